Background: an optimization exercise with open tools, aiming at a short achievable clock period and few clock cycles per item. Do not read the settings as production practice. The RTL was checked by simulation tests, not by an equivalence proof against the original design. Order is by start time. A run may have started before the one above it ended, and the first run may already hold edits. The series may have gaps, and a smaller design here may also do less where the tests do not look.

--- design/flow/constraint.sdc ---
create_clock -name core_clock -period 5.5 [get_ports {clk}]
set_input_delay 1.1000 -clock core_clock [delete_from_list [all_inputs] [get_ports {clk}]]
set_output_delay 1.1000 -clock core_clock [all_outputs]
set_load 0.01 [all_outputs]
--- design/flow/design.v ---
package tst_pkg;
    localparam int MAX_STRIPS_DEF = 10;
    localparam int COORD_BITS_DEF = 16;
    localparam int VEC_BITS    = 48;
    localparam int STRIP_BITS  = 4;
    localparam int SLOT_BITS   = 3;
    localparam int REM_BITS    = 4;
    localparam int LANES       = 3;
    localparam int LEG_LANES   = 6;
    localparam int QUEUE_DEPTH = 2;
    localparam logic [SLOT_BITS-1:0] SLOT_STRIP_END = 3'd5;
    localparam logic [SLOT_BITS-1:0] SLOT_TOP_END   = 3'd2;
    typedef enum logic [1:0] {
        F_IDLE,
        F_DIV,
        F_PUSH
    } front_state_t;
    typedef enum logic [1:0] {
        B_IDLE,
        B_STRIP,
        B_TOP
    } back_state_t;
    localparam int JOB_BITS_DEF = 6 * LANES * COORD_BITS_DEF + STRIP_BITS
                                + LEG_LANES * (COORD_BITS_DEF + REM_BITS + 1);
endpackage
import tst_pkg::*;
module tst_front
#(
    parameter int MAX_STRIPS = MAX_STRIPS_DEF,
    parameter int COORD_BITS = COORD_BITS_DEF
)
(
    input  logic                            clk,
    input  logic                            rst_n,
    input  logic                            start,
    output logic                            busy,
    input  logic [VEC_BITS-1:0]             corner_bottom_left,
    input  logic [VEC_BITS-1:0]             corner_bottom_right,
    input  logic [VEC_BITS-1:0]             corner_top,
    input  logic [VEC_BITS-1:0]             normal_left,
    input  logic [VEC_BITS-1:0]             normal_right,
    input  logic [VEC_BITS-1:0]             normal_top,
    input  logic [STRIP_BITS-1:0]           subdivision_count,
    input  logic                            queue_full,
    output logic                            push,
    output logic [(6 * LANES * COORD_BITS + STRIP_BITS + LEG_LANES * (COORD_BITS + REM_BITS + 1))-1:0] job
);
    localparam int CB    = COORD_BITS;
    localparam int VW    = LANES * CB;
    localparam int CNT_W = $clog2(CB + 1);
    tst_pkg::front_state_t state_reg, state_next;
    logic                  accept;
    logic                  div_step;
    logic [CNT_W-1:0]      cnt_reg;
    logic [VW-1:0]         bl_reg, br_reg, tp_reg, nl_reg, nr_reg, nt_reg;
    logic [STRIP_BITS-1:0] n_reg, n_sat;
    logic [CB-1:0]         dq_reg  [LEG_LANES];
    logic [REM_BITS-1:0]   dr_reg  [LEG_LANES];
    logic                  sg_reg  [LEG_LANES];
    logic [LEG_LANES*CB-1:0]       q_flat;
    logic [LEG_LANES*REM_BITS-1:0] r_flat;
    logic [LEG_LANES-1:0]          s_flat;
    always_comb
    begin
        if (subdivision_count == '0)
            n_sat = STRIP_BITS'(1);
        else if (subdivision_count > STRIP_BITS'(MAX_STRIPS))
            n_sat = STRIP_BITS'(MAX_STRIPS);
        else
            n_sat = subdivision_count;
    end
    always_comb
    begin
        state_next = state_reg;
        case (state_reg)
            F_IDLE:
            begin
                if (start)
                    state_next = F_DIV;
            end
            F_DIV:
            begin
                if (cnt_reg == CNT_W'(CB - 1))
                    state_next = F_PUSH;
            end
            F_PUSH:
            begin
                if (!queue_full)
                    state_next = F_IDLE;
            end
            default:
            begin
                state_next = F_IDLE;
            end
        endcase
    end
    always_comb
    begin
        busy     = (state_reg != F_IDLE);
        accept   = start && (state_reg == F_IDLE);
        div_step = (state_reg == F_DIV);
        push     = (state_reg == F_PUSH) && !queue_full;
    end
    always_ff @(posedge clk or negedge rst_n)
    begin
        if (!rst_n)
        begin
            state_reg <= F_IDLE;
            cnt_reg   <= '0;
        end
        else
        begin
            state_reg <= state_next;
            if (accept)
                cnt_reg <= '0;
            else if (div_step)
                cnt_reg <= cnt_reg + CNT_W'(1);
        end
    end
    always_ff @(posedge clk)
    begin
        if (accept)
        begin
            bl_reg <= corner_bottom_left[VW-1:0];
            br_reg <= corner_bottom_right[VW-1:0];
            tp_reg <= corner_top[VW-1:0];
            nl_reg <= normal_left[VW-1:0];
            nr_reg <= normal_right[VW-1:0];
            nt_reg <= normal_top[VW-1:0];
            n_reg  <= n_sat;
        end
    end
    for (genvar j = 0; j < LEG_LANES; j++)
    begin : g_div
        localparam int LANE = j % LANES;
        logic [CB-1:0]         base_lane, top_lane;
        logic [CB:0]           diff, mag;
        logic [REM_BITS:0]     trial;
        logic                  fits;
        assign base_lane = (j < LANES) ? corner_bottom_left[LANE*CB +: CB]
                                       : corner_bottom_right[LANE*CB +: CB];
        assign top_lane  = corner_top[LANE*CB +: CB];
        assign diff      = {top_lane[CB-1], top_lane} - {base_lane[CB-1], base_lane};
        assign mag       = diff[CB] ? (CB+1)'(-diff) : diff;
        assign trial     = {dr_reg[j], dq_reg[j][CB-1]};
        assign fits      = (trial >= {1'b0, n_reg});
        always_ff @(posedge clk)
        begin
            if (accept)
            begin
                dq_reg[j] <= mag[CB-1:0];
                dr_reg[j] <= '0;
                sg_reg[j] <= diff[CB];
            end
            else if (div_step)
            begin
                dq_reg[j] <= {dq_reg[j][CB-2:0], fits};
                dr_reg[j] <= fits ? REM_BITS'(trial - {1'b0, n_reg}) : trial[REM_BITS-1:0];
            end
        end
        assign q_flat[j*CB +: CB]             = dq_reg[j];
        assign r_flat[j*REM_BITS +: REM_BITS] = dr_reg[j];
        assign s_flat[j]                      = sg_reg[j];
    end
    assign job = {s_flat, r_flat, q_flat, n_reg, nt_reg, nr_reg, nl_reg, tp_reg, br_reg, bl_reg};
endmodule
import tst_pkg::*;
module tst_queue
#(
    parameter int DATA_W = JOB_BITS_DEF
)
(
    input  logic              clk,
    input  logic              rst_n,
    input  logic              push,
    input  logic [DATA_W-1:0] wr_data,
    output logic              full,
    input  logic              pop,
    output logic [DATA_W-1:0] rd_data,
    output logic              empty
);
    localparam int PTR_W = (QUEUE_DEPTH > 1) ? $clog2(QUEUE_DEPTH) : 1;
    localparam int CNT_W = $clog2(QUEUE_DEPTH + 1);
    logic [DATA_W-1:0] entry_reg [QUEUE_DEPTH];
    logic [PTR_W-1:0]  wr_ptr_reg, rd_ptr_reg;
    logic [CNT_W-1:0]  count_reg;
    assign full    = (count_reg == CNT_W'(QUEUE_DEPTH));
    assign empty   = (count_reg == '0);
    assign rd_data = entry_reg[rd_ptr_reg];
    always_ff @(posedge clk)
    begin
        if (push)
            entry_reg[wr_ptr_reg] <= wr_data;
    end
    always_ff @(posedge clk or negedge rst_n)
    begin
        if (!rst_n)
        begin
            wr_ptr_reg <= '0;
            rd_ptr_reg <= '0;
            count_reg  <= '0;
        end
        else
        begin
            if (push)
                wr_ptr_reg <= wr_ptr_reg + PTR_W'(1);
            if (pop)
                rd_ptr_reg <= rd_ptr_reg + PTR_W'(1);
            if (push && !pop)
                count_reg <= count_reg + CNT_W'(1);
            else if (pop && !push)
                count_reg <= count_reg - CNT_W'(1);
        end
    end
endmodule
import tst_pkg::*;
module tst_back
#(
    parameter int COORD_BITS = COORD_BITS_DEF
)
(
    input  logic                            clk,
    input  logic                            rst_n,
    input  logic                            empty,
    input  logic [(6 * LANES * COORD_BITS + STRIP_BITS + LEG_LANES * (COORD_BITS + REM_BITS + 1))-1:0] rd_data,
    output logic                            pop,
    output logic                            vertex_valid,
    output logic [VEC_BITS-1:0]             vertex_position,
    output logic [VEC_BITS-1:0]             vertex_normal,
    output logic                            last_vertex
);
    localparam int CB  = COORD_BITS;
    localparam int VW  = LANES * CB;
    localparam int O_N = 6 * VW;
    localparam int O_Q = O_N + STRIP_BITS;
    localparam int O_R = O_Q + LEG_LANES * CB;
    localparam int O_S = O_R + LEG_LANES * REM_BITS;
    tst_pkg::back_state_t state_reg, state_next;
    logic [VW-1:0]         bl_reg, br_reg, tp_reg, nl_reg, nr_reg, nt_reg;
    logic [STRIP_BITS-1:0] n_reg, job_n;
    logic [STRIP_BITS-1:0] strip_index_reg;
    logic [SLOT_BITS-1:0]  vertex_slot_reg;
    logic [CB-1:0]         step_q_reg [LEG_LANES];
    logic [REM_BITS-1:0]   step_r_reg [LEG_LANES];
    logic                  sg_reg     [LEG_LANES];
    logic [CB-1:0]         cur_q_reg  [LEG_LANES];
    logic [REM_BITS-1:0]   cur_r_reg  [LEG_LANES];
    logic [CB-1:0]         nxt_q_reg  [LEG_LANES];
    logic [REM_BITS-1:0]   nxt_r_reg  [LEG_LANES];
    logic [VW-1:0]         l_cur, r_cur, l_nxt, r_nxt;
    logic [VW-1:0]         pos_sel, nrm_sel;
    logic                  emit, advance, finish, last_strip;
    logic                  vertex_valid_reg, last_vertex_reg;
    logic [VEC_BITS-1:0]   vertex_position_reg, vertex_normal_reg;
    assign job_n      = rd_data[O_N +: STRIP_BITS];
    assign last_strip = (strip_index_reg + STRIP_BITS'(1)) == (n_reg - STRIP_BITS'(1));
    always_comb
    begin
        state_next = state_reg;
        case (state_reg)
            B_IDLE:
            begin
                if (!empty)
                    state_next = (job_n > STRIP_BITS'(1)) ? B_STRIP : B_TOP;
            end
            B_STRIP:
            begin
                if (vertex_slot_reg == SLOT_STRIP_END && last_strip)
                    state_next = B_TOP;
            end
            B_TOP:
            begin
                if (vertex_slot_reg == SLOT_TOP_END)
                    state_next = B_IDLE;
            end
            default:
            begin
                state_next = B_IDLE;
            end
        endcase
    end
    always_comb
    begin
        pop     = 1'b0;
        emit    = 1'b0;
        advance = 1'b0;
        finish  = 1'b0;
        pos_sel = l_cur;
        nrm_sel = nl_reg;
        case (state_reg)
            B_IDLE:
            begin
                pop = !empty;
            end
            B_STRIP:
            begin
                emit    = 1'b1;
                advance = (vertex_slot_reg == SLOT_STRIP_END);
                case (vertex_slot_reg)
                    3'd1:
                    begin
                        pos_sel = r_cur;
                        nrm_sel = nr_reg;
                    end
                    3'd2, 3'd4:
                    begin
                        pos_sel = r_nxt;
                        nrm_sel = nr_reg;
                    end
                    3'd5:
                    begin
                        pos_sel = l_nxt;
                        nrm_sel = nl_reg;
                    end
                    default:
                    begin
                        pos_sel = l_cur;
                        nrm_sel = nl_reg;
                    end
                endcase
            end
            B_TOP:
            begin
                emit   = 1'b1;
                finish = (vertex_slot_reg == SLOT_TOP_END);
                case (vertex_slot_reg)
                    3'd0:
                    begin
                        pos_sel = l_cur;
                        nrm_sel = nl_reg;
                    end
                    3'd1:
                    begin
                        pos_sel = r_cur;
                        nrm_sel = nr_reg;
                    end
                    default:
                    begin
                        pos_sel = tp_reg;
                        nrm_sel = nt_reg;
                    end
                endcase
            end
            default:
            begin
                pop = 1'b0;
            end
        endcase
    end
    always_ff @(posedge clk or negedge rst_n)
    begin
        if (!rst_n)
        begin
            state_reg       <= B_IDLE;
            strip_index_reg <= '0;
            vertex_slot_reg <= '0;
        end
        else
        begin
            state_reg <= state_next;
            if (pop)
            begin
                strip_index_reg <= '0;
                vertex_slot_reg <= '0;
            end
            else if (emit)
            begin
                if (advance || finish)
                    vertex_slot_reg <= '0;
                else
                    vertex_slot_reg <= vertex_slot_reg + SLOT_BITS'(1);
                if (advance)
                    strip_index_reg <= strip_index_reg + STRIP_BITS'(1);
                else if (finish)
                    strip_index_reg <= '0;
            end
        end
    end
    always_ff @(posedge clk)
    begin
        if (pop)
        begin
            bl_reg <= rd_data[0*VW +: VW];
            br_reg <= rd_data[1*VW +: VW];
            tp_reg <= rd_data[2*VW +: VW];
            nl_reg <= rd_data[3*VW +: VW];
            nr_reg <= rd_data[4*VW +: VW];
            nt_reg <= rd_data[5*VW +: VW];
            n_reg  <= job_n;
        end
    end
    for (genvar j = 0; j < LEG_LANES; j++)
    begin : g_leg
        localparam int LANE = j % LANES;
        logic [REM_BITS:0]   sum_r;
        logic                wrap;
        logic [CB-1:0]       new_q;
        logic [REM_BITS-1:0] new_r;
        logic [CB-1:0]       base_lane, cur_pt, nxt_pt;
        assign sum_r = {1'b0, nxt_r_reg[j]} + {1'b0, step_r_reg[j]};
        assign wrap  = (sum_r >= {1'b0, n_reg});
        assign new_r = wrap ? REM_BITS'(sum_r - {1'b0, n_reg}) : sum_r[REM_BITS-1:0];
        assign new_q = nxt_q_reg[j] + step_q_reg[j] + CB'(wrap);
        assign base_lane = (j < LANES) ? bl_reg[LANE*CB +: CB] : br_reg[LANE*CB +: CB];
        assign cur_pt    = sg_reg[j] ? base_lane - cur_q_reg[j] : base_lane + cur_q_reg[j];
        assign nxt_pt    = sg_reg[j] ? base_lane - nxt_q_reg[j] : base_lane + nxt_q_reg[j];
        if (j < LANES)
        begin : g_left
            assign l_cur[LANE*CB +: CB] = cur_pt;
            assign l_nxt[LANE*CB +: CB] = nxt_pt;
        end
        else
        begin : g_right
            assign r_cur[LANE*CB +: CB] = cur_pt;
            assign r_nxt[LANE*CB +: CB] = nxt_pt;
        end
        always_ff @(posedge clk)
        begin
            if (pop)
            begin
                step_q_reg[j] <= rd_data[O_Q + j*CB +: CB];
                step_r_reg[j] <= rd_data[O_R + j*REM_BITS +: REM_BITS];
                sg_reg[j]     <= rd_data[O_S + j];
                cur_q_reg[j]  <= '0;
                cur_r_reg[j]  <= '0;
                nxt_q_reg[j]  <= rd_data[O_Q + j*CB +: CB];
                nxt_r_reg[j]  <= rd_data[O_R + j*REM_BITS +: REM_BITS];
            end
            else if (advance)
            begin
                cur_q_reg[j] <= nxt_q_reg[j];
                cur_r_reg[j] <= nxt_r_reg[j];
                nxt_q_reg[j] <= new_q;
                nxt_r_reg[j] <= new_r;
            end
        end
    end
    always_ff @(posedge clk or negedge rst_n)
    begin
        if (!rst_n)
        begin
            vertex_valid_reg <= 1'b0;
            last_vertex_reg  <= 1'b0;
        end
        else
        begin
            vertex_valid_reg <= emit;
            last_vertex_reg  <= finish;
        end
    end
    always_ff @(posedge clk)
    begin
        if (emit)
        begin
            vertex_position_reg <= VEC_BITS'(pos_sel);
            vertex_normal_reg   <= VEC_BITS'(nrm_sel);
        end
    end
    assign vertex_valid    = vertex_valid_reg;
    assign last_vertex     = last_vertex_reg;
    assign vertex_position = vertex_position_reg;
    assign vertex_normal   = vertex_normal_reg;
endmodule
import tst_pkg::*;
module triangle_strip_tessellator
#(
    parameter int MAX_STRIPS = MAX_STRIPS_DEF,
    parameter int COORD_BITS = COORD_BITS_DEF
)
(
    input  logic                  clk,
    input  logic                  rst_n,
    input  logic                  start,
    output logic                  busy,
    input  logic [VEC_BITS-1:0]   corner_bottom_left,
    input  logic [VEC_BITS-1:0]   corner_bottom_right,
    input  logic [VEC_BITS-1:0]   corner_top,
    input  logic [VEC_BITS-1:0]   normal_left,
    input  logic [VEC_BITS-1:0]   normal_right,
    input  logic [VEC_BITS-1:0]   normal_top,
    input  logic                  cfg_wr_en,
    input  logic [STRIP_BITS-1:0] cfg_wr_data,
    output logic                  vertex_valid,
    output logic [VEC_BITS-1:0]   vertex_position,
    output logic [VEC_BITS-1:0]   vertex_normal,
    output logic                  last_vertex
);
    localparam int JOB_W = (6 * LANES * COORD_BITS + STRIP_BITS + LEG_LANES * (COORD_BITS + REM_BITS + 1));
    logic [STRIP_BITS-1:0] subdivision_count_reg;
    logic                  push, pop, full, empty;
    logic [JOB_W-1:0]      wr_job, rd_job;
    always_ff @(posedge clk or negedge rst_n)
    begin
        if (!rst_n)
            subdivision_count_reg <= STRIP_BITS'(1);
        else if (cfg_wr_en)
            subdivision_count_reg <= cfg_wr_data;
    end
    tst_front #(
        .MAX_STRIPS (MAX_STRIPS),
        .COORD_BITS (COORD_BITS)
    ) u_front (
        .clk                 (clk),
        .rst_n               (rst_n),
        .start               (start),
        .busy                (busy),
        .corner_bottom_left  (corner_bottom_left),
        .corner_bottom_right (corner_bottom_right),
        .corner_top          (corner_top),
        .normal_left         (normal_left),
        .normal_right        (normal_right),
        .normal_top          (normal_top),
        .subdivision_count   (subdivision_count_reg),
        .queue_full          (full),
        .push                (push),
        .job                 (wr_job)
    );
    tst_queue #(
        .DATA_W (JOB_W)
    ) u_queue (
        .clk     (clk),
        .rst_n   (rst_n),
        .push    (push),
        .wr_data (wr_job),
        .full    (full),
        .pop     (pop),
        .rd_data (rd_job),
        .empty   (empty)
    );
    tst_back #(
        .COORD_BITS (COORD_BITS)
    ) u_back (
        .clk             (clk),
        .rst_n           (rst_n),
        .empty           (empty),
        .rd_data         (rd_job),
        .pop             (pop),
        .vertex_valid    (vertex_valid),
        .vertex_position (vertex_position),
        .vertex_normal   (vertex_normal),
        .last_vertex     (last_vertex)
    );
endmodule
--- design/flow/run.sh ---
#!/bin/bash
# synth_recipe.tcl (not shown) runs the flow's synth.tcl, then flattens the netlist and writes it again
# the make line also repeats each setting of config.mk as NAME=value (left out here)
make -C /OpenROAD-flow-scripts/flow DESIGN_CONFIG=/design/flow/config.mk WORK_HOME=/design/flow/orfs CLKGATE_MAP_FILE= SYNTH_SCRIPT=/design/flow/synth_recipe.tcl finish
--- design/flow/config.mk ---
export PLATFORM = sky130hd
export DESIGN_NAME = triangle_strip_tessellator
export DESIGN_NICKNAME = triangle_strip_tessellator
export VERILOG_FILES = /design/flow/design.v
export SDC_FILE = /design/flow/constraint.sdc
export NUM_CORES = 4
export LEC_CHECK = 0
export CAP_MARGIN = 20
export CORE_MARGIN = 2
export CORE_UTILIZATION = 40
export SLEW_MARGIN = 20
==> run notes, run 1 <==
result of the run finished clean; DRC violation count after routing 0; kind of start point of the critical path flip-flop; destination of the worst register-to-register timing path u_back.nxt_q_reg[1][14]; RSZ-0062 raised after global routing false; clk sinks 2010; placed instance count 11100; cell type contributing the most total cell area after synthesis sky130_fd_sc_hd__edfxtp_1; DPL Wire Length 186 mm; Pre-antenna DRT Iters 7; Final Hold Violating Endpoints 0; H-tree Lvls 4; minimum setup slack among reg-to-reg paths 0.26 ns; total global routing track utilization 0.209; fraction of the cycle the final worst path needs 0.952; final estimated routing congestion in global placement 0.905; Crit Path Max Fanout 5; floorplan die area 245000 µm²; largest net degree at the start of global routing 139; NumNets Final 8912; CTS Hold Bufs 0; die span in x 495 µm; minimum period implied by the final worst setup slack 5.24 ns; Boundary Pins 395; Vias per Instance 5.47; maximum cell stage delay along the critical path 0.42 ns; area share of the largest cell type after synthesis 0.580; DRC violation total after the first TritonRoute iteration 5195; wire length of the first global-routing pass 386 mm; vias in the first global route 60700; Critical Path AT 5.83 ns; cell with the biggest individual delay on the critical path sky130_fd_sc_hd__fa_1; fraction of final layout cells sized beyond drive strength 1 0.113; start of the worst register-to-register path u_back.nxt_r_reg[1][0]; capturing element type of the critical path flip-flop; clock skew 0.0937 ns; Post-Route WL 264 mm; Max-Cap Viols 0; worst reg-to-reg path cell count 21; antenna violations before repair 24; Reg clk slew, reported paths 0.06 ns; Critical Path RT 6.09 ns; Clock Path Buffers 3; fin. max-slew vios 0; postcts setup bufs 0; worst-path cell chain ha_1 -> fa_1 -> xor2_1 -> ha_1 -> a21o_1 -> a31o_2 -> a21oi_1 -> buf_4 -> fa_1 -> fa_1 -> nor2b_1 -> o21ai_0 -> a21boi_0 -> o21ai_0 -> a21boi_0 -> o21ai_0 -> a21oi_1 -> nor3_1 -> o41ai_1 -> xnor2_1 -> o21ai_0; remaining antenna violation count 0; placeable core region 240000 µm²; routed wire length per instance 23.0 µm; quantity of gates resized following cts 0; main area contributors after synthesis sky130_fd_sc_hd__edfxtp_1 58%, sky130_fd_sc_hd__ha_1 6.0%, sky130_fd_sc_hd__mux2_2 5.1%, sky130_fd_sc_hd__xnor2_1 3.5%, sky130_fd_sc_hd__a21oi_1 3.1%; commonest register cell after synthesis sky130_fd_sc_hd__edfxtp_1; share of the core filled with cells 0.466; ys async rst share 0.0129; most numerous cell on the critical path sky130_fd_sc_hd__o21ai_0; worst-case headroom to the max-slew limit 0.279; cell count after synthesis 7626; top post-synthesis cells by count 1864 x sky130_fd_sc_hd__edfxtp_1, 665 x sky130_fd_sc_hd__nand2_1, 601 x sky130_fd_sc_hd__a21oi_1; Min-Delay Path Class input port to asynchronous set/reset pin; TritonCTS clock tree built; number of buffers created by CTS 216; clock latency of the later-clocked register in the worst-skew pair 0.90 ns; proportion of synthesized chip area in sequential cells 0.611; cell with the most instances after synthesis sky130_fd_sc_hd__edfxtp_1; number of flip-flops in the largest register 836; class of the most critical setup path flip-flop to flip-flop; Synth Cell Area 96600 µm²; count of state elements after synthesis 2010; number of fill cells in the layout 21100; number of buffer cells added on primary ports 394; final standard cell count with taps included and fillers excluded 11500; num rows 180; library cells used by synthesis 90; Worst-Margin Slew 1.08 ns; number of flops mapped to enable cells by yosys 1864; Mean Syn Cell Area 12.7 µm²; root buffer cell sky130_fd_sc_hd__clkbuf_16; count of yosys warnings during synthesis 14; Die Y-Extent 495 µm; maximum clock frequency 191 MHz; area growth from synthesis to layout 16.0%; setup-violating endpoint count in the final report 0; global route overflow 0; net count of the mapped netlist 8432; via count 62800; Initial Utilization 0.402
==> cell families (layout without fill, tap and decap cells) <==
logic type	after synthesis	count (layout)	synth area share
compound gates	1741	1741	0.111
xor+xnor	553	553	0.0501
fa+ha+maj	510	510	0.0698
buf+inv	584	1246	0.0227
flops	2010	2010	0.611
mux	469	469	0.0542
other cells	0	16	0
simple gates	1759	1759	0.0812
==> per-stage QoR <==
step                      hold slack, ns  cell area, µm²  worst slack [ns]  setup TNS, ns
after global placement             0.422          105000             0.140              0
after detailed placement           0.429          105000            0.0520              0
after CTS                          0.260          112000           0.00823              0
final                              0.314          112000             0.265              0
after global routing               0.315          112000           0.00380              0
after floorplan                    0.421           96600             -1.95       -1425.90
==> area by class of cell <==
cell class              count  area [µm²]  share of cell area
clock inverters           122        1290              0.0116
well taps                3185        3990              0.0356
inverters                 338        1290              0.0115
clock buffers             278        5730              0.0511
diodes                     16        40.0            0.000358
multi-input cells        5032       35500               0.317
flip-flops and latches   2010       59000               0.527
repair buffers            508        5080              0.0454
==> placed cells by master, fill, tap and decap left out, types with 91 or more instances in the layout <==
master,Yosys,layout
sky130_fd_sc_hd__o21ai_0,422,421
sky130_fd_sc_hd__dfxtp_1,120,120
sky130_fd_sc_hd__nor2_1,539,533
sky130_fd_sc_hd__clkdlybuf4s50_1,0,393
sky130_fd_sc_hd__xor2_1,166,166
sky130_fd_sc_hd__buf_4,0,91
sky130_fd_sc_hd__xnor2_1,387,387
sky130_fd_sc_hd__mux2_2,435,435
sky130_fd_sc_hd__a22oi_1,132,132
sky130_fd_sc_hd__nand2_1,665,661
sky130_fd_sc_hd__clkbuf_16,0,216
sky130_fd_sc_hd__nor3_1,145,144
sky130_fd_sc_hd__a21o_1,110,110
sky130_fd_sc_hd__ha_1,462,461
sky130_fd_sc_hd__edfxtp_1,1864,1864
sky130_fd_sc_hd__inv_1,334,330
sky130_fd_sc_hd__a21oi_1,601,597
==> critical path, delay by kind of cell (launching register included) <==
kind / cells / cell delay, ns
AO/OA/AOI/OAI: 11 / 2.00
adder cells (fa/ha/maj): 5 / 1.87
flip-flops: 1 / 0.37
XOR/XNOR: 2 / 0.36
AND/OR/NAND/NOR: 2 / 0.21
buffers and inverters: 1 / 0.16
==> routing by layer <==
layer | global-route usage | share of wire | vias to the layer above | routed length (µm)
met5 | 0 | 0.00068 | - | 180
met4 | 0.0789 | 0.038 | 26 | 9960
met3 | 0.0343 | 0.062 | 422 | 16400
met2 | 0.324 | 0.45 | 1885 | 118000
met1 | 0.295 | 0.45 | 31100 | 119000
li1 | - | - | 29400 | -
==> how the worst max path moves through the flow <==
stage / startpoint / end / slack (ns) / cells past startpoint
after floorplan: u_front.state_reg[0] / u_queue.entry_reg[0][0] / -1.95 / 3
after global placement: u_back.nxt_r_reg[5][0] / u_back.nxt_q_reg[5][14] / 0.14 / 21
after detailed placement: u_back.nxt_r_reg[5][0] / u_back.nxt_q_reg[5][14] / 0.05 / 21
after CTS: u_back.nxt_r_reg[5][0] / u_back.nxt_q_reg[5][14] / 0.008 / 21
after global routing: u_back.nxt_r_reg[1][0] / u_back.nxt_q_reg[1][14] / 0.004 / 21
final: u_back.nxt_r_reg[1][0] / u_back.nxt_q_reg[1][14] / 0.26 / 21
Testbench counts, summed over its fixed seeds: cycles 10,358, vertices 9,852.
Power of run 1 is not shown: the default activity estimate is doubtful for this run.
==> inputs of run 2 (changes only) <==
==> design/flow/design.v (replaced) <==
package tst_pkg;
    localparam int MAX_STRIPS_DEF = 10;
    localparam int COORD_BITS_DEF = 16;
    localparam int VEC_BITS    = 48;
    localparam int STRIP_BITS  = 4;
    localparam int REM_BITS    = 4;
    localparam int LANES       = 3;
    localparam int LEG_LANES   = 6;
    localparam int QUEUE_DEPTH = 4;
    localparam int DIV_STEPS   = 4;
    localparam int SIDE_BITS_DEF = 6 * LANES * COORD_BITS_DEF;
    localparam int RES_BITS_DEF  = LEG_LANES * (COORD_BITS_DEF + REM_BITS + 1) + STRIP_BITS;
endpackage
import tst_pkg::*;
module tst_front
#(
    parameter int MAX_STRIPS = MAX_STRIPS_DEF,
    parameter int COORD_BITS = COORD_BITS_DEF
)
(
    input  logic                            clk,
    input  logic                            rst_n,
    input  logic                            start,
    output logic                            busy,
    input  logic [VEC_BITS-1:0]             corner_bottom_left,
    input  logic [VEC_BITS-1:0]             corner_bottom_right,
    input  logic [VEC_BITS-1:0]             corner_top,
    input  logic [VEC_BITS-1:0]             normal_left,
    input  logic [VEC_BITS-1:0]             normal_right,
    input  logic [VEC_BITS-1:0]             normal_top,
    input  logic                            cfg_wr_en,
    input  logic [STRIP_BITS-1:0]           cfg_wr_data,
    input  logic                            pop,
    output logic                            side_we,
    output logic [6*LANES*COORD_BITS-1:0]   side_wdata,
    output logic                            res_we,
    output logic [LEG_LANES*(COORD_BITS+REM_BITS+1)+STRIP_BITS-1:0] res_wdata
);
    localparam int CB    = COORD_BITS;
    localparam int VW    = LANES * CB;
    localparam int NST   = (CB + DIV_STEPS - 1) / DIV_STEPS;
    localparam int CNT_W = $clog2(QUEUE_DEPTH + 1);
    localparam int R_OFF = LEG_LANES * CB;
    localparam int S_OFF = R_OFF + LEG_LANES * REM_BITS;
    localparam int N_OFF = S_OFF + LEG_LANES;
    logic                  busy_reg, acc_reg, wr_en_reg;
    logic [STRIP_BITS-1:0] wr_data_reg, n_reg, n_sat;
    logic [CNT_W-1:0]      cnt_reg, cnt_next;
    logic                  accept;
    logic [VW-1:0]         bl_in, br_in, tp_in, nl_in, nr_in, nt_in;
    assign busy   = busy_reg;
    assign accept = start && !busy_reg;
    always_comb
    begin
        cnt_next = cnt_reg;
        if (accept && !pop)
            cnt_next = cnt_reg + CNT_W'(1);
        else if (pop && !accept)
            cnt_next = cnt_reg - CNT_W'(1);
    end
    always_ff @(posedge clk or negedge rst_n)
    begin
        if (!rst_n)
        begin
            busy_reg  <= 1'b0;
            acc_reg   <= 1'b0;
            wr_en_reg <= 1'b0;
            cnt_reg   <= '0;
        end
        else
        begin
            busy_reg  <= (cnt_next == CNT_W'(QUEUE_DEPTH));
            acc_reg   <= accept;
            wr_en_reg <= cfg_wr_en;
            cnt_reg   <= cnt_next;
        end
    end
    always_ff @(posedge clk)
    begin
        wr_data_reg <= cfg_wr_data;
        bl_in       <= corner_bottom_left[VW-1:0];
        br_in       <= corner_bottom_right[VW-1:0];
        tp_in       <= corner_top[VW-1:0];
        nl_in       <= normal_left[VW-1:0];
        nr_in       <= normal_right[VW-1:0];
        nt_in       <= normal_top[VW-1:0];
    end
    always_comb
    begin
        if (wr_data_reg == '0)
            n_sat = STRIP_BITS'(1);
        else if (wr_data_reg > STRIP_BITS'(MAX_STRIPS))
            n_sat = STRIP_BITS'(MAX_STRIPS);
        else
            n_sat = wr_data_reg;
    end
    always_ff @(posedge clk or negedge rst_n)
    begin
        if (!rst_n)
            n_reg <= STRIP_BITS'(1);
        else if (wr_en_reg)
            n_reg <= n_sat;
    end
    assign side_we    = acc_reg;
    assign side_wdata = {nt_in, nr_in, nl_in, tp_in, br_in, bl_in};
    logic [NST-1:0]                         v_st;
    logic [NST-1:0][STRIP_BITS-1:0]         n_st;
    logic [NST-1:0][LEG_LANES*CB-1:0]       w_st;
    logic [NST-1:0][LEG_LANES*REM_BITS-1:0] r_st;
    logic [NST-1:0][LEG_LANES-1:0]          s_st;
    logic [LEG_LANES-1:0][CB:0]             dp_reg;
    logic [LEG_LANES-1:0][CB-1:0]           dn_reg;
    always_ff @(posedge clk or negedge rst_n)
    begin
        if (!rst_n)
            v_st <= '0;
        else
            v_st <= {v_st[NST-2:0], acc_reg};
    end
    always_ff @(posedge clk)
        n_st[0] <= n_reg;
    for (genvar j = 0; j < LEG_LANES; j++)
    begin : g_sub
        localparam int LANE = j % LANES;
        logic [CB-1:0] base_lane, top_lane;
        assign base_lane = (j < LANES) ? bl_in[LANE*CB +: CB] : br_in[LANE*CB +: CB];
        assign top_lane  = tp_in[LANE*CB +: CB];
        always_ff @(posedge clk)
        begin
            dp_reg[j] <= {top_lane[CB-1], top_lane} - {base_lane[CB-1], base_lane};
            dn_reg[j] <= base_lane - top_lane;
        end
    end
    for (genvar s = 1; s <= NST; s++)
    begin : g_st
        localparam int K0 = (s - 1) * DIV_STEPS;
        localparam int K1 = (s * DIV_STEPS < CB) ? s * DIV_STEPS : CB;
        logic [STRIP_BITS-1:0]         n_in;
        logic [LEG_LANES*CB-1:0]       w_out;
        logic [LEG_LANES*REM_BITS-1:0] r_out;
        logic [LEG_LANES-1:0]          s_in;
        assign n_in = n_st[s-1];
        for (genvar j = 0; j < LEG_LANES; j++)
        begin : g_l
            logic [CB-1:0]       w_in, w;
            logic [REM_BITS-1:0] r_in, r;
            logic [REM_BITS:0]   trial;
            logic                fits;
            if (s == 1)
            begin : g_first
                assign s_in[j] = dp_reg[j][CB];
                assign w_in    = dp_reg[j][CB] ? dn_reg[j] : dp_reg[j][CB-1:0];
                assign r_in    = '0;
            end
            else
            begin : g_next
                assign s_in[j] = s_st[s-1][j];
                assign w_in    = w_st[s-1][j*CB +: CB];
                assign r_in    = r_st[s-1][j*REM_BITS +: REM_BITS];
            end
            always_comb
            begin
                w     = w_in;
                r     = r_in;
                trial = '0;
                fits  = 1'b0;
                for (int k = K0; k < K1; k++)
                begin
                    trial = {r, w[CB-1]};
                    fits  = (trial >= {1'b0, n_in});
                    r     = fits ? REM_BITS'(trial - {1'b0, n_in}) : trial[REM_BITS-1:0];
                    w     = {w[CB-2:0], fits};
                end
            end
            assign w_out[j*CB +: CB]             = w;
            assign r_out[j*REM_BITS +: REM_BITS] = r;
        end
        if (s < NST)
        begin : g_reg
            always_ff @(posedge clk)
            begin
                n_st[s] <= n_in;
                w_st[s] <= w_out;
                r_st[s] <= r_out;
                s_st[s] <= s_in;
            end
        end
        else
        begin : g_out
            assign res_we = v_st[NST-1];
            for (genvar j = 0; j < LEG_LANES; j++)
            begin : g_q
                assign res_wdata[j*CB +: CB] = w_out[j*CB +: CB] ^ {CB{s_in[j]}};
            end
            assign res_wdata[R_OFF +: LEG_LANES*REM_BITS] = r_out;
            assign res_wdata[S_OFF +: LEG_LANES]          = s_in;
            assign res_wdata[N_OFF +: STRIP_BITS]         = n_in;
        end
    end
endmodule
import tst_pkg::*;
module tst_queue
#(
    parameter int SIDE_W = SIDE_BITS_DEF,
    parameter int RES_W  = RES_BITS_DEF
)
(
    input  logic              clk,
    input  logic              rst_n,
    input  logic              side_we,
    input  logic [SIDE_W-1:0] side_wdata,
    input  logic              res_we,
    input  logic [RES_W-1:0]  res_wdata,
    input  logic              pop,
    output logic [SIDE_W-1:0] side_rdata,
    output logic [RES_W-1:0]  res_rdata,
    output logic              res_avail
);
    localparam int D     = QUEUE_DEPTH;
    localparam int CNT_W = $clog2(D + 1);
    logic [D-1:0][SIDE_W-1:0] side_reg;
    logic [D-1:0][RES_W-1:0]  res_reg;
    logic [D-1:0]      side_wp_reg, res_wp_reg, rp_reg;
    logic [CNT_W-1:0]  res_cnt_reg, res_cnt_next;
    logic              avail_reg;
    assign res_avail = avail_reg;
    always_comb
    begin
        res_cnt_next = res_cnt_reg;
        if (res_we && !pop)
            res_cnt_next = res_cnt_reg + CNT_W'(1);
        else if (pop && !res_we)
            res_cnt_next = res_cnt_reg - CNT_W'(1);
    end
    always_ff @(posedge clk or negedge rst_n)
    begin
        if (!rst_n)
        begin
            side_wp_reg <= D'(1);
            res_wp_reg  <= D'(1);
            rp_reg      <= D'(1);
            res_cnt_reg <= '0;
            avail_reg   <= 1'b0;
        end
        else
        begin
            if (side_we)
                side_wp_reg <= {side_wp_reg[D-2:0], side_wp_reg[D-1]};
            if (res_we)
                res_wp_reg <= {res_wp_reg[D-2:0], res_wp_reg[D-1]};
            if (pop)
                rp_reg <= {rp_reg[D-2:0], rp_reg[D-1]};
            res_cnt_reg <= res_cnt_next;
            avail_reg   <= (res_cnt_next != '0);
        end
    end
    for (genvar i = 0; i < D; i++)
    begin : g_entry
        always_ff @(posedge clk)
        begin
            if (side_we && side_wp_reg[i])
                side_reg[i] <= side_wdata;
            if (res_we && res_wp_reg[i])
                res_reg[i] <= res_wdata;
        end
    end
    always_comb
    begin
        side_rdata = '0;
        res_rdata  = '0;
        for (int i = 0; i < D; i++)
        begin
            side_rdata = side_rdata | (side_reg[i] & {SIDE_W{rp_reg[i]}});
            res_rdata  = res_rdata  | (res_reg[i]  & {RES_W{rp_reg[i]}});
        end
    end
endmodule
import tst_pkg::*;
module tst_back
#(
    parameter int COORD_BITS = COORD_BITS_DEF
)
(
    input  logic                            clk,
    input  logic                            rst_n,
    input  logic                            res_avail,
    input  logic [6*LANES*COORD_BITS-1:0]   side_rdata,
    input  logic [LEG_LANES*(COORD_BITS+REM_BITS+1)+STRIP_BITS-1:0] res_rdata,
    output logic                            pop,
    output logic                            vertex_valid,
    output logic [VEC_BITS-1:0]             vertex_position,
    output logic [VEC_BITS-1:0]             vertex_normal,
    output logic                            last_vertex
);
    localparam int CB    = COORD_BITS;
    localparam int VW    = LANES * CB;
    localparam int R_OFF = LEG_LANES * CB;
    localparam int S_OFF = R_OFF + LEG_LANES * REM_BITS;
    localparam int N_OFF = S_OFF + LEG_LANES;
    logic                  active_reg, strip_reg, first_reg;
    logic [5:0]            slot_reg;
    logic [STRIP_BITS-1:0] left_reg, n_reg, job_n;
    logic                  last, load, adv, step;
    logic [VW-1:0]         tp_reg, nl_reg, nr_reg, nt_reg;
    logic [VW-1:0]         l_cur, r_cur, l_nxt, r_nxt;
    logic [VW-1:0]         pos_sel, nrm_sel;
    logic                  vertex_valid_reg, last_vertex_reg;
    logic [VEC_BITS-1:0]   vertex_position_reg, vertex_normal_reg;
    assign job_n = res_rdata[N_OFF +: STRIP_BITS];
    assign last  = active_reg && !strip_reg && slot_reg[2];
    assign load  = (!active_reg || last) && res_avail;
    assign pop   = load;
    assign adv   = active_reg && strip_reg && slot_reg[5];
    assign step  = adv || (first_reg && slot_reg[1]);
    always_ff @(posedge clk or negedge rst_n)
    begin
        if (!rst_n)
        begin
            active_reg <= 1'b0;
            strip_reg  <= 1'b0;
            first_reg  <= 1'b0;
            slot_reg   <= 6'd1;
            left_reg   <= '0;
        end
        else if (load)
        begin
            active_reg <= 1'b1;
            strip_reg  <= (job_n > STRIP_BITS'(1));
            first_reg  <= 1'b1;
            slot_reg   <= 6'd1;
            left_reg   <= job_n - STRIP_BITS'(1);
        end
        else
        begin
            if (slot_reg[1])
                first_reg <= 1'b0;
            if (last)
            begin
                active_reg <= 1'b0;
                slot_reg   <= 6'd1;
            end
            else if (adv)
            begin
                slot_reg <= 6'd1;
                left_reg <= left_reg - STRIP_BITS'(1);
                if (left_reg == STRIP_BITS'(1))
                    strip_reg <= 1'b0;
            end
            else if (active_reg)
                slot_reg <= {slot_reg[4:0], 1'b0};
        end
    end
    always_ff @(posedge clk)
    begin
        if (load)
        begin
            tp_reg <= side_rdata[2*VW +: VW];
            nl_reg <= side_rdata[3*VW +: VW];
            nr_reg <= side_rdata[4*VW +: VW];
            nt_reg <= side_rdata[5*VW +: VW];
            n_reg  <= job_n;
        end
    end
    for (genvar j = 0; j < LEG_LANES; j++)
    begin : g_leg
        localparam int LANE = j % LANES;
        logic [CB-1:0]       cur_reg, nxt_reg, step_q_reg;
        logic [REM_BITS-1:0] step_r_reg, rem_reg, rem_nxt_reg;
        logic                sg_reg, wrap_reg;
        logic [REM_BITS:0]   sum_r;
        logic [CB-1:0]       base_lane;
        assign base_lane = (j < LANES) ? side_rdata[0*VW + LANE*CB +: CB]
                                       : side_rdata[1*VW + LANE*CB +: CB];
        assign sum_r     = {1'b0, rem_reg} + {1'b0, step_r_reg};
        always_ff @(posedge clk)
        begin
            wrap_reg    <= (sum_r >= {1'b0, n_reg});
            rem_nxt_reg <= (sum_r >= {1'b0, n_reg}) ? REM_BITS'(sum_r - {1'b0, n_reg})
                                                    : sum_r[REM_BITS-1:0];
            if (load)
            begin
                cur_reg    <= base_lane;
                nxt_reg    <= base_lane;
                rem_reg    <= '0;
                step_q_reg <= res_rdata[j*CB +: CB];
                step_r_reg <= res_rdata[R_OFF + j*REM_BITS +: REM_BITS];
                sg_reg     <= res_rdata[S_OFF + j];
            end
            else if (step)
            begin
                nxt_reg <= nxt_reg + step_q_reg + CB'(sg_reg ^ wrap_reg);
                rem_reg <= rem_nxt_reg;
                if (adv)
                    cur_reg <= nxt_reg;
            end
        end
        if (j < LANES)
        begin : g_left
            assign l_cur[LANE*CB +: CB] = cur_reg;
            assign l_nxt[LANE*CB +: CB] = nxt_reg;
        end
        else
        begin : g_right
            assign r_cur[LANE*CB +: CB] = cur_reg;
            assign r_nxt[LANE*CB +: CB] = nxt_reg;
        end
    end
    logic sel_lc, sel_rc, sel_rn, sel_ln, sel_tp, sel_nl, sel_nr, sel_nt;
    assign sel_lc = slot_reg[0] || slot_reg[3];
    assign sel_rc = slot_reg[1];
    assign sel_rn = (strip_reg && slot_reg[2]) || slot_reg[4];
    assign sel_ln = slot_reg[5];
    assign sel_tp = !strip_reg && slot_reg[2];
    assign sel_nl = slot_reg[0] || slot_reg[3] || slot_reg[5];
    assign sel_nr = slot_reg[1] || (strip_reg && slot_reg[2]) || slot_reg[4];
    assign sel_nt = !strip_reg && slot_reg[2];
    assign pos_sel = (l_cur  & {VW{sel_lc}}) | (r_cur & {VW{sel_rc}}) | (r_nxt & {VW{sel_rn}})
                   | (l_nxt  & {VW{sel_ln}}) | (tp_reg & {VW{sel_tp}});
    assign nrm_sel = (nl_reg & {VW{sel_nl}}) | (nr_reg & {VW{sel_nr}}) | (nt_reg & {VW{sel_nt}});
    always_ff @(posedge clk or negedge rst_n)
    begin
        if (!rst_n)
        begin
            vertex_valid_reg <= 1'b0;
            last_vertex_reg  <= 1'b0;
        end
        else
        begin
            vertex_valid_reg <= active_reg;
            last_vertex_reg  <= last;
        end
    end
    always_ff @(posedge clk)
    begin
        vertex_position_reg <= VEC_BITS'(pos_sel);
        vertex_normal_reg   <= VEC_BITS'(nrm_sel);
    end
    assign vertex_valid    = vertex_valid_reg;
    assign last_vertex     = last_vertex_reg;
    assign vertex_position = vertex_position_reg;
    assign vertex_normal   = vertex_normal_reg;
endmodule
import tst_pkg::*;
module triangle_strip_tessellator
#(
    parameter int MAX_STRIPS = MAX_STRIPS_DEF,
    parameter int COORD_BITS = COORD_BITS_DEF
)
(
    input  logic                  clk,
    input  logic                  rst_n,
    input  logic                  start,
    output logic                  busy,
    input  logic [VEC_BITS-1:0]   corner_bottom_left,
    input  logic [VEC_BITS-1:0]   corner_bottom_right,
    input  logic [VEC_BITS-1:0]   corner_top,
    input  logic [VEC_BITS-1:0]   normal_left,
    input  logic [VEC_BITS-1:0]   normal_right,
    input  logic [VEC_BITS-1:0]   normal_top,
    input  logic                  cfg_wr_en,
    input  logic [STRIP_BITS-1:0] cfg_wr_data,
    output logic                  vertex_valid,
    output logic [VEC_BITS-1:0]   vertex_position,
    output logic [VEC_BITS-1:0]   vertex_normal,
    output logic                  last_vertex
);
    localparam int SIDE_W = 6 * LANES * COORD_BITS;
    localparam int RES_W  = LEG_LANES * (COORD_BITS + REM_BITS + 1) + STRIP_BITS;
    logic              side_we, res_we, pop, res_avail;
    logic [SIDE_W-1:0] side_wdata, side_rdata;
    logic [RES_W-1:0]  res_wdata, res_rdata;
    tst_front #(
        .MAX_STRIPS (MAX_STRIPS),
        .COORD_BITS (COORD_BITS)
    ) u_front (
        .clk                 (clk),
        .rst_n               (rst_n),
        .start               (start),
        .busy                (busy),
        .corner_bottom_left  (corner_bottom_left),
        .corner_bottom_right (corner_bottom_right),
        .corner_top          (corner_top),
        .normal_left         (normal_left),
        .normal_right        (normal_right),
        .normal_top          (normal_top),
        .cfg_wr_en           (cfg_wr_en),
        .cfg_wr_data         (cfg_wr_data),
        .pop                 (pop),
        .side_we             (side_we),
        .side_wdata          (side_wdata),
        .res_we              (res_we),
        .res_wdata           (res_wdata)
    );
    tst_queue #(
        .SIDE_W (SIDE_W),
        .RES_W  (RES_W)
    ) u_queue (
        .clk        (clk),
        .rst_n      (rst_n),
        .side_we    (side_we),
        .side_wdata (side_wdata),
        .res_we     (res_we),
        .res_wdata  (res_wdata),
        .pop        (pop),
        .side_rdata (side_rdata),
        .res_rdata  (res_rdata),
        .res_avail  (res_avail)
    );
    tst_back #(
        .COORD_BITS (COORD_BITS)
    ) u_back (
        .clk             (clk),
        .rst_n           (rst_n),
        .res_avail       (res_avail),
        .side_rdata      (side_rdata),
        .res_rdata       (res_rdata),
        .pop             (pop),
        .vertex_valid    (vertex_valid),
        .vertex_position (vertex_position),
        .vertex_normal   (vertex_normal),
        .last_vertex     (last_vertex)
    );
endmodule
==> run 2 against run 1 <==
The layout now fails its checks (setup timing). Global-route usage decreased by 0.080 points. Utilization rose by 3.0 points. Register-to-register slack worse by 0.90 ns. Area after synthesis is 39% higher. Clock skew is 0.036 ns lower. Die area increased by 38%. Hold slack worse by 0.052 ns.
==> run notes, run 2 <==
result of the run complete, but fails checks; list of failed layout checks setup timing; fraction of final layout cells sized beyond drive strength 1 0.205; most common cell after layout, fill and taps aside sky130_fd_sc_hd__edfxtp_1; Synth Cell Area 134000 µm²; met3 global-route usage 0.0293; count of yosys warnings during synthesis 3; largest net degree at the start of global routing 104; global route overflow 0; area growth from synthesis to layout 23.4%; num rows 212; number of flip-flops in the largest register 1152; worst setup slack after layout -0.632 ns; class of the most critical setup path flip-flop to flip-flop; Post-Route WL 371 mm; cell area reported after detailed placement 148000 µm²; floorplan die area 339000 µm²; NumNets Final 12200; die span in x 583 µm; antenna violations before repair 38; number of fill cells in the layout 27900; cell count after synthesis 9737; Max-Cap Viols 0; via count 85000; wire length of the first global-routing pass 537 mm; number of flops mapped to enable cells by yosys 2186; routed wire length per instance 23.6 µm; count of state elements after synthesis 3259; commonest register cell after synthesis sky130_fd_sc_hd__edfxtp_1; clock latency of the later-clocked register in the worst-skew pair 0.93 ns; ys async rst share 0.0138; library cells used by synthesis 81; routing usage on met1 0.294; Vias per Instance 5.41; placed instance count 14800; total global routing track utilization 0.209; final standard cell count with taps included and fillers excluded 15700; Boundary Pins 395; capturing element type of the critical path flip-flop; worst-case headroom to the max-slew limit 0.274; Mean Syn Cell Area 13.8 µm²; cell type contributing the most total cell area after synthesis sky130_fd_sc_hd__edfxtp_1; clock skew 0.0575 ns; H-tree Lvls 5; most frequent cells in the layout 2186 x sky130_fd_sc_hd__edfxtp_1, 1008 x sky130_fd_sc_hd__dfxtp_1, 834 x sky130_fd_sc_hd__buf_4; remaining antenna violation count 0; vias in the first global route 85100; DPL Wire Length 243 mm; final cell area excluding filler cells 165000 µm²; number of buffers created by CTS 341; final estimated routing congestion in global placement 0.877; most used routing layer met2; Worst-Margin Slew 1.08 ns; Die Y-Extent 583 µm; Min-Delay Path Class input port to asynchronous set/reset pin; Critical Path AT 6.79 ns; proportion of synthesized chip area in sequential cells 0.652; cell with the most instances after synthesis sky130_fd_sc_hd__edfxtp_1; kind of start point of the critical path flip-flop; fraction of the cycle the final worst path needs 1.11; net count of the mapped netlist 10900; root buffer cell sky130_fd_sc_hd__clkbuf_16; share of the core filled with cells 0.496; top post-synthesis cells by count 2186 x sky130_fd_sc_hd__edfxtp_1, 1028 x sky130_fd_sc_hd__dfxtp_1, 760 x sky130_fd_sc_hd__a22oi_1; Clock Path Buffers 4; TritonCTS clock tree built; setup-violating endpoint count in the final report 133; fin. max-slew vios 0; minimum period implied by the final worst setup slack 6.13 ns; Crit Path Max Fanout 4; Critical Path RT 6.16 ns; placeable core region 333000 µm²; main area contributors after synthesis sky130_fd_sc_hd__edfxtp_1 49%, sky130_fd_sc_hd__dfxtp_1 15%, sky130_fd_sc_hd__ha_1 6.5%, sky130_fd_sc_hd__a22oi_1 4.3%, sky130_fd_sc_hd__mux2_2 2.0%; Final Hold Violating Endpoints 0; met2 capacity usage during global routing 0.337; area share of the largest cell type after synthesis 0.490; DRC violation count after routing 0; clk sinks 3259; Initial Utilization 0.402; Pre-antenna DRT Iters 8; number of buffer cells added on primary ports 394; Reg clk slew, reported paths 0.06 ns; maximum clock frequency 163 MHz; DRC violation total after the first TritonRoute iteration 7187; RSZ-0062 raised after global routing true
[run 2: cell families after synthesis]
| logic type | share of synthesized area |
|---|---|
| xor+xnor | 0.0315 |
| compound gates | 0.118 |
| simple gates | 0.0560 |
| buf+inv | 0.0258 |
| fa+ha+maj | 0.0841 |
| flops | 0.652 |
| mux | 0.0326 |
[run 2: path summary, 6_finish.rpt]
kind	start	end	slack [ns]	depth (start not counted)
min in group core_clock	u_front.w_st[163]	u_front.w_st[263]	0.30	0
max	u_front.n_st[13]	u_queue.res_reg[378]	-0.63	27
max in group asynchronous	rst_n	u_back.slot_reg[1]	4.24	2
max reg2reg	u_front.n_st[13]	u_queue.res_reg[378]	-0.63	27
min	rst_n	u_back.left_reg[1]	0.26	1
min reg2reg	u_front.w_st[163]	u_front.w_st[263]	0.30	0
[run 2: per-layer routing]
metal  up-vias  wire, µm
met5         -        14
met4         2      9770
met3       501     23500
met2      2736    174000
met1     42800    164000
li1      39000         -
[run 2: area by class of cell]
type | count | area [µm²] | share of cell area
Antenna cell | 5 | 12.5 | 0.0000757
Clock inverter | 181 | 1890 | 0.0114
Timing Repair Buffer | 1318 | 11800 | 0.0712
Clock buffer | 456 | 9580 | 0.0580
Inverter | 551 | 2090 | 0.0127
Sequential cell | 3259 | 87400 | 0.529
Multi-Input combinational cell | 5560 | 47000 | 0.284
Tap cell | 4387 | 5490 | 0.0332
[run 2: per-stage QoR]
step | hold WS [ns] | setup slack [ns] | TNS [ns]
after floorplan | 0.310 | -2.28 | -934.27
after global placement | 0.311 | -0.781 | -73.50
after detailed placement | 0.312 | -0.786 | -109.28
after CTS | 0.216 | -0.650 | -80.10
after global routing | 0.255 | -0.898 | -81.50
final | 0.262 | -0.632 | -40.63
[run 2: what timing repair did]
item,CTS,global route
hold buffers,0,0
cloned,0,3
setup endpoints to repair,210,210
pin swaps,37,275
gates resized for setup,102,670
setup buffers,38,198
endpoints found under the hold margin,0,0
[run 2: critical path, cell delays in order, from the launching register on]
cell and delay [ns]:
sky130_fd_sc_hd__dfxtp_4 0.36, sky130_fd_sc_hd__clkinvlp_4 0.11, sky130_fd_sc_hd__ha_4 0.23, sky130_fd_sc_hd__nor2b_4 0.13, sky130_fd_sc_hd__o31a_4 0.29, sky130_fd_sc_hd__nor2_4 0.16
sky130_fd_sc_hd__mux2_4 0.32, sky130_fd_sc_hd__inv_2 0.07, sky130_fd_sc_hd__ha_4 0.19, sky130_fd_sc_hd__a21o_1 0.20, sky130_fd_sc_hd__a22o_4 0.23, sky130_fd_sc_hd__a211oi_4 0.24
sky130_fd_sc_hd__mux2_4 0.34, sky130_fd_sc_hd__inv_4 0.06, sky130_fd_sc_hd__ha_4 0.18, sky130_fd_sc_hd__nor2b_1 0.12, sky130_fd_sc_hd__o21ai_1 0.12, sky130_fd_sc_hd__nand2b_1 0.09
sky130_fd_sc_hd__a31o_2 0.24, sky130_fd_sc_hd__a21oi_4 0.15, sky130_fd_sc_hd__nand2_2 0.09, sky130_fd_sc_hd__mux2i_2 0.23, sky130_fd_sc_hd__ha_1 0.29, sky130_fd_sc_hd__a21o_1 0.18
sky130_fd_sc_hd__a21o_1 0.16, sky130_fd_sc_hd__and2_4 0.14, sky130_fd_sc_hd__or4_4 0.59, sky130_fd_sc_hd__mux2_4 0.34
Testbench counts for the RTL of run 2, summed over its fixed seeds: cycles 9,916, vertices 9,852.
Power of run 2 is not shown: the default activity estimate is doubtful for this run.
==> inputs of run 3 (changes only) <==
==> design/flow/design.v (replaced) <==
package tst_pkg;
    localparam int MAX_STRIPS_DEF = 10;
    localparam int COORD_BITS_DEF = 16;
    localparam int VEC_BITS    = 48;
    localparam int STRIP_BITS  = 4;
    localparam int REM_BITS    = 4;
    localparam int LANES       = 3;
    localparam int LEG_LANES   = 6;
    localparam int DIV_SPC     = 1;
    localparam int SIDE_BITS_DEF = 6 * LANES * COORD_BITS_DEF;
    localparam int RES_BITS_DEF  = LEG_LANES * (COORD_BITS_DEF + REM_BITS + 1) + STRIP_BITS;
endpackage
import tst_pkg::*;
module tst_front
#(
    parameter int MAX_STRIPS = MAX_STRIPS_DEF
)
(
    input  logic                  clk,
    input  logic                  rst_n,
    input  logic                  start,
    output logic                  busy,
    input  logic                  cfg_wr_en,
    input  logic [STRIP_BITS-1:0] cfg_wr_data,
    output logic [STRIP_BITS-1:0] n_cur,
    output logic [1:0]            acc,
    input  logic                  pop,
    output logic [1:0]            release_slot,
    output logic                  rsel
);
    logic                  busy_reg, wp_reg, rp_reg, accept;
    logic [1:0]            occ_reg, occ_next;
    logic [STRIP_BITS-1:0] n_reg, n_sat;
    always_comb
    begin
        if (cfg_wr_data == '0)
            n_sat = STRIP_BITS'(1);
        else if (cfg_wr_data > STRIP_BITS'(MAX_STRIPS))
            n_sat = STRIP_BITS'(MAX_STRIPS);
        else
            n_sat = cfg_wr_data;
    end
    always_ff @(posedge clk or negedge rst_n)
    begin
        if (!rst_n)
            n_reg <= STRIP_BITS'(1);
        else if (cfg_wr_en)
            n_reg <= n_sat;
    end
    assign n_cur = n_reg;
    assign busy            = busy_reg;
    assign accept          = start && !busy_reg;
    assign acc[0]          = accept && !wp_reg;
    assign acc[1]          = accept &&  wp_reg;
    assign release_slot[0] = pop && !rp_reg;
    assign release_slot[1] = pop &&  rp_reg;
    assign rsel            = rp_reg;
    assign occ_next        = (occ_reg & ~release_slot) | acc;
    always_ff @(posedge clk or negedge rst_n)
    begin
        if (!rst_n)
        begin
            busy_reg <= 1'b0;
            wp_reg   <= 1'b0;
            rp_reg   <= 1'b0;
            occ_reg  <= '0;
        end
        else
        begin
            busy_reg <= occ_next[wp_reg ^ accept];
            wp_reg   <= wp_reg ^ accept;
            rp_reg   <= rp_reg ^ pop;
            occ_reg  <= occ_next;
        end
    end
endmodule
import tst_pkg::*;
module tst_queue
#(
    parameter int COORD_BITS = COORD_BITS_DEF
)
(
    input  logic                            clk,
    input  logic                            rst_n,
    input  logic                            acc,
    input  logic                            release_i,
    input  logic [LANES*COORD_BITS-1:0]     bl,
    input  logic [LANES*COORD_BITS-1:0]     br,
    input  logic [LANES*COORD_BITS-1:0]     tp,
    input  logic [LANES*COORD_BITS-1:0]     nl,
    input  logic [LANES*COORD_BITS-1:0]     nr,
    input  logic [LANES*COORD_BITS-1:0]     nt,
    input  logic [STRIP_BITS-1:0]           n_in,
    output logic                            ready,
    output logic [6*LANES*COORD_BITS-1:0]   side_data,
    output logic [LEG_LANES*(COORD_BITS+REM_BITS+1)+STRIP_BITS-1:0] res_data
);
    localparam int CB    = COORD_BITS;
    localparam int VW    = LANES * CB;
    localparam int NCYC  = CB / (2 * DIV_SPC);
    localparam int CYC_W = $clog2(NCYC + 1);
    localparam int R_OFF = LEG_LANES * CB;
    localparam int S_OFF = R_OFF + LEG_LANES * REM_BITS;
    localparam int N_OFF = S_OFF + LEG_LANES;
    function automatic logic [5:0] div4_step(input logic [STRIP_BITS-1:0] n,
                                             input logic [REM_BITS-1:0] r,
                                             input logic [1:0] b);
        case ({n, r, b})
            10'd64: div4_step = 6'd0;
            10'd65: div4_step = 6'd1;
            10'd66: div4_step = 6'd2;
            10'd67: div4_step = 6'd3;
            10'd128: div4_step = 6'd0;
            10'd129: div4_step = 6'd4;
            10'd130: div4_step = 6'd1;
            10'd131: div4_step = 6'd5;
            10'd132: div4_step = 6'd2;
            10'd133: div4_step = 6'd6;
            10'd134: div4_step = 6'd3;
            10'd135: div4_step = 6'd7;
            10'd192: div4_step = 6'd0;
            10'd193: div4_step = 6'd4;
            10'd194: div4_step = 6'd8;
            10'd195: div4_step = 6'd1;
            10'd196: div4_step = 6'd5;
            10'd197: div4_step = 6'd9;
            10'd198: div4_step = 6'd2;
            10'd199: div4_step = 6'd6;
            10'd200: div4_step = 6'd10;
            10'd201: div4_step = 6'd3;
            10'd202: div4_step = 6'd7;
            10'd203: div4_step = 6'd11;
            10'd256: div4_step = 6'd0;
            10'd257: div4_step = 6'd4;
            10'd258: div4_step = 6'd8;
            10'd259: div4_step = 6'd12;
            10'd260: div4_step = 6'd1;
            10'd261: div4_step = 6'd5;
            10'd262: div4_step = 6'd9;
            10'd263: div4_step = 6'd13;
            10'd264: div4_step = 6'd2;
            10'd265: div4_step = 6'd6;
            10'd266: div4_step = 6'd10;
            10'd267: div4_step = 6'd14;
            10'd268: div4_step = 6'd3;
            10'd269: div4_step = 6'd7;
            10'd270: div4_step = 6'd11;
            10'd271: div4_step = 6'd15;
            10'd320: div4_step = 6'd0;
            10'd321: div4_step = 6'd4;
            10'd322: div4_step = 6'd8;
            10'd323: div4_step = 6'd12;
            10'd324: div4_step = 6'd16;
            10'd325: div4_step = 6'd1;
            10'd326: div4_step = 6'd5;
            10'd327: div4_step = 6'd9;
            10'd328: div4_step = 6'd13;
            10'd329: div4_step = 6'd17;
            10'd330: div4_step = 6'd2;
            10'd331: div4_step = 6'd6;
            10'd332: div4_step = 6'd10;
            10'd333: div4_step = 6'd14;
            10'd334: div4_step = 6'd18;
            10'd335: div4_step = 6'd3;
            10'd336: div4_step = 6'd7;
            10'd337: div4_step = 6'd11;
            10'd338: div4_step = 6'd15;
            10'd339: div4_step = 6'd19;
            10'd384: div4_step = 6'd0;
            10'd385: div4_step = 6'd4;
            10'd386: div4_step = 6'd8;
            10'd387: div4_step = 6'd12;
            10'd388: div4_step = 6'd16;
            10'd389: div4_step = 6'd20;
            10'd390: div4_step = 6'd1;
            10'd391: div4_step = 6'd5;
            10'd392: div4_step = 6'd9;
            10'd393: div4_step = 6'd13;
            10'd394: div4_step = 6'd17;
            10'd395: div4_step = 6'd21;
            10'd396: div4_step = 6'd2;
            10'd397: div4_step = 6'd6;
            10'd398: div4_step = 6'd10;
            10'd399: div4_step = 6'd14;
            10'd400: div4_step = 6'd18;
            10'd401: div4_step = 6'd22;
            10'd402: div4_step = 6'd3;
            10'd403: div4_step = 6'd7;
            10'd404: div4_step = 6'd11;
            10'd405: div4_step = 6'd15;
            10'd406: div4_step = 6'd19;
            10'd407: div4_step = 6'd23;
            10'd448: div4_step = 6'd0;
            10'd449: div4_step = 6'd4;
            10'd450: div4_step = 6'd8;
            10'd451: div4_step = 6'd12;
            10'd452: div4_step = 6'd16;
            10'd453: div4_step = 6'd20;
            10'd454: div4_step = 6'd24;
            10'd455: div4_step = 6'd1;
            10'd456: div4_step = 6'd5;
            10'd457: div4_step = 6'd9;
            10'd458: div4_step = 6'd13;
            10'd459: div4_step = 6'd17;
            10'd460: div4_step = 6'd21;
            10'd461: div4_step = 6'd25;
            10'd462: div4_step = 6'd2;
            10'd463: div4_step = 6'd6;
            10'd464: div4_step = 6'd10;
            10'd465: div4_step = 6'd14;
            10'd466: div4_step = 6'd18;
            10'd467: div4_step = 6'd22;
            10'd468: div4_step = 6'd26;
            10'd469: div4_step = 6'd3;
            10'd470: div4_step = 6'd7;
            10'd471: div4_step = 6'd11;
            10'd472: div4_step = 6'd15;
            10'd473: div4_step = 6'd19;
            10'd474: div4_step = 6'd23;
            10'd475: div4_step = 6'd27;
            10'd512: div4_step = 6'd0;
            10'd513: div4_step = 6'd4;
            10'd514: div4_step = 6'd8;
            10'd515: div4_step = 6'd12;
            10'd516: div4_step = 6'd16;
            10'd517: div4_step = 6'd20;
            10'd518: div4_step = 6'd24;
            10'd519: div4_step = 6'd28;
            10'd520: div4_step = 6'd1;
            10'd521: div4_step = 6'd5;
            10'd522: div4_step = 6'd9;
            10'd523: div4_step = 6'd13;
            10'd524: div4_step = 6'd17;
            10'd525: div4_step = 6'd21;
            10'd526: div4_step = 6'd25;
            10'd527: div4_step = 6'd29;
            10'd528: div4_step = 6'd2;
            10'd529: div4_step = 6'd6;
            10'd530: div4_step = 6'd10;
            10'd531: div4_step = 6'd14;
            10'd532: div4_step = 6'd18;
            10'd533: div4_step = 6'd22;
            10'd534: div4_step = 6'd26;
            10'd535: div4_step = 6'd30;
            10'd536: div4_step = 6'd3;
            10'd537: div4_step = 6'd7;
            10'd538: div4_step = 6'd11;
            10'd539: div4_step = 6'd15;
            10'd540: div4_step = 6'd19;
            10'd541: div4_step = 6'd23;
            10'd542: div4_step = 6'd27;
            10'd543: div4_step = 6'd31;
            10'd576: div4_step = 6'd0;
            10'd577: div4_step = 6'd4;
            10'd578: div4_step = 6'd8;
            10'd579: div4_step = 6'd12;
            10'd580: div4_step = 6'd16;
            10'd581: div4_step = 6'd20;
            10'd582: div4_step = 6'd24;
            10'd583: div4_step = 6'd28;
            10'd584: div4_step = 6'd32;
            10'd585: div4_step = 6'd1;
            10'd586: div4_step = 6'd5;
            10'd587: div4_step = 6'd9;
            10'd588: div4_step = 6'd13;
            10'd589: div4_step = 6'd17;
            10'd590: div4_step = 6'd21;
            10'd591: div4_step = 6'd25;
            10'd592: div4_step = 6'd29;
            10'd593: div4_step = 6'd33;
            10'd594: div4_step = 6'd2;
            10'd595: div4_step = 6'd6;
            10'd596: div4_step = 6'd10;
            10'd597: div4_step = 6'd14;
            10'd598: div4_step = 6'd18;
            10'd599: div4_step = 6'd22;
            10'd600: div4_step = 6'd26;
            10'd601: div4_step = 6'd30;
            10'd602: div4_step = 6'd34;
            10'd603: div4_step = 6'd3;
            10'd604: div4_step = 6'd7;
            10'd605: div4_step = 6'd11;
            10'd606: div4_step = 6'd15;
            10'd607: div4_step = 6'd19;
            10'd608: div4_step = 6'd23;
            10'd609: div4_step = 6'd27;
            10'd610: div4_step = 6'd31;
            10'd611: div4_step = 6'd35;
            10'd640: div4_step = 6'd0;
            10'd641: div4_step = 6'd4;
            10'd642: div4_step = 6'd8;
            10'd643: div4_step = 6'd12;
            10'd644: div4_step = 6'd16;
            10'd645: div4_step = 6'd20;
            10'd646: div4_step = 6'd24;
            10'd647: div4_step = 6'd28;
            10'd648: div4_step = 6'd32;
            10'd649: div4_step = 6'd36;
            10'd650: div4_step = 6'd1;
            10'd651: div4_step = 6'd5;
            10'd652: div4_step = 6'd9;
            10'd653: div4_step = 6'd13;
            10'd654: div4_step = 6'd17;
            10'd655: div4_step = 6'd21;
            10'd656: div4_step = 6'd25;
            10'd657: div4_step = 6'd29;
            10'd658: div4_step = 6'd33;
            10'd659: div4_step = 6'd37;
            10'd660: div4_step = 6'd2;
            10'd661: div4_step = 6'd6;
            10'd662: div4_step = 6'd10;
            10'd663: div4_step = 6'd14;
            10'd664: div4_step = 6'd18;
            10'd665: div4_step = 6'd22;
            10'd666: div4_step = 6'd26;
            10'd667: div4_step = 6'd30;
            10'd668: div4_step = 6'd34;
            10'd669: div4_step = 6'd38;
            10'd670: div4_step = 6'd3;
            10'd671: div4_step = 6'd7;
            10'd672: div4_step = 6'd11;
            10'd673: div4_step = 6'd15;
            10'd674: div4_step = 6'd19;
            10'd675: div4_step = 6'd23;
            10'd676: div4_step = 6'd27;
            10'd677: div4_step = 6'd31;
            10'd678: div4_step = 6'd35;
            10'd679: div4_step = 6'd39;
            default: div4_step = 6'd0;
        endcase
    endfunction
    logic                  run_reg, ready_reg;
    logic [CYC_W-1:0]      cyc_reg;
    logic [VW-1:0]         bl_reg, br_reg, tp_reg, nl_reg, nr_reg, nt_reg;
    logic [STRIP_BITS-1:0] n_reg;
    assign ready = ready_reg;
    always_ff @(posedge clk or negedge rst_n)
    begin
        if (!rst_n)
        begin
            run_reg   <= 1'b0;
            ready_reg <= 1'b0;
            cyc_reg   <= '0;
        end
        else if (acc)
        begin
            run_reg   <= 1'b1;
            ready_reg <= 1'b0;
            cyc_reg   <= '0;
        end
        else
        begin
            if (run_reg)
                cyc_reg <= cyc_reg + CYC_W'(1);
            if (run_reg && cyc_reg == CYC_W'(NCYC))
            begin
                run_reg   <= 1'b0;
                ready_reg <= 1'b1;
            end
            else if (release_i)
                ready_reg <= 1'b0;
        end
    end
    always_ff @(posedge clk)
    begin
        if (acc)
        begin
            bl_reg <= bl;
            br_reg <= br;
            tp_reg <= tp;
            nl_reg <= nl;
            nr_reg <= nr;
            nt_reg <= nt;
            n_reg  <= n_in;
        end
    end
    assign side_data = {nt_reg, nr_reg, nl_reg, tp_reg, br_reg, bl_reg};
    assign res_data[N_OFF +: STRIP_BITS] = n_reg;
    for (genvar j = 0; j < LEG_LANES; j++)
    begin : g_div
        localparam int LANE = j % LANES;
        logic [CB-1:0]       base_lane, top_lane, w_reg, w_step;
        logic [CB:0]         dp, dn;
        logic [REM_BITS-1:0] r_reg, r_step;
        logic                sg_reg;
        assign base_lane = (j < LANES) ? bl_reg[LANE*CB +: CB] : br_reg[LANE*CB +: CB];
        assign top_lane  = tp_reg[LANE*CB +: CB];
        assign dp        = {top_lane[CB-1], top_lane} - {base_lane[CB-1], base_lane};
        assign dn        = {base_lane[CB-1], base_lane} - {top_lane[CB-1], top_lane};
        always_comb
        begin
            logic [5:0] t;
            w_step = w_reg;
            r_step = r_reg;
            for (int k = 0; k < DIV_SPC; k++)
            begin
                t      = div4_step(n_reg, r_step, w_step[CB-1 -: 2]);
                r_step = t[5:2];
                w_step = {w_step[CB-3:0], t[1:0]};
            end
        end
        always_ff @(posedge clk)
        begin
            if (run_reg)
            begin
                if (cyc_reg == '0)
                begin
                    w_reg  <= dp[CB] ? dn[CB-1:0] : dp[CB-1:0];
                    r_reg  <= '0;
                    sg_reg <= dp[CB];
                end
                else
                begin
                    w_reg <= w_step;
                    r_reg <= r_step;
                end
            end
        end
        assign res_data[j*CB +: CB]                 = w_reg ^ {CB{sg_reg}};
        assign res_data[R_OFF + j*REM_BITS +: REM_BITS] = r_reg;
        assign res_data[S_OFF + j]                  = sg_reg;
    end
endmodule
import tst_pkg::*;
module tst_back
#(
    parameter int COORD_BITS = COORD_BITS_DEF
)
(
    input  logic                            clk,
    input  logic                            rst_n,
    input  logic                            res_avail,
    input  logic [6*LANES*COORD_BITS-1:0]   side_rdata,
    input  logic [LEG_LANES*(COORD_BITS+REM_BITS+1)+STRIP_BITS-1:0] res_rdata,
    output logic                            pop,
    output logic                            vertex_valid,
    output logic [VEC_BITS-1:0]             vertex_position,
    output logic [VEC_BITS-1:0]             vertex_normal,
    output logic                            last_vertex
);
    localparam int CB    = COORD_BITS;
    localparam int VW    = LANES * CB;
    localparam int R_OFF = LEG_LANES * CB;
    localparam int S_OFF = R_OFF + LEG_LANES * REM_BITS;
    localparam int N_OFF = S_OFF + LEG_LANES;
    logic                  active_reg, strip_reg, first_reg;
    logic [5:0]            slot_reg;
    logic [STRIP_BITS-1:0] left_reg, n_reg, job_n;
    logic                  last, load, adv, step;
    logic [VW-1:0]         tp_reg, nl_reg, nr_reg, nt_reg;
    logic [VW-1:0]         l_cur, r_cur, l_nxt, r_nxt;
    logic [VW-1:0]         pos_sel, nrm_sel;
    logic                  vertex_valid_reg, last_vertex_reg;
    logic [VEC_BITS-1:0]   vertex_position_reg, vertex_normal_reg;
    assign job_n = res_rdata[N_OFF +: STRIP_BITS];
    assign last  = active_reg && !strip_reg && slot_reg[2];
    assign load  = (!active_reg || last) && res_avail;
    assign pop   = load;
    assign adv   = active_reg && strip_reg && slot_reg[5];
    assign step  = adv || (first_reg && slot_reg[1]);
    always_ff @(posedge clk or negedge rst_n)
    begin
        if (!rst_n)
        begin
            active_reg <= 1'b0;
            strip_reg  <= 1'b0;
            first_reg  <= 1'b0;
            slot_reg   <= 6'd1;
            left_reg   <= '0;
        end
        else if (load)
        begin
            active_reg <= 1'b1;
            strip_reg  <= (job_n > STRIP_BITS'(1));
            first_reg  <= 1'b1;
            slot_reg   <= 6'd1;
            left_reg   <= job_n - STRIP_BITS'(1);
        end
        else
        begin
            if (slot_reg[1])
                first_reg <= 1'b0;
            if (last)
            begin
                active_reg <= 1'b0;
                slot_reg   <= 6'd1;
            end
            else if (adv)
            begin
                slot_reg <= 6'd1;
                left_reg <= left_reg - STRIP_BITS'(1);
                if (left_reg == STRIP_BITS'(1))
                    strip_reg <= 1'b0;
            end
            else if (active_reg)
                slot_reg <= {slot_reg[4:0], 1'b0};
        end
    end
    always_ff @(posedge clk)
    begin
        if (load)
        begin
            tp_reg <= side_rdata[2*VW +: VW];
            nl_reg <= side_rdata[3*VW +: VW];
            nr_reg <= side_rdata[4*VW +: VW];
            nt_reg <= side_rdata[5*VW +: VW];
            n_reg  <= job_n;
        end
    end
    for (genvar j = 0; j < LEG_LANES; j++)
    begin : g_leg
        localparam int LANE = j % LANES;
        logic [CB-1:0]       cur_reg, nxt_reg, step_q_reg;
        logic [REM_BITS-1:0] step_r_reg, rem_reg, rem_nxt_reg;
        logic                sg_reg, wrap_reg;
        logic [REM_BITS:0]   sum_r;
        logic [CB-1:0]       base_lane;
        assign base_lane = (j < LANES) ? side_rdata[0*VW + LANE*CB +: CB]
                                       : side_rdata[1*VW + LANE*CB +: CB];
        assign sum_r     = {1'b0, rem_reg} + {1'b0, step_r_reg};
        always_ff @(posedge clk)
        begin
            wrap_reg    <= (sum_r >= {1'b0, n_reg});
            rem_nxt_reg <= (sum_r >= {1'b0, n_reg}) ? REM_BITS'(sum_r - {1'b0, n_reg})
                                                    : sum_r[REM_BITS-1:0];
            if (load)
            begin
                cur_reg    <= base_lane;
                nxt_reg    <= base_lane;
                rem_reg    <= '0;
                step_q_reg <= res_rdata[j*CB +: CB];
                step_r_reg <= res_rdata[R_OFF + j*REM_BITS +: REM_BITS];
                sg_reg     <= res_rdata[S_OFF + j];
            end
            else if (step)
            begin
                nxt_reg <= nxt_reg + step_q_reg + CB'(sg_reg ^ wrap_reg);
                rem_reg <= rem_nxt_reg;
                if (adv)
                    cur_reg <= nxt_reg;
            end
        end
        if (j < LANES)
        begin : g_left
            assign l_cur[LANE*CB +: CB] = cur_reg;
            assign l_nxt[LANE*CB +: CB] = nxt_reg;
        end
        else
        begin : g_right
            assign r_cur[LANE*CB +: CB] = cur_reg;
            assign r_nxt[LANE*CB +: CB] = nxt_reg;
        end
    end
    logic sel_lc, sel_rc, sel_rn, sel_ln, sel_tp, sel_nl, sel_nr, sel_nt;
    assign sel_lc = slot_reg[0] || slot_reg[3];
    assign sel_rc = slot_reg[1];
    assign sel_rn = (strip_reg && slot_reg[2]) || slot_reg[4];
    assign sel_ln = slot_reg[5];
    assign sel_tp = !strip_reg && slot_reg[2];
    assign sel_nl = slot_reg[0] || slot_reg[3] || slot_reg[5];
    assign sel_nr = slot_reg[1] || (strip_reg && slot_reg[2]) || slot_reg[4];
    assign sel_nt = !strip_reg && slot_reg[2];
    assign pos_sel = (l_cur  & {VW{sel_lc}}) | (r_cur & {VW{sel_rc}}) | (r_nxt & {VW{sel_rn}})
                   | (l_nxt  & {VW{sel_ln}}) | (tp_reg & {VW{sel_tp}});
    assign nrm_sel = (nl_reg & {VW{sel_nl}}) | (nr_reg & {VW{sel_nr}}) | (nt_reg & {VW{sel_nt}});
    always_ff @(posedge clk or negedge rst_n)
    begin
        if (!rst_n)
        begin
            vertex_valid_reg <= 1'b0;
            last_vertex_reg  <= 1'b0;
        end
        else
        begin
            vertex_valid_reg <= active_reg;
            last_vertex_reg  <= last;
        end
    end
    always_ff @(posedge clk)
    begin
        vertex_position_reg <= VEC_BITS'(pos_sel);
        vertex_normal_reg   <= VEC_BITS'(nrm_sel);
    end
    assign vertex_valid    = vertex_valid_reg;
    assign last_vertex     = last_vertex_reg;
    assign vertex_position = vertex_position_reg;
    assign vertex_normal   = vertex_normal_reg;
endmodule
import tst_pkg::*;
module triangle_strip_tessellator
#(
    parameter int MAX_STRIPS = MAX_STRIPS_DEF,
    parameter int COORD_BITS = COORD_BITS_DEF
)
(
    input  logic                  clk,
    input  logic                  rst_n,
    input  logic                  start,
    output logic                  busy,
    input  logic [VEC_BITS-1:0]   corner_bottom_left,
    input  logic [VEC_BITS-1:0]   corner_bottom_right,
    input  logic [VEC_BITS-1:0]   corner_top,
    input  logic [VEC_BITS-1:0]   normal_left,
    input  logic [VEC_BITS-1:0]   normal_right,
    input  logic [VEC_BITS-1:0]   normal_top,
    input  logic                  cfg_wr_en,
    input  logic [STRIP_BITS-1:0] cfg_wr_data,
    output logic                  vertex_valid,
    output logic [VEC_BITS-1:0]   vertex_position,
    output logic [VEC_BITS-1:0]   vertex_normal,
    output logic                  last_vertex
);
    localparam int VW     = LANES * COORD_BITS;
    localparam int SIDE_W = 6 * VW;
    localparam int RES_W  = LEG_LANES * (COORD_BITS + REM_BITS + 1) + STRIP_BITS;
    logic [1:0]            acc, ready, release_slot;
    logic                  rsel, pop, head_ready;
    logic [STRIP_BITS-1:0] n_cur;
    logic [SIDE_W-1:0]     side_data [2];
    logic [RES_W-1:0]      res_data  [2];
    logic [SIDE_W-1:0]     side_rdata;
    logic [RES_W-1:0]      res_rdata;
    tst_front #(
        .MAX_STRIPS (MAX_STRIPS)
    ) u_front (
        .clk          (clk),
        .rst_n        (rst_n),
        .start        (start),
        .busy         (busy),
        .cfg_wr_en    (cfg_wr_en),
        .cfg_wr_data  (cfg_wr_data),
        .n_cur        (n_cur),
        .acc          (acc),
        .pop          (pop),
        .release_slot (release_slot),
        .rsel         (rsel)
    );
    for (genvar i = 0; i < 2; i++)
    begin : g_slot
        tst_queue #(
            .COORD_BITS (COORD_BITS)
        ) u_slot (
            .clk       (clk),
            .rst_n     (rst_n),
            .acc       (acc[i]),
            .release_i (release_slot[i]),
            .bl        (corner_bottom_left[VW-1:0]),
            .br        (corner_bottom_right[VW-1:0]),
            .tp        (corner_top[VW-1:0]),
            .nl        (normal_left[VW-1:0]),
            .nr        (normal_right[VW-1:0]),
            .nt        (normal_top[VW-1:0]),
            .n_in      (n_cur),
            .ready     (ready[i]),
            .side_data (side_data[i]),
            .res_data  (res_data[i])
        );
    end
    assign head_ready = rsel ? ready[1]     : ready[0];
    assign side_rdata = rsel ? side_data[1] : side_data[0];
    assign res_rdata  = rsel ? res_data[1]  : res_data[0];
    tst_back #(
        .COORD_BITS (COORD_BITS)
    ) u_back (
        .clk             (clk),
        .rst_n           (rst_n),
        .res_avail       (head_ready),
        .side_rdata      (side_rdata),
        .res_rdata       (res_rdata),
        .pop             (pop),
        .vertex_valid    (vertex_valid),
        .vertex_position (vertex_position),
        .vertex_normal   (vertex_normal),
        .last_vertex     (last_vertex)
    );
endmodule
--- a/design/flow/config.mk
+++ b/design/flow/config.mk
@@ -6,6 +6,8 @@
 export NUM_CORES = 4
 export LEC_CHECK = 0
+export ABC_CLOCK_PERIOD_IN_PS = 2000
 export CAP_MARGIN = 20
 export CORE_MARGIN = 2
-export CORE_UTILIZATION = 40
+export CORE_UTILIZATION = 50
+export SETUP_SLACK_MARGIN = 3.0
 export SLEW_MARGIN = 20
==> run 3 against run 2 <==
The run now fails in 1_2_yosys.
==> run notes, run 3 <==
error msg ERROR: TCL interpreter returned an error: Source files actually used in the design:; result of the run did not finish; stage at which the run stopped 1_2_yosys; count of yosys warnings during synthesis 6
Testbench counts for the RTL of run 3, summed over its fixed seeds: cycles 9,958, vertices 9,852.
==> inputs of run 4 (changes only) <==
--- a/design/flow/config.mk
+++ b/design/flow/config.mk
@@ -10,4 +10,6 @@
 export CORE_MARGIN = 2
 export CORE_UTILIZATION = 50
+export CTS_CLUSTER_DIAMETER = 80
+export CTS_CLUSTER_SIZE = 50
 export SETUP_SLACK_MARGIN = 3.0
 export SLEW_MARGIN = 20
==> run 4 against run 3 <==
The flow again stops in 1_2_yosys.
==> run notes, run 4 <==
error msg ERROR: TCL interpreter returned an error: Source files actually used in the design:; result of the run did not finish; stage at which the run stopped 1_2_yosys; count of yosys warnings during synthesis 6
==> inputs of run 5 (changes only) <==
--- a/design/flow/design.v
+++ b/design/flow/design.v
@@ -104,229 +104,26 @@
     localparam int N_OFF = S_OFF + LEG_LANES;
     function automatic logic [5:0] div4_step(input logic [STRIP_BITS-1:0] n,
-                                             input logic [REM_BITS-1:0] r,
-                                             input logic [1:0] b);
-        case ({n, r, b})
-            10'd64: div4_step = 6'd0;
-            10'd65: div4_step = 6'd1;
-            10'd66: div4_step = 6'd2;
-            10'd67: div4_step = 6'd3;
-            10'd128: div4_step = 6'd0;
-            10'd129: div4_step = 6'd4;
-            10'd130: div4_step = 6'd1;
-            10'd131: div4_step = 6'd5;
-            10'd132: div4_step = 6'd2;
-            10'd133: div4_step = 6'd6;
-            10'd134: div4_step = 6'd3;
-            10'd135: div4_step = 6'd7;
-            10'd192: div4_step = 6'd0;
-            10'd193: div4_step = 6'd4;
-            10'd194: div4_step = 6'd8;
-            10'd195: div4_step = 6'd1;
-            10'd196: div4_step = 6'd5;
-            10'd197: div4_step = 6'd9;
-            10'd198: div4_step = 6'd2;
-            10'd199: div4_step = 6'd6;
-            10'd200: div4_step = 6'd10;
-            10'd201: div4_step = 6'd3;
-            10'd202: div4_step = 6'd7;
-            10'd203: div4_step = 6'd11;
-            10'd256: div4_step = 6'd0;
-            10'd257: div4_step = 6'd4;
-            10'd258: div4_step = 6'd8;
-            10'd259: div4_step = 6'd12;
-            10'd260: div4_step = 6'd1;
-            10'd261: div4_step = 6'd5;
-            10'd262: div4_step = 6'd9;
-            10'd263: div4_step = 6'd13;
-            10'd264: div4_step = 6'd2;
-            10'd265: div4_step = 6'd6;
-            10'd266: div4_step = 6'd10;
-            10'd267: div4_step = 6'd14;
-            10'd268: div4_step = 6'd3;
-            10'd269: div4_step = 6'd7;
-            10'd270: div4_step = 6'd11;
-            10'd271: div4_step = 6'd15;
-            10'd320: div4_step = 6'd0;
-            10'd321: div4_step = 6'd4;
-            10'd322: div4_step = 6'd8;
-            10'd323: div4_step = 6'd12;
-            10'd324: div4_step = 6'd16;
-            10'd325: div4_step = 6'd1;
-            10'd326: div4_step = 6'd5;
-            10'd327: div4_step = 6'd9;
-            10'd328: div4_step = 6'd13;
-            10'd329: div4_step = 6'd17;
-            10'd330: div4_step = 6'd2;
-            10'd331: div4_step = 6'd6;
-            10'd332: div4_step = 6'd10;
-            10'd333: div4_step = 6'd14;
-            10'd334: div4_step = 6'd18;
-            10'd335: div4_step = 6'd3;
-            10'd336: div4_step = 6'd7;
-            10'd337: div4_step = 6'd11;
-            10'd338: div4_step = 6'd15;
-            10'd339: div4_step = 6'd19;
-            10'd384: div4_step = 6'd0;
-            10'd385: div4_step = 6'd4;
-            10'd386: div4_step = 6'd8;
-            10'd387: div4_step = 6'd12;
-            10'd388: div4_step = 6'd16;
-            10'd389: div4_step = 6'd20;
-            10'd390: div4_step = 6'd1;
-            10'd391: div4_step = 6'd5;
-            10'd392: div4_step = 6'd9;
-            10'd393: div4_step = 6'd13;
-            10'd394: div4_step = 6'd17;
-            10'd395: div4_step = 6'd21;
-            10'd396: div4_step = 6'd2;
-            10'd397: div4_step = 6'd6;
-            10'd398: div4_step = 6'd10;
-            10'd399: div4_step = 6'd14;
-            10'd400: div4_step = 6'd18;
-            10'd401: div4_step = 6'd22;
-            10'd402: div4_step = 6'd3;
-            10'd403: div4_step = 6'd7;
-            10'd404: div4_step = 6'd11;
-            10'd405: div4_step = 6'd15;
-            10'd406: div4_step = 6'd19;
-            10'd407: div4_step = 6'd23;
-            10'd448: div4_step = 6'd0;
-            10'd449: div4_step = 6'd4;
-            10'd450: div4_step = 6'd8;
-            10'd451: div4_step = 6'd12;
-            10'd452: div4_step = 6'd16;
-            10'd453: div4_step = 6'd20;
-            10'd454: div4_step = 6'd24;
-            10'd455: div4_step = 6'd1;
-            10'd456: div4_step = 6'd5;
-            10'd457: div4_step = 6'd9;
-            10'd458: div4_step = 6'd13;
-            10'd459: div4_step = 6'd17;
-            10'd460: div4_step = 6'd21;
-            10'd461: div4_step = 6'd25;
-            10'd462: div4_step = 6'd2;
-            10'd463: div4_step = 6'd6;
-            10'd464: div4_step = 6'd10;
-            10'd465: div4_step = 6'd14;
-            10'd466: div4_step = 6'd18;
-            10'd467: div4_step = 6'd22;
-            10'd468: div4_step = 6'd26;
-            10'd469: div4_step = 6'd3;
-            10'd470: div4_step = 6'd7;
-            10'd471: div4_step = 6'd11;
-            10'd472: div4_step = 6'd15;
-            10'd473: div4_step = 6'd19;
-            10'd474: div4_step = 6'd23;
-            10'd475: div4_step = 6'd27;
-            10'd512: div4_step = 6'd0;
-            10'd513: div4_step = 6'd4;
-            10'd514: div4_step = 6'd8;
-            10'd515: div4_step = 6'd12;
-            10'd516: div4_step = 6'd16;
-            10'd517: div4_step = 6'd20;
-            10'd518: div4_step = 6'd24;
-            10'd519: div4_step = 6'd28;
-            10'd520: div4_step = 6'd1;
-            10'd521: div4_step = 6'd5;
-            10'd522: div4_step = 6'd9;
-            10'd523: div4_step = 6'd13;
-            10'd524: div4_step = 6'd17;
-            10'd525: div4_step = 6'd21;
-            10'd526: div4_step = 6'd25;
-            10'd527: div4_step = 6'd29;
-            10'd528: div4_step = 6'd2;
-            10'd529: div4_step = 6'd6;
-            10'd530: div4_step = 6'd10;
-            10'd531: div4_step = 6'd14;
-            10'd532: div4_step = 6'd18;
-            10'd533: div4_step = 6'd22;
-            10'd534: div4_step = 6'd26;
-            10'd535: div4_step = 6'd30;
-            10'd536: div4_step = 6'd3;
-            10'd537: div4_step = 6'd7;
-            10'd538: div4_step = 6'd11;
-            10'd539: div4_step = 6'd15;
-            10'd540: div4_step = 6'd19;
-            10'd541: div4_step = 6'd23;
-            10'd542: div4_step = 6'd27;
-            10'd543: div4_step = 6'd31;
-            10'd576: div4_step = 6'd0;
-            10'd577: div4_step = 6'd4;
-            10'd578: div4_step = 6'd8;
-            10'd579: div4_step = 6'd12;
-            10'd580: div4_step = 6'd16;
-            10'd581: div4_step = 6'd20;
-            10'd582: div4_step = 6'd24;
-            10'd583: div4_step = 6'd28;
-            10'd584: div4_step = 6'd32;
-            10'd585: div4_step = 6'd1;
-            10'd586: div4_step = 6'd5;
-            10'd587: div4_step = 6'd9;
-            10'd588: div4_step = 6'd13;
-            10'd589: div4_step = 6'd17;
-            10'd590: div4_step = 6'd21;
-            10'd591: div4_step = 6'd25;
-            10'd592: div4_step = 6'd29;
-            10'd593: div4_step = 6'd33;
-            10'd594: div4_step = 6'd2;
-            10'd595: div4_step = 6'd6;
-            10'd596: div4_step = 6'd10;
-            10'd597: div4_step = 6'd14;
-            10'd598: div4_step = 6'd18;
-            10'd599: div4_step = 6'd22;
-            10'd600: div4_step = 6'd26;
-            10'd601: div4_step = 6'd30;
-            10'd602: div4_step = 6'd34;
-            10'd603: div4_step = 6'd3;
-            10'd604: div4_step = 6'd7;
-            10'd605: div4_step = 6'd11;
-            10'd606: div4_step = 6'd15;
-            10'd607: div4_step = 6'd19;
-            10'd608: div4_step = 6'd23;
-            10'd609: div4_step = 6'd27;
-            10'd610: div4_step = 6'd31;
-            10'd611: div4_step = 6'd35;
-            10'd640: div4_step = 6'd0;
-            10'd641: div4_step = 6'd4;
-            10'd642: div4_step = 6'd8;
-            10'd643: div4_step = 6'd12;
-            10'd644: div4_step = 6'd16;
-            10'd645: div4_step = 6'd20;
-            10'd646: div4_step = 6'd24;
-            10'd647: div4_step = 6'd28;
-            10'd648: div4_step = 6'd32;
-            10'd649: div4_step = 6'd36;
-            10'd650: div4_step = 6'd1;
-            10'd651: div4_step = 6'd5;
-            10'd652: div4_step = 6'd9;
-            10'd653: div4_step = 6'd13;
-            10'd654: div4_step = 6'd17;
-            10'd655: div4_step = 6'd21;
-            10'd656: div4_step = 6'd25;
-            10'd657: div4_step = 6'd29;
-            10'd658: div4_step = 6'd33;
-            10'd659: div4_step = 6'd37;
-            10'd660: div4_step = 6'd2;
-            10'd661: div4_step = 6'd6;
-            10'd662: div4_step = 6'd10;
-            10'd663: div4_step = 6'd14;
-            10'd664: div4_step = 6'd18;
-            10'd665: div4_step = 6'd22;
-            10'd666: div4_step = 6'd26;
-            10'd667: div4_step = 6'd30;
-            10'd668: div4_step = 6'd34;
-            10'd669: div4_step = 6'd38;
-            10'd670: div4_step = 6'd3;
-            10'd671: div4_step = 6'd7;
-            10'd672: div4_step = 6'd11;
-            10'd673: div4_step = 6'd15;
-            10'd674: div4_step = 6'd19;
-            10'd675: div4_step = 6'd23;
-            10'd676: div4_step = 6'd27;
-            10'd677: div4_step = 6'd31;
-            10'd678: div4_step = 6'd35;
-            10'd679: div4_step = 6'd39;
-            default: div4_step = 6'd0;
-        endcase
+                                             input logic [STRIP_BITS:0]   n2,
+                                             input logic [STRIP_BITS+1:0] n3,
+                                             input logic [REM_BITS-1:0]   r,
+                                             input logic [1:0]            b);
+        logic [5:0]          v;
+        logic                ge1, ge2, ge3;
+        logic [REM_BITS-1:0] ro;
+        logic [1:0]          q;
+        v   = {r, b};
+        ge1 = (v >= 6'(n));
+        ge2 = (v >= 6'(n2));
+        ge3 = (v >= 6'(n3));
+        if (ge3)
+            ro = v[3:0] - n3[3:0];
+        else if (ge2)
+            ro = v[3:0] - n2[3:0];
+        else if (ge1)
+            ro = v[3:0] - n[3:0];
+        else
+            ro = v[3:0];
+        q = {ge2, ge3 | (ge1 & ~ge2)};
+        div4_step = {ro, q};
     endfunction
     logic                  run_reg, ready_reg;
@@ -334,4 +131,6 @@
     logic [VW-1:0]         bl_reg, br_reg, tp_reg, nl_reg, nr_reg, nt_reg;
     logic [STRIP_BITS-1:0] n_reg;
+    logic [STRIP_BITS:0]   n2_reg;
+    logic [STRIP_BITS+1:0] n3_reg;
     assign ready = ready_reg;
     always_ff @(posedge clk or negedge rst_n)
@@ -373,4 +172,6 @@
             nt_reg <= nt;
             n_reg  <= n_in;
+            n2_reg <= {n_in, 1'b0};
+            n3_reg <= {2'b00, n_in} + {1'b0, n_in, 1'b0};
         end
     end
@@ -388,12 +189,13 @@
         assign dp        = {top_lane[CB-1], top_lane} - {base_lane[CB-1], base_lane};
         assign dn        = {base_lane[CB-1], base_lane} - {top_lane[CB-1], top_lane};
+        logic [5:0]          t;
         always_comb
         begin
-            logic [5:0] t;
+            t      = '0;
             w_step = w_reg;
             r_step = r_reg;
             for (int k = 0; k < DIV_SPC; k++)
             begin
-                t      = div4_step(n_reg, r_step, w_step[CB-1 -: 2]);
+                t      = div4_step(n_reg, n2_reg, n3_reg, r_step, w_step[CB-1 -: 2]);
                 r_step = t[5:2];
                 w_step = {w_step[CB-3:0], t[1:0]};
--- a/design/flow/config.mk
+++ b/design/flow/config.mk
@@ -10,6 +10,4 @@
 export CORE_MARGIN = 2
 export CORE_UTILIZATION = 50
-export CTS_CLUSTER_DIAMETER = 80
-export CTS_CLUSTER_SIZE = 50
 export SETUP_SLACK_MARGIN = 3.0
 export SLEW_MARGIN = 20
==> run 5 against run 4 <==
Now clean on timing, DRC and antenna.
==> run notes, run 5 <==
result of the run finished clean; TNS Setup 0 ns; DRC violation total after the first TritonRoute iteration 7142; Pre-antenna DRT Iters 7; via count 67800; wire length of the first global-routing pass 427 mm; remaining antenna violation count 0; cell with the most instances after synthesis sky130_fd_sc_hd__edfxtp_1; top post-synthesis cells by count 1360 x sky130_fd_sc_hd__edfxtp_1, 874 x sky130_fd_sc_hd__nand2_1, 677 x sky130_fd_sc_hd__ha_1; number of fill cells in the layout 13000; final standard cell count with taps included and fillers excluded 11400; clock latency of the later-clocked register in the worst-skew pair 0.87 ns; clk sinks 1546; commonest register cell after synthesis sky130_fd_sc_hd__edfxtp_1; cell count after synthesis 7868; Reg clk slew, reported paths 0.06 ns; global route overflow 0; area share of the largest cell type after synthesis 0.470; clock skew 0.0600 ns; num rows 153; Final Hold Violating Endpoints 0; setup-violating endpoint count in the final report 0; final estimated routing congestion in global placement 0.946; kind of start point of the critical path flip-flop; RSZ-0062 raised after global routing true; count of state elements after synthesis 1546; worst setup slack after layout 2.19 ns; Initial Utilization 0.502; net count of the mapped netlist 8926; number of buffer cells added on primary ports 394; placed instance count 10300; largest net degree at the start of global routing 92; worst-case headroom to the max-slew limit 0.270; number of flops mapped to enable cells by yosys 1360; most frequent cells in the layout 1360 x sky130_fd_sc_hd__edfxtp_1, 806 x sky130_fd_sc_hd__nand2_1, 513 x sky130_fd_sc_hd__buf_4; root buffer cell sky130_fd_sc_hd__clkbuf_16; class of the most critical setup path flip-flop to flip-flop; CTS Hold Bufs 0; Max-Cap Viols 0; Critical Path AT 3.88 ns; Crit Path Max Fanout 3; routed wire length per instance 26.2 µm; maximum clock frequency 302 MHz; Critical Path RT 6.07 ns; library cells used by synthesis 94; total global routing track utilization 0.322; TritonCTS clock tree built; worst slack at placement 1.34 ns; vias in the first global route 65800; count of yosys warnings during synthesis 6; area growth from synthesis to layout 31.8%; Boundary Pins 395; DRC violation count after routing 0; antenna violations before repair 32; number of flip-flops in the largest register 192; Mean Syn Cell Area 11.0 µm²; number of buffers created by CTS 173; cell type contributing the most total cell area after synthesis sky130_fd_sc_hd__edfxtp_1; Worst-Margin Slew 1.10 ns; share of the core filled with cells 0.661; capturing element type of the critical path flip-flop; placeable core region 173000 µm²; fraction of final layout cells sized beyond drive strength 1 0.298; die span in x 421 µm; DPL Wire Length 193 mm; Clock Path Buffers 3; Synth Cell Area 86900 µm²; floorplan die area 177000 µm²; H-tree Lvls 4; minimum period implied by the final worst setup slack 3.31 ns; proportion of synthesized chip area in sequential cells 0.515; Vias per Instance 5.93; main area contributors after synthesis sky130_fd_sc_hd__edfxtp_1 47%, sky130_fd_sc_hd__ha_1 9.7%, sky130_fd_sc_hd__nand2_1 3.8%, sky130_fd_sc_hd__o21ai_0 3.6%, sky130_fd_sc_hd__dfxtp_1 3.5%; Min-Delay Path Class input port to asynchronous set/reset pin; fraction of the cycle the final worst path needs 0.602; ys async rst share 0.0233; Post-Route WL 300 mm; most common cell after layout, fill and taps aside sky130_fd_sc_hd__edfxtp_1; Die Y-Extent 421 µm; NumNets Final 10000; fin. max-slew vios 0
-- run 5: final timing paths --
path | cells past startpoint | start | slack [ns] | end
min in group core_clock | 2 | u_back.g_leg[2].rem_nxt_reg[3] | 0.43 | u_back.g_leg[2].rem_reg[3]
min reg2reg | 2 | u_back.g_leg[2].rem_nxt_reg[3] | 0.43 | u_back.g_leg[2].rem_reg[3]
min | 1 | rst_n | 0.36 | u_front.busy_reg
max in group asynchronous | 1 | rst_n | 4.49 | u_front.rp_reg
max reg2reg | 13 | u_back.g_leg[2].sg_reg | 2.19 | u_back.g_leg[2].nxt_reg[15]
max | 13 | u_back.g_leg[2].sg_reg | 2.19 | u_back.g_leg[2].nxt_reg[15]
-- run 5: cell families (layout without fill, tap and decap cells) --
family | after synthesis | in the layout | synth area share
multiplexers | 327 | 327 | 0.0408
adder cells (fa/ha/maj) | 763 | 763 | 0.117
other | 0 | 4 | 0
buffers and inverters | 905 | 2133 | 0.0397
AND/OR/NAND/NOR | 1822 | 1828 | 0.0929
AO/OA/AOI/OAI | 2004 | 2007 | 0.144
XOR/XNOR | 501 | 501 | 0.0505
flip-flops | 1546 | 1546 | 0.515
-- run 5: routing by layer --
metal,part of all wire,up-vias,track usage
met5,0.00088,-,0
met4,0.043,40,0.105
met2,0.45,2927,0.503
met3,0.088,654,0.0641
met1,0.42,33600,0.448
li1,-,30600,-
-- run 5: layout make-up --
cell class	instances	area (µm²)	area share
Clock inverter	88	1080	0.00944
Clock buffer	239	4720	0.0412
Multi-Input combinational cell	5426	46600	0.407
Inverter	575	2290	0.0200
Timing Repair inverter	5	47.5	0.000415
Antenna cell	4	10.0	0.0000874
Timing Repair Buffer	1226	12100	0.106
Tap cell	2325	2910	0.0254
Sequential cell	1546	44800	0.391
-- run 5: worst max-delay path, stage by stage, from the launching register on --
cell                       delay [ns]
sky130_fd_sc_hd__edfxtp_1        0.41
sky130_fd_sc_hd__xnor2_2         0.19
sky130_fd_sc_hd__fa_2            0.31
sky130_fd_sc_hd__nor2b_2         0.07
sky130_fd_sc_hd__o31a_1          0.34
sky130_fd_sc_hd__o21a_2          0.27
sky130_fd_sc_hd__a21bo_4         0.25
sky130_fd_sc_hd__a311oi_4        0.26
sky130_fd_sc_hd__buf_6           0.17
sky130_fd_sc_hd__nor2_4          0.06
sky130_fd_sc_hd__a211o_1         0.34
sky130_fd_sc_hd__a21oi_2         0.14
sky130_fd_sc_hd__xnor2_1         0.14
sky130_fd_sc_hd__a21oi_1         0.08
-- run 5: stage by stage --
step           hold WS, ns  area [µm²]
5_1_grt              0.407      115000
2_1_floorplan        0.418       87000
3_3_place_gp         0.423       93500
3_5_place_dp         0.431       93500
4_1_cts              0.356      109000
6_report             0.361      115000
-- run 5: repair_timing --
action | CTS | global route
gates resized for setup | 1866 | 822
gates cloned | 31 | 6
pin swaps | 490 | 554
setup endpoints to repair | 1252 | 756
setup buffers | 468 | 249
Testbench counts for the RTL of run 5, summed over its fixed seeds: cycles 9,958, vertices 9,852.
Power of run 5 is not shown: the default activity estimate is doubtful for this run.
==> inputs of run 6 (changes only) <==
--- a/design/flow/design.v
+++ b/design/flow/design.v
@@ -14,5 +14,6 @@
 module tst_front
 #(
-    parameter int MAX_STRIPS = MAX_STRIPS_DEF
+    parameter int MAX_STRIPS = MAX_STRIPS_DEF,
+    parameter int COORD_BITS = COORD_BITS_DEF
 )
 (
@@ -23,4 +24,8 @@
     input  logic                  cfg_wr_en,
     input  logic [STRIP_BITS-1:0] cfg_wr_data,
+    input  logic [VEC_BITS-1:0]   corner_bottom_left,
+    input  logic [VEC_BITS-1:0]   corner_bottom_right,
+    input  logic [VEC_BITS-1:0]   corner_top,
+    output logic [LEG_LANES*(COORD_BITS+1)-1:0] dp,
     output logic [STRIP_BITS-1:0] n_cur,
     output logic [1:0]            acc,
@@ -74,4 +79,63 @@
         end
     end
+    localparam int CB = COORD_BITS;
+    for (genvar j = 0; j < LEG_LANES; j++)
+    begin : g_sub
+        localparam int LANE = j % LANES;
+        logic [CB-1:0] base_lane, top_lane;
+        logic [CB:0]   dp_reg;
+        assign base_lane = (j < LANES) ? corner_bottom_left[LANE*CB +: CB]
+                                       : corner_bottom_right[LANE*CB +: CB];
+        assign top_lane  = corner_top[LANE*CB +: CB];
+        logic [CB:0]   diff;
+        tst_add #(
+            .W (CB + 1)
+        ) u_sub (
+            .a  ({top_lane[CB-1], top_lane}),
+            .b  (~{base_lane[CB-1], base_lane}),
+            .ci (1'b1),
+            .s  (diff),
+            .co ()
+        );
+        always_ff @(posedge clk)
+        begin
+            dp_reg <= {diff[CB], diff[CB-1:0] ^ {CB{diff[CB]}}};
+        end
+        assign dp[j*(CB+1) +: CB+1] = dp_reg;
+    end
+endmodule
+module tst_add
+#(
+    parameter int W = 16
+)
+(
+    input  logic [W-1:0] a,
+    input  logic [W-1:0] b,
+    input  logic         ci,
+    output logic [W-1:0] s,
+    output logic         co
+);
+    localparam int LV = $clog2(W + 1);
+    logic [LV:0][W:0] g, p;
+    assign g[0] = {a & b, ci};
+    assign p[0] = {a ^ b, 1'b0};
+    for (genvar l = 0; l < LV; l++)
+    begin : g_lvl
+        for (genvar i = 0; i <= W; i++)
+        begin : g_bit
+            if (i >= (1 << l))
+            begin : g_comb
+                assign g[l+1][i] = g[l][i] | (p[l][i] & g[l][i - (1 << l)]);
+                assign p[l+1][i] = p[l][i] & p[l][i - (1 << l)];
+            end
+            else
+            begin : g_pass
+                assign g[l+1][i] = g[l][i];
+                assign p[l+1][i] = p[l][i];
+            end
+        end
+    end
+    assign s  = p[0][W:1] ^ g[LV][W-1:0];
+    assign co = g[LV][W];
 endmodule
 import tst_pkg::*;
@@ -92,5 +156,7 @@
     input  logic [LANES*COORD_BITS-1:0]     nt,
     input  logic [STRIP_BITS-1:0]           n_in,
+    input  logic [LEG_LANES*(COORD_BITS+1)-1:0] dp_in,
     output logic                            ready,
+    output logic                            ready_next,
     output logic [6*LANES*COORD_BITS-1:0]   side_data,
     output logic [LEG_LANES*(COORD_BITS+REM_BITS+1)+STRIP_BITS-1:0] res_data
@@ -98,40 +164,41 @@
     localparam int CB    = COORD_BITS;
     localparam int VW    = LANES * CB;
-    localparam int NCYC  = CB / (2 * DIV_SPC);
+    localparam int NCYC  = CB / (2 * DIV_SPC) - 1;
     localparam int CYC_W = $clog2(NCYC + 1);
     localparam int R_OFF = LEG_LANES * CB;
     localparam int S_OFF = R_OFF + LEG_LANES * REM_BITS;
     localparam int N_OFF = S_OFF + LEG_LANES;
-    function automatic logic [5:0] div4_step(input logic [STRIP_BITS-1:0] n,
-                                             input logic [STRIP_BITS:0]   n2,
-                                             input logic [STRIP_BITS+1:0] n3,
-                                             input logic [REM_BITS-1:0]   r,
-                                             input logic [1:0]            b);
-        logic [5:0]          v;
-        logic                ge1, ge2, ge3;
-        logic [REM_BITS-1:0] ro;
-        logic [1:0]          q;
-        v   = {r, b};
-        ge1 = (v >= 6'(n));
-        ge2 = (v >= 6'(n2));
-        ge3 = (v >= 6'(n3));
-        if (ge3)
-            ro = v[3:0] - n3[3:0];
-        else if (ge2)
-            ro = v[3:0] - n2[3:0];
-        else if (ge1)
-            ro = v[3:0] - n[3:0];
-        else
-            ro = v[3:0];
-        q = {ge2, ge3 | (ge1 & ~ge2)};
+    localparam int MAXN  = 10;
+    function automatic logic [MAXN+1:0] div4_step(input logic [MAXN-1:0] n_oh,
+                                                  input logic [MAXN-1:0] r_oh,
+                                                  input logic [1:0]      b);
+        logic [MAXN-1:0] ro;
+        logic [1:0]      q;
+        logic            hit;
+        ro = '0;
+        q  = '0;
+        for (int n = 1; n <= MAXN; n++)
+        begin
+            for (int r = 0; r < n; r++)
+            begin
+                for (int bb = 0; bb < 4; bb++)
+                begin
+                    hit                  = n_oh[n-1] & r_oh[r] & (b == 2'(bb));
+                    ro[(4*r + bb) % n]   = ro[(4*r + bb) % n] | hit;
+                    q                    = q | ({2{hit}} & 2'((4*r + bb) / n));
+                end
+            end
+        end
         div4_step = {ro, q};
     endfunction
-    logic                  run_reg, ready_reg;
+    logic                  run_reg, ready_reg, first_reg, dividing, first_div;
     logic [CYC_W-1:0]      cyc_reg;
     logic [VW-1:0]         bl_reg, br_reg, tp_reg, nl_reg, nr_reg, nt_reg;
     logic [STRIP_BITS-1:0] n_reg;
-    logic [STRIP_BITS:0]   n2_reg;
-    logic [STRIP_BITS+1:0] n3_reg;
-    assign ready = ready_reg;
+    logic [MAXN-1:0]       n_oh_reg;
+    assign ready      = ready_reg;
+    assign ready_next = (run_reg && cyc_reg == CYC_W'(NCYC)) || (ready_reg && !release_i);
+    assign dividing  = run_reg;
+    assign first_div = first_reg;
     always_ff @(posedge clk or negedge rst_n)
     begin
@@ -140,4 +207,5 @@
             run_reg   <= 1'b0;
             ready_reg <= 1'b0;
+            first_reg <= 1'b0;
             cyc_reg   <= '0;
         end
@@ -145,4 +213,5 @@
         begin
             run_reg   <= 1'b1;
+            first_reg <= 1'b1;
             ready_reg <= 1'b0;
             cyc_reg   <= '0;
@@ -150,4 +219,5 @@
         else
         begin
+            first_reg <= 1'b0;
             if (run_reg)
                 cyc_reg <= cyc_reg + CYC_W'(1);
@@ -172,6 +242,6 @@
             nt_reg <= nt;
             n_reg  <= n_in;
-            n2_reg <= {n_in, 1'b0};
-            n3_reg <= {2'b00, n_in} + {1'b0, n_in, 1'b0};
+            for (int i = 0; i < MAXN; i++)
+                n_oh_reg[i] <= (n_in == STRIP_BITS'(i + 1));
         end
     end
@@ -180,23 +250,22 @@
     for (genvar j = 0; j < LEG_LANES; j++)
     begin : g_div
-        localparam int LANE = j % LANES;
-        logic [CB-1:0]       base_lane, top_lane, w_reg, w_step;
-        logic [CB:0]         dp, dn;
-        logic [REM_BITS-1:0] r_reg, r_step;
+        logic [CB-1:0]       w_reg, w_in, w_step;
+        logic [CB:0]         dp;
+        logic [MAXN-1:0]     r_reg, r_in, r_step;
+        logic [REM_BITS-1:0] r_bin;
         logic                sg_reg;
-        assign base_lane = (j < LANES) ? bl_reg[LANE*CB +: CB] : br_reg[LANE*CB +: CB];
-        assign top_lane  = tp_reg[LANE*CB +: CB];
-        assign dp        = {top_lane[CB-1], top_lane} - {base_lane[CB-1], base_lane};
-        assign dn        = {base_lane[CB-1], base_lane} - {top_lane[CB-1], top_lane};
-        logic [5:0]          t;
+        logic [MAXN+1:0]     t;
+        assign dp = dp_in[j*(CB+1) +: CB+1];
+        assign w_in = first_div ? dp[CB-1:0] : w_reg;
+        assign r_in = first_div ? MAXN'(1) : r_reg;
         always_comb
         begin
             t      = '0;
-            w_step = w_reg;
-            r_step = r_reg;
+            w_step = w_in;
+            r_step = r_in;
             for (int k = 0; k < DIV_SPC; k++)
             begin
-                t      = div4_step(n_reg, n2_reg, n3_reg, r_step, w_step[CB-1 -: 2]);
-                r_step = t[5:2];
+                t      = div4_step(n_oh_reg, r_step, w_step[CB-1 -: 2]);
+                r_step = t[MAXN+1:2];
                 w_step = {w_step[CB-3:0], t[1:0]};
             end
@@ -204,22 +273,21 @@
         always_ff @(posedge clk)
         begin
-            if (run_reg)
+            if (dividing)
             begin
-                if (cyc_reg == '0)
-                begin
-                    w_reg  <= dp[CB] ? dn[CB-1:0] : dp[CB-1:0];
-                    r_reg  <= '0;
-                    sg_reg <= dp[CB];
-                end
-                else
-                begin
-                    w_reg <= w_step;
-                    r_reg <= r_step;
-                end
+                w_reg <= w_step;
+                r_reg <= r_step;
             end
+            if (first_div)
+                sg_reg <= dp[CB];
         end
-        assign res_data[j*CB +: CB]                 = w_reg ^ {CB{sg_reg}};
-        assign res_data[R_OFF + j*REM_BITS +: REM_BITS] = r_reg;
-        assign res_data[S_OFF + j]                  = sg_reg;
+        assign res_data[j*CB +: CB]                     = w_reg ^ {CB{sg_reg}};
+        always_comb
+        begin
+            r_bin = '0;
+            for (int i = 0; i < MAXN; i++)
+                r_bin = r_bin | (REM_BITS'(i) & {REM_BITS{r_reg[i]}});
+        end
+        assign res_data[R_OFF + j*REM_BITS +: REM_BITS] = r_bin;
+        assign res_data[S_OFF + j]                      = sg_reg;
     end
 endmodule
@@ -233,4 +301,5 @@
     input  logic                            rst_n,
     input  logic                            res_avail,
+    input  logic                            res_avail_next,
     input  logic [6*LANES*COORD_BITS-1:0]   side_rdata,
     input  logic [LEG_LANES*(COORD_BITS+REM_BITS+1)+STRIP_BITS-1:0] res_rdata,
@@ -246,8 +315,8 @@
     localparam int S_OFF = R_OFF + LEG_LANES * REM_BITS;
     localparam int N_OFF = S_OFF + LEG_LANES;
-    logic                  active_reg, strip_reg, first_reg;
+    logic                  active_reg, strip_reg, first_reg, load_reg;
     logic [5:0]            slot_reg;
     logic [STRIP_BITS-1:0] left_reg, n_reg, job_n;
-    logic                  last, load, adv, step;
+    logic                  last, load, adv, need_next;
     logic [VW-1:0]         tp_reg, nl_reg, nr_reg, nt_reg;
     logic [VW-1:0]         l_cur, r_cur, l_nxt, r_nxt;
@@ -255,10 +324,10 @@
     logic                  vertex_valid_reg, last_vertex_reg;
     logic [VEC_BITS-1:0]   vertex_position_reg, vertex_normal_reg;
-    assign job_n = res_rdata[N_OFF +: STRIP_BITS];
-    assign last  = active_reg && !strip_reg && slot_reg[2];
-    assign load  = (!active_reg || last) && res_avail;
-    assign pop   = load;
-    assign adv   = active_reg && strip_reg && slot_reg[5];
-    assign step  = adv || (first_reg && slot_reg[1]);
+    assign job_n     = res_rdata[N_OFF +: STRIP_BITS];
+    assign last      = active_reg && !strip_reg && slot_reg[2];
+    assign load      = load_reg;
+    assign pop       = load;
+    assign adv       = active_reg && strip_reg && slot_reg[5];
+    assign need_next = !load && (!active_reg || last || (active_reg && !strip_reg && slot_reg[1]));
     always_ff @(posedge clk or negedge rst_n)
     begin
@@ -268,33 +337,37 @@
             strip_reg  <= 1'b0;
             first_reg  <= 1'b0;
+            load_reg   <= 1'b0;
             slot_reg   <= 6'd1;
             left_reg   <= '0;
         end
-        else if (load)
-        begin
-            active_reg <= 1'b1;
-            strip_reg  <= (job_n > STRIP_BITS'(1));
-            first_reg  <= 1'b1;
-            slot_reg   <= 6'd1;
-            left_reg   <= job_n - STRIP_BITS'(1);
-        end
         else
         begin
-            if (slot_reg[1])
-                first_reg <= 1'b0;
-            if (last)
+            load_reg <= need_next && res_avail_next;
+            if (load)
             begin
-                active_reg <= 1'b0;
+                active_reg <= 1'b1;
+                strip_reg  <= (job_n > STRIP_BITS'(1));
+                first_reg  <= 1'b1;
                 slot_reg   <= 6'd1;
+                left_reg   <= job_n - STRIP_BITS'(1);
             end
-            else if (adv)
+            else
             begin
-                slot_reg <= 6'd1;
-                left_reg <= left_reg - STRIP_BITS'(1);
-                if (left_reg == STRIP_BITS'(1))
-                    strip_reg <= 1'b0;
+                first_reg <= 1'b0;
+                if (last)
+                begin
+                    active_reg <= 1'b0;
+                    slot_reg   <= 6'd1;
+                end
+                else if (adv)
+                begin
+                    slot_reg <= 6'd1;
+                    left_reg <= left_reg - STRIP_BITS'(1);
+                    if (left_reg == STRIP_BITS'(1))
+                        strip_reg <= 1'b0;
+                end
+                else if (active_reg)
+                    slot_reg <= {slot_reg[4:0], 1'b0};
             end
-            else if (active_reg)
-                slot_reg <= {slot_reg[4:0], 1'b0};
         end
     end
@@ -310,4 +383,15 @@
         end
     end
+    localparam int LO = CB / 2;
+    localparam int HI = CB - LO;
+    logic lo_step, hi_reg;
+    assign lo_step = first_reg || adv;
+    always_ff @(posedge clk or negedge rst_n)
+    begin
+        if (!rst_n)
+            hi_reg <= 1'b0;
+        else
+            hi_reg <= lo_step && !load;
+    end
     for (genvar j = 0; j < LEG_LANES; j++)
     begin : g_leg
@@ -315,28 +399,78 @@
         logic [CB-1:0]       cur_reg, nxt_reg, step_q_reg;
         logic [REM_BITS-1:0] step_r_reg, rem_reg, rem_nxt_reg;
-        logic                sg_reg, wrap_reg;
+        logic [REM_BITS:0]   sum_r_reg, diff_r;
+        logic                ge_r;
+        logic                sg_reg, wrap_reg, carry_reg, cin, wrapf_reg, lo_co;
+        logic [REM_BITS-1:0] step_r_in;
         logic [REM_BITS:0]   sum_r;
+        logic [LO:0]         sum_lo;
+        logic [HI-1:0]       sum_hi;
         logic [CB-1:0]       base_lane;
         assign base_lane = (j < LANES) ? side_rdata[0*VW + LANE*CB +: CB]
                                        : side_rdata[1*VW + LANE*CB +: CB];
-        assign sum_r     = {1'b0, rem_reg} + {1'b0, step_r_reg};
+        tst_add #(
+            .W (REM_BITS + 1)
+        ) u_add_r (
+            .a  ({1'b0, rem_reg}),
+            .b  ({1'b0, step_r_reg}),
+            .ci (1'b0),
+            .s  (sum_r),
+            .co ()
+        );
+        tst_add #(
+            .W (REM_BITS + 1)
+        ) u_sub_r (
+            .a  (sum_r_reg),
+            .b  (~{1'b0, n_reg}),
+            .ci (1'b1),
+            .s  (diff_r),
+            .co (ge_r)
+        );
+        assign step_r_in = res_rdata[R_OFF + j*REM_BITS +: REM_BITS]
+                         + REM_BITS'(res_rdata[S_OFF + j]);
+        assign cin       = sg_reg ^ (first_reg ? wrapf_reg : wrap_reg);
+        tst_add #(
+            .W (LO)
+        ) u_add_lo (
+            .a  (nxt_reg[LO-1:0]),
+            .b  (step_q_reg[LO-1:0]),
+            .ci (cin),
+            .s  (sum_lo[LO-1:0]),
+            .co (lo_co)
+        );
+        assign sum_lo[LO] = lo_co;
+        tst_add #(
+            .W (HI)
+        ) u_add_hi (
+            .a  (nxt_reg[CB-1:LO]),
+            .b  (step_q_reg[CB-1:LO]),
+            .ci (carry_reg),
+            .s  (sum_hi),
+            .co ()
+        );
         always_ff @(posedge clk)
         begin
-            wrap_reg    <= (sum_r >= {1'b0, n_reg});
-            rem_nxt_reg <= (sum_r >= {1'b0, n_reg}) ? REM_BITS'(sum_r - {1'b0, n_reg})
-                                                    : sum_r[REM_BITS-1:0];
+            sum_r_reg   <= sum_r;
+            wrap_reg    <= ge_r;
+            rem_nxt_reg <= ge_r ? diff_r[REM_BITS-1:0] : sum_r_reg[REM_BITS-1:0];
             if (load)
             begin
                 cur_reg    <= base_lane;
                 nxt_reg    <= base_lane;
-                rem_reg    <= '0;
                 step_q_reg <= res_rdata[j*CB +: CB];
-                step_r_reg <= res_rdata[R_OFF + j*REM_BITS +: REM_BITS];
+                step_r_reg <= step_r_in;
+                wrapf_reg  <= (step_r_in == job_n);
                 sg_reg     <= res_rdata[S_OFF + j];
             end
-            else if (step)
+            else
             begin
-                nxt_reg <= nxt_reg + step_q_reg + CB'(sg_reg ^ wrap_reg);
-                rem_reg <= rem_nxt_reg;
+                if (lo_step)
+                begin
+                    nxt_reg[LO-1:0] <= sum_lo[LO-1:0];
+                    carry_reg       <= sum_lo[LO];
+                    rem_reg         <= first_reg ? (wrapf_reg ? '0 : step_r_reg) : rem_nxt_reg;
+                end
+                if (hi_reg)
+                    nxt_reg[CB-1:LO] <= sum_hi;
                 if (adv)
                     cur_reg <= nxt_reg;
@@ -416,6 +550,6 @@
     localparam int SIDE_W = 6 * VW;
     localparam int RES_W  = LEG_LANES * (COORD_BITS + REM_BITS + 1) + STRIP_BITS;
-    logic [1:0]            acc, ready, release_slot;
-    logic                  rsel, pop, head_ready;
+    logic [1:0]            acc, ready, ready_next, release_slot;
+    logic                  rsel, pop, head_ready, head_ready_next;
     logic [STRIP_BITS-1:0] n_cur;
     logic [SIDE_W-1:0]     side_data [2];
@@ -423,6 +557,8 @@
     logic [SIDE_W-1:0]     side_rdata;
     logic [RES_W-1:0]      res_rdata;
+    logic [LEG_LANES*(COORD_BITS+1)-1:0] dp;
     tst_front #(
-        .MAX_STRIPS (MAX_STRIPS)
+        .MAX_STRIPS (MAX_STRIPS),
+        .COORD_BITS (COORD_BITS)
     ) u_front (
         .clk          (clk),
@@ -432,4 +568,8 @@
         .cfg_wr_en    (cfg_wr_en),
         .cfg_wr_data  (cfg_wr_data),
+        .corner_bottom_left  (corner_bottom_left),
+        .corner_bottom_right (corner_bottom_right),
+        .corner_top   (corner_top),
+        .dp           (dp),
         .n_cur        (n_cur),
         .acc          (acc),
@@ -454,10 +594,13 @@
             .nt        (normal_top[VW-1:0]),
             .n_in      (n_cur),
+            .dp_in     (dp),
             .ready     (ready[i]),
+            .ready_next(ready_next[i]),
             .side_data (side_data[i]),
             .res_data  (res_data[i])
         );
     end
-    assign head_ready = rsel ? ready[1]     : ready[0];
+    assign head_ready      = rsel ? ready[1]     : ready[0];
+    assign head_ready_next = (rsel ^ pop) ? ready_next[1] : ready_next[0];
     assign side_rdata = rsel ? side_data[1] : side_data[0];
     assign res_rdata  = rsel ? res_data[1]  : res_data[0];
@@ -468,4 +611,5 @@
         .rst_n           (rst_n),
         .res_avail       (head_ready),
+        .res_avail_next  (head_ready_next),
         .side_rdata      (side_rdata),
         .res_rdata       (res_rdata),
--- a/design/flow/config.mk
+++ b/design/flow/config.mk
@@ -6,8 +6,9 @@
 export NUM_CORES = 4
 export LEC_CHECK = 0
-export ABC_CLOCK_PERIOD_IN_PS = 2000
+export ABC_CLOCK_PERIOD_IN_PS = 1800
 export CAP_MARGIN = 20
 export CORE_MARGIN = 2
-export CORE_UTILIZATION = 50
-export SETUP_SLACK_MARGIN = 3.0
+export CORE_UTILIZATION = 70
+export PLACE_DENSITY = 0.75
+export SETUP_SLACK_MARGIN = 3.3
 export SLEW_MARGIN = 20
==> run 6 against run 5 <==
The flow now stops in 5_1_grt. Synthesized cell count fell by 1.3%. Area after synthesis grew 2.2%.
==> run notes, run 6 <==
result of the run did not finish; stage at which the run stopped 5_1_grt; error msg [ERROR GRT-0232] Routing congestion too high. Check the congestion heatmap in the GUI.; H-tree Lvls 4; cell with the most instances after synthesis sky130_fd_sc_hd__edfxtp_1; proportion of synthesized chip area in sequential cells 0.568; Mean Syn Cell Area 11.4 µm²; cell type contributing the most total cell area after synthesis sky130_fd_sc_hd__edfxtp_1; classification of the worst endpoint register data pin; CTS Hold Bufs 0; main area contributors after synthesis sky130_fd_sc_hd__edfxtp_1 50%, sky130_fd_sc_hd__dfxtp_1 5.8%, sky130_fd_sc_hd__mux2_2 5.2%, sky130_fd_sc_hd__ha_1 3.8%, sky130_fd_sc_hd__o21ai_0 3.2%; Synth Cell Area 88900 µm²; Initial Utilization 0.707; clk sinks 1774; ys async rst share 0.0214; number of buffer cells added on primary ports 394; count of yosys warnings during synthesis 6; final estimated routing congestion in global placement 0.951; root buffer cell sky130_fd_sc_hd__clkbuf_16; die span in x 360 µm; global route overflow 111; commonest register cell after synthesis sky130_fd_sc_hd__edfxtp_1; number of flops mapped to enable cells by yosys 1478; DPL Wire Length 177 mm; top post-synthesis cells by count 1478 x sky130_fd_sc_hd__edfxtp_1, 718 x sky130_fd_sc_hd__nand2_1, 569 x sky130_fd_sc_hd__o21ai_0; Clock Path Buffers 3; total global routing track utilization 0.779; worst-slack endpoint at the end of global-route timing repair u_back.g_leg[1].nxt_reg[7]$_DFFE_PP_/D; count of state elements after synthesis 1774; number of buffers created by CTS 176; library cells used by synthesis 101; net count of the mapped netlist 8347; Die Y-Extent 360 µm; num rows 130; area share of the largest cell type after synthesis 0.500; largest net degree at the start of global routing 172; Boundary Pins 395; cell count after synthesis 7763
==> run 6: logic make-up after synthesis <==
| logic type | share of synthesized area |
|---|---|
| compound gates | 0.144 |
| fa+ha+maj | 0.0423 |
| flops | 0.568 |
| mux | 0.0682 |
| simple gates | 0.0908 |
| xor+xnor | 0.0484 |
| buf+inv | 0.0376 |
==> run 6: layer usage <==
metal / GRT usage / overflow
met1: 0.779 / 4
met5: 0.305 / 0
met4: 0.768 / 61
met2: 0.938 / 46
met3: 0.639 / 0
==> run 6: timing repair <==
item                                    4_1_cts
gates resized for setup                    2518
endpoints found under the setup margin     1709
pin swaps                                   545
cloned                                       65
setup buffers                               596
==> run 6: through the flow <==
stage	cells	setup WS, ns	hold WS, ns	cell area, µm²	util
after CTS	10400	2.59	0.437	113000	0.897
after detailed placement	9433	1.02	0.412	94200	0.749
after global placement	9433	1.13	0.422	94200	0.749
after floorplan	7763	1.50	0.352	89000	-
==> run 6: worst min-delay path by stage <==
stage                           startpoint                               end  slack (ns)  depth (start not counted)
2_1_floorplan            u_back.active_reg           u_back.vertex_valid_reg        0.35                          0
3_3_place_gp   u_front.g_sub[0].dp_reg[16]  g_slot[1].u_slot.g_div[0].sg_reg        0.42                          0
3_5_place_dp   u_front.g_sub[0].dp_reg[16]  g_slot[0].u_slot.g_div[0].sg_reg        0.41                          0
4_1_cts        u_front.g_sub[0].dp_reg[16]  g_slot[0].u_slot.g_div[0].sg_reg        0.44                          0
Testbench counts for the RTL of run 6, summed over its fixed seeds: cycles 9,948, vertices 9,852.
==> inputs of run 7 (changes only) <==
--- a/design/flow/design.v
+++ b/design/flow/design.v
@@ -9,5 +9,5 @@
     localparam int DIV_SPC     = 1;
     localparam int SIDE_BITS_DEF = 6 * LANES * COORD_BITS_DEF;
-    localparam int RES_BITS_DEF  = LEG_LANES * (COORD_BITS_DEF + REM_BITS + 1) + STRIP_BITS;
+    localparam int RES_BITS_DEF  = LEG_LANES * (COORD_BITS_DEF + REM_BITS + 2) + STRIP_BITS;
 endpackage
 import tst_pkg::*;
@@ -160,5 +160,5 @@
     output logic                            ready_next,
     output logic [6*LANES*COORD_BITS-1:0]   side_data,
-    output logic [LEG_LANES*(COORD_BITS+REM_BITS+1)+STRIP_BITS-1:0] res_data
+    output logic [LEG_LANES*(COORD_BITS+REM_BITS+2)+STRIP_BITS-1:0] res_data
 );
     localparam int CB    = COORD_BITS;
@@ -169,4 +169,5 @@
     localparam int S_OFF = R_OFF + LEG_LANES * REM_BITS;
     localparam int N_OFF = S_OFF + LEG_LANES;
+    localparam int F_OFF = N_OFF + STRIP_BITS;
     localparam int MAXN  = 10;
     function automatic logic [MAXN+1:0] div4_step(input logic [MAXN-1:0] n_oh,
@@ -207,27 +208,25 @@
             run_reg   <= 1'b0;
             ready_reg <= 1'b0;
-            first_reg <= 1'b0;
-            cyc_reg   <= '0;
         end
         else if (acc)
         begin
             run_reg   <= 1'b1;
-            first_reg <= 1'b1;
             ready_reg <= 1'b0;
-            cyc_reg   <= '0;
         end
-        else
+        else if (run_reg && cyc_reg == CYC_W'(NCYC))
         begin
-            first_reg <= 1'b0;
-            if (run_reg)
-                cyc_reg <= cyc_reg + CYC_W'(1);
-            if (run_reg && cyc_reg == CYC_W'(NCYC))
-            begin
-                run_reg   <= 1'b0;
-                ready_reg <= 1'b1;
-            end
-            else if (release_i)
-                ready_reg <= 1'b0;
+            run_reg   <= 1'b0;
+            ready_reg <= 1'b1;
         end
+        else if (release_i)
+            ready_reg <= 1'b0;
+    end
+    always_ff @(posedge clk)
+    begin
+        first_reg <= acc;
+        if (acc)
+            cyc_reg <= '0;
+        else if (run_reg)
+            cyc_reg <= cyc_reg + CYC_W'(1);
     end
     always_ff @(posedge clk)
@@ -254,4 +253,5 @@
         logic [MAXN-1:0]     r_reg, r_in, r_step;
         logic [REM_BITS-1:0] r_bin;
+        logic [MAXN:0]       r1_oh;
         logic                sg_reg;
         logic [MAXN+1:0]     t;
@@ -282,11 +282,13 @@
         end
         assign res_data[j*CB +: CB]                     = w_reg ^ {CB{sg_reg}};
+        assign r1_oh = sg_reg ? {r_reg, 1'b0} : {1'b0, r_reg};
         always_comb
         begin
             r_bin = '0;
-            for (int i = 0; i < MAXN; i++)
-                r_bin = r_bin | (REM_BITS'(i) & {REM_BITS{r_reg[i]}});
+            for (int i = 0; i <= MAXN; i++)
+                r_bin = r_bin | (REM_BITS'(i) & {REM_BITS{r1_oh[i]}});
         end
         assign res_data[R_OFF + j*REM_BITS +: REM_BITS] = r_bin;
+        assign res_data[F_OFF + j]                      = sg_reg && |(r_reg & n_oh_reg);
         assign res_data[S_OFF + j]                      = sg_reg;
     end
@@ -300,8 +302,9 @@
     input  logic                            clk,
     input  logic                            rst_n,
-    input  logic                            res_avail,
     input  logic                            res_avail_next,
-    input  logic [6*LANES*COORD_BITS-1:0]   side_rdata,
-    input  logic [LEG_LANES*(COORD_BITS+REM_BITS+1)+STRIP_BITS-1:0] res_rdata,
+    input  logic [6*LANES*COORD_BITS-1:0]   side0,
+    input  logic [6*LANES*COORD_BITS-1:0]   side1,
+    input  logic [LEG_LANES*(COORD_BITS+REM_BITS+2)+STRIP_BITS-1:0] res0,
+    input  logic [LEG_LANES*(COORD_BITS+REM_BITS+2)+STRIP_BITS-1:0] res1,
     output logic                            pop,
     output logic                            vertex_valid,
@@ -315,5 +318,8 @@
     localparam int S_OFF = R_OFF + LEG_LANES * REM_BITS;
     localparam int N_OFF = S_OFF + LEG_LANES;
-    logic                  active_reg, strip_reg, first_reg, load_reg;
+    localparam int F_OFF = N_OFF + STRIP_BITS;
+    localparam int NG    = 4;
+    logic                  active_reg, strip_reg, first_reg;
+    logic [NG-1:0]         ld_reg, sel_reg;
     logic [5:0]            slot_reg;
     logic [STRIP_BITS-1:0] left_reg, n_reg, job_n;
@@ -324,7 +330,14 @@
     logic                  vertex_valid_reg, last_vertex_reg;
     logic [VEC_BITS-1:0]   vertex_position_reg, vertex_normal_reg;
-    assign job_n     = res_rdata[N_OFF +: STRIP_BITS];
+    logic [6*VW-1:0]       side_g [NG];
+    logic [LEG_LANES*(CB+REM_BITS+2)+STRIP_BITS-1:0] res_g [NG];
+    for (genvar k = 0; k < NG; k++)
+    begin : g_grp
+        assign side_g[k] = sel_reg[k] ? side1 : side0;
+        assign res_g[k]  = sel_reg[k] ? res1  : res0;
+    end
+    assign job_n     = res_g[3][N_OFF +: STRIP_BITS];
     assign last      = active_reg && !strip_reg && slot_reg[2];
-    assign load      = load_reg;
+    assign load      = ld_reg[3];
     assign pop       = load;
     assign adv       = active_reg && strip_reg && slot_reg[5];
@@ -335,38 +348,41 @@
         begin
             active_reg <= 1'b0;
-            strip_reg  <= 1'b0;
-            first_reg  <= 1'b0;
-            load_reg   <= 1'b0;
-            slot_reg   <= 6'd1;
-            left_reg   <= '0;
+            ld_reg     <= '0;
+            sel_reg    <= '0;
         end
         else
         begin
-            load_reg <= need_next && res_avail_next;
-            if (load)
+            for (int k = 0; k < NG; k++)
             begin
-                active_reg <= 1'b1;
-                strip_reg  <= (job_n > STRIP_BITS'(1));
-                first_reg  <= 1'b1;
-                slot_reg   <= 6'd1;
-                left_reg   <= job_n - STRIP_BITS'(1);
+                ld_reg[k]  <= need_next && res_avail_next && !ld_reg[k];
+                sel_reg[k] <= sel_reg[k] ^ ld_reg[k];
             end
-            else
+            if (load)
+                active_reg <= 1'b1;
+            else if (last)
+                active_reg <= 1'b0;
+        end
+    end
+    always_ff @(posedge clk)
+    begin
+        if (load)
+        begin
+            strip_reg <= (job_n > STRIP_BITS'(1));
+            first_reg <= 1'b1;
+            slot_reg  <= 6'd1;
+            left_reg  <= job_n - STRIP_BITS'(1);
+        end
+        else
+        begin
+            first_reg <= 1'b0;
+            if (last || adv)
+                slot_reg <= 6'd1;
+            else if (active_reg)
+                slot_reg <= {slot_reg[4:0], 1'b0};
+            if (adv)
             begin
-                first_reg <= 1'b0;
-                if (last)
-                begin
-                    active_reg <= 1'b0;
-                    slot_reg   <= 6'd1;
-                end
-                else if (adv)
-                begin
-                    slot_reg <= 6'd1;
-                    left_reg <= left_reg - STRIP_BITS'(1);
-                    if (left_reg == STRIP_BITS'(1))
-                        strip_reg <= 1'b0;
-                end
-                else if (active_reg)
-                    slot_reg <= {slot_reg[4:0], 1'b0};
+                left_reg <= left_reg - STRIP_BITS'(1);
+                if (left_reg == STRIP_BITS'(1))
+                    strip_reg <= 1'b0;
             end
         end
@@ -374,12 +390,16 @@
     always_ff @(posedge clk)
     begin
-        if (load)
+        if (ld_reg[0])
         begin
-            tp_reg <= side_rdata[2*VW +: VW];
-            nl_reg <= side_rdata[3*VW +: VW];
-            nr_reg <= side_rdata[4*VW +: VW];
-            nt_reg <= side_rdata[5*VW +: VW];
-            n_reg  <= job_n;
+            tp_reg <= side_g[0][2*VW +: VW];
+            nl_reg <= side_g[0][3*VW +: VW];
         end
+        if (ld_reg[1])
+        begin
+            nr_reg <= side_g[1][4*VW +: VW];
+            nt_reg <= side_g[1][5*VW +: VW];
+        end
+        if (load)
+            n_reg <= job_n;
     end
     localparam int LO = CB / 2;
@@ -401,12 +421,11 @@
         logic [REM_BITS:0]   sum_r_reg, diff_r;
         logic                ge_r;
-        logic                sg_reg, wrap_reg, carry_reg, cin, wrapf_reg, lo_co;
-        logic [REM_BITS-1:0] step_r_in;
+        logic                sg_reg, wrap_reg, carry_reg, cin_reg, wrapf_reg, lo_co;
         logic [REM_BITS:0]   sum_r;
         logic [LO:0]         sum_lo;
         logic [HI-1:0]       sum_hi;
         logic [CB-1:0]       base_lane;
-        assign base_lane = (j < LANES) ? side_rdata[0*VW + LANE*CB +: CB]
-                                       : side_rdata[1*VW + LANE*CB +: CB];
+        assign base_lane = (j < LANES) ? side_g[2][0*VW + LANE*CB +: CB]
+                                       : side_g[2][1*VW + LANE*CB +: CB];
         tst_add #(
             .W (REM_BITS + 1)
@@ -427,7 +446,4 @@
             .co (ge_r)
         );
-        assign step_r_in = res_rdata[R_OFF + j*REM_BITS +: REM_BITS]
-                         + REM_BITS'(res_rdata[S_OFF + j]);
-        assign cin       = sg_reg ^ (first_reg ? wrapf_reg : wrap_reg);
         tst_add #(
             .W (LO)
@@ -435,5 +451,5 @@
             .a  (nxt_reg[LO-1:0]),
             .b  (step_q_reg[LO-1:0]),
-            .ci (cin),
+            .ci (cin_reg),
             .s  (sum_lo[LO-1:0]),
             .co (lo_co)
@@ -453,13 +469,18 @@
             sum_r_reg   <= sum_r;
             wrap_reg    <= ge_r;
+            cin_reg     <= load ? (res_g[3][S_OFF + j] ^ res_g[3][F_OFF + j])
+                                : (sg_reg ^ ge_r);
             rem_nxt_reg <= ge_r ? diff_r[REM_BITS-1:0] : sum_r_reg[REM_BITS-1:0];
             if (load)
             begin
+                step_r_reg <= res_g[3][R_OFF + j*REM_BITS +: REM_BITS];
+                wrapf_reg  <= res_g[3][F_OFF + j];
+                sg_reg     <= res_g[3][S_OFF + j];
+            end
+            if (ld_reg[2])
+            begin
                 cur_reg    <= base_lane;
                 nxt_reg    <= base_lane;
-                step_q_reg <= res_rdata[j*CB +: CB];
-                step_r_reg <= step_r_in;
-                wrapf_reg  <= (step_r_in == job_n);
-                sg_reg     <= res_rdata[S_OFF + j];
+                step_q_reg <= res_g[2][j*CB +: CB];
             end
             else
@@ -549,12 +570,10 @@
     localparam int VW     = LANES * COORD_BITS;
     localparam int SIDE_W = 6 * VW;
-    localparam int RES_W  = LEG_LANES * (COORD_BITS + REM_BITS + 1) + STRIP_BITS;
+    localparam int RES_W  = LEG_LANES * (COORD_BITS + REM_BITS + 2) + STRIP_BITS;
     logic [1:0]            acc, ready, ready_next, release_slot;
-    logic                  rsel, pop, head_ready, head_ready_next;
+    logic                  rsel, pop, head_ready_next;
     logic [STRIP_BITS-1:0] n_cur;
     logic [SIDE_W-1:0]     side_data [2];
     logic [RES_W-1:0]      res_data  [2];
-    logic [SIDE_W-1:0]     side_rdata;
-    logic [RES_W-1:0]      res_rdata;
     logic [LEG_LANES*(COORD_BITS+1)-1:0] dp;
     tst_front #(
@@ -601,8 +620,5 @@
         );
     end
-    assign head_ready      = rsel ? ready[1]     : ready[0];
     assign head_ready_next = (rsel ^ pop) ? ready_next[1] : ready_next[0];
-    assign side_rdata = rsel ? side_data[1] : side_data[0];
-    assign res_rdata  = rsel ? res_data[1]  : res_data[0];
     tst_back #(
         .COORD_BITS (COORD_BITS)
@@ -610,8 +626,9 @@
         .clk             (clk),
         .rst_n           (rst_n),
-        .res_avail       (head_ready),
         .res_avail_next  (head_ready_next),
-        .side_rdata      (side_rdata),
-        .res_rdata       (res_rdata),
+        .side0           (side_data[0]),
+        .side1           (side_data[1]),
+        .res0            (res_data[0]),
+        .res1            (res_data[1]),
         .pop             (pop),
         .vertex_valid    (vertex_valid),
--- a/design/flow/config.mk
+++ b/design/flow/config.mk
@@ -6,9 +6,8 @@
 export NUM_CORES = 4
 export LEC_CHECK = 0
-export ABC_CLOCK_PERIOD_IN_PS = 1800
+export ABC_CLOCK_PERIOD_IN_PS = 1000
 export CAP_MARGIN = 20
 export CORE_MARGIN = 2
-export CORE_UTILIZATION = 70
-export PLACE_DENSITY = 0.75
+export CORE_UTILIZATION = 50
 export SETUP_SLACK_MARGIN = 3.3
 export SLEW_MARGIN = 20
==> run 7 against run 6 <==
Now clean on timing, DRC and antenna. Area after synthesis grew 1.3%. Synthesized cell count is 2.9% higher.
==> run notes, run 7 <==
commonest register cell after synthesis sky130_fd_sc_hd__edfxtp_1; multiplexer share of the synthesized area 0.0699; wire length of the first global-routing pass 464 mm; Min-Delay Path Class flip-flop to flip-flop; worst-case headroom to the max-slew limit 0.265; TritonCTS clock tree built; Critical Path RT 6.04 ns; num rows 155; antenna violations before repair 41; area share of the largest cell type after synthesis 0.495; Synth Cell Area 90000 µm²; Mean Syn Cell Area 11.3 µm²; clk sinks 1781; destination of the worst register-to-register timing path g_slot[1].u_slot.g_div[3].w_reg[0]; count of yosys warnings during synthesis 8; minimum period implied by the final worst setup slack 2.71 ns; most common cell after layout, fill and taps aside sky130_fd_sc_hd__edfxtp_1; Routed met3 length 31.0 mm; cell with the most instances after synthesis sky130_fd_sc_hd__edfxtp_1; number of buffer cells added on primary ports 394; global route overflow 0; DRC violation total after the first TritonRoute iteration 9608; routed wire length per instance 28.3 µm; Reg clk slew, reported paths 0.06 ns; clock latency of the later-clocked register in the worst-skew pair 0.86 ns; Worst Hold Endpoint g_slot[1].u_slot.g_div[5].sg_reg; area share of xor/xnor cells in the synthesized design 0.0457; Max-Cap Viols 0; final estimated routing congestion in global placement 0.936; root buffer cell sky130_fd_sc_hd__clkbuf_16; main area contributors after synthesis sky130_fd_sc_hd__edfxtp_1 49%, sky130_fd_sc_hd__dfxtp_1 6.1%, sky130_fd_sc_hd__mux2_2 5.2%, sky130_fd_sc_hd__ha_1 3.6%, sky130_fd_sc_hd__a21oi_1 3.5%; class of the most critical setup path flip-flop to flip-flop; ys async rst share 0.0140; Final Hold Violating Endpoints 0; Worst Min Path Start u_front.g_sub[5].dp_reg[16]; Post-Route WL 326 mm; H-tree Lvls 4; DPL Wire Length 189 mm; Initial Utilization 0.504; placeable core region 179000 µm²; capturing element type of the critical path flip-flop; top post-synthesis cells by count 1483 x sky130_fd_sc_hd__edfxtp_1, 800 x sky130_fd_sc_hd__nand2_1, 637 x sky130_fd_sc_hd__a21oi_1; Post-Route M1 WL 124 mm; RSZ-0062 raised after global routing true; minimum setup slack among reg-to-reg paths 2.79 ns; Vias per Instance 6.30; TNS Setup 0 ns; DRC violation count after routing 0; die span in x 428 µm; kind of start point of the critical path flip-flop; worst reg-to-reg path cell count 11; total global routing track utilization 0.337; main combinational cell family by area after synthesis compound AO/OA/AOI/OAI gates; fraction of the cycle the final worst path needs 0.492; maximum clock frequency 370 MHz; start of the worst register-to-register path g_slot[1].u_slot.first_reg; most frequent cells in the layout 1483 x sky130_fd_sc_hd__edfxtp_1, 735 x sky130_fd_sc_hd__nand2_1, 599 x sky130_fd_sc_hd__buf_4; fraction of the mapped netlist area in adder cells 0.0400; fraction of the mapped netlist area in simple logic gates 0.0938; library cells used by synthesis 101; floorplan die area 183000 µm²; clock skew 0.0559 ns; WL met2 148 mm; number of instances on the worst hold path 0; fraction of the mapped netlist area in compound gates 0.147; area growth from synthesis to layout 30.2%; Die Y-Extent 428 µm; Worst-Margin Slew 1.09 ns; count of state elements after synthesis 1781; Clock Path Buffers 3; Pre-antenna DRT Iters 10; Boundary Pins 395; number of flip-flops in the largest register 192; largest net degree at the start of global routing 108; number of flops mapped to enable cells by yosys 1483; via count 72500; number of buffers created by CTS 189; NumNets Final 9538; net count of the mapped netlist 8562; number of fill cells in the layout 13500; fin. max-slew vios 0; setup-violating endpoint count in the final report 0; cell type contributing the most total cell area after synthesis sky130_fd_sc_hd__edfxtp_1; result of the run finished clean; proportion of synthesized chip area in sequential cells 0.563; cell count after synthesis 7990; remaining antenna violation count 0; Crit Path Max Fanout 6; fraction of final layout cells sized beyond drive strength 1 0.317; Critical Path AT 3.25 ns; top layer used by detailed routing met5; vias in the first global route 69400
## run 7: metrics by stage
step	std cells	hold slack, ns	utilization	setup WS, ns	cell area (µm²)
after detailed placement	10300	0.413	0.538	0.927	96100
after global placement	10300	0.407	0.538	0.958	96100
after floorplan	7990	0.352	-	1.54	90100
after CTS	11200	0.374	0.628	2.84	112000
final	11500	0.431	0.656	2.79	117000
after global routing	11500	0.399	0.656	2.72	117000
## run 7: cells by family after synthesis
family          count (synthesis)
simple gates                 1898
fa+ha+maj                     277
flops                        1781
mux                           573
xor+xnor                      465
compound gates               2066
buf+inv                       930
## run 7: worst max-delay path by stage
stage | start | end | slack [ns] | depth (start not counted)
final | g_slot[1].u_slot.first_reg | g_slot[1].u_slot.g_div[3].w_reg[0] | 2.79 | 11
after global routing | g_slot[1].u_slot.n_oh_reg[4] | g_slot[1].u_slot.g_div[2].w_reg[0] | 2.72 | 9
after CTS | g_slot[1].u_slot.n_oh_reg[8] | g_slot[1].u_slot.g_div[1].r_reg[0] | 2.84 | 9
after detailed placement | corner_bottom_right[32] | u_front.g_sub[5].dp_reg[9] | 0.93 | 11
after global placement | corner_bottom_left[32] | u_front.g_sub[2].dp_reg[7] | 0.96 | 10
after floorplan | start | g_slot[1].u_slot.bl_reg[0] | 1.54 | 2
## run 7: layout make-up
type                       instances  area (µm²)  area share
clock inverter                    98        1140     0.00970
multi-input combinational       5292       41300       0.352
timing repair buffer            1339       14200       0.122
sequential                      1781       50800       0.433
antenna                           14        35.0    0.000299
inverter                         363        1410      0.0120
tap                             2355        2950      0.0251
clock buffer                     259        5320      0.0454
## run 7: layer usage
layer | vias up | track usage
met3 | 1263 | 0.0717
li1 | 31600 | -
met2 | 4202 | 0.531
met5 | - | 0
met4 | 20 | 0.195
met1 | 35400 | 0.431
## run 7: worst max-delay path, cell delays in order, from the launching register on
cell                        delay [ns]
sky130_fd_sc_hd__dfxtp_4          0.36
sky130_fd_sc_hd__buf_12           0.15
sky130_fd_sc_hd__buf_8            0.13
sky130_fd_sc_hd__buf_4            0.14
sky130_fd_sc_hd__mux2i_4          0.20
sky130_fd_sc_hd__buf_6            0.17
sky130_fd_sc_hd__nor2_4           0.13
sky130_fd_sc_hd__a32oi_1          0.08
sky130_fd_sc_hd__a221o_1          0.36
sky130_fd_sc_hd__a2111oi_2        0.25
sky130_fd_sc_hd__o21ai_1          0.12
sky130_fd_sc_hd__or3_4            0.36
## run 7: repair_timing
item | CTS | global route
hold endpoints to repair | 0 | 0
hold buffers | 0 | 0
resized for setup | 2069 | 691
setup buffers | 465 | 268
endpoints found under the setup margin | 1418 | 627
cloned | 63 | 13
pin swaps | 410 | 449
Testbench counts for the RTL of run 7, summed over its fixed seeds: cycles 9,948, vertices 9,852.
Power of run 7 is not shown: the default activity estimate is doubtful for this run.
==> inputs of run 8 (changes only) <==
--- a/design/flow/config.mk
+++ b/design/flow/config.mk
@@ -6,5 +6,5 @@
 export NUM_CORES = 4
 export LEC_CHECK = 0
-export ABC_CLOCK_PERIOD_IN_PS = 1000
+export ABC_CLOCK_PERIOD_IN_PS = 1800
 export CAP_MARGIN = 20
 export CORE_MARGIN = 2
==> run 8 against run 7 <==
Still clean. Via count did not move. Cell area did not move. Clock-buffer cell count did not move. Highest routed layer unchanged.
==> run notes, run 8 <==
Pre-antenna DRT Iters 10; kind of start point of the critical path flip-flop; antenna violations before repair 41; H-tree Lvls 4; proportion of synthesized chip area in sequential cells 0.563; cell type contributing the most total cell area after synthesis sky130_fd_sc_hd__edfxtp_1; worst-case headroom to the max-slew limit 0.265; setup-violating endpoint count in the final report 0; wire length of the first global-routing pass 464 mm; Mean Syn Cell Area 11.3 µm²; library cells used by synthesis 101; area share of the largest cell type after synthesis 0.495; ys async rst share 0.0140; main area contributors after synthesis sky130_fd_sc_hd__edfxtp_1 49%, sky130_fd_sc_hd__dfxtp_1 6.1%, sky130_fd_sc_hd__mux2_2 5.2%, sky130_fd_sc_hd__ha_1 3.6%, sky130_fd_sc_hd__a21oi_1 3.5%; Critical Path RT 6.04 ns; top layer used by detailed routing met5; clock skew 0.0559 ns; NumNets Final 9538; clk sinks 1781; fraction of the cycle the final worst path needs 0.492; TNS Setup 0 ns; top post-synthesis cells by count 1483 x sky130_fd_sc_hd__edfxtp_1, 800 x sky130_fd_sc_hd__nand2_1, 637 x sky130_fd_sc_hd__a21oi_1; count of state elements after synthesis 1781; number of flip-flops in the largest register 192; root buffer cell sky130_fd_sc_hd__clkbuf_16; most common cell after layout, fill and taps aside sky130_fd_sc_hd__edfxtp_1; most frequent cells in the layout 1483 x sky130_fd_sc_hd__edfxtp_1, 735 x sky130_fd_sc_hd__nand2_1, 599 x sky130_fd_sc_hd__buf_4; global route overflow 0; Min-Delay Path Class flip-flop to flip-flop; Synth Cell Area 90000 µm²; cell with the most instances after synthesis sky130_fd_sc_hd__edfxtp_1; Clock Path Buffers 3; fraction of final layout cells sized beyond drive strength 1 0.317; final standard cell count with taps included and fillers excluded 11500; worst setup slack after layout 2.79 ns; number of buffer cells added on primary ports 394; Post-Route M1 WL 124 mm; final estimated routing congestion in global placement 0.936; placeable core region 179000 µm²; num rows 155; Max-Cap Viols 0; total global routing track utilization 0.337; Critical Path AT 3.25 ns; maximum clock frequency 370 MHz; number of flops mapped to enable cells by yosys 1483; DRC violation count after routing 0; routed wire length per instance 28.3 µm; via count 72500; placed instance count 10300; count of yosys warnings during synthesis 8; net count of the mapped netlist 8562; die span in x 428 µm; Reg clk slew, reported paths 0.06 ns; number of buffers created by CTS 189; vias in the first global route 69400; cell count after synthesis 7990; remaining antenna violation count 0; Boundary Pins 395; Final Hold Violating Endpoints 0; Post-Route WL 326 mm; commonest register cell after synthesis sky130_fd_sc_hd__edfxtp_1; Initial Utilization 0.504; class of the most critical setup path flip-flop to flip-flop; worst slack at placement 0.927 ns; Die Y-Extent 428 µm; Crit Path Max Fanout 6; TritonCTS clock tree built; minimum period implied by the final worst setup slack 2.71 ns; floorplan die area 183000 µm²; DRC violation total after the first TritonRoute iteration 9608; area growth from synthesis to layout 30.2%; result of the run finished clean; fin. max-slew vios 0; WL met2 148 mm; Vias per Instance 6.30; Routed met3 length 31.0 mm; clock latency of the later-clocked register in the worst-skew pair 0.86 ns; capturing element type of the critical path flip-flop; Worst-Margin Slew 1.09 ns; RSZ-0062 raised after global routing true; DPL Wire Length 189 mm; largest net degree at the start of global routing 108
[run 8: stage by stage]
step                      utilization  cell area (µm²)  hold slack, ns
after floorplan                     -            90100           0.352
after global placement          0.538            96100           0.407
after detailed placement        0.538            96100           0.413
after CTS                       0.628           112000           0.374
after global routing            0.656           117000           0.399
final                           0.656           117000           0.431
[run 8: path summary, 6_finish.rpt]
kind / depth (start not counted) / end / start / slack, ns
max in group asynchronous: 2 / g_slot[1].u_slot.run_reg / rst_n / 4.45
worst max-delay path: 11 / g_slot[1].u_slot.g_div[3].w_reg[0] / g_slot[1].u_slot.first_reg / 2.79
worst min register to register: 0 / g_slot[1].u_slot.g_div[5].sg_reg / u_front.g_sub[5].dp_reg[16] / 0.43
min in group asynchronous: 2 / u_back.hi_reg / rst_n / 0.68
worst min-delay path: 0 / g_slot[1].u_slot.g_div[5].sg_reg / u_front.g_sub[5].dp_reg[16] / 0.43
worst max register to register: 11 / g_slot[1].u_slot.g_div[3].w_reg[0] / g_slot[1].u_slot.first_reg / 2.79
[run 8: layout make-up]
class                      count  area [µm²]
fill                       13500       61400
sequential                  1781       50800
multi-input combinational   5292       41300
timing repair buffer        1339       14200
clock buffer                 259        5320
tap                         2355        2950
inverter                     363        1410
clock inverter                98        1140
antenna                       14        35.0
[run 8: timing repair]
action / 4_1_cts / 5_1_grt
pin swaps: 410 / 449
resized for setup: 2069 / 691
gates cloned: 63 / 13
hold buffers: 0 / 0
endpoints found under the setup margin: 1418 / 627
setup buffers: 465 / 268
[run 8: cell families after synthesis]
group / after synthesis / synth area share
AO/OA/AOI/OAI: 2066 / 0.147
adder cells (fa/ha/maj): 277 / 0.0400
multiplexers: 573 / 0.0699
flip-flops: 1781 / 0.563
AND/OR/NAND/NOR: 1898 / 0.0938
XOR/XNOR: 465 / 0.0457
buffers and inverters: 930 / 0.0408
[run 8: worst max-delay path: stages (launching register included)]
cell	delay [ns]
sky130_fd_sc_hd__dfxtp_4	0.36
sky130_fd_sc_hd__buf_12	0.15
sky130_fd_sc_hd__buf_8	0.13
sky130_fd_sc_hd__buf_4	0.14
sky130_fd_sc_hd__mux2i_4	0.20
sky130_fd_sc_hd__buf_6	0.17
sky130_fd_sc_hd__nor2_4	0.13
sky130_fd_sc_hd__a32oi_1	0.08
sky130_fd_sc_hd__a221o_1	0.36
sky130_fd_sc_hd__a2111oi_2	0.25
sky130_fd_sc_hd__o21ai_1	0.12
sky130_fd_sc_hd__or3_4	0.36
[run 8: routing by layer]
| layer | up-vias | global-route usage |
|---|---|---|
| li1 | 31600 | - |
| met1 | 35400 | 0.431 |
| met2 | 4202 | 0.531 |
| met5 | - | 0 |
| met4 | 20 | 0.195 |
| met3 | 1263 | 0.0717 |
Power of run 8 is not shown: the default activity estimate is doubtful for this run.
==> inputs of run 9 (changes only) <==
--- a/design/flow/design.v
+++ b/design/flow/design.v
@@ -7,5 +7,4 @@
     localparam int LANES       = 3;
     localparam int LEG_LANES   = 6;
-    localparam int DIV_SPC     = 1;
     localparam int SIDE_BITS_DEF = 6 * LANES * COORD_BITS_DEF;
     localparam int RES_BITS_DEF  = LEG_LANES * (COORD_BITS_DEF + REM_BITS + 2) + STRIP_BITS;
@@ -164,5 +163,5 @@
     localparam int CB    = COORD_BITS;
     localparam int VW    = LANES * CB;
-    localparam int NCYC  = CB / (2 * DIV_SPC) - 1;
+    localparam int NCYC  = CB - 1;
     localparam int CYC_W = $clog2(NCYC + 1);
     localparam int R_OFF = LEG_LANES * CB;
@@ -171,25 +170,26 @@
     localparam int F_OFF = N_OFF + STRIP_BITS;
     localparam int MAXN  = 10;
-    function automatic logic [MAXN+1:0] div4_step(input logic [MAXN-1:0] n_oh,
-                                                  input logic [MAXN-1:0] r_oh,
-                                                  input logic [1:0]      b);
+    function automatic logic [MAXN:0] div2_step(input logic [MAXN-1:0] n_oh,
+                                                input logic [MAXN-1:0] r_oh,
+                                                input logic            b);
         logic [MAXN-1:0] ro;
-        logic [1:0]      q;
+        logic            q;
         logic            hit;
         ro = '0;
-        q  = '0;
+        q  = 1'b0;
         for (int n = 1; n <= MAXN; n++)
         begin
             for (int r = 0; r < n; r++)
             begin
-                for (int bb = 0; bb < 4; bb++)
+                for (int bb = 0; bb < 2; bb++)
                 begin
-                    hit                  = n_oh[n-1] & r_oh[r] & (b == 2'(bb));
-                    ro[(4*r + bb) % n]   = ro[(4*r + bb) % n] | hit;
-                    q                    = q | ({2{hit}} & 2'((4*r + bb) / n));
+                    hit                = n_oh[n-1] & r_oh[r] & (b == 1'(bb));
+                    ro[(2*r + bb) % n] = ro[(2*r + bb) % n] | hit;
+                    if ((2*r + bb) >= n)
+                        q = q | hit;
                 end
             end
         end
-        div4_step = {ro, q};
+        div2_step = {ro, q};
     endfunction
     logic                  run_reg, ready_reg, first_reg, dividing, first_div;
@@ -255,5 +255,5 @@
         logic [MAXN:0]       r1_oh;
         logic                sg_reg;
-        logic [MAXN+1:0]     t;
+        logic [MAXN:0]       t;
         assign dp = dp_in[j*(CB+1) +: CB+1];
         assign w_in = first_div ? dp[CB-1:0] : w_reg;
@@ -264,10 +264,7 @@
             w_step = w_in;
             r_step = r_in;
-            for (int k = 0; k < DIV_SPC; k++)
-            begin
-                t      = div4_step(n_oh_reg, r_step, w_step[CB-1 -: 2]);
-                r_step = t[MAXN+1:2];
-                w_step = {w_step[CB-3:0], t[1:0]};
-            end
+            t      = div2_step(n_oh_reg, r_step, w_step[CB-1]);
+            r_step = t[MAXN:1];
+            w_step = {w_step[CB-2:0], t[0]};
         end
         always_ff @(posedge clk)
==> run 9 against run 8 <==
Setup slack got worse by 0.058 ns. Area after synthesis fell by 9.1%. Utilization fell by 3.2 points. Highest routed layer unchanged. Sequential share of layout area rose by 6.7 points. Maximum frequency fell by 2.1%. Die area fell by 9.0%. Final cell count fell by 18%. Via count fell by 24%. Clock-buffer cell count rose by 18.
==> run notes, run 9 <==
result of the run finished clean; Final Hold Violating Endpoints 0; met2 capacity usage during global routing 0.444; Synth Cell Area 81800 µm²; placeable core region 163000 µm²; Pre-antenna DRT Iters 8; TritonCTS clock tree built; worst-case headroom to the max-slew limit 0.303; area share of the largest cell type after synthesis 0.544; num rows 148; clock skew 0.0329 ns; Crit Path Max Fanout 5; met3 global-route usage 0.0524; remaining antenna violation count 0; vias in the first global route 53900; top post-synthesis cells by count 1483 x sky130_fd_sc_hd__edfxtp_1, 445 x sky130_fd_sc_hd__a21oi_1, 435 x sky130_fd_sc_hd__nand2_1; wire length of the first global-routing pass 351 mm; area growth from synthesis to layout 24.1%; largest net degree at the start of global routing 111; minimum period implied by the final worst setup slack 2.76 ns; fin. max-slew vios 0; Die Y-Extent 408 µm; cell type contributing the most total cell area after synthesis sky130_fd_sc_hd__edfxtp_1; maximum clock frequency 362 MHz; fraction of final layout cells sized beyond drive strength 1 0.281; clock latency of the later-clocked register in the worst-skew pair 0.85 ns; final estimated routing congestion in global placement 0.876; proportion of synthesized chip area in sequential cells 0.619; antenna violations before repair 23; most used routing layer met2; cell with the most instances after synthesis sky130_fd_sc_hd__edfxtp_1; Clock Path Buffers 3; clk sinks 1783; capturing element type of the critical path flip-flop; multi-input combinational cell area 32100 µm²; count of state elements after synthesis 1783; net count of the mapped netlist 6997; Critical Path RT 6.05 ns; TNS Setup 0 ns; number of buffers created by CTS 191; RSZ-0062 raised after global routing true; DRC violation count after routing 0; most common cell after layout, fill and taps aside sky130_fd_sc_hd__edfxtp_1; Post-Route WL 241 mm; main area contributors after synthesis sky130_fd_sc_hd__edfxtp_1 54%, sky130_fd_sc_hd__dfxtp_1 6.7%, sky130_fd_sc_hd__mux2_2 5.6%, sky130_fd_sc_hd__ha_1 3.9%, sky130_fd_sc_hd__xnor2_1 3.2%; NumNets Final 7647; floorplan die area 167000 µm²; root buffer cell sky130_fd_sc_hd__clkbuf_16; die span in x 408 µm; total global routing track utilization 0.280; count of yosys warnings during synthesis 8; Worst-Margin Slew 1.05 ns; Min-Delay Path Class input port to asynchronous set/reset pin; Mean Syn Cell Area 12.7 µm²; kind of start point of the critical path flip-flop; most frequent cells in the layout 1483 x sky130_fd_sc_hd__edfxtp_1, 424 x sky130_fd_sc_hd__nand2_1, 410 x sky130_fd_sc_hd__mux2_2; Vias per Instance 5.88; number of buffer cells added on primary ports 394; CTS Hold Bufs 0; number of flip-flops in the largest register 192; Max-Cap Viols 0; global route overflow 0; placed instance count 8734; cell count after synthesis 6427; via count 55500; setup-violating endpoint count in the final report 0; library cells used by synthesis 79; DPL Wire Length 150 mm; class of the most critical setup path flip-flop to flip-flop; routing usage on met1 0.388; share of the core filled with cells 0.624; H-tree Lvls 4; fraction of the cycle the final worst path needs 0.503; Critical Path AT 3.31 ns; number of flops mapped to enable cells by yosys 1483; Initial Utilization 0.503; worst setup slack after layout 2.74 ns; routed wire length per instance 25.6 µm; Reg clk slew, reported paths 0.06 ns; Boundary Pins 395; ys async rst share 0.0140; number of fill cells in the layout 12700; final standard cell count with taps included and fillers excluded 9427; Storage cell area 50800 µm²; DRC violation total after the first TritonRoute iteration 5602; worst slack at placement 0.593 ns; commonest register cell after synthesis sky130_fd_sc_hd__edfxtp_1
run 9: area by class of cell:
type / count / area share
Clock inverter: 85 / 0.00969
Tap cell: 2175 / 0.0268
Sequential cell: 1783 / 0.501
Antenna cell: 6 / 0.000148
Timing Repair Buffer: 826 / 0.0807
Inverter: 334 / 0.0128
Clock buffer: 277 / 0.0534
Multi-Input combinational cell: 3941 / 0.316
run 9: path summary, 6_finish.rpt:
kind | startpoint | to | slack [ns] | depth (start not counted)
worst max-delay path | g_slot[0].u_slot.n_oh_reg[5] | g_slot[0].u_slot.g_div[3].r_reg[0] | 2.74 | 7
worst min-delay path | rst_n | u_back.vertex_valid_reg | 0.31 | 1
worst max register to register | g_slot[0].u_slot.n_oh_reg[5] | g_slot[0].u_slot.g_div[3].r_reg[0] | 2.74 | 7
worst min register to register | u_front.g_sub[2].dp_reg[16] | g_slot[1].u_slot.g_div[2].sg_reg | 0.43 | 0
max in group asynchronous | rst_n | g_slot[1].u_slot.run_reg | 4.67 | 1
min in group core_clock | u_front.g_sub[2].dp_reg[16] | g_slot[1].u_slot.g_div[2].sg_reg | 0.43 | 0
run 9: logic make-up (layout without fill, tap and decap cells):
family | Yosys count | in the layout | synth area share
multiplexers | 547 | 547 | 0.0732
other | 0 | 6 | 0
buffers and inverters | 706 | 1522 | 0.0327
XOR/XNOR | 476 | 476 | 0.0510
AO/OA/AOI/OAI | 1408 | 1408 | 0.112
adder cells (fa/ha/maj) | 275 | 275 | 0.0437
AND/OR/NAND/NOR | 1232 | 1235 | 0.0685
flip-flops | 1783 | 1783 | 0.619
run 9: per-stage QoR:
step,cell area [µm²],hold WS [ns]
2_1_floorplan,81900,0.352
3_3_place_gp,88200,0.404
3_5_place_dp,88200,0.419
4_1_cts,99100,0.281
5_1_grt,101000,0.332
6_report,102000,0.309
run 9: repair_timing:
item	in CTS	in global routing
gates resized for setup	1551	417
endpoints found under the setup margin	1408	345
pin swaps	259	286
setup buffers	198	111
cloned	13	3
run 9: per-layer routing:
layer | vias to the layer above | routed length, µm
met1 | 27600 | 103000
met2 | 2180 | 112000
li1 | 25200 | -
met4 | 18 | 8770
met3 | 476 | 17800
met5 | - | 121
run 9: worst max-delay path, stage by stage (launching register included):
cell	delay (ns)
sky130_fd_sc_hd__edfxtp_1	0.43
sky130_fd_sc_hd__buf_12	0.15
sky130_fd_sc_hd__or4_4	0.42
sky130_fd_sc_hd__or4_4	0.43
sky130_fd_sc_hd__or3_4	0.52
sky130_fd_sc_hd__a221oi_4	0.29
sky130_fd_sc_hd__and3_1	0.21
sky130_fd_sc_hd__a21oi_2	0.04
Testbench counts for the RTL of run 9, summed over its fixed seeds: cycles 10,058, vertices 9,852.
Power of run 9 is not shown: the default activity estimate is doubtful for this run.
==> inputs of run 10 (changes only) <==
--- a/design/flow/design.v
+++ b/design/flow/design.v
@@ -99,5 +99,5 @@
         always_ff @(posedge clk)
         begin
-            dp_reg <= {diff[CB], diff[CB-1:0] ^ {CB{diff[CB]}}};
+            dp_reg <= diff;
         end
         assign dp[j*(CB+1) +: CB+1] = dp_reg;
@@ -257,5 +257,5 @@
         logic [MAXN:0]       t;
         assign dp = dp_in[j*(CB+1) +: CB+1];
-        assign w_in = first_div ? dp[CB-1:0] : w_reg;
+        assign w_in = first_div ? (dp[CB-1:0] ^ {CB{dp[CB]}}) : w_reg;
         assign r_in = first_div ? MAXN'(1) : r_reg;
         always_comb
==> run 10 against run 9 <==
Maximum frequency grew 2.1%. Final cell count grew 0.53%. Hold slack gained 0.044 ns. Non-clock buffer count shrank 159. Clock skew grew 0.0097 ns. Critical endpoint is now g_slot[1].u_slot.g_div[4].r_reg[0].
==> run notes, run 10 <==
class of the most critical setup path flip-flop to flip-flop; Pre-antenna DRT Iters 9; ys async rst share 0.0140; Final Hold Violating Endpoints 0; cell with the most instances after synthesis sky130_fd_sc_hd__edfxtp_1; Die Y-Extent 407 µm; commonest register cell after synthesis sky130_fd_sc_hd__edfxtp_1; clock latency of the later-clocked register in the worst-skew pair 0.83 ns; H-tree Lvls 4; CTS Hold Bufs 0; wire length of the first global-routing pass 358 mm; DRC violation total after the first TritonRoute iteration 6053; vias in the first global route 54700; library cells used by synthesis 69; cell type contributing the most total cell area after synthesis sky130_fd_sc_hd__edfxtp_1; die span in x 407 µm; minimum setup slack among reg-to-reg paths 2.79 ns; number of buffers created by CTS 186; Clock Path Buffers 3; count of yosys warnings during synthesis 8; destination of the worst register-to-register timing path g_slot[1].u_slot.g_div[4].r_reg[0]; minimum period implied by the final worst setup slack 2.71 ns; Worst-Margin Slew 1.09 ns; clock skew 0.0426 ns; RSZ-0062 raised after global routing true; proportion of synthesized chip area in sequential cells 0.622; result of the run finished clean; floorplan die area 166000 µm²; maximum cell stage delay along the critical path 0.56 ns; root buffer cell sky130_fd_sc_hd__clkbuf_16; number of buffer cells added on primary ports 394; area growth from synthesis to layout 20.7%; remaining antenna violation count 0; Min-Delay Path Class input port to asynchronous set/reset pin; maximum clock frequency 369 MHz; largest net degree at the start of global routing 132; Initial Utilization 0.502; TNS Setup 0 ns; num rows 148; Synth Cell Area 81400 µm²; antenna violations before repair 43; setup-violating endpoint count in the final report 0; start of the worst register-to-register path g_slot[1].u_slot.n_oh_reg[7]; routed wire length per instance 26.1 µm; most numerous cell on the critical path sky130_fd_sc_hd__or4_4; NumNets Final 7693; most common cell after layout, fill and taps aside sky130_fd_sc_hd__edfxtp_1; via count 56300; Post-Route WL 247 mm; placeable core region 162000 µm²; worst-case headroom to the max-slew limit 0.272; cell count after synthesis 6651; Crit Path Max Fanout 6; most frequent cells in the layout 1483 x sky130_fd_sc_hd__edfxtp_1, 510 x sky130_fd_sc_hd__nor2_1, 492 x sky130_fd_sc_hd__a21oi_1; DPL Wire Length 157 mm; fin. max-slew vios 0; Critical Path AT 3.25 ns; worst reg-to-reg path cell count 7; Max-Cap Viols 0; gate family responsible for the most delay along the worst path simple AND/OR/NAND/NOR gates; final estimated routing congestion in global placement 0.910; Boundary Pins 395; fraction of final layout cells sized beyond drive strength 1 0.197; total global routing track utilization 0.288; Reg clk slew, reported paths 0.06 ns; cell with the biggest individual delay on the critical path sky130_fd_sc_hd__or4_4; Buf/Inv on CP 1; net count of the mapped netlist 7221; Vias per Instance 5.94; clk sinks 1783; count of state elements after synthesis 1783; global route overflow 0; worst-path cell chain buf_12 -> or4_4 -> or4_4 -> or3_4 -> a21oi_2 -> nand2b_4 -> nand3_2; Mean Syn Cell Area 12.2 µm²; main area contributors after synthesis sky130_fd_sc_hd__edfxtp_1 55%, sky130_fd_sc_hd__dfxtp_1 6.8%, sky130_fd_sc_hd__ha_1 3.9%, sky130_fd_sc_hd__mux2_2 3.5%, sky130_fd_sc_hd__a21oi_1 3.4%; kind of start point of the critical path flip-flop; number of flops mapped to enable cells by yosys 1483; Critical Path RT 6.04 ns; fraction of the cycle the final worst path needs 0.492; DRC violation count after routing 0; area share of the largest cell type after synthesis 0.547; TritonCTS clock tree built; capturing element type of the critical path flip-flop; number of flip-flops in the largest register 192; top post-synthesis cells by count 1483 x sky130_fd_sc_hd__edfxtp_1, 553 x sky130_fd_sc_hd__a21oi_1, 520 x sky130_fd_sc_hd__nor2_1
-- run 10: cell families after synthesis --
group,Yosys count,synth area share
AOI/OAI and AO/OA,1557,0.120
xor gates and xnor gates,481,0.0518
adders and majority gates,275,0.0439
buffers and inverters,729,0.0337
DFF,1783,0.622
muxes,360,0.0482
and+or+nand+nor,1466,0.0801
-- run 10: per-stage QoR --
| stage | util | cells | hold WS, ns | worst slack, ns | area (µm²) |
|---|---|---|---|---|---|
| after global placement | 0.540 | 8937 | 0.427 | 1.60 | 87700 |
| after detailed placement | 0.540 | 8937 | 0.432 | 1.54 | 87700 |
| final | 0.606 | 9477 | 0.353 | 2.79 | 98300 |
| after CTS | 0.599 | 9407 | 0.308 | 2.77 | 97100 |
| after global routing | 0.606 | 9467 | 0.351 | 2.74 | 98200 |
| after floorplan | - | 6651 | 0.352 | 1.56 | 81500 |
-- run 10: worst max path at each step --
stage | start | to | slack, ns | cells past startpoint
after CTS | g_slot[1].u_slot.n_oh_reg[7] | g_slot[1].u_slot.g_div[4].r_reg[0] | 2.77 | 7
after detailed placement | corner_bottom_left[6] | u_front.g_sub[0].dp_reg[13] | 1.54 | 9
after global placement | corner_bottom_left[6] | u_front.g_sub[0].dp_reg[13] | 1.60 | 9
after global routing | g_slot[1].u_slot.n_oh_reg[7] | g_slot[1].u_slot.g_div[4].r_reg[0] | 2.74 | 7
after floorplan | start | g_slot[0].u_slot.bl_reg[0] | 1.56 | 2
final | g_slot[1].u_slot.n_oh_reg[7] | g_slot[1].u_slot.g_div[4].r_reg[0] | 2.79 | 7
-- run 10: layout make-up --
| class | instances | area [µm²] |
|---|---|---|
| clock buffers | 267 | 5350 |
| flip-flops and latches | 1783 | 50800 |
| well taps | 2175 | 2720 |
| repair buffers | 667 | 6770 |
| fillers | 12900 | 64000 |
| multi-input cells | 4142 | 30200 |
| clock inverters | 83 | 1040 |
| diodes | 17 | 42.5 |
| inverters | 343 | 1310 |
-- run 10: repair_timing --
action / 4_1_cts / 5_1_grt
setup buffers: 109 / 48
resized for setup: 1146 / 245
gates cloned: 11 / 5
endpoints found under the setup margin: 1366 / 425
pin swaps: 117 / 89
-- run 10: per-layer routing --
| layer | track usage | vias to the layer above | routed length (µm) |
|---|---|---|---|
| met5 | 0 | - | 177 |
| met4 | 0.0896 | 28 | 7800 |
| met3 | 0.0516 | 467 | 18800 |
| met2 | 0.482 | 2282 | 119000 |
| met1 | 0.382 | 28100 | 101000 |
| li1 | - | 25500 | - |
Testbench counts for the RTL of run 10, summed over its fixed seeds: cycles 10,058, vertices 9,852.
Power of run 10 is not shown: the default activity estimate is doubtful for this run.
==> inputs of run 11 (changes only) <==
--- a/design/flow/design.v
+++ b/design/flow/design.v
@@ -171,23 +171,22 @@
     localparam int MAXN  = 10;
     function automatic logic [MAXN:0] div2_step(input logic [MAXN-1:0] n_oh,
+                                                input logic [MAXN-1:0] ge,
                                                 input logic [MAXN-1:0] r_oh,
                                                 input logic            b);
-        logic [MAXN-1:0] ro;
-        logic            q;
-        logic            hit;
-        ro = '0;
-        q  = 1'b0;
-        for (int n = 1; n <= MAXN; n++)
+        logic [2*MAXN-1:0] sel, gev;
+        logic [MAXN-1:0]   ro;
+        logic              q;
+        for (int v = 0; v < 2*MAXN; v++)
         begin
-            for (int r = 0; r < n; r++)
-            begin
-                for (int bb = 0; bb < 2; bb++)
-                begin
-                    hit                = n_oh[n-1] & r_oh[r] & (b == 1'(bb));
-                    ro[(2*r + bb) % n] = ro[(2*r + bb) % n] | hit;
-                    if ((2*r + bb) >= n)
-                        q = q | hit;
-                end
-            end
+            sel[v] = r_oh[v/2] & (b == 1'(v % 2));
+            gev[v] = (v < MAXN) ? ge[v] : 1'b1;
+        end
+        q = |(sel & gev);
+        for (int x = 0; x < MAXN; x++)
+        begin
+            ro[x] = sel[x] & ~gev[x];
+            for (int v = x + 1; v < 2*MAXN; v++)
+                if (v - x <= MAXN)
+                    ro[x] = ro[x] | (sel[v] & n_oh[v-x-1]);
         end
         div2_step = {ro, q};
@@ -197,5 +196,5 @@
     logic [VW-1:0]         bl_reg, br_reg, tp_reg, nl_reg, nr_reg, nt_reg;
     logic [STRIP_BITS-1:0] n_reg;
-    logic [MAXN-1:0]       n_oh_reg;
+    logic [MAXN-1:0]       n_oh_reg, ge_reg;
     assign ready      = ready_reg;
     assign ready_next = (run_reg && cyc_reg == CYC_W'(NCYC)) || (ready_reg && !release_i);
@@ -242,5 +241,8 @@
             n_reg  <= n_in;
             for (int i = 0; i < MAXN; i++)
+            begin
                 n_oh_reg[i] <= (n_in == STRIP_BITS'(i + 1));
+                ge_reg[i]   <= (STRIP_BITS'(i) >= n_in);
+            end
         end
     end
@@ -264,5 +266,5 @@
             w_step = w_in;
             r_step = r_in;
-            t      = div2_step(n_oh_reg, r_step, w_step[CB-1]);
+            t      = div2_step(n_oh_reg, ge_reg, r_step, w_step[CB-1]);
             r_step = t[MAXN:1];
             w_step = {w_step[CB-2:0], t[0]};
==> run 11 against run 10 <==
Still clean. Hold slack improved by 0.067 ns. Register-to-register slack improved by 0.47 ns. First-iteration DRC count increased by 25%. Synthesized cell count increased by 4.9%. Cell area increased by 2.4%. Setup slack improved by 0.15 ns. Maximum frequency increased by 6.0%. Highest routed layer unchanged.
==> run notes, run 11 <==
result of the run finished clean; Crit Path Max Fanout 2; Post-Route WL 254 mm; cell with the most instances after synthesis sky130_fd_sc_hd__edfxtp_1; NumNets Final 8010; minimum setup slack among reg-to-reg paths 3.26 ns; Pre-antenna DRT Iters 10; worst-path cell chain buf_6; total global routing track utilization 0.288; area share of the largest cell type after synthesis 0.537; commonest register cell after synthesis sky130_fd_sc_hd__edfxtp_1; net count of the mapped netlist 7548; cell area reported after detailed placement 90300 µm²; routed wire length per instance 25.9 µm; worst setup slack after layout 2.95 ns; die span in x 414 µm; worst reg-to-reg path cell count 10; Buf/Inv on CP 1; kind of start point of the critical path flip-flop; floorplan die area 171000 µm²; DRC violation count after routing 0; class of the most critical setup path flip-flop to output port; H-tree Lvls 4; minimum period implied by the final worst setup slack 2.55 ns; Worst-Margin Slew 1.02 ns; library cells used by synthesis 71; Boundary Pins 395; Vias per Instance 6.06; top post-synthesis cells by count 1503 x sky130_fd_sc_hd__edfxtp_1, 599 x sky130_fd_sc_hd__nand2_1, 514 x sky130_fd_sc_hd__a21oi_1; fin. max-slew vios 0; worst-case headroom to the max-slew limit 0.323; maximum clock frequency 392 MHz; main area contributors after synthesis sky130_fd_sc_hd__edfxtp_1 54%, sky130_fd_sc_hd__dfxtp_1 6.5%, sky130_fd_sc_hd__ha_1 3.8%, sky130_fd_sc_hd__xnor2_1 3.5%, sky130_fd_sc_hd__mux2_2 3.4%; Max-Cap Viols 0; cell type contributing the most total cell area after synthesis sky130_fd_sc_hd__edfxtp_1; remaining antenna violation count 0; CTS Hold Bufs 0; Min-Delay Path Class input port to asynchronous set/reset pin; start of the worst register-to-register path u_back.g_leg[4].nxt_reg[0]; vias in the first global route 58200; area growth from synthesis to layout 19.7%; TNS Setup 0 ns; Synth Cell Area 84100 µm²; DRC violation total after the first TritonRoute iteration 7542; number of flip-flops in the largest register 192; most common cell after layout, fill and taps aside sky130_fd_sc_hd__edfxtp_1; gate family responsible for the most delay along the worst path flip-flops; global route overflow 0; destination of the worst register-to-register timing path u_back.g_leg[4].nxt_reg[7]; Critical Path AT 1.45 ns; largest net degree at the start of global routing 168; number of flops mapped to enable cells by yosys 1503; clk sinks 1803; Mean Syn Cell Area 12.1 µm²; proportion of synthesized chip area in sequential cells 0.610; number of fill cells in the layout 13300; cell with the biggest individual delay on the critical path sky130_fd_sc_hd__dfrtp_2; ys async rst share 0.0139; capturing element type of the critical path output port; worst slack at placement 1.49 ns; Initial Utilization 0.503; placeable core region 167000 µm²; count of yosys warnings during synthesis 8; antenna violations before repair 13; root buffer cell sky130_fd_sc_hd__clkbuf_16; cell count after synthesis 6978; Reg clk slew, reported paths 0.06 ns; fraction of the cycle the final worst path needs 0.464; num rows 150; clock latency of the later-clocked register in the worst-skew pair 0.85 ns; final estimated routing congestion in global placement 0.901; Critical Path RT 4.40 ns; maximum cell stage delay along the critical path 0.47 ns; number of buffer cells added on primary ports 394; most frequent cells in the layout 1503 x sky130_fd_sc_hd__edfxtp_1, 589 x sky130_fd_sc_hd__nand2_1, 477 x sky130_fd_sc_hd__a21oi_1; setup-violating endpoint count in the final report 0; DPL Wire Length 157 mm; Clock Path Buffers 3; via count 59500; clock skew 0.0337 ns; count of state elements after synthesis 1803; RSZ-0062 raised after global routing true; number of buffers created by CTS 190; TritonCTS clock tree built; Final Hold Violating Endpoints 0; final cell area excluding filler cells 101000 µm²; fraction of final layout cells sized beyond drive strength 1 0.193; Die Y-Extent 414 µm; wire length of the first global-routing pass 373 mm
## run 11: what timing repair did
action,in CTS,in global routing
cloned,7,1
setup buffers,134,74
resized for setup,1101,239
pin swaps,150,139
setup endpoints to repair,1346,335
## run 11: worst max path at each step
stage / start / endpoint / cells after the start
after floorplan: start / g_slot[0].u_slot.bl_reg[0] / 2
after global placement: corner_bottom_left[33] / u_front.g_sub[2].dp_reg[13] / 10
after detailed placement: corner_bottom_left[33] / u_front.g_sub[2].dp_reg[13] / 10
after CTS: u_front.busy_reg / busy / 1
after global routing: u_front.busy_reg / busy / 1
final: u_front.busy_reg / busy / 1
## run 11: kinds of logic after synthesis
family	share of synthesized area
flops	0.610
compound gates	0.135
simple gates	0.0775
buf+inv	0.0377
xor+xnor	0.0504
mux	0.0470
fa+ha+maj	0.0424
## run 11: layout make-up
cell class	count	area, µm²	area share
Tap cell	2204	2760	0.0274
Timing Repair Buffer	723	6920	0.0687
Clock buffer	290	5660	0.0562
Inverter	383	1490	0.0148
Clock inverter	67	652	0.00648
Multi-Input combinational cell	4339	31700	0.315
Antenna cell	5	12.5	0.000124
Sequential cell	1803	51400	0.511
## run 11: layer usage
layer	track usage	vias to the layer above	wire length, µm
li1	-	26900	-
met1	0.404	29400	108000
met2	0.441	2685	114000
met3	0.0529	474	20900
met4	0.118	6	10900
met5	0	-	40
## run 11: stage by stage
| stage | util | cells | hold WS [ns] |
|---|---|---|---|
| after floorplan | - | 6978 | 0.352 |
| after global placement | 0.541 | 9236 | 0.425 |
| final | 0.602 | 9814 | 0.420 |
| after detailed placement | 0.541 | 9236 | 0.433 |
| after global routing | 0.602 | 9811 | 0.414 |
| after CTS | 0.594 | 9734 | 0.374 |
Testbench counts for the RTL of run 11, summed over its fixed seeds: cycles 10,058, vertices 9,852.
Power of run 11 is not shown: the default activity estimate is doubtful for this run.

-- static timing again, ports no longer ideal --
The results above use ideal ports. As a check the final layouts listed here were re-extracted and re-timed, cells and wires unchanged. Step 1 assumes that a clkbuf_16 drives the clock port and a buf_2 every other input. Step 2, shift: input delay + t, output delay - t, t = (earliest + latest rising clock arrival at the registers) / 2. This alone moves slack from input paths to output paths. Three values: ideal, step 1, step 2; two values: the first two.
run	t (ns)	setup slack, ns	worst register clock-pin slew, ns
run 1	0.944	0.265 / 0.265 / 0.191	0.07 / 0.07
run 2	1.010	-0.632 / -0.632 / -0.632	0.07 / 0.07
run 5	0.934	2.187 / 2.187 / 2.136	0.07 / 0.07
run 7	0.918	2.794 / 2.794 / 2.102	0.08 / 0.08
run 8	0.918	2.794 / 2.794 / 2.102	0.08 / 0.08
run 9	0.905	2.736 / 2.736 / 2.050	0.07 / 0.07
run 10	0.898	2.793 / 2.793 / 2.365	0.07 / 0.07
run 11	0.920	2.946 / 2.853 / 2.141	0.07 / 0.07
The setup slack of run 11, which loses most, moves by -0.093 ns with the drivers and by -0.805 ns with both steps.
